This design comes from an exercise in tuning for small area and few clock cycles on the open sky130 flow, not from production work.
RTL that was checked went through simulation tests only; none was proved equivalent to the original.
Order is by start time. A run may have started before the one above it ended, and the first run may already hold edits.
The series may have gaps, and a smaller design here may also do less where the tests do not look.
Function not checked in runs 2 to 5, 7 to 10 and 12: the RTL went through the layout flow alone.
Power figures rest on the tool's default switching activity, not on a simulated workload.

## design/flow/run.sh

```bash
#!/bin/bash
# synth_recipe.tcl (not shown) runs the flow's synth.tcl, then flattens the netlist and writes it again
# the make line also repeats each setting of config.mk as NAME=value (left out here)
make -C /OpenROAD-flow-scripts/flow DESIGN_CONFIG=/design/flow/config.mk WORK_HOME=/design/flow/orfs CLKGATE_MAP_FILE= SYNTH_SCRIPT=/design/flow/synth_recipe.tcl finish
```

## design/flow/config.mk

```make
export PLATFORM = sky130hd
export DESIGN_NAME = weight_update_engine
export DESIGN_NICKNAME = weight_update_engine
export VERILOG_FILES = /design/flow/design.v
export SDC_FILE = /design/flow/constraint.sdc
export NUM_CORES = 4
export LEC_CHECK = 0
export CAP_MARGIN = 20
export CORE_MARGIN = 2
export CORE_UTILIZATION = 40
export SLEW_MARGIN = 20
```

## design/flow/constraint.sdc

```tcl
create_clock -name core_clock -period 8.5 [get_ports {i_clk}]
set_input_delay 1.7000 -clock core_clock [delete_from_list [all_inputs] [get_ports {i_clk}]]
set_output_delay 1.7000 -clock core_clock [all_outputs]
set_load 0.01 [all_outputs]
```

## design/flow/design.v

```verilog
module weight_update_engine #(
  parameter int unsigned DATA_W = 16,
  parameter int unsigned FRAC_W = 8,
  parameter int unsigned LANES  = 4,
  parameter int unsigned DEPTH  = 64
) (
  input  logic                    i_clk,
  input  logic                    i_rst,
  input  logic                    i_start,
  input  logic                    i_mode,
  input  logic [DATA_W-1:0]       i_lr,
  input  logic                    i_in_valid,
  output logic                    o_in_ready,
  input  logic [LANES*DATA_W-1:0] i_w_old,
  input  logic [LANES*DATA_W-1:0] i_delta,
  output logic                    o_out_valid,
  input  logic                    i_out_ready,
  output logic [LANES*DATA_W-1:0] o_w_new,
  output logic                    o_busy,
  output logic                    o_done
);
  localparam int unsigned BEATS  = DEPTH / LANES;
  localparam int unsigned CNT_W  = $clog2(BEATS + 1);
  localparam int unsigned PROD_W = 2 * DATA_W;
  localparam logic [CNT_W-1:0] ALL_BEATS = CNT_W'(BEATS);
  localparam logic [CNT_W-1:0] LAST_BEAT = CNT_W'(BEATS - 1);
  localparam logic [0:0] S_IDLE = 1'b0;
  localparam logic [0:0] S_RUN  = 1'b1;
  localparam logic signed [PROD_W-1:0] STEP_MAX = {{(PROD_W - DATA_W){1'b0}}, {DATA_W{1'b1}}};
  localparam logic signed [PROD_W-1:0] STEP_MIN = {{(PROD_W - DATA_W){1'b1}}, {DATA_W{1'b0}}};
  localparam logic signed [DATA_W+1:0] RES_MAX = {3'b000, {(DATA_W - 1){1'b1}}};
  localparam logic signed [DATA_W+1:0] RES_MIN = {3'b111, {(DATA_W - 1){1'b0}}};
  function automatic logic [DATA_W-1:0] sat_data(input logic signed [DATA_W+1:0] v);
    logic [DATA_W+1:0] clamped;
    if (v > RES_MAX) begin
      clamped = RES_MAX;
    end else if (v < RES_MIN) begin
      clamped = RES_MIN;
    end else begin
      clamped = v;
    end
    sat_data = clamped[DATA_W-1:0];
  endfunction
  logic [0:0]        r_state;
  logic [0:0]        w_state_d;
  logic              r_mode;
  logic [DATA_W-1:0] r_lr;
  logic [CNT_W-1:0]  r_in_cnt;
  logic [CNT_W-1:0]  r_out_cnt;
  logic                     r_s1_valid;
  logic [DATA_W-1:0]        r_s1_w  [LANES];
  logic signed [PROD_W-1:0] r_s1_op [LANES];
  logic                     r_s2_valid;
  logic [LANES*DATA_W-1:0]  r_w_new;
  logic                     w_stall;
  logic                     w_in_fire;
  logic                     w_out_fire;
  logic                     w_last;
  logic                     w_start;
  logic signed [PROD_W-1:0] w_lr_ext;
  logic signed [PROD_W-1:0] w_d_ext   [LANES];
  logic signed [PROD_W-1:0] w_s1_op_d [LANES];
  logic signed [PROD_W-1:0] w_shift   [LANES];
  logic signed [DATA_W:0]   w_step    [LANES];
  logic signed [DATA_W:0]   w_sum     [LANES];
  logic signed [DATA_W+1:0] w_pre     [LANES];
  logic [LANES*DATA_W-1:0]  w_w_new_d;
  assign w_stall    = r_s2_valid && !i_out_ready;
  assign o_in_ready = (r_state == S_RUN) && (r_in_cnt < ALL_BEATS) && !w_stall;
  assign w_in_fire  = i_in_valid && o_in_ready;
  assign w_out_fire = r_s2_valid && i_out_ready;
  assign w_last     = w_out_fire && (r_state == S_RUN) && (r_out_cnt == LAST_BEAT);
  assign w_start    = (r_state == S_IDLE) && i_start;
  assign o_out_valid = r_s2_valid;
  assign o_w_new     = r_w_new;
  assign o_busy      = (r_state == S_RUN);
  assign o_done      = w_last;
  always_comb begin
    w_state_d = r_state;
    unique case (r_state)
      S_IDLE:  if (i_start) w_state_d = S_RUN;
      S_RUN:   if (w_last) w_state_d = S_IDLE;
      default: w_state_d = S_IDLE;
    endcase
  end
  always_comb begin
    w_lr_ext = $signed({{DATA_W{r_lr[DATA_W-1]}}, r_lr});
    for (int i = 0; i < LANES; i++) begin
      w_d_ext[i] = $signed({{DATA_W{i_delta[i*DATA_W+DATA_W-1]}}, i_delta[i*DATA_W +: DATA_W]});
      if (r_mode) begin
        w_s1_op_d[i] = w_lr_ext * w_d_ext[i];
      end else begin
        w_s1_op_d[i] = w_d_ext[i];
      end
    end
  end
  always_comb begin
    w_w_new_d = '0;
    for (int i = 0; i < LANES; i++) begin
      w_shift[i] = r_s1_op[i] >>> FRAC_W;
      if (w_shift[i] > STEP_MAX) begin
        w_step[i] = STEP_MAX[DATA_W:0];
      end else if (w_shift[i] < STEP_MIN) begin
        w_step[i] = STEP_MIN[DATA_W:0];
      end else begin
        w_step[i] = w_shift[i][DATA_W:0];
      end
      w_sum[i] = {r_s1_w[i][DATA_W-1], r_s1_w[i]}
               + {r_s1_op[i][DATA_W-1], r_s1_op[i][DATA_W-1:0]};
      if (r_mode) begin
        w_pre[i] = {{2{r_s1_w[i][DATA_W-1]}}, r_s1_w[i]} - {w_step[i][DATA_W], w_step[i]};
      end else begin
        w_pre[i] = {w_sum[i][DATA_W], w_sum[i]};
      end
      w_w_new_d[i*DATA_W +: DATA_W] = sat_data(w_pre[i]);
    end
  end
  always_ff @(posedge i_clk) begin
    if (i_rst) begin
      r_state    <= S_IDLE;
      r_mode     <= 1'b0;
      r_lr       <= '0;
      r_in_cnt   <= '0;
      r_out_cnt  <= '0;
      r_s1_valid <= 1'b0;
      r_s2_valid <= 1'b0;
      r_w_new    <= '0;
      for (int i = 0; i < LANES; i++) begin
        r_s1_w[i]  <= '0;
        r_s1_op[i] <= '0;
      end
    end else begin
      r_state <= w_state_d;
      if (w_start) begin
        r_mode    <= i_mode;
        r_lr      <= i_lr;
        r_in_cnt  <= '0;
        r_out_cnt <= '0;
      end else begin
        if (w_in_fire) r_in_cnt <= r_in_cnt + CNT_W'(1);
        if (w_out_fire) r_out_cnt <= r_out_cnt + CNT_W'(1);
      end
      if (!w_stall) begin
        r_s1_valid <= w_in_fire;
        if (w_in_fire) begin
          for (int i = 0; i < LANES; i++) begin
            r_s1_w[i]  <= i_w_old[i*DATA_W +: DATA_W];
            r_s1_op[i] <= w_s1_op_d[i];
          end
        end
        r_s2_valid <= r_s1_valid;
        if (r_s1_valid) r_w_new <= w_w_new_d;
      end
    end
  end
endmodule
```

==> notes.md, run 1 <==
sw power approximately 6000 uW; final setup TNS 0 ns; port bufs 217; First-pass DRT Iterations 6; status complete, no violations; Synth-to-Final Area Change 11.2%; CTS tree done; cts bufs inserted 39; Total Wirelength about 160000 um; r2r endpoint r_s1_op[0][23]; synthesized flop and latch total between 200 and 300; Residual DRC 0; sequential power share about an eighth; vias in the first global route between 40000 and 50000; Worst Path Buf+Inv 7; Crit. Startpoint i_delta[6]; Starting Density 40.4%; layout cell share with drive strength beyond 1 around 5.3%; fin nets around 8400; Slew @ Worst Pin roughly 1.1 ns; GR Overflow Total 0; Critical Path AT between 8 and 9 ns; Final Slew Violations 0; number of enable flip-flop cells after synthesis 0; stages on the worst setup path 24; Vias between 40000 and 50000; vias per inst between 5 and 6; top cells by area, synth fa_1 (37%), ha_1 (10%), dfxtp_1 (10%); Setup crit end r_s1_op[0][23]; largest net degree at the start of global routing roughly 130; setup bufs post-CTS 0; # setup viols final 0; max-cap viol count 0; clock power share approximately 15%; count of cell types in the netlist 96; All-Layer GR Usage 22.4%; Pwr per Cell Area 196 nW/um2; Reg2Reg Setup Slack between 1 and 1.5 ns; worst min path class flip-flop to flip-flop; total die area around 150000 um2; crit-path max FO 12; hpwl dp about 130000 um; Sink Count between 200 and 300; # IOs approximately 220; Core ar. about 140000 um2; Async SR Flop Fraction 0%; setup repair after global routing missed its margin false; placed inst area 62200 um2; Reg2Reg Launch Point r_lr[5]; internal power approximately 6500 uW; Setup WS pre-CTS slightly above 0.05 ns; Iter 0 DRT Violations roughly 2800; fmax between 100 and 150 MHz; Mapped Cells 6650; most frequent cells in the layout inv_1 (1185), fa_1 (1056), nand2_1 (814); Antenna Nets Post-Route 0; Die Y about 380 um; combinational power share roughly 72%; commonest non-fill, non-tap cell in the layout inv_1; first-pass GRT wire length roughly 260000 um; Crit path top cell by count fa_1; top-area cell type share of the netlist area 36.9%; Hold Violations, Final 0; mapped cell area ~57000 um2; hold buffer count at CTS 0; CP Cell Sequence clkdlybuf4s50_1, buf_4, and2_1, fa_1, inv_1, fa_1, fa_1, fa_1, inv_1, fa_1, inv_1, fa_1, inv_1, ha_1, a21o_1, a21oi_1, o31ai_1, a21oi_1, o21a_1, o21bai_1, xor2_1, a211oi_1, buf_4, nor3_1; max incr delay on CP 0.67 ns; critical path class primary input to flip-flop; Hold Startpoint r_s1_op[2][0]; area leader, netlist fa_1; Die Width approximately 380 um; DR WL/cell 18.5 um; Final period util between 90% and 100%; syn avg cell area 8.61 um2; Fin Clk Skew about 0.047 ns; hold path depth 2; cts repair resizes 0; Worst-path clk slew ~0.060 ns; P_leak about 0.031 uW; Reg2Reg Depth 23; initial antenna violation count 13; design area approximately 64000 um2; kind of cell adding the most delay to the critical path adder cells; CP max-delay cell clkdlybuf4s50_1; Skew-Pair Late Insertion Delay 0.61 ns; GPL Wtd Cong approximately 0.91; slew margin rel. ~28%; Setup crit end kind flip-flop; post-layout util around 45%; post-synthesis sequential area ratio between 10 and 15%; Clock Path Buffers 3; top_reg_cell synth dfxtp_1; Peak supply drop around 0.21 mV; crit path launch type primary input; CTS H-Tree Depth 2; switching share of power between 40% and 50%; Root Driver clkbuf_16; worst path required time between 8 and 9 ns; hold_ws around 0.46 ns; Rows between 100 and 150; worst setup margin between 0.6 and 0.7 ns; Final min period a little under 8 ns; YS warnings 9
-- logic make-up after synthesis --
group	synth area share, %
adder cells (fa/ha/maj)	47.0
AND/OR/NAND/NOR	16.0
flip-flops	10.0
AO/OA/AOI/OAI	12.6
buffers and inverters	9.97
multiplexers	0.918
XOR/XNOR	3.44
-- routing by layer --
metal	GRT usage, %	routed length, um
met5	0	108
met4	6.02	4630
met3	3.65	10700
met2	35.2	71800
met1	31.9	73800
-- power groups by stage --
| stage | sequential (uW) | combinational, uW | clock [uW] |
|---|---|---|---|
| detailed placement | 1560 | 8910 | 0 |
| finish | 1540 | 9020 | 1920 |
| floorplan | 1490 | 6630 | 0 |
| global placement | 1560 | 8790 | 0 |
| CTS | 1530 | 8990 | 1970 |
| global route | 1540 | 10200 | 2010 |
-- cell usage after synthesis, types with 29 or more instances --
cell type,number
a21o_1,85
inv_1,1186
dfxtp_1,286
nand3_1,49
nor3_1,64
fa_1,1056
xnor2_1,155
o211ai_1,40
and2_1,505
a31oi_1,29
a21oi_1,357
nand2b_1,61
o21a_1,46
o21ai_0,279
xor2_1,70
nor2_1,304
ha_1,463
nand2_1,815
a211oi_1,97
clkbuf_1,303
mux2i_1,48
-- cell type report --
cell class	count	area [um2]
diodes	7	17.5
clock buffers	50	1090
clock inverters	22	374
fillers	13800	78100
inverters	1187	4460
multi-input cells	4850	45800
flip-flops and latches	286	5750
well taps	1890	2360
repair buffers	410	3760
-- how the worst min path moves through the flow --
stage	slack [ns]	end
floorplan	0.44	r_s1_op[0][0]
global placement	0.45	r_s1_op[1][5]
detailed placement	0.45	r_s1_op[0][5]
CTS	0.46	r_s1_op[0][5]
global route	0.48	r_w_new[47]
finish	0.46	r_s1_op[2][0]
-- worst register-to-register path, delay by kind of cell (launching register included) --
| family | cells | cell delay [ns] |
|---|---|---|
| AOI/OAI and AO/OA | 7 | 1.71 |
| xor gates and xnor gates | 1 | 0.15 |
| adders and majority gates | 7 | 3.08 |
| buffers and inverters | 6 | 1.00 |
| DFF | 1 | 0.82 |
| and+or+nand+nor | 2 | 0.26 |
-- metrics by stage --
stage	std cells	power, uW
2_1_floorplan	6650	8130
3_3_place_gp	8622	10300
3_5_place_dp	8622	10500
4_1_cts	8694	12500
5_1_grt	8697	13800
6_report	8702	12500
-- flip-flops by register name (all words and copies together) (netlist names), 5 cells and up --
| register | flops |
|---|---|
| r_w_new | 64 |
| r_in_cnt | 5 |
| r_s1_op | 128 |
| r_out_cnt | 5 |
| r_lr | 16 |
| r_s1_w | 64 |
Testbench counts, summed over its fixed seeds: cycles 6,080.
==> run 2: changes to the inputs <==
==> design/flow/design.v (replaced) <==
module weight_update_engine #(
  parameter int unsigned DATA_W = 16,
  parameter int unsigned FRAC_W = 8,
  parameter int unsigned LANES  = 4,
  parameter int unsigned DEPTH  = 64
) (
  input  logic                    i_clk,
  input  logic                    i_rst,
  input  logic                    i_start,
  input  logic                    i_mode,
  input  logic [DATA_W-1:0]       i_lr,
  input  logic                    i_in_valid,
  output logic                    o_in_ready,
  input  logic [LANES*DATA_W-1:0] i_w_old,
  input  logic [LANES*DATA_W-1:0] i_delta,
  output logic                    o_out_valid,
  input  logic                    i_out_ready,
  output logic [LANES*DATA_W-1:0] o_w_new,
  output logic                    o_busy,
  output logic                    o_done
);
  localparam int unsigned BEATS = DEPTH / LANES;
  localparam int unsigned CNT_W = $clog2(BEATS);
  logic              r_busy;
  logic [CNT_W-1:0]  r_cnt;
  logic [DATA_W-1:0] r_lr;
  logic w_fire;
  logic w_last;
  assign o_busy      = r_busy;
  assign o_in_ready  = r_busy && i_out_ready;
  assign o_out_valid = r_busy && i_in_valid;
  assign w_fire      = r_busy && i_in_valid && i_out_ready;
  assign w_last      = w_fire && (r_cnt == CNT_W'(BEATS - 1));
  assign o_done      = w_last;
  always_ff @(posedge i_clk) begin
    if (i_rst) begin
      r_busy <= 1'b0;
    end else if (!r_busy) begin
      r_busy <= i_start;
    end else if (w_last) begin
      r_busy <= 1'b0;
    end
  end
  always_ff @(posedge i_clk) begin
    if (!r_busy) begin
      r_cnt <= '0;
      r_lr  <= i_mode ? i_lr : {{(DATA_W-FRAC_W){1'b1}}, {FRAC_W{1'b0}}};
    end else if (w_fire) begin
      r_cnt <= r_cnt + CNT_W'(1);
    end
  end
  logic [7:0] w_neg, w_one, w_two;
  logic [16:0] w_lrx;
  assign w_lrx = {r_lr, 1'b0};
  always_comb begin
    for (int k = 0; k < 8; k++) begin
      w_neg[k] = !w_lrx[2*k+2] && (w_lrx[2*k+1] || w_lrx[2*k]);
      w_one[k] = w_lrx[2*k+1] ^ w_lrx[2*k];
      w_two[k] = (w_lrx[2*k+2] && !w_lrx[2*k+1] && !w_lrx[2*k])
              || (!w_lrx[2*k+2] && w_lrx[2*k+1] && w_lrx[2*k]);
    end
  end
  for (genvar g = 0; g < LANES; g++) begin : g_lane
    wue_lane u_lane (
      .d   (i_delta[g*DATA_W +: DATA_W]),
      .w   (i_w_old[g*DATA_W +: DATA_W]),
      .neg (w_neg),
      .one (w_one),
      .two (w_two),
      .r   (o_w_new[g*DATA_W +: DATA_W])
    );
  end
endmodule
module wue_lane (
  input  logic [15:0] d,
  input  logic [15:0] w,
  input  logic [7:0]  neg,
  input  logic [7:0]  one,
  input  logic [7:0]  two,
  output logic [15:0] r
);
  logic [16:0] pp0;
  logic [16:0] pp1;
  logic [16:0] pp2;
  logic [16:0] pp3;
  logic [16:0] pp4;
  logic [16:0] pp5;
  logic [16:0] pp6;
  logic [16:0] pp7;
  logic [16:0] dx;
  assign dx = {d[15], d};
  assign pp0 = (({17{one[0]}} & dx) | ({17{two[0]}} & {dx[15:0], 1'b0})) ^ {17{neg[0]}};
  assign pp1 = (({17{one[1]}} & dx) | ({17{two[1]}} & {dx[15:0], 1'b0})) ^ {17{neg[1]}};
  assign pp2 = (({17{one[2]}} & dx) | ({17{two[2]}} & {dx[15:0], 1'b0})) ^ {17{neg[2]}};
  assign pp3 = (({17{one[3]}} & dx) | ({17{two[3]}} & {dx[15:0], 1'b0})) ^ {17{neg[3]}};
  assign pp4 = (({17{one[4]}} & dx) | ({17{two[4]}} & {dx[15:0], 1'b0})) ^ {17{neg[4]}};
  assign pp5 = (({17{one[5]}} & dx) | ({17{two[5]}} & {dx[15:0], 1'b0})) ^ {17{neg[5]}};
  assign pp6 = (({17{one[6]}} & dx) | ({17{two[6]}} & {dx[15:0], 1'b0})) ^ {17{neg[6]}};
  assign pp7 = (({17{one[7]}} & dx) | ({17{two[7]}} & {dx[15:0], 1'b0})) ^ {17{neg[7]}};
  logic s1;
  logic c2;
  logic s3;
  logic c4;
  logic s5;
  logic c6;
  logic s7;
  logic c8;
  logic s9;
  logic c10;
  logic s11;
  logic c12;
  logic s13;
  logic c14;
  logic s15;
  logic c16;
  logic s17;
  logic c18;
  logic s19;
  logic c20;
  logic s21;
  logic c22;
  logic s23;
  logic c24;
  logic s25;
  logic c26;
  logic s27;
  logic c28;
  logic s29;
  logic c30;
  logic s31;
  logic c32;
  logic s33;
  logic c34;
  logic s35;
  logic c36;
  logic s37;
  logic c38;
  logic s39;
  logic c40;
  logic s41;
  logic c42;
  logic s43;
  logic c44;
  logic s45;
  logic c46;
  logic s47;
  logic c48;
  logic s49;
  logic c50;
  logic s51;
  logic c52;
  logic s53;
  logic c54;
  logic s55;
  logic c56;
  logic s57;
  logic c58;
  logic s59;
  logic c60;
  logic s61;
  logic c62;
  logic s63;
  logic c64;
  logic s65;
  logic c66;
  logic s67;
  logic c68;
  logic s69;
  logic c70;
  logic s71;
  logic c72;
  logic s73;
  logic c74;
  logic s75;
  logic c76;
  logic s77;
  logic c78;
  logic s79;
  logic c80;
  logic s81;
  logic c82;
  logic s83;
  logic c84;
  logic s85;
  logic c86;
  logic s87;
  logic c88;
  logic s89;
  logic c90;
  logic s91;
  logic c92;
  logic s93;
  logic c94;
  logic s95;
  logic c96;
  logic s97;
  logic c98;
  logic s99;
  logic c100;
  logic s101;
  logic c102;
  logic s103;
  logic c104;
  logic s105;
  logic c106;
  logic s107;
  logic c108;
  logic s109;
  logic c110;
  logic s111;
  logic c112;
  logic s113;
  logic c114;
  logic s115;
  logic c116;
  logic s117;
  logic c118;
  logic s119;
  logic c120;
  logic s121;
  logic c122;
  logic s123;
  logic c124;
  logic s125;
  logic c126;
  logic s127;
  logic c128;
  logic s129;
  logic c130;
  logic s131;
  logic c132;
  logic s133;
  logic c134;
  logic s135;
  logic c136;
  logic s137;
  logic c138;
  logic s139;
  logic c140;
  logic s141;
  logic c142;
  logic s143;
  logic c144;
  logic s145;
  logic c146;
  logic s147;
  logic c148;
  logic s149;
  logic c150;
  logic s151;
  logic c152;
  logic s153;
  logic c154;
  logic s155;
  logic c156;
  logic s157;
  logic c158;
  logic s159;
  logic c160;
  logic s161;
  logic c162;
  logic s163;
  logic c164;
  logic s165;
  logic c166;
  logic s167;
  logic c168;
  logic s169;
  logic c170;
  logic s171;
  logic c172;
  logic s173;
  logic c174;
  logic s175;
  logic c176;
  logic s177;
  logic c178;
  logic s179;
  logic c180;
  logic s181;
  logic c182;
  logic s183;
  logic c184;
  logic s185;
  logic c186;
  logic s187;
  logic c188;
  logic s189;
  logic c190;
  logic s191;
  logic c192;
  logic s193;
  logic c194;
  logic s195;
  logic c196;
  logic s197;
  logic c198;
  logic s199;
  logic c200;
  logic s201;
  logic c202;
  logic s203;
  logic c204;
  logic s205;
  logic c206;
  logic s207;
  logic c208;
  logic s209;
  logic c210;
  logic s211;
  logic c212;
  logic s213;
  logic c214;
  logic s215;
  logic c216;
  logic s217;
  logic c218;
  logic s219;
  logic c220;
  logic s221;
  logic c222;
  logic s223;
  logic c224;
  logic s225;
  logic c226;
  logic s227;
  logic c228;
  logic s229;
  logic c230;
  logic s231;
  logic c232;
  logic s233;
  logic c234;
  logic s235;
  logic c236;
  logic s237;
  logic c238;
  logic s239;
  logic c240;
  logic s241;
  logic c242;
  logic s243;
  logic c244;
  logic s245;
  logic c246;
  logic s247;
  logic c248;
  logic s249;
  logic c250;
  logic s251;
  logic c252;
  logic s253;
  logic c254;
  logic s255;
  logic c256;
  logic s257;
  logic c258;
  logic s259;
  logic c260;
  logic s261;
  logic c262;
  logic s263;
  logic c264;
  logic s265;
  logic c266;
  logic s267;
  logic c268;
  logic s269;
  logic c270;
  wue_fa u_fa0 (.a(neg[1]), .b(pp1[0]), .ci(pp0[1]), .s(s1), .co(c2));
  wue_fa u_fa1 (.a(pp1[1]), .b(pp0[2]), .ci(~pp0[3]), .s(s3), .co(c4));
  wue_fa u_fa2 (.a(neg[2]), .b(pp1[2]), .ci(pp2[0]), .s(s5), .co(c6));
  wue_fa u_fa3 (.a(pp0[3]), .b(~pp0[4]), .ci(c4), .s(s7), .co(c8));
  wue_fa u_fa4 (.a(pp1[3]), .b(pp2[1]), .ci(pp0[4]), .s(s9), .co(c10));
  wue_fa u_fa5 (.a(~pp0[5]), .b(c6), .ci(s9), .s(s11), .co(c12));
  wue_fa u_fa6 (.a(neg[3]), .b(pp1[4]), .ci(pp2[2]), .s(s13), .co(c14));
  wue_fa u_fa7 (.a(pp3[0]), .b(pp0[5]), .ci(~pp0[6]), .s(s15), .co(c16));
  wue_fa u_fa8 (.a(c10), .b(s13), .ci(s15), .s(s17), .co(c18));
  wue_fa u_fa9 (.a(pp1[5]), .b(pp2[3]), .ci(pp3[1]), .s(s19), .co(c20));
  wue_fa u_fa10 (.a(pp0[6]), .b(~pp0[7]), .ci(c14), .s(s21), .co(c22));
  wue_fa u_fa11 (.a(c16), .b(s19), .ci(s21), .s(s23), .co(c24));
  wue_fa u_fa12 (.a(neg[4]), .b(w[0]), .ci(pp0[8]), .s(s25), .co(c26));
  wue_fa u_fa13 (.a(pp1[6]), .b(pp2[4]), .ci(pp3[2]), .s(s27), .co(c28));
  wue_fa u_fa14 (.a(pp4[0]), .b(pp0[7]), .ci(c20), .s(s29), .co(c30));
  wue_fa u_fa15 (.a(s25), .b(s27), .ci(c22), .s(s31), .co(c32));
  wue_fa u_fa16 (.a(w[1]), .b(pp0[9]), .ci(pp1[7]), .s(s35), .co(c36));
  wue_fa u_fa17 (.a(pp2[5]), .b(pp3[3]), .ci(pp4[1]), .s(s37), .co(c38));
  wue_fa u_fa18 (.a(c26), .b(c28), .ci(s35), .s(s39), .co(c40));
  wue_fa u_fa19 (.a(s37), .b(c30), .ci(s39), .s(s41), .co(c42));
  wue_fa u_fa20 (.a(neg[5]), .b(w[2]), .ci(pp0[10]), .s(s45), .co(c46));
  wue_fa u_fa21 (.a(pp1[8]), .b(pp2[6]), .ci(pp3[4]), .s(s47), .co(c48));
  wue_fa u_fa22 (.a(pp4[2]), .b(pp5[0]), .ci(c36), .s(s49), .co(c50));
  wue_fa u_fa23 (.a(c38), .b(s45), .ci(s47), .s(s51), .co(c52));
  wue_fa u_fa24 (.a(s49), .b(c40), .ci(s51), .s(s53), .co(c54));
  wue_fa u_fa25 (.a(w[3]), .b(pp0[11]), .ci(pp1[9]), .s(s57), .co(c58));
  wue_fa u_fa26 (.a(pp2[7]), .b(pp3[5]), .ci(pp4[3]), .s(s59), .co(c60));
  wue_fa u_fa27 (.a(pp5[1]), .b(c46), .ci(c48), .s(s61), .co(c62));
  wue_fa u_fa28 (.a(s57), .b(s59), .ci(c50), .s(s63), .co(c64));
  wue_fa u_fa29 (.a(s61), .b(c52), .ci(s63), .s(s65), .co(c66));
  wue_fa u_fa30 (.a(neg[6]), .b(w[4]), .ci(pp0[12]), .s(s69), .co(c70));
  wue_fa u_fa31 (.a(pp1[10]), .b(pp2[8]), .ci(pp3[6]), .s(s71), .co(c72));
  wue_fa u_fa32 (.a(pp4[4]), .b(pp5[2]), .ci(pp6[0]), .s(s73), .co(c74));
  wue_fa u_fa33 (.a(c58), .b(c60), .ci(s69), .s(s75), .co(c76));
  wue_fa u_fa34 (.a(s71), .b(s73), .ci(c62), .s(s77), .co(c78));
  wue_fa u_fa35 (.a(s75), .b(c64), .ci(s77), .s(s79), .co(c80));
  wue_fa u_fa36 (.a(w[5]), .b(pp0[13]), .ci(pp1[11]), .s(s83), .co(c84));
  wue_fa u_fa37 (.a(pp2[9]), .b(pp3[7]), .ci(pp4[5]), .s(s85), .co(c86));
  wue_fa u_fa38 (.a(pp5[3]), .b(pp6[1]), .ci(c70), .s(s87), .co(c88));
  wue_fa u_fa39 (.a(c72), .b(c74), .ci(s83), .s(s89), .co(c90));
  wue_fa u_fa40 (.a(s85), .b(s87), .ci(c76), .s(s91), .co(c92));
  wue_fa u_fa41 (.a(s89), .b(c78), .ci(s91), .s(s93), .co(c94));
  wue_fa u_fa42 (.a(neg[7]), .b(w[6]), .ci(pp0[14]), .s(s97), .co(c98));
  wue_fa u_fa43 (.a(pp1[12]), .b(pp2[10]), .ci(pp3[8]), .s(s99), .co(c100));
  wue_fa u_fa44 (.a(pp4[6]), .b(pp5[4]), .ci(pp6[2]), .s(s101), .co(c102));
  wue_fa u_fa45 (.a(pp7[0]), .b(c84), .ci(c86), .s(s103), .co(c104));
  wue_fa u_fa46 (.a(s97), .b(s99), .ci(s101), .s(s105), .co(c106));
  wue_fa u_fa47 (.a(c88), .b(s103), .ci(c90), .s(s107), .co(c108));
  wue_fa u_fa48 (.a(s105), .b(c92), .ci(s107), .s(s109), .co(c110));
  wue_fa u_fa49 (.a(w[7]), .b(pp0[15]), .ci(pp1[13]), .s(s113), .co(c114));
  wue_fa u_fa50 (.a(pp2[11]), .b(pp3[9]), .ci(pp4[7]), .s(s115), .co(c116));
  wue_fa u_fa51 (.a(pp5[5]), .b(pp6[3]), .ci(pp7[1]), .s(s117), .co(c118));
  wue_fa u_fa52 (.a(c98), .b(c100), .ci(c102), .s(s119), .co(c120));
  wue_fa u_fa53 (.a(s113), .b(s115), .ci(s117), .s(s121), .co(c122));
  wue_fa u_fa54 (.a(c104), .b(s119), .ci(c106), .s(s123), .co(c124));
  wue_fa u_fa55 (.a(s121), .b(c108), .ci(s123), .s(s125), .co(c126));
  wue_fa u_fa56 (.a(w[8]), .b(pp1[14]), .ci(pp2[12]), .s(s129), .co(c130));
  wue_fa u_fa57 (.a(pp3[10]), .b(pp4[8]), .ci(pp5[6]), .s(s131), .co(c132));
  wue_fa u_fa58 (.a(pp6[4]), .b(pp7[2]), .ci(pp0[16]), .s(s133), .co(c134));
  wue_fa u_fa59 (.a(c114), .b(c116), .ci(c118), .s(s135), .co(c136));
  wue_fa u_fa60 (.a(s129), .b(s131), .ci(s133), .s(s137), .co(c138));
  wue_fa u_fa61 (.a(c120), .b(s135), .ci(c122), .s(s139), .co(c140));
  wue_fa u_fa62 (.a(s137), .b(c124), .ci(s139), .s(s141), .co(c142));
  wue_fa u_fa63 (.a(w[9]), .b(pp1[15]), .ci(pp2[13]), .s(s145), .co(c146));
  wue_fa u_fa64 (.a(pp3[11]), .b(pp4[9]), .ci(pp5[7]), .s(s147), .co(c148));
  wue_fa u_fa65 (.a(pp6[5]), .b(pp7[3]), .ci(pp0[16]), .s(s149), .co(c150));
  wue_fa u_fa66 (.a(c130), .b(c132), .ci(c134), .s(s151), .co(c152));
  wue_fa u_fa67 (.a(s145), .b(s147), .ci(s149), .s(s153), .co(c154));
  wue_fa u_fa68 (.a(c136), .b(s151), .ci(c138), .s(s155), .co(c156));
  wue_fa u_fa69 (.a(s153), .b(c140), .ci(s155), .s(s157), .co(c158));
  wue_fa u_fa70 (.a(w[10]), .b(~pp1[16]), .ci(pp2[14]), .s(s161), .co(c162));
  wue_fa u_fa71 (.a(pp3[12]), .b(pp4[10]), .ci(pp5[8]), .s(s163), .co(c164));
  wue_fa u_fa72 (.a(pp6[6]), .b(pp7[4]), .ci(~pp0[16]), .s(s165), .co(c166));
  wue_fa u_fa73 (.a(c146), .b(c148), .ci(c150), .s(s167), .co(c168));
  wue_fa u_fa74 (.a(s161), .b(s163), .ci(s165), .s(s169), .co(c170));
  wue_fa u_fa75 (.a(c152), .b(s167), .ci(c154), .s(s171), .co(c172));
  wue_fa u_fa76 (.a(s169), .b(c156), .ci(s171), .s(s173), .co(c174));
  wue_fa u_fa77 (.a(w[11]), .b(pp3[13]), .ci(pp4[11]), .s(s177), .co(c178));
  wue_fa u_fa78 (.a(pp5[9]), .b(pp6[7]), .ci(pp7[5]), .s(s179), .co(c180));
  wue_fa u_fa79 (.a(~pp2[15]), .b(c162), .ci(c164), .s(s181), .co(c182));
  wue_fa u_fa80 (.a(c166), .b(s177), .ci(s179), .s(s183), .co(c184));
  wue_fa u_fa81 (.a(c168), .b(s181), .ci(c170), .s(s185), .co(c186));
  wue_fa u_fa82 (.a(s183), .b(c172), .ci(s185), .s(s187), .co(c188));
  wue_fa u_fa83 (.a(w[12]), .b(~pp2[16]), .ci(pp3[14]), .s(s191), .co(c192));
  wue_fa u_fa84 (.a(pp4[12]), .b(pp5[10]), .ci(pp6[8]), .s(s193), .co(c194));
  wue_fa u_fa85 (.a(pp7[6]), .b(pp2[15]), .ci(c178), .s(s195), .co(c196));
  wue_fa u_fa86 (.a(c180), .b(s191), .ci(s193), .s(s197), .co(c198));
  wue_fa u_fa87 (.a(c182), .b(s195), .ci(c184), .s(s199), .co(c200));
  wue_fa u_fa88 (.a(s197), .b(c186), .ci(s199), .s(s201), .co(c202));
  wue_fa u_fa89 (.a(w[13]), .b(pp4[13]), .ci(pp5[11]), .s(s205), .co(c206));
  wue_fa u_fa90 (.a(pp6[9]), .b(pp7[7]), .ci(~pp3[15]), .s(s207), .co(c208));
  wue_fa u_fa91 (.a(c192), .b(c194), .ci(s205), .s(s209), .co(c210));
  wue_fa u_fa92 (.a(s207), .b(c196), .ci(c198), .s(s211), .co(c212));
  wue_fa u_fa93 (.a(s209), .b(c200), .ci(s211), .s(s213), .co(c214));
  wue_fa u_fa94 (.a(w[14]), .b(~pp3[16]), .ci(pp4[14]), .s(s217), .co(c218));
  wue_fa u_fa95 (.a(pp5[12]), .b(pp6[10]), .ci(pp7[8]), .s(s219), .co(c220));
  wue_fa u_fa96 (.a(pp3[15]), .b(c206), .ci(c208), .s(s221), .co(c222));
  wue_fa u_fa97 (.a(s217), .b(s219), .ci(s221), .s(s223), .co(c224));
  wue_fa u_fa98 (.a(c210), .b(c212), .ci(s223), .s(s225), .co(c226));
  wue_fa u_fa99 (.a(~w[15]), .b(pp4[15]), .ci(pp5[13]), .s(s229), .co(c230));
  wue_fa u_fa100 (.a(pp6[11]), .b(pp7[9]), .ci(c218), .s(s231), .co(c232));
  wue_fa u_fa101 (.a(c220), .b(s229), .ci(c222), .s(s233), .co(c234));
  wue_fa u_fa102 (.a(s231), .b(c224), .ci(s233), .s(s235), .co(c236));
  wue_fa u_fa103 (.a(~pp4[16]), .b(pp5[14]), .ci(pp6[12]), .s(s239), .co(c240));
  wue_fa u_fa104 (.a(pp7[10]), .b(c230), .ci(s239), .s(s241), .co(c242));
  wue_fa u_fa105 (.a(c232), .b(s241), .ci(c234), .s(s243), .co(c244));
  wue_fa u_fa106 (.a(pp6[13]), .b(pp7[11]), .ci(~pp5[15]), .s(s247), .co(c248));
  wue_fa u_fa107 (.a(c240), .b(s247), .ci(c242), .s(s249), .co(c250));
  wue_fa u_fa108 (.a(~pp5[16]), .b(pp6[14]), .ci(pp7[12]), .s(s253), .co(c254));
  wue_fa u_fa109 (.a(pp5[15]), .b(c248), .ci(s253), .s(s255), .co(c256));
  wue_fa u_fa110 (.a(pp7[13]), .b(~pp6[15]), .ci(c254), .s(s259), .co(c260));
  wue_fa u_fa111 (.a(~pp6[16]), .b(pp7[14]), .ci(pp6[15]), .s(s263), .co(c264));
  wue_ha u_ha0 (.a(s29), .b(c24), .s(s33), .co(c34));
  wue_ha u_ha1 (.a(c32), .b(s41), .s(s43), .co(c44));
  wue_ha u_ha2 (.a(c42), .b(s53), .s(s55), .co(c56));
  wue_ha u_ha3 (.a(c54), .b(c56), .s(s67), .co(c68));
  wue_ha u_ha4 (.a(c66), .b(s79), .s(s81), .co(c82));
  wue_ha u_ha5 (.a(c80), .b(s93), .s(s95), .co(c96));
  wue_ha u_ha6 (.a(c94), .b(s109), .s(s111), .co(c112));
  wue_ha u_ha7 (.a(c110), .b(s125), .s(s127), .co(c128));
  wue_ha u_ha8 (.a(c126), .b(s141), .s(s143), .co(c144));
  wue_ha u_ha9 (.a(c142), .b(s157), .s(s159), .co(c160));
  wue_ha u_ha10 (.a(c158), .b(s173), .s(s175), .co(c176));
  wue_ha u_ha11 (.a(c174), .b(s187), .s(s189), .co(c190));
  wue_ha u_ha12 (.a(c188), .b(s201), .s(s203), .co(c204));
  wue_ha u_ha13 (.a(c202), .b(s213), .s(s215), .co(c216));
  wue_ha u_ha14 (.a(c214), .b(s225), .s(s227), .co(c228));
  wue_ha u_ha15 (.a(c226), .b(s235), .s(s237), .co(c238));
  wue_ha u_ha16 (.a(c236), .b(s243), .s(s245), .co(c246));
  wue_ha u_ha17 (.a(s249), .b(c244), .s(s251), .co(c252));
  wue_ha u_ha18 (.a(s255), .b(c250), .s(s257), .co(c258));
  wue_ha u_ha19 (.a(s259), .b(c256), .s(s261), .co(c262));
  wue_ha u_ha20 (.a(s263), .b(c260), .s(s265), .co(c266));
  wue_ha u_ha21 (.a(~pp7[15]), .b(c264), .s(s267), .co(c268));
  wue_ha u_ha22 (.a(~pp7[16]), .b(pp7[15]), .s(s269), .co(c270));
  logic [31:0] ra, rb, sum;
  assign ra = {c270, c268, c266, c262, c258, c252, c246, c238, c228, c216, c204, c190, c176, c160, c144, c128, c112, c96, c82, c68, s65, c44, c34, s31, c18, c12, c8, s5, c2, ~pp0[2], pp0[0], neg[0]};
  assign rb = {1'b0, s269, s267, s265, s261, s257, s251, s245, s237, s227, s215, s203, s189, s175, s159, s143, s127, s111, s95, s81, s67, s55, s43, s33, s23, s17, s11, s7, s3, s1, ~pp0[1], ~pp0[0]};
  assign sum = ra + rb + 32'h80000000;
  always_comb begin
    if (!sum[31] && (sum[30:23] != 8'h00))
      r = 16'h7fff;
    else if (sum[31] && (sum[30:23] != 8'hff))
      r = 16'h8000;
    else
      r = sum[23:8];
  end
endmodule
module wue_ha (
  input  logic a,
  input  logic b,
  output logic s,
  output logic co
);
  assign s  = a ^ b;
  assign co = a & b;
endmodule
module wue_fa (
  input  logic a,
  input  logic b,
  input  logic ci,
  output logic s,
  output logic co
);
  assign s  = a ^ b ^ ci;
  assign co = (a & b) | (a & ci) | (b & ci);
endmodule
--- a/design/flow/config.mk
+++ b/design/flow/config.mk
@@ -9,3 +9,4 @@
 export CORE_MARGIN = 2
 export CORE_UTILIZATION = 40
 export SLEW_MARGIN = 20
+export SYNTH_HIERARCHICAL = 1
==> run 2 against run 1 <==
- the layout now fails its checks (negative setup slack)
- final cell count down 47%
- highest routed layer unchanged
- die area down 51%
- non-clock buffer count grew 560
==> notes.md, run 2 <==
initial antenna violation count 1 (-12); max incr delay on CP 0.62 ns (-0.05 ns); Crit path top cell by count buf_4; Final Slew Violations 0 (unchanged); diode count 0 (-7); crit path launch type primary input; status failed layout checks; vias in the first global route 28100 (-40%); syn avg cell area 9.26 um2 (+7.6%); CP Cell Sequence clkbuf_2, buf_6, a22oi_1, xnor2_1, fa_2, fa_2, fa_1, fa_1, ha_4, ha_4, nand4_1, nor2_1, o21ai_2, and2_4, o41ai_4, xor2_1, a211o_1, o41ai_4, buf_4, buf_12, buf_4, buf_4, o21ai_2, buf_2; Vias 27500 (-40%); placed inst area 35500 um2 (-43%); cts bufs inserted 3 (-92%); crit-path max FO 7 (-5); hold_ws 0.494 ns (+0.0343 ns); Residual DRC 0 (unchanged); worst path required time 6.80 ns (-2.13 ns); vias per inst 5.93 (+13%); post-layout util 58.9% (+14 points); Critical Path AT 7.25 ns (-1.06 ns); fmax 112 MHz (-12%); slew margin rel. 16.8% (-11 points); GPL Wtd Cong 0.940 (+3.5%); Die Y 269 um (-30%); Root Driver clkbuf_16; area leader, netlist fa_1; Iter 0 DRT Violations 2564 (-8.9%); hpwl dp 74200 um (-43%); critical path class primary input to primary output; synthesized flop and latch total 21 (-93%); Worst Path Buf+Inv 7 (unchanged); Synth-to-Final Area Change 46.5%; # IOs 218 (unchanged); Reg2Reg Setup Slack 6.99 ns (+5.68 ns); Mapped Cells 3030 (-54%); Hold Violations, Final 0 (unchanged); Final period util 105% (+13 points); commonest non-fill, non-tap cell in the layout buf_4; number of enable flip-flop cells after synthesis 16 (+16); mapped cell area 28100 um2 (-51%); fin nets 4514 (-47%); largest net degree at the start of global routing 69 (-46%); count of cell types in the netlist 54 (-44%); All-Layer GR Usage 27.5% (+5.1 points); Antenna Nets Post-Route 0 (unchanged); Top reg by flops r_lr; top_reg_cell synth edfxtp_1; top cells by count, synth xnor2_1 (548), a22oi_1 (480), fa_1 (448); design area 41100 um2 (-35%); Die Width 269 um (-30%); total die area 72300 um2 (-51%); SO Faults negative setup slack; final setup TNS -20.24 ns (-20.24 ns); Setup crit end kind primary output; worst min path class flip-flop to flip-flop; most frequent cells in the layout buf_4 (569), xnor2_1 (476), a22oi_1 (319); First-pass DRT Iterations 6 (unchanged); Total Wirelength 108000 um (-33%); Skew-Pair Late Insertion Delay 0.29 ns (-0.32 ns); layout cell share with drive strength beyond 1 43.8% (+39 points); YS warnings 8 (-1); Fin Clk Skew 0.0223 ns (-0.0246 ns); first-pass GRT wire length 157000 um (-40%); max-cap viol count 0 (unchanged); Slew @ Worst Pin 1.24 ns (+0.166 ns); max reg flops 16 (-88%); Worst-path clk slew 0.06 ns (about the same); DR WL/cell 23.4 um (+26%); Async SR Flop Fraction 0% (unchanged); GR Overflow Total 0 (unchanged); hold buffer count at CTS 0 (unchanged); setup repair after global routing missed its margin true; CTS tree done; post-synthesis sequential area ratio 2.07% (-7.9 points); kind of cell adding the most delay to the critical path adder cells; worst setup margin -0.449 ns (-1.07 ns); Clock Path Buffers 2 (-1); top-area cell type share of the netlist area 31.9% (-5.0 points); CTS H-Tree Depth 1 (-1); most frequent cell after synthesis xnor2_1; Final min period 8.95 ns (+1.07 ns); top cells by area, synth fa_1 (32%), xnor2_1 (17%), a22oi_1 (13%); Rows 97 (-30%); Top Registers r_lr (16), r_cnt (4), r_busy (1); Core ar. 69800 um2 (-51%); # setup viols final 61 (+61); port bufs 217 (unchanged); Starting Density 40.2% (-0.16 points); Sink Count 21 (-93%); CP max-delay cell fa_1
## run 2: final cells by class
class                      count  area (um2)
timing repair buffer         970        8870
clock inverter                 1        5.00
clock buffer                   3        75.1
tap                          940        1180
sequential                    21         581
multi-input combinational   2601       30100
fill                        5836       28700
inverter                      95         357
## run 2: worst paths after layout
kind / endpoint / cells past startpoint / from
min reg2reg: r_cnt[3] / 2 / r_cnt[3]
max reg2reg: r_lr[8] / 1 / r_busy
max: o_w_new[13] / 24 / i_delta[6]
min: r_cnt[3] / 2 / r_cnt[3]
## run 2: metrics by stage
| step | std cells | setup WS [ns] |
|---|---|---|
| 3_5_place_dp | 4450 | -1.09 |
| 6_report | 4631 | -0.449 |
| 4_1_cts | 4518 | -0.859 |
| 5_1_grt | 4631 | -0.586 |
| 2_1_floorplan | 3030 | 0.0367 |
| 3_3_place_gp | 4450 | -1.03 |
## run 2: cell families (layout without fill, tap and decap cells)
logic type	Yosys count	count (layout)	share of synthesized area, %
adder cells (fa/ha/maj)	672	672	41.9
multiplexers	4	4	0.143
AND/OR/NAND/NOR	357	357	6.07
AO/OA/AOI/OAI	926	926	24.0
buffers and inverters	408	1069	5.67
flip-flops	21	21	2.07
XOR/XNOR	642	642	20.1
## run 2: routing by layer
| metal | share of wire, % | global-route usage [%] |
|---|---|---|
| met1 | 40 | 36.8 |
| met2 | 46 | 45.2 |
| met3 | 8.9 | 4.46 |
| met4 | 4.3 | 9.26 |
| met5 | 0.012 | 0 |
## run 2: what timing repair did
| action | 4_1_cts | 5_1_grt |
|---|---|---|
| pin swaps | 86 | 447 |
| setup buffers | 51 | 92 |
| gates cloned | 13 | 27 |
| setup endpoints to repair | 64 | 64 |
| gates resized for setup | 425 | 840 |
## run 2: modules after synthesis (local to each module, per instance)
module | copies in the design | flip-flops and latches | cell area (um2) | cells
wue_ha | 92 | 0 | 12.5 | 1
wue_lane | 4 | 0 | 4220 | 595
wue_fa | 448 | 0 | 20.0 | 1
weight_update_engine | 1 | 21 | 1080 | 110
Power of run 2 is left out: the tool's default activity adds up to more than one toggle a clock period on the data nets, which glitch-free logic cannot reach.
==> run 3: changes to the inputs <==
==> design/flow/flow/run.sh (new file) <==
#!/bin/bash
# Standard layout, with the port buffers made from plain buffers instead of delay cells.
set -euo pipefail
bash standard.sh "BUFFER_PORTS_ARGS=-buffer_cell sky130_fd_sc_hd__buf_2" finish > standard.log 2>&1
==> design/flow/standard.sh (new file) <==
#!/bin/bash
# synth_recipe.tcl (not shown) runs the flow's synth.tcl, then flattens the netlist and writes it again
# the make line also repeats each setting of config.mk as NAME=value (left out here)
make -C /OpenROAD-flow-scripts/flow DESIGN_CONFIG=/design/flow/config.mk WORK_HOME=/design/flow/orfs CLKGATE_MAP_FILE= SYNTH_SCRIPT=/design/flow/synth_recipe.tcl "${@:-finish}"
removed: design/flow/run.sh
==> run 3 against run 2 <==
- still fails the layout checks on negative setup slack
- synthesized area unchanged
- final cell count fell by 4.7%
- clock skew fell by 0.0071 ns
- design area shrank 6.9%
- critical path type unchanged
- critical endpoint is now o_w_new[62]
==> notes.md, run 3 <==
setup repair after global routing missed its margin true; placed inst area 33300 um2 (-6.1%); vias in the first global route 26700 (-5.2%); Residual DRC 0 (unchanged); Worst-path clk slew 0.06 ns (about the same); hold_ws 0.479 ns (-0.0144 ns); DR WL/cell 22.6 um (-3.4%); top cells by count, synth xnor2_1 (548), a22oi_1 (480), fa_1 (448); Skew-Pair Late Insertion Delay 0.29 ns (about the same); Fillers 6096 (+4.5%); Final min period 8.59 ns (-0.358 ns); Async SR Flop Fraction 0% (unchanged); top cells by area, synth fa_1 (32%), xnor2_1 (17%), a22oi_1 (13%); CTS H-Tree Depth 1 (unchanged); GR Overflow Total 0 (unchanged); area leader, netlist fa_1; cts bufs inserted 3 (unchanged); Slew @ Worst Pin 1.03 ns (-0.212 ns); Iter 0 DRT Violations 2062 (-20%); Clock Path Buffers 2 (unchanged); Final Slew Violations 0 (unchanged); fmax 116 MHz (+4.2%); mapped cell area 28100 um2 (unchanged); First-pass DRT Iterations 8 (+2); most frequent cell after synthesis xnor2_1; most frequent cells in the layout xnor2_1 (489), buf_4 (453), fa_1 (326); # setup viols final 50 (-18%); Top Registers r_lr (16), r_cnt (4), r_busy (1); hpwl dp 72500 um (-2.4%); Final period util 101% (-4.2 points); YS warnings 8 (unchanged); GPL Wtd Cong 0.907 (-3.5%); slew margin rel. 31.2% (+14 points); final setup TNS -2.20 ns (+18.04 ns); total die area 72300 um2 (unchanged); Vias 26000 (-5.4%); max-cap viol count 0 (unchanged); All-Layer GR Usage 26.5% (-1.0 points); met1 Usage GRT 35.6% (-1.2 points); crit-path max FO 11 (+4); Sink Count 21 (unchanged); fin nets 4295 (-4.9%); Starting Density 40.2% (unchanged); top_reg_cell synth edfxtp_1; max reg flops 16 (unchanged); initial antenna violation count 9 (+8); largest net degree at the start of global routing 48 (-30%); SO Faults negative setup slack; CTS tree done; crit path launch type primary input; Mapped Cells 3030 (unchanged); Setup crit end kind primary output; Synth-to-Final Area Change 36.3%; gr busiest metal met2; Core ar. 69800 um2 (unchanged); synthesized flop and latch total 21 (unchanged); worst setup margin -0.0908 ns (+0.358 ns); Fin Clk Skew 0.0152 ns (-0.00708 ns); hold buffer count at CTS 0 (unchanged); Die Width 269 um (unchanged); top-area cell type share of the netlist area 31.9% (unchanged); port bufs 217 (unchanged); count of cell types in the netlist 54 (unchanged); post-synthesis sequential area ratio 2.07% (unchanged); Top reg by flops r_lr; status failed layout checks; worst path required time 6.80 ns (about the same); Hold Violations, Final 0 (unchanged); GR met3 Demand/Resource 5.42% (+0.96 points); met2 Usage GRT 43.4% (-1.9 points); number of enable flip-flop cells after synthesis 16 (unchanged); Die Y 269 um (unchanged); layout cell share with drive strength beyond 1 41.4% (-2.4 points); Rows 97 (unchanged); syn avg cell area 9.26 um2 (unchanged); Antenna Nets Post-Route 0 (unchanged); Total Wirelength 99700 um (-7.9%); design area 38300 um2 (-6.9%); worst min path class flip-flop to flip-flop; Critical Path AT 6.89 ns (-0.36 ns); commonest non-fill, non-tap cell in the layout xnor2_1; critical path class primary input to primary output; vias per inst 5.89 (-0.73%); # IOs 218 (unchanged); Root Driver clkbuf_16; Setup WS pre-CTS -0.639 ns (+0.451 ns); first-pass GRT wire length 150000 um (-4.4%)
[run 3: final timing paths]
path,startpoint,to,slack (ns),cells past startpoint
hold / removal,r_cnt[1],r_cnt[1],0.48,2
setup reg to reg,r_busy,r_lr[4],7.01,1
setup / recovery,i_delta[56],o_w_new[62],-0.09,22
hold reg to reg,r_cnt[1],r_cnt[1],0.48,2
[run 3: modules after synthesis (local to each module, per instance)]
| module | times used | area [um2] |
|---|---|---|
| wue_fa | 448 | 20.0 |
| wue_ha | 92 | 12.5 |
| weight_update_engine | 1 | 1080 |
| wue_lane | 4 | 4220 |
[run 3: cell type report]
class | instances | area, um2 | share of cell area (%)
sequential | 21 | 581 | 1.52
timing repair buffer | 748 | 6520 | 17.0
multi-input combinational | 2604 | 29600 | 77.2
inverter | 95 | 357 | 0.932
clock buffer | 3 | 75.1 | 0.196
antenna | 1 | 2.50 | 0.00654
clock inverter | 1 | 5.00 | 0.0131
tap | 940 | 1180 | 3.07
[run 3: routing by layer]
metal	up-vias	wire length (um)	part of all wire (%)
met4	12	2960	3.0
met2	1230	46500	47
met1	12900	41900	42
met3	231	8340	8.4
li1	11600	-	-
met5	-	64	0.064
[run 3: repair_timing]
item | 4_1_cts | 5_1_grt
endpoints found under the setup margin | 60 | 61
hold endpoints to repair | 0 | 0
resized for setup | 418 | 403
setup buffers | 45 | 33
gates cloned | 8 | 7
pin swaps | 182 | 241
[run 3: metrics by stage]
stage                     utilization [%]  cells
final                                54.8   4413
after global routing                 54.8   4413
after CTS                            51.5   4377
after detailed placement             47.8   4324
after global placement               47.8   4324
after floorplan                         -   3030
[run 3: logic make-up after synthesis]
family / after synthesis / synth area share (%)
AOI/OAI and AO/OA: 926 / 24.0
buffers and inverters: 408 / 5.67
and+or+nand+nor: 357 / 6.07
muxes: 4 / 0.143
DFF: 21 / 2.07
xor gates and xnor gates: 642 / 20.1
adders and majority gates: 672 / 41.9
[run 3: worst max-delay path: stages]
cell	delay, ns
buf_8	0.14
buf_6	0.13
a22oi_2	0.22
xnor2_2	0.16
fa_2	0.49
fa_2	0.37
fa_1	0.47
fa_1	0.53
ha_4	0.22
ha_4	0.29
nand2_1	0.09
o21ai_4	0.21
nand3_2	0.09
and2_4	0.18
o41ai_4	0.32
xor2_1	0.12
a211o_1	0.27
o41ai_4	0.34
buf_4	0.18
clkbuf_16	0.15
o21ai_2	0.05
buf_2	0.14
Power of run 3 is left out for the same reason.
==> run 4: changes to the inputs <==
--- a/design/flow/design.v
+++ b/design/flow/design.v
@@ -21,16 +21,24 @@
 );
   localparam int unsigned BEATS = DEPTH / LANES;
   localparam int unsigned CNT_W = $clog2(BEATS);
-  logic              r_busy;
-  logic [CNT_W-1:0]  r_cnt;
-  logic [DATA_W-1:0] r_lr;
-  logic w_fire;
+  logic                    r_busy;
+  logic [CNT_W-1:0]        r_cnt;       
+  logic [DATA_W-1:0]       r_lr;
+  logic                    r_valid;
+  logic [LANES*DATA_W-1:0] r_w_new;
+  logic [LANES*DATA_W-1:0] w_w_new;
+  logic w_in_fire;
+  logic w_out_fire;
+  logic w_cnt_last;
   logic w_last;
+  assign w_cnt_last  = (r_cnt == CNT_W'(BEATS - 1));
   assign o_busy      = r_busy;
-  assign o_in_ready  = r_busy && i_out_ready;
-  assign o_out_valid = r_busy && i_in_valid;
-  assign w_fire      = r_busy && i_in_valid && i_out_ready;
-  assign w_last      = w_fire && (r_cnt == CNT_W'(BEATS - 1));
+  assign o_in_ready  = r_busy && (!r_valid || (i_out_ready && !w_cnt_last));
+  assign w_in_fire   = i_in_valid && o_in_ready;
+  assign w_out_fire  = r_valid && i_out_ready;
+  assign w_last      = w_out_fire && w_cnt_last;
+  assign o_out_valid = r_valid;
+  assign o_w_new     = r_w_new;
   assign o_done      = w_last;
   always_ff @(posedge i_clk) begin
     if (i_rst) begin
@@ -42,10 +50,20 @@
     end
   end
   always_ff @(posedge i_clk) begin
+    if (i_rst) begin
+      r_valid <= 1'b0;
+    end else if (!r_valid || i_out_ready) begin
+      r_valid <= w_in_fire;
+    end
+  end
+  always_ff @(posedge i_clk) begin
+    if (w_in_fire) r_w_new <= w_w_new;
+  end
+  always_ff @(posedge i_clk) begin
     if (!r_busy) begin
       r_cnt <= '0;
       r_lr  <= i_mode ? i_lr : {{(DATA_W-FRAC_W){1'b1}}, {FRAC_W{1'b0}}};
-    end else if (w_fire) begin
+    end else if (w_out_fire) begin
       r_cnt <= r_cnt + CNT_W'(1);
     end
   end
@@ -67,7 +85,7 @@
       .neg (w_neg),
       .one (w_one),
       .two (w_two),
-      .r   (o_w_new[g*DATA_W +: DATA_W])
+      .r   (w_w_new[g*DATA_W +: DATA_W])
     );
   end
 endmodule
==> run 4 against run 3 <==
- setup slack gained 0.92 ns
- utilization shrank 11 points
- wire length shrank 6.4%
- now clean on timing, DRC and antenna
- clock-buffer cell count grew 8
- flip-flop and latch count grew 65
- sequential share of layout area grew 6.3 points
- maximum frequency grew 12%
- via count shrank 6.1%
- hold slack gained 0.010 ns
- clock skew grew 0.0021 ns
==> notes.md, run 4 <==
Root Driver clkbuf_16; crit-path max FO 31 (+20); Final Slew Violations 0 (unchanged); hold_ws 0.490 ns (+0.0103 ns); slew margin rel. 23.2% (-8.0 points); hold buffer count at CTS 0 (unchanged); Rows 100 (+3.1%); Residual DRC 0 (unchanged); largest net degree at the start of global routing 73 (+52%); fmax 130 MHz (+12%); Final period util 90.2% (-11 points); max-cap viol count 0 (unchanged); syn avg cell area 9.69 um2 (+4.6%); total die area 77300 um2 (+6.9%); top cells by count, synth xnor2_1 (548), a22oi_1 (480), fa_1 (448); Final min period 7.67 ns (-0.922 ns); hold path depth 2 (unchanged); Hold Violations, Final 0 (unchanged); # IOs 218 (unchanged); post-layout util 43.4% (-11 points); worst path required time 8.60 ns (+1.80 ns); Synth-to-Final Area Change 7.46%; Core ar. 74400 um2 (+6.7%); Clock Path Buffers 2 (unchanged); Die Y 278 um (+3.4%); GPL Wtd Cong 0.870 (-4.2%); hpwl dp 68700 um (-5.2%); Total Wirelength 93300 um (-6.4%); First-pass DRT Iterations 6 (-2); final setup TNS 0 ns (+2.20 ns); initial antenna violation count 10 (+1); CTS H-Tree Depth 3 (+2); Iter 0 DRT Violations 1992 (-3.4%); synthesized flop and latch total 86 (+310%); cts bufs inserted 9 (+6); fin nets 3904 (-9.1%); vias per inst 6.01 (+2.0%); Worst-path clk slew 0.08 ns (+0.02 ns); count of cell types in the netlist 54 (unchanged); top cells by area, synth fa_1 (30%), xnor2_1 (16%), a22oi_1 (12%); mapped cell area 30000 um2 (+7.0%); top_reg_cell synth edfxtp_1; most frequent cell after synthesis xnor2_1; Setup crit end kind flip-flop; Async SR Flop Fraction 0% (unchanged); area leader, netlist fa_1; number of enable flip-flop cells after synthesis 80 (+64); setup repair after global routing missed its margin false; Top reg by flops r_w_new; Vias 24400 (-6.1%); worst min path class flip-flop to flip-flop; Fin Clk Skew 0.0173 ns (+0.00209 ns); crit path launch type flip-flop; commonest non-fill, non-tap cell in the layout xnor2_1; port bufs 217 (unchanged); status complete, no violations; post-synthesis sequential area ratio 8.40% (+6.3 points); CTS tree done; Mapped Cells 3099 (+2.3%); Antenna Nets Post-Route 0 (unchanged); Skew-Pair Late Insertion Delay 0.40 ns (+0.11 ns); top-area cell type share of the netlist area 29.9% (-2.1 points); Fillers 7271 (+19%); Starting Density 40.3% (+0.12 points); first-pass GRT wire length 147000 um (-2.4%); # setup viols final 0 (-100%); critical path class flip-flop to flip-flop; Top Registers r_w_new (64), r_lr (16), r_cnt (4); Die Width 278 um (+3.4%); Critical Path AT 7.77 ns (+0.88 ns); cts repair resizes 0 (-100%); DR WL/cell 23.0 um (+1.7%); most frequent cells in the layout xnor2_1 (548), a22oi_1 (480), fa_1 (448); Slew @ Worst Pin 1.15 ns (+0.117 ns); Reg2Reg Depth 21 (+20); All-Layer GR Usage 24.0% (-2.5 points); vias in the first global route 25200 (-5.6%); Reg2Reg Setup Slack 0.83 ns (-6.18 ns); layout cell share with drive strength beyond 1 13.5% (-28 points); setup bufs post-CTS 0 (-100%); YS warnings 8 (unchanged); max reg flops 64 (+48); GR Overflow Total 0 (unchanged); Sink Count 86 (+310%)
-- run 4: cell count changes after synthesis --
cell and delta:
a211oi_1 +2, a21boi_0 +1, and2_1 -1, and2_2 -1, dfxtp_1 +1, edfxtp_1 +64, nand2_1 +1, nor2_1 +2
nor3_1 -1, or2b_2 +1
-- run 4: kinds of logic after synthesis --
| logic type | after synthesis | share of synthesized area [%] |
|---|---|---|
| compound gates | 929 | 22.5 |
| fa+ha+maj | 672 | 39.2 |
| flops | 86 | 8.40 |
| buf+inv | 408 | 5.30 |
| simple gates | 358 | 5.68 |
| xor+xnor | 642 | 18.8 |
| mux | 4 | 0.133 |
-- run 4: final cells by class --
cell class	count	area [um2]	share of cell area, %
Sequential cell	86	2520	7.81
Clock inverter	4	72.6	0.225
Clock buffer	11	233	0.721
Inverter	95	357	1.10
Tap cell	969	1210	3.76
Timing Repair Buffer	285	1770	5.49
Multi-Input combinational cell	2605	26100	80.8
Antenna cell	6	15.0	0.0465
-- run 4: per-module statistics from Yosys (local to each module, per instance) --
module                flip-flops and latches  area [um2]  cells inside
wue_ha                                     0        12.5             1
wue_lane                                   0        4220           595
wue_fa                                     0        20.0             1
weight_update_engine                      86        3040           179
-- run 4: final timing paths --
path                 start           to
hold / removal    r_cnt[1]     r_cnt[1]
setup reg to reg   r_lr[5]  r_w_new[48]
hold reg to reg   r_cnt[1]     r_cnt[1]
setup / recovery   r_lr[5]  r_w_new[48]
-- run 4: metal layers --
layer,up-vias,routed length (um),track usage (%)
met3,161,6910,3.31
met2,1142,42800,38.4
met5,-,47,0
li1,10900,-,-
met1,12200,41100,33.8
met4,8,2400,7.33
-- run 4: metrics by stage --
stage	instances	cell area [um2]	worst slack (ns)
finish	4061	32300	0.831
global route	4057	32300	0.447
CTS	4055	32300	0.934
detailed placement	4040	32000	0.707
global placement	4040	32000	0.784
floorplan	3099	30000	1.14
-- run 4: worst max-delay path, cell delays in order, from the launching register on --
cell	delay (ns)
edfxtp_1	0.54
nand2_1	0.15
o21ai_4	0.89
buf_4	0.41
a22oi_1	0.13
xnor2_1	0.24
fa_1	0.50
fa_1	0.42
fa_1	0.52
fa_1	0.42
ha_1	0.29
ha_1	0.39
nand2_1	0.07
o21ai_0	0.38
o21ai_0	0.23
and2_1	0.19
o41ai_1	0.39
xor2_1	0.17
a211o_1	0.33
o41ai_4	0.29
buf_4	0.27
o21ai_0	0.13
Power of run 4 is left out for the same reason.
==> run 5: changes to the inputs <==
--- a/design/flow/design.v
+++ b/design/flow/design.v
@@ -21,24 +21,16 @@
 );
   localparam int unsigned BEATS = DEPTH / LANES;
   localparam int unsigned CNT_W = $clog2(BEATS);
-  logic                    r_busy;
-  logic [CNT_W-1:0]        r_cnt;       
-  logic [DATA_W-1:0]       r_lr;
-  logic                    r_valid;
-  logic [LANES*DATA_W-1:0] r_w_new;
-  logic [LANES*DATA_W-1:0] w_w_new;
-  logic w_in_fire;
-  logic w_out_fire;
-  logic w_cnt_last;
+  logic              r_busy;
+  logic [CNT_W-1:0]  r_cnt;
+  logic [DATA_W-1:0] r_lr;
+  logic w_fire;
   logic w_last;
-  assign w_cnt_last  = (r_cnt == CNT_W'(BEATS - 1));
   assign o_busy      = r_busy;
-  assign o_in_ready  = r_busy && (!r_valid || (i_out_ready && !w_cnt_last));
-  assign w_in_fire   = i_in_valid && o_in_ready;
-  assign w_out_fire  = r_valid && i_out_ready;
-  assign w_last      = w_out_fire && w_cnt_last;
-  assign o_out_valid = r_valid;
-  assign o_w_new     = r_w_new;
+  assign o_in_ready  = r_busy && i_out_ready;
+  assign o_out_valid = r_busy && i_in_valid;
+  assign w_fire      = r_busy && i_in_valid && i_out_ready;
+  assign w_last      = w_fire && (r_cnt == CNT_W'(BEATS - 1));
   assign o_done      = w_last;
   always_ff @(posedge i_clk) begin
     if (i_rst) begin
@@ -50,20 +42,10 @@
     end
   end
   always_ff @(posedge i_clk) begin
-    if (i_rst) begin
-      r_valid <= 1'b0;
-    end else if (!r_valid || i_out_ready) begin
-      r_valid <= w_in_fire;
-    end
-  end
-  always_ff @(posedge i_clk) begin
-    if (w_in_fire) r_w_new <= w_w_new;
-  end
-  always_ff @(posedge i_clk) begin
     if (!r_busy) begin
       r_cnt <= '0;
       r_lr  <= i_mode ? i_lr : {{(DATA_W-FRAC_W){1'b1}}, {FRAC_W{1'b0}}};
-    end else if (w_out_fire) begin
+    end else if (w_fire) begin
       r_cnt <= r_cnt + CNT_W'(1);
     end
   end
@@ -85,7 +67,7 @@
       .neg (w_neg),
       .one (w_one),
       .two (w_two),
-      .r   (w_w_new[g*DATA_W +: DATA_W])
+      .r   (o_w_new[g*DATA_W +: DATA_W])
     );
   end
 endmodule
@@ -523,14 +505,21 @@
   logic [31:0] ra, rb, sum;
   assign ra = {c270, c268, c266, c262, c258, c252, c246, c238, c228, c216, c204, c190, c176, c160, c144, c128, c112, c96, c82, c68, s65, c44, c34, s31, c18, c12, c8, s5, c2, ~pp0[2], pp0[0], neg[0]};
   assign rb = {1'b0, s269, s267, s265, s261, s257, s251, s245, s237, s227, s215, s203, s189, s175, s159, s143, s127, s111, s95, s81, s67, s55, s43, s33, s23, s17, s11, s7, s3, s1, ~pp0[1], ~pp0[0]};
-  assign sum = ra + rb + 32'h80000000;
+  logic [23:0] lo;
+  logic [8:0]  hi0, hi1;
+  logic        ovf0, ovf1, ovf, sgn;
+  assign lo   = {1'b0, ra[22:0]} + {1'b0, rb[22:0]};
+  assign hi0  = ra[31:23] + rb[31:23] + 9'h100;
+  assign hi1  = ra[31:23] + rb[31:23] + 9'h100 + 9'h001;
+  assign ovf0 = (hi0 != 9'h000) && (hi0 != 9'h1ff);
+  assign ovf1 = (hi1 != 9'h000) && (hi1 != 9'h1ff);
+  assign ovf  = lo[23] ? ovf1 : ovf0;
+  assign sgn  = lo[23] ? hi1[8] : hi0[8];
   always_comb begin
-    if (!sum[31] && (sum[30:23] != 8'h00))
-      r = 16'h7fff;
-    else if (sum[31] && (sum[30:23] != 8'hff))
-      r = 16'h8000;
+    if (ovf)
+      r = sgn ? 16'h8000 : 16'h7fff;
     else
-      r = sum[23:8];
+      r = {ra[23] ^ rb[23] ^ lo[23], lo[22:8]};
   end
 endmodule
 module wue_ha (
==> run 5 against run 4 <==
- clock-buffer cell count shrank 8
- the layout now fails its checks (negative setup slack)
- critical path type is now primary input to primary output
- final cell count shrank 3.0%
- highest routed layer unchanged
- maximum frequency shrank 11%
- clock skew shrank 0.0055 ns
- synthesized cell count shrank 10%
- synthesized area shrank 11%
- global-route usage grew 1.6 points
- critical endpoint is now o_w_new[35]
- flip-flop and latch count shrank 65
==> notes.md, run 5 <==
status failed layout checks; SO Faults negative setup slack; fin nets 3901 (-0.077%); syn avg cell area 9.65 um2 (-0.44%); Async SR Flop Fraction 0% (unchanged); Top reg by flops r_lr; synthesized flop and latch total 21 (-76%); layout cell share with drive strength beyond 1 30.2% (+17 points); Slew @ Worst Pin 0.872 ns (-0.276 ns); max reg flops 16 (-75%); CTS H-Tree Depth 1 (-2); post-synthesis sequential area ratio 2.16% (-6.2 points); Rows 94 (-6.0%); top cells by area, synth fa_1 (34%), xnor2_1 (18%), a22oi_1 (13%); Die Width 263 um (-5.4%); worst min path class flip-flop to flip-flop; top cells by count, synth xnor2_1 (540), a22oi_1 (480), fa_1 (452); Root Driver clkbuf_16; mapped cell area 26800 um2 (-11%); Total Wirelength 91100 um (-2.3%); Top Registers r_lr (16), r_cnt (4), r_busy (1); # IOs 218 (unchanged); GR Overflow Total 0 (unchanged); Starting Density 40.6% (+0.27 points); initial antenna violation count 4 (-6); Setup crit end kind primary output; Clock Path Buffers 2 (unchanged); All-Layer GR Usage 25.7% (+1.6 points); Iter 0 DRT Violations 1984 (-0.40%); GPL Wtd Cong 0.901 (+3.6%); # setup viols final 46 (+46); Final period util 101% (+11 points); vias per inst 5.96 (-0.78%); CTS tree done; fmax 116 MHz (-11%); Vias 23500 (-3.8%); Mapped Cells 2782 (-10%); Synth-to-Final Area Change 22.6%; Crit path top cell by count fa_2; top_reg_cell synth edfxtp_1; Residual DRC 0 (unchanged); largest net degree at the start of global routing 69 (-5.5%); Core ar. 66100 um2 (-11%); Final min period 8.62 ns (+0.953 ns); number of enable flip-flop cells after synthesis 16 (-80%); port bufs 217 (unchanged); area leader, netlist fa_1; cts bufs inserted 3 (-6); worst setup margin -0.122 ns (-0.953 ns); DR WL/cell 23.1 um (+0.68%); Die Y 263 um (-5.4%); Worst-path clk slew 0.06 ns (-0.02 ns); Sink Count 21 (-76%); post-layout util 49.8% (+6.4 points); total die area 69200 um2 (-10%); commonest non-fill, non-tap cell in the layout xnor2_1; max incr delay on CP 0.55 ns (-0.34 ns); crit-path max FO 8 (-74%); Antenna Nets Post-Route 0 (unchanged); First-pass DRT Iterations 6 (unchanged); Critical Path AT 6.92 ns (-0.85 ns); Hold Violations, Final 0 (unchanged); slew margin rel. 41.8% (+19 points); Fin Clk Skew 0.0118 ns (-0.00554 ns); most frequent cell after synthesis xnor2_1; CP max-delay cell fa_2; setup repair after global routing missed its margin true; CP Cell Sequence buf_2, a22oi_1, xnor2_1, fa_2, fa_1, fa_2, fa_2, ha_4, ha_4, fa_2, a21o_1, a221oi_2, xnor2_1, and4_1, or3b_4, or3b_4, nand3_4, o31ai_1, buf_2; vias in the first global route 25300 (+0.37%); count of cell types in the netlist 58 (+7.4%); most frequent cells in the layout xnor2_1 (514), a22oi_1 (419), fa_1 (381); critical path class primary input to primary output; max-cap viol count 0 (unchanged); first-pass GRT wire length 142000 um (-3.4%); Final Slew Violations 0 (unchanged); Skew-Pair Late Insertion Delay 0.27 ns (-0.13 ns); top-area cell type share of the netlist area 33.7% (+3.8 points); crit path launch type primary input; hpwl dp 69600 um (+1.3%); worst path required time 6.80 ns (-1.80 ns); hold_ws 0.489 ns (-0.000296 ns); YS warnings 8 (unchanged)
==> run 5: path summary, 6_finish.rpt <==
| check | endpoint | depth (start not counted) | slack, ns | start |
|---|---|---|---|---|
| worst min-delay path | r_cnt[1] | 2 | 0.49 | r_cnt[1] |
| worst min register to register | r_cnt[1] | 2 | 0.49 | r_cnt[1] |
| worst max register to register | r_lr[0] | 1 | 7.16 | r_busy |
| worst max-delay path | o_w_new[35] | 19 | -0.12 | i_delta[43] |
==> run 5: what timing repair did <==
action,in CTS,in global routing
hold buffers,0,0
cloned,4,1
gates resized for setup,208,141
setup endpoints to repair,62,64
pin swaps,76,73
setup buffers,27,9
hold endpoints to repair,0,0
==> run 5: final cells by class <==
cell class	instances	area, um2
clock inverter	1	5.00
multi-input combinational	2389	26300
tap	864	1080
sequential	21	581
inverter	79	297
fill	6124	33200
timing repair buffer	581	4620
clock buffer	3	75.1
antenna	1	2.50
==> run 5: modules after synthesis (local to each module, per instance) <==
module	cells	cell area, um2	flops+latches	times used
weight_update_engine	110	1080	21	1
wue_ha	1	12.5	0	92
wue_fa	1	20.0	0	448
wue_lane	533	3910	0	4
==> run 5: layer usage <==
layer	routed length [um]	vias up	GRT usage, %	part of all wire, %
met3	5670	143	2.63	6.2
met1	36800	11900	33.0	40
met2	45900	1030	45.5	50
met4	2650	6	7.51	2.9
met5	46	-	0	0.050
li1	-	10400	-	-
==> run 5: kinds of logic (layout without fill, tap and decap cells) <==
logic type / Yosys count / in the layout / synth area share, %
buffers and inverters: 376 / 664 / 5.61
DFF: 21 / 21 / 2.16
xor gates and xnor gates: 614 / 614 / 20.0
muxes: 8 / 8 / 0.354
and+or+nand+nor: 273 / 276 / 5.58
AOI/OAI and AO/OA: 814 / 815 / 22.1
adders and majority gates: 676 / 676 / 44.1
other: 0 / 1 / 0
==> run 5: critical path: cells and delay by family <==
kind	cells	cell delay, ns
AO/OA/AOI/OAI	4	0.73
XOR/XNOR	2	0.33
AND/OR/NAND/NOR	4	1.25
adder cells (fa/ha/maj)	7	2.52
buffers and inverters	2	0.36
==> run 5: through the flow <==
| step | setup TNS [ns] | worst slack (ns) | cell area [um2] | instances |
|---|---|---|---|---|
| after floorplan | 0 | 0.00137 | 27300 | 2782 |
| after global placement | -13.92 | -0.360 | 30900 | 3894 |
| after detailed placement | -17.82 | -0.436 | 30900 | 3894 |
| after CTS | -4.26 | -0.131 | 32200 | 3928 |
| after global routing | -12.55 | -0.285 | 32900 | 3938 |
| final | -2.62 | -0.122 | 32900 | 3939 |
Power of run 5 is left out for the same reason.
==> run 6: changes to the inputs <==
--- a/design/flow/design.v
+++ b/design/flow/design.v
@@ -21,16 +21,24 @@
 );
   localparam int unsigned BEATS = DEPTH / LANES;
   localparam int unsigned CNT_W = $clog2(BEATS);
-  logic              r_busy;
-  logic [CNT_W-1:0]  r_cnt;
-  logic [DATA_W-1:0] r_lr;
-  logic w_fire;
+  logic                    r_busy;
+  logic [CNT_W-1:0]        r_cnt;       
+  logic [DATA_W-1:0]       r_lr;
+  logic                    r_valid;
+  logic [LANES*DATA_W-1:0] r_w_new;
+  logic [LANES*DATA_W-1:0] w_w_new;
+  logic w_in_fire;
+  logic w_out_fire;
+  logic w_cnt_last;
   logic w_last;
+  assign w_cnt_last  = (r_cnt == CNT_W'(BEATS - 1));
   assign o_busy      = r_busy;
-  assign o_in_ready  = r_busy && i_out_ready;
-  assign o_out_valid = r_busy && i_in_valid;
-  assign w_fire      = r_busy && i_in_valid && i_out_ready;
-  assign w_last      = w_fire && (r_cnt == CNT_W'(BEATS - 1));
+  assign o_in_ready  = r_busy && (!r_valid || (i_out_ready && !w_cnt_last));
+  assign w_in_fire   = i_in_valid && o_in_ready;
+  assign w_out_fire  = r_valid && i_out_ready;
+  assign w_last      = w_out_fire && w_cnt_last;
+  assign o_out_valid = r_valid;
+  assign o_w_new     = r_w_new;
   assign o_done      = w_last;
   always_ff @(posedge i_clk) begin
     if (i_rst) begin
@@ -42,10 +50,20 @@
     end
   end
   always_ff @(posedge i_clk) begin
+    if (i_rst) begin
+      r_valid <= 1'b0;
+    end else if (!r_valid || i_out_ready) begin
+      r_valid <= w_in_fire;
+    end
+  end
+  always_ff @(posedge i_clk) begin
+    if (w_in_fire) r_w_new <= w_w_new;
+  end
+  always_ff @(posedge i_clk) begin
     if (!r_busy) begin
       r_cnt <= '0;
       r_lr  <= i_mode ? i_lr : {{(DATA_W-FRAC_W){1'b1}}, {FRAC_W{1'b0}}};
-    end else if (w_fire) begin
+    end else if (w_out_fire) begin
       r_cnt <= r_cnt + CNT_W'(1);
     end
   end
@@ -67,7 +85,7 @@
       .neg (w_neg),
       .one (w_one),
       .two (w_two),
-      .r   (o_w_new[g*DATA_W +: DATA_W])
+      .r   (w_w_new[g*DATA_W +: DATA_W])
     );
   end
 endmodule
==> design/flow/run.sh (new file) <==
#!/bin/bash
# synth_recipe.tcl (not shown) runs the flow's synth.tcl, then flattens the netlist and writes it again
# the make line also repeats each setting of config.mk as NAME=value (left out here)
make -C /OpenROAD-flow-scripts/flow DESIGN_CONFIG=/design/flow/config.mk WORK_HOME=/design/flow/orfs CLKGATE_MAP_FILE= SYNTH_SCRIPT=/design/flow/synth_recipe.tcl finish
removed: design/flow/flow/run.sh
removed: design/flow/standard.sh
==> run 6 against run 5 <==
- synthesized cell count grew 2.5%
- critical endpoint is now r_w_new[17]
- die area up 7.2%
- clock-buffer cell count grew 6
- design area decreased by 0.19%
- sequential share of layout area grew 5.9 points
- maximum frequency grew 11%
- clock skew increased by 0.0067 ns
- global-route usage fell by 0.79 points
- now clean on timing, DRC and antenna
==> notes.md, run 6 <==
status complete, no violations; synthesized flop and latch total 86 (+310%); fin nets 3758 (-3.7%); GPL Wtd Cong 0.909 (+0.87%); GR Overflow Total 0 (unchanged); Sink Count 86 (+310%); Mapped Cells 2851 (+2.5%); initial antenna violation count 4 (unchanged); Worst-path clk slew 0.09 ns (+0.03 ns); Reg2Reg Launch Point r_lr[11]; worst min path class flip-flop to flip-flop; Async SR Flop Fraction 0% (unchanged); cts bufs inserted 9 (+6); Iter 0 DRT Violations 2147 (+8.2%); Clock Path Buffers 2 (unchanged); Core ar. 71400 um2 (+8.0%); most frequent cell after synthesis xnor2_1; All-Layer GR Usage 24.9% (-0.79 points); max reg flops 64 (+48); total die area 74200 um2 (+7.2%); port bufs 217 (unchanged); CTS H-Tree Depth 3 (+2); Fillers 6674 (+9.0%); Hold Startpoint r_cnt[1]; Hold Violations, Final 0 (unchanged); Critical Path AT 7.88 ns (+0.96 ns); slew margin rel. 31.1% (-11 points); Top Registers r_w_new (64), r_lr (16), r_cnt (4); Reg2Reg Setup Slack 1.08 ns (-6.08 ns); Residual DRC 0 (unchanged); final setup TNS 0 ns (+2.62 ns); largest net degree at the start of global routing 69 (unchanged); cts repair resizes 0 (-100%); Vias 23200 (-1.1%); syn avg cell area 10.1 um2 (+4.7%); top cells by count, synth xnor2_1 (540), a22oi_1 (480), fa_1 (452); count of cell types in the netlist 59 (+1.7%); most frequent cells in the layout xnor2_1 (540), a22oi_1 (480), fa_1 (452); Die Y 272 um (+3.5%); Final period util 91.1% (-10 points); crit path launch type primary input; hpwl dp 70000 um (+0.56%); top-area cell type share of the netlist area 31.4% (-2.3 points); layout cell share with drive strength beyond 1 9.23% (-21 points); vias in the first global route 24700 (-2.2%); YS warnings 8 (unchanged); vias per inst 5.97 (+0.13%); critical path class primary input to flip-flop; CTS tree done; Crit. Startpoint i_delta[31]; Fin Clk Skew 0.0185 ns (+0.00675 ns); Setup crit end kind flip-flop; Root Driver clkbuf_16; Synth-to-Final Area Change 14.0%; Skew-Pair Late Insertion Delay 0.40 ns (+0.13 ns); # IOs 218 (unchanged); crit-path max FO 15 (+7); worst path required time 8.63 ns (+1.83 ns); first-pass GRT wire length 143000 um (+1.2%); Slew @ Worst Pin 1.03 ns (+0.161 ns); setup bufs post-CTS 0 (-100%); First-pass DRT Iterations 6 (unchanged); top cells by area, synth fa_1 (31%), xnor2_1 (16%), a22oi_1 (13%); setup repair after global routing missed its margin false; Final min period 7.74 ns (-0.878 ns); Starting Density 40.4% (-0.24 points); number of enable flip-flop cells after synthesis 80 (+64); # setup viols final 0 (-100%); commonest non-fill, non-tap cell in the layout xnor2_1; Total Wirelength 92000 um (+0.97%); hold buffer count at CTS 0 (unchanged); post-synthesis sequential area ratio 8.75% (+6.6 points); mapped cell area 28800 um2 (+7.3%); Final Slew Violations 0 (unchanged); DR WL/cell 23.6 um (+2.2%); top_reg_cell synth edfxtp_1; Die Width 272 um (+3.5%); Rows 98 (+4.3%); fmax 129 MHz (+11%); Antenna Nets Post-Route 0 (unchanged); max-cap viol count 0 (unchanged); Top reg by flops r_w_new; area leader, netlist fa_1
[run 6: cell count changes in the layout (fill, tap and decap cells not counted), sizes merged, moves of 3 or more]
| cell | change |
|---|---|
| inv | +4 |
| nand3 | -3 |
| clkdlybuf4s50 | +217 |
| buf | -430 |
| clkbuf | +5 |
| edfxtp | +64 |
[run 6: path summary, 6_finish.rpt]
kind	endpoint	cells past startpoint
max reg2reg	r_w_new[50]	20
max	r_w_new[17]	20
min reg2reg	r_cnt[1]	2
min	r_cnt[1]	2
[run 6: worst max-delay path, cell delays in order]
cell and delay, ns:
clkdlybuf4s50_1 0.75, buf_4 0.22, o21ai_0 0.11, xnor2_1 0.41, inv_1 0.11, fa_1 0.40
fa_1 0.45, fa_1 0.43, fa_1 0.41, ha_1 0.21, ha_1 0.22, fa_1 0.40
a21o_1 0.20, a221oi_2 0.29, xnor2_1 0.19, and4_1 0.22, or3b_1 0.36, or3b_4 0.41
nand3_4 0.21, o21ai_0 0.16
[run 6: modules after synthesis (local to each module, per instance)]
module / cells inside / area (um2) / times used
weight_update_engine: 179 / 3040 / 1
wue_lane: 533 / 3910 / 4
wue_fa: 1 / 20.0 / 448
wue_ha: 1 / 12.5 / 92
[run 6: final cells by class]
| type | instances | area, um2 | area share (%) |
|---|---|---|---|
| clock buffer | 9 | 225 | 0.686 |
| inverter | 79 | 297 | 0.903 |
| antenna | 3 | 7.51 | 0.0229 |
| sequential | 86 | 2520 | 7.68 |
| tap | 950 | 1190 | 3.62 |
| clock inverter | 7 | 78.8 | 0.240 |
| timing repair buffer | 367 | 3580 | 10.9 |
| multi-input combinational | 2389 | 25000 | 76.0 |
[run 6: routing by layer]
metal | global-route usage (%) | wire [um] | share of wire (%) | vias to the layer above
met5 | 0 | 31 | 0.034 | -
met4 | 8.30 | 2670 | 2.9 | 6
met3 | 3.81 | 6840 | 7.4 | 143
met2 | 40.6 | 43100 | 47 | 1066
met1 | 33.7 | 39300 | 43 | 11800
li1 | - | - | - | 10200
[run 6: cell families after synthesis]
logic type	after synthesis	share of synthesized area, %
XOR/XNOR	614	18.7
buffers and inverters	376	5.23
AO/OA/AOI/OAI	817	20.7
adder cells (fa/ha/maj)	676	41.1
flip-flops	86	8.75
multiplexers	8	0.330
AND/OR/NAND/NOR	274	5.21
[run 6: stage by stage]
step	worst slack, ns	instances	hold WS, ns	area, um2	utilization (%)
after detailed placement	0.323	3870	0.492	32500	45.6
after CTS	0.763	3886	0.506	32800	46.0
final	0.756	3890	0.501	32900	46.0
after floorplan	1.24	2851	0.453	28800	-
after global routing	0.391	3888	0.537	32800	46.0
after global placement	0.526	3870	0.460	32500	45.6
Testbench counts for the RTL of run 6, summed over its fixed seeds: cycles 5,760.
Power of run 6 is left out for the same reason.
==> run 7: changes to the inputs <==
--- a/design/flow/design.v
+++ b/design/flow/design.v
@@ -21,24 +21,16 @@
 );
   localparam int unsigned BEATS = DEPTH / LANES;
   localparam int unsigned CNT_W = $clog2(BEATS);
-  logic                    r_busy;
-  logic [CNT_W-1:0]        r_cnt;       
-  logic [DATA_W-1:0]       r_lr;
-  logic                    r_valid;
-  logic [LANES*DATA_W-1:0] r_w_new;
-  logic [LANES*DATA_W-1:0] w_w_new;
-  logic w_in_fire;
-  logic w_out_fire;
-  logic w_cnt_last;
+  logic              r_busy;
+  logic [CNT_W-1:0]  r_cnt;
+  logic [DATA_W-1:0] r_lr;
+  logic w_fire;
   logic w_last;
-  assign w_cnt_last  = (r_cnt == CNT_W'(BEATS - 1));
   assign o_busy      = r_busy;
-  assign o_in_ready  = r_busy && (!r_valid || (i_out_ready && !w_cnt_last));
-  assign w_in_fire   = i_in_valid && o_in_ready;
-  assign w_out_fire  = r_valid && i_out_ready;
-  assign w_last      = w_out_fire && w_cnt_last;
-  assign o_out_valid = r_valid;
-  assign o_w_new     = r_w_new;
+  assign o_in_ready  = r_busy && i_out_ready;
+  assign o_out_valid = r_busy && i_in_valid;
+  assign w_fire      = r_busy && i_in_valid && i_out_ready;
+  assign w_last      = w_fire && (r_cnt == CNT_W'(BEATS - 1));
   assign o_done      = w_last;
   always_ff @(posedge i_clk) begin
     if (i_rst) begin
@@ -50,20 +42,10 @@
     end
   end
   always_ff @(posedge i_clk) begin
-    if (i_rst) begin
-      r_valid <= 1'b0;
-    end else if (!r_valid || i_out_ready) begin
-      r_valid <= w_in_fire;
-    end
-  end
-  always_ff @(posedge i_clk) begin
-    if (w_in_fire) r_w_new <= w_w_new;
-  end
-  always_ff @(posedge i_clk) begin
     if (!r_busy) begin
       r_cnt <= '0;
       r_lr  <= i_mode ? i_lr : {{(DATA_W-FRAC_W){1'b1}}, {FRAC_W{1'b0}}};
-    end else if (w_out_fire) begin
+    end else if (w_fire) begin
       r_cnt <= r_cnt + CNT_W'(1);
     end
   end
@@ -85,7 +67,7 @@
       .neg (w_neg),
       .one (w_one),
       .two (w_two),
-      .r   (w_w_new[g*DATA_W +: DATA_W])
+      .r   (o_w_new[g*DATA_W +: DATA_W])
     );
   end
 endmodule
@@ -520,24 +502,273 @@
   wue_ha u_ha20 (.a(s263), .b(c260), .s(s265), .co(c266));
   wue_ha u_ha21 (.a(~pp7[15]), .b(c264), .s(s267), .co(c268));
   wue_ha u_ha22 (.a(~pp7[16]), .b(pp7[15]), .s(s269), .co(c270));
-  logic [31:0] ra, rb, sum;
+  logic [31:0] ra, rb;
   assign ra = {c270, c268, c266, c262, c258, c252, c246, c238, c228, c216, c204, c190, c176, c160, c144, c128, c112, c96, c82, c68, s65, c44, c34, s31, c18, c12, c8, s5, c2, ~pp0[2], pp0[0], neg[0]};
   assign rb = {1'b0, s269, s267, s265, s261, s257, s251, s245, s237, s227, s215, s203, s189, s175, s159, s143, s127, s111, s95, s81, s67, s55, s43, s33, s23, s17, s11, s7, s3, s1, ~pp0[1], ~pp0[0]};
-  logic [23:0] lo;
-  logic [8:0]  hi0, hi1;
-  logic        ovf0, ovf1, ovf, sgn;
-  assign lo   = {1'b0, ra[22:0]} + {1'b0, rb[22:0]};
-  assign hi0  = ra[31:23] + rb[31:23] + 9'h100;
-  assign hi1  = ra[31:23] + rb[31:23] + 9'h100 + 9'h001;
-  assign ovf0 = (hi0 != 9'h000) && (hi0 != 9'h1ff);
-  assign ovf1 = (hi1 != 9'h000) && (hi1 != 9'h1ff);
-  assign ovf  = lo[23] ? ovf1 : ovf0;
-  assign sgn  = lo[23] ? hi1[8] : hi0[8];
+  logic [31:0] g, p;
+  wue_ha u_pg0 (.a(ra[0]), .b(rb[0]), .s(p[0]), .co(g[0]));
+  wue_ha u_pg1 (.a(ra[1]), .b(rb[1]), .s(p[1]), .co(g[1]));
+  wue_ha u_pg2 (.a(ra[2]), .b(rb[2]), .s(p[2]), .co(g[2]));
+  wue_ha u_pg3 (.a(ra[3]), .b(rb[3]), .s(p[3]), .co(g[3]));
+  wue_ha u_pg4 (.a(ra[4]), .b(rb[4]), .s(p[4]), .co(g[4]));
+  wue_ha u_pg5 (.a(ra[5]), .b(rb[5]), .s(p[5]), .co(g[5]));
+  wue_ha u_pg6 (.a(ra[6]), .b(rb[6]), .s(p[6]), .co(g[6]));
+  wue_ha u_pg7 (.a(ra[7]), .b(rb[7]), .s(p[7]), .co(g[7]));
+  wue_ha u_pg8 (.a(ra[8]), .b(rb[8]), .s(p[8]), .co(g[8]));
+  wue_ha u_pg9 (.a(ra[9]), .b(rb[9]), .s(p[9]), .co(g[9]));
+  wue_ha u_pg10 (.a(ra[10]), .b(rb[10]), .s(p[10]), .co(g[10]));
+  wue_ha u_pg11 (.a(ra[11]), .b(rb[11]), .s(p[11]), .co(g[11]));
+  wue_ha u_pg12 (.a(ra[12]), .b(rb[12]), .s(p[12]), .co(g[12]));
+  wue_ha u_pg13 (.a(ra[13]), .b(rb[13]), .s(p[13]), .co(g[13]));
+  wue_ha u_pg14 (.a(ra[14]), .b(rb[14]), .s(p[14]), .co(g[14]));
+  wue_ha u_pg15 (.a(ra[15]), .b(rb[15]), .s(p[15]), .co(g[15]));
+  wue_ha u_pg16 (.a(ra[16]), .b(rb[16]), .s(p[16]), .co(g[16]));
+  wue_ha u_pg17 (.a(ra[17]), .b(rb[17]), .s(p[17]), .co(g[17]));
+  wue_ha u_pg18 (.a(ra[18]), .b(rb[18]), .s(p[18]), .co(g[18]));
+  wue_ha u_pg19 (.a(ra[19]), .b(rb[19]), .s(p[19]), .co(g[19]));
+  wue_ha u_pg20 (.a(ra[20]), .b(rb[20]), .s(p[20]), .co(g[20]));
+  wue_ha u_pg21 (.a(ra[21]), .b(rb[21]), .s(p[21]), .co(g[21]));
+  wue_ha u_pg22 (.a(ra[22]), .b(rb[22]), .s(p[22]), .co(g[22]));
+  wue_ha u_pg23 (.a(ra[23]), .b(rb[23]), .s(p[23]), .co(g[23]));
+  wue_ha u_pg24 (.a(ra[24]), .b(rb[24]), .s(p[24]), .co(g[24]));
+  wue_ha u_pg25 (.a(ra[25]), .b(rb[25]), .s(p[25]), .co(g[25]));
+  wue_ha u_pg26 (.a(ra[26]), .b(rb[26]), .s(p[26]), .co(g[26]));
+  wue_ha u_pg27 (.a(ra[27]), .b(rb[27]), .s(p[27]), .co(g[27]));
+  wue_ha u_pg28 (.a(ra[28]), .b(rb[28]), .s(p[28]), .co(g[28]));
+  wue_ha u_pg29 (.a(ra[29]), .b(rb[29]), .s(p[29]), .co(g[29]));
+  wue_ha u_pg30 (.a(ra[30]), .b(rb[30]), .s(p[30]), .co(g[30]));
+  assign g[31] = 1'b0;
+  assign p[31] = ra[31];
+  logic gx0_1, px0_1;
+  assign gx0_1 = g[1] | (p[1] & g[0]);
+  assign px0_1 = p[1] & p[0];
+  logic gx0_3, px0_3;
+  assign gx0_3 = g[3] | (p[3] & g[2]);
+  assign px0_3 = p[3] & p[2];
+  logic gx0_5, px0_5;
+  assign gx0_5 = g[5] | (p[5] & g[4]);
+  assign px0_5 = p[5] & p[4];
+  logic gx0_7, px0_7;
+  assign gx0_7 = g[7] | (p[7] & g[6]);
+  assign px0_7 = p[7] & p[6];
+  logic gx0_9, px0_9;
+  assign gx0_9 = g[9] | (p[9] & g[8]);
+  assign px0_9 = p[9] & p[8];
+  logic gx0_11, px0_11;
+  assign gx0_11 = g[11] | (p[11] & g[10]);
+  assign px0_11 = p[11] & p[10];
+  logic gx0_13, px0_13;
+  assign gx0_13 = g[13] | (p[13] & g[12]);
+  assign px0_13 = p[13] & p[12];
+  logic gx0_15, px0_15;
+  assign gx0_15 = g[15] | (p[15] & g[14]);
+  assign px0_15 = p[15] & p[14];
+  logic gx0_17, px0_17;
+  assign gx0_17 = g[17] | (p[17] & g[16]);
+  assign px0_17 = p[17] & p[16];
+  logic gx0_19, px0_19;
+  assign gx0_19 = g[19] | (p[19] & g[18]);
+  assign px0_19 = p[19] & p[18];
+  logic gx0_21, px0_21;
+  assign gx0_21 = g[21] | (p[21] & g[20]);
+  assign px0_21 = p[21] & p[20];
+  logic gx1_2, px1_2;
+  assign gx1_2 = g[2] | (p[2] & gx0_1);
+  assign px1_2 = p[2] & px0_1;
+  logic gx1_3, px1_3;
+  assign gx1_3 = gx0_3 | (px0_3 & gx0_1);
+  assign px1_3 = px0_3 & px0_1;
+  logic gx1_6, px1_6;
+  assign gx1_6 = g[6] | (p[6] & gx0_5);
+  assign px1_6 = p[6] & px0_5;
+  logic gx1_7, px1_7;
+  assign gx1_7 = gx0_7 | (px0_7 & gx0_5);
+  assign px1_7 = px0_7 & px0_5;
+  logic gx1_10, px1_10;
+  assign gx1_10 = g[10] | (p[10] & gx0_9);
+  assign px1_10 = p[10] & px0_9;
+  logic gx1_11, px1_11;
+  assign gx1_11 = gx0_11 | (px0_11 & gx0_9);
+  assign px1_11 = px0_11 & px0_9;
+  logic gx1_14, px1_14;
+  assign gx1_14 = g[14] | (p[14] & gx0_13);
+  assign px1_14 = p[14] & px0_13;
+  logic gx1_15, px1_15;
+  assign gx1_15 = gx0_15 | (px0_15 & gx0_13);
+  assign px1_15 = px0_15 & px0_13;
+  logic gx1_18, px1_18;
+  assign gx1_18 = g[18] | (p[18] & gx0_17);
+  assign px1_18 = p[18] & px0_17;
+  logic gx1_19, px1_19;
+  assign gx1_19 = gx0_19 | (px0_19 & gx0_17);
+  assign px1_19 = px0_19 & px0_17;
+  logic gx1_22, px1_22;
+  assign gx1_22 = g[22] | (p[22] & gx0_21);
+  assign px1_22 = p[22] & px0_21;
+  logic gx2_4, px2_4;
+  assign gx2_4 = g[4] | (p[4] & gx1_3);
+  assign px2_4 = p[4] & px1_3;
+  logic gx2_5, px2_5;
+  assign gx2_5 = gx0_5 | (px0_5 & gx1_3);
+  assign px2_5 = px0_5 & px1_3;
+  logic gx2_6, px2_6;
+  assign gx2_6 = gx1_6 | (px1_6 & gx1_3);
+  assign px2_6 = px1_6 & px1_3;
+  logic gx2_7, px2_7;
+  assign gx2_7 = gx1_7 | (px1_7 & gx1_3);
+  assign px2_7 = px1_7 & px1_3;
+  logic gx2_12, px2_12;
+  assign gx2_12 = g[12] | (p[12] & gx1_11);
+  assign px2_12 = p[12] & px1_11;
+  logic gx2_13, px2_13;
+  assign gx2_13 = gx0_13 | (px0_13 & gx1_11);
+  assign px2_13 = px0_13 & px1_11;
+  logic gx2_14, px2_14;
+  assign gx2_14 = gx1_14 | (px1_14 & gx1_11);
+  assign px2_14 = px1_14 & px1_11;
+  logic gx2_15, px2_15;
+  assign gx2_15 = gx1_15 | (px1_15 & gx1_11);
+  assign px2_15 = px1_15 & px1_11;
+  logic gx2_20, px2_20;
+  assign gx2_20 = g[20] | (p[20] & gx1_19);
+  assign px2_20 = p[20] & px1_19;
+  logic gx2_21, px2_21;
+  assign gx2_21 = gx0_21 | (px0_21 & gx1_19);
+  assign px2_21 = px0_21 & px1_19;
+  logic gx2_22, px2_22;
+  assign gx2_22 = gx1_22 | (px1_22 & gx1_19);
+  assign px2_22 = px1_22 & px1_19;
+  logic gx3_8, px3_8;
+  assign gx3_8 = g[8] | (p[8] & gx2_7);
+  assign px3_8 = p[8] & px2_7;
+  logic gx3_9, px3_9;
+  assign gx3_9 = gx0_9 | (px0_9 & gx2_7);
+  assign px3_9 = px0_9 & px2_7;
+  logic gx3_10, px3_10;
+  assign gx3_10 = gx1_10 | (px1_10 & gx2_7);
+  assign px3_10 = px1_10 & px2_7;
+  logic gx3_11, px3_11;
+  assign gx3_11 = gx1_11 | (px1_11 & gx2_7);
+  assign px3_11 = px1_11 & px2_7;
+  logic gx3_12, px3_12;
+  assign gx3_12 = gx2_12 | (px2_12 & gx2_7);
+  assign px3_12 = px2_12 & px2_7;
+  logic gx3_13, px3_13;
+  assign gx3_13 = gx2_13 | (px2_13 & gx2_7);
+  assign px3_13 = px2_13 & px2_7;
+  logic gx3_14, px3_14;
+  assign gx3_14 = gx2_14 | (px2_14 & gx2_7);
+  assign px3_14 = px2_14 & px2_7;
+  logic gx3_15, px3_15;
+  assign gx3_15 = gx2_15 | (px2_15 & gx2_7);
+  assign px3_15 = px2_15 & px2_7;
+  logic gx4_16, px4_16;
+  assign gx4_16 = g[16] | (p[16] & gx3_15);
+  assign px4_16 = p[16] & px3_15;
+  logic gx4_17, px4_17;
+  assign gx4_17 = gx0_17 | (px0_17 & gx3_15);
+  assign px4_17 = px0_17 & px3_15;
+  logic gx4_18, px4_18;
+  assign gx4_18 = gx1_18 | (px1_18 & gx3_15);
+  assign px4_18 = px1_18 & px3_15;
+  logic gx4_19, px4_19;
+  assign gx4_19 = gx1_19 | (px1_19 & gx3_15);
+  assign px4_19 = px1_19 & px3_15;
+  logic gx4_20, px4_20;
+  assign gx4_20 = gx2_20 | (px2_20 & gx3_15);
+  assign px4_20 = px2_20 & px3_15;
+  logic gx4_21, px4_21;
+  assign gx4_21 = gx2_21 | (px2_21 & gx3_15);
+  assign px4_21 = px2_21 & px3_15;
+  logic gx4_22, px4_22;
+  assign gx4_22 = gx2_22 | (px2_22 & gx3_15);
+  assign px4_22 = px2_22 & px3_15;
+  logic [23:8] c;
+  assign c[8] = gx2_7;
+  assign c[9] = gx3_8;
+  assign c[10] = gx3_9;
+  assign c[11] = gx3_10;
+  assign c[12] = gx3_11;
+  assign c[13] = gx3_12;
+  assign c[14] = gx3_13;
+  assign c[15] = gx3_14;
+  assign c[16] = gx3_15;
+  assign c[17] = gx4_16;
+  assign c[18] = gx4_17;
+  assign c[19] = gx4_18;
+  assign c[20] = gx4_19;
+  assign c[21] = gx4_20;
+  assign c[22] = gx4_21;
+  assign c[23] = gx4_22;
+  logic [8:0] t0, t1;    
+  logic [8:0] tc0, tc1;
+  localparam logic [8:0] KT = 9'h100;
+  logic gy0_1, py0_1;
+  assign gy0_1 = g[24] | (p[24] & g[23]);
+  assign py0_1 = p[24] & p[23];
+  logic gy0_3, py0_3;
+  assign gy0_3 = g[26] | (p[26] & g[25]);
+  assign py0_3 = p[26] & p[25];
+  logic gy0_5, py0_5;
+  assign gy0_5 = g[28] | (p[28] & g[27]);
+  assign py0_5 = p[28] & p[27];
+  logic gy0_7, py0_7;
+  assign gy0_7 = g[30] | (p[30] & g[29]);
+  assign py0_7 = p[30] & p[29];
+  logic gy1_2, py1_2;
+  assign gy1_2 = g[25] | (p[25] & gy0_1);
+  assign py1_2 = p[25] & py0_1;
+  logic gy1_3, py1_3;
+  assign gy1_3 = gy0_3 | (py0_3 & gy0_1);
+  assign py1_3 = py0_3 & py0_1;
+  logic gy1_6, py1_6;
+  assign gy1_6 = g[29] | (p[29] & gy0_5);
+  assign py1_6 = p[29] & py0_5;
+  logic gy1_7, py1_7;
+  assign gy1_7 = gy0_7 | (py0_7 & gy0_5);
+  assign py1_7 = py0_7 & py0_5;
+  logic gy2_4, py2_4;
+  assign gy2_4 = g[27] | (p[27] & gy1_3);
+  assign py2_4 = p[27] & py1_3;
+  logic gy2_5, py2_5;
+  assign gy2_5 = gy0_5 | (py0_5 & gy1_3);
+  assign py2_5 = py0_5 & py1_3;
+  logic gy2_6, py2_6;
+  assign gy2_6 = gy1_6 | (py1_6 & gy1_3);
+  assign py2_6 = py1_6 & py1_3;
+  logic gy2_7, py2_7;
+  assign gy2_7 = gy1_7 | (py1_7 & gy1_3);
+  assign py2_7 = py1_7 & py1_3;
+  assign tc0[0] = 1'b0;
+  assign tc1[0] = 1'b1;
+  assign tc0[1] = g[23];
+  assign tc1[1] = g[23] | p[23];
+  assign tc0[2] = gy0_1;
+  assign tc1[2] = gy0_1 | py0_1;
+  assign tc0[3] = gy1_2;
+  assign tc1[3] = gy1_2 | py1_2;
+  assign tc0[4] = gy1_3;
+  assign tc1[4] = gy1_3 | py1_3;
+  assign tc0[5] = gy2_4;
+  assign tc1[5] = gy2_4 | py2_4;
+  assign tc0[6] = gy2_5;
+  assign tc1[6] = gy2_5 | py2_5;
+  assign tc0[7] = gy2_6;
+  assign tc1[7] = gy2_6 | py2_6;
+  assign tc0[8] = gy2_7;
+  assign tc1[8] = gy2_7 | py2_7;
+  assign t0 = p[31:23] ^ tc0 ^ KT;
+  assign t1 = p[31:23] ^ tc1 ^ KT;
+  logic ovf0, ovf1, ovf, sgn;
+  assign ovf0 = (t0 != 9'h000) && (t0 != 9'h1ff);
+  assign ovf1 = (t1 != 9'h000) && (t1 != 9'h1ff);
+  assign ovf  = c[23] ? ovf1 : ovf0;
+  assign sgn  = c[23] ? t1[8] : t0[8];
   always_comb begin
     if (ovf)
       r = sgn ? 16'h8000 : 16'h7fff;
     else
-      r = {ra[23] ^ rb[23] ^ lo[23], lo[22:8]};
+      r = p[23:8] ^ c[23:8];
   end
 endmodule
 module wue_ha (
==> design/flow/flow/run.sh (new file) <==
#!/bin/bash
# Standard layout, with the port buffers made from plain buffers instead of delay cells.
set -euo pipefail
bash standard.sh "BUFFER_PORTS_ARGS=-buffer_cell sky130_fd_sc_hd__buf_2" finish > standard.log 2>&1
==> design/flow/standard.sh (new file) <==
#!/bin/bash
# synth_recipe.tcl (not shown) runs the flow's synth.tcl, then flattens the netlist and writes it again
# the make line also repeats each setting of config.mk as NAME=value (left out here)
make -C /OpenROAD-flow-scripts/flow DESIGN_CONFIG=/design/flow/config.mk WORK_HOME=/design/flow/orfs CLKGATE_MAP_FILE= SYNTH_SCRIPT=/design/flow/synth_recipe.tcl "${@:-finish}"
removed: design/flow/run.sh
==> run 7 against run 6 <==
- now fails the layout checks on negative setup slack
- maximum frequency shrank 10%
- sequential share of layout area shrank 6.0 points
- design area grew 4.8%
- utilization grew 6.3 points
- non-clock buffer count grew 250
- highest routed layer unchanged
==> notes.md, run 7 <==
largest net degree at the start of global routing 42 (-39%); DR WL/cell 23.0 um (-2.9%); initial antenna violation count 6 (+2); crit-path max FO 15 (unchanged); Mapped Cells 2778 (-2.6%); Critical Path AT 6.91 ns (-0.97 ns); max-cap viol count 0 (unchanged); hpwl dp 68700 um (-1.9%); CP max-delay cell fa_2; Rows 94 (-4.1%); Worst-path clk slew 0.07 ns (-0.02 ns); Multi-input gate area 27200 um2 (+8.8%); Root Driver clkbuf_16; worst min path class flip-flop to flip-flop; hold buffer count at CTS 0 (unchanged); worst setup margin -0.113 ns (-0.869 ns); Hold Startpoint r_cnt[3]; Residual DRC 0 (unchanged); Clock Path Buffers 2 (unchanged); Setup crit end kind primary output; worst path required time 6.80 ns (-1.83 ns); Final Slew Violations 0 (unchanged); fin nets 3948 (+5.1%); Vias 23700 (+2.1%); setup repair after global routing missed its margin true; layout cell share with drive strength beyond 1 34.7% (+25 points); vias in the first global route 25300 (+2.3%); Final period util 101% (+10 points); gr busiest metal met2; Skew-Pair Late Insertion Delay 0.26 ns (-0.14 ns); hold path depth 2 (unchanged); fmax 116 MHz (-10%); Fin Clk Skew 0.00454 ns (-0.0140 ns); Sink Count 21 (-76%); Die Width 262 um (-3.8%); area leader, netlist fa_1; Slew @ Worst Pin 1.04 ns (+0.00799 ns); Total Wirelength 91100 um (-0.92%); count of cell types in the netlist 49 (-17%); Hold Crit Endpoint r_cnt[3]; number of enable flip-flop cells after synthesis 16 (-80%); most frequent cells in the layout xnor2_1 (502), fa_1 (352), buf_4 (338); top-area cell type share of the netlist area 33.7% (+2.3 points); Register Area 581 um2 (-77%); simple-gate share of the synthesized area 5.26% (+0.051 points); Async SR Flop Fraction 0% (unchanged); Fillers 5801 (-13%); synthesized flop and latch total 21 (-76%); Antenna Nets Post-Route 0 (unchanged); Top Registers r_lr (16), r_cnt (4), r_busy (1); met2 Usage GRT 44.1% (+3.6 points); port bufs 217 (unchanged); post-synthesis compound-gate area fraction 20.6% (-0.10 points); adder-cell share of the synthesized area 45.2% (+4.1 points); total die area 68600 um2 (-7.5%); GPL Wtd Cong 0.882 (-3.0%); crit path launch type primary input; mapped cell area 26600 um2 (-7.7%); r2r endpoint r_lr[4]; most frequent cell after synthesis xnor2_1; CTS tree done; post-synthesis sequential area ratio 2.18% (-6.6 points); kind of cell adding the most delay to the critical path adder cells; # setup viols final 26 (+26); top_reg_cell synth edfxtp_1; Worst Path Buf+Inv 8 (+5); status failed layout checks; All-Layer GR Usage 25.8% (+0.92 points); Hold Violations, Final 0 (unchanged); Reg2Reg Setup Slack 7.15 ns (+6.07 ns); # IOs 218 (unchanged); CTS H-Tree Depth 1 (-2); Starting Density 40.4% (about the same); max reg flops 16 (-75%); Core ar. 65900 um2 (-7.7%); top cells by count, synth xnor2_1 (556), a22oi_1 (480), fa_1 (448); GR met3 Demand/Resource 3.38% (-0.43 points); cts bufs inserted 3 (-6); Setup WS pre-CTS -0.586 ns (-0.910 ns); first-pass GRT wire length 140000 um (-2.2%); Iter 0 DRT Violations 1905 (-11%); vias per inst 5.97 (about the same); Die Y 262 um (-3.8%); Reg2Reg Depth 1 (-95%); top cells by area, synth fa_1 (34%), xnor2_1 (18%), a22oi_1 (14%); SO Faults negative setup slack; met1 Usage GRT 34.1% (+0.38 points); xor/xnor share of the synthesized area 20.7% (+2.1 points); syn avg cell area 9.58 um2 (-5.2%); largest family of logic cells by synthesized area adder cells; First-pass DRT Iterations 6 (unchanged); slew margin rel. 30.6% (-0.54 points); commonest non-fill, non-tap cell in the layout xnor2_1; Reg2Reg Launch Point r_busy; stages on the worst setup path 25 (+25%); Final min period 8.61 ns (+0.869 ns); Synth-to-Final Area Change 29.5%; YS warnings 8 (unchanged); critical path class primary input to primary output; max incr delay on CP 0.55 ns (-0.20 ns); post-synthesis mux area share 0.301% (-0.029 points); GR Overflow Total 0 (unchanged); Top reg by flops r_lr
[run 7: cell types whose count changed after synthesis, moves of 17 or more]
cell,delta
o21ai_0,-52
a21o_1,+44
nor3_1,+17
o21ai_2,-32
edfxtp_1,-64
ha_1,+20
[run 7: kinds of logic after synthesis]
family	Yosys count
compound gates	750
fa+ha+maj	692
xor+xnor	630
buf+inv	392
simple gates	285
flops	21
mux	8
[run 7: worst max path at each step]
stage          slack, ns   startpoint     endpoint
2_1_floorplan      0.006  i_delta[14]   o_w_new[0]
3_3_place_gp       -0.60  i_delta[30]  o_w_new[16]
3_5_place_dp       -0.59  i_delta[29]  o_w_new[24]
4_1_cts            -0.13  i_delta[15]   o_w_new[7]
5_1_grt            -0.31  i_delta[12]   o_w_new[7]
6_report           -0.11   i_delta[7]   o_w_new[7]
[run 7: metrics by stage]
step / hold slack (ns) / std cells / utilization [%] / setup TNS (ns) / area (um2)
after detailed placement: 0.494 / 3899 / 46.7 / -24.32 / 30800
after floorplan: 0.454 / 2778 / - / 0 / 26800
after global placement: 0.464 / 3899 / 46.7 / -19.54 / 30800
after CTS: 0.505 / 3940 / 49.3 / -3.73 / 32400
final: 0.503 / 3971 / 52.3 / -1.67 / 34400
after global routing: 0.545 / 3970 / 52.3 / -10.67 / 34400
[run 7: cell type report]
class,instances,share of cell area (%)
flip-flops and latches,21,1.69
inverters,95,1.04
diodes,2,0.0145
multi-input cells,2368,78.8
clock inverters,1,0.0218
repair buffers,617,15.1
well taps,864,3.14
clock buffers,3,0.218
[run 7: modules after synthesis (local to each module, per instance)]
| module | flip-flops and latches | cells | times used |
|---|---|---|---|
| wue_ha | 0 | 1 | 216 |
| weight_update_engine | 21 | 110 | 1 |
| wue_fa | 0 | 1 | 448 |
| wue_lane | 0 | 501 | 4 |
[run 7: timing repair]
item / CTS / global route
setup endpoints to repair: 64 / 64
gates cloned: 4 / 3
setup buffers: 33 / 27
pin swaps: 142 / 213
gates resized for setup: 258 / 319
[run 7: per-layer routing]
layer | share of wire [%] | up-vias
li1 | - | 10400
met1 | 41 | 12000
met2 | 49 | 1091
met3 | 6.9 | 210
met4 | 3.3 | 4
met5 | 0.024 | -
Power of run 7 is left out for the same reason.
==> run 8: changes to the inputs <==
--- a/design/flow/design.v
+++ b/design/flow/design.v
@@ -21,16 +21,24 @@
 );
   localparam int unsigned BEATS = DEPTH / LANES;
   localparam int unsigned CNT_W = $clog2(BEATS);
-  logic              r_busy;
-  logic [CNT_W-1:0]  r_cnt;
-  logic [DATA_W-1:0] r_lr;
-  logic w_fire;
+  logic                    r_busy;
+  logic [CNT_W-1:0]        r_cnt;       
+  logic [DATA_W-1:0]       r_lr;
+  logic                    r_valid;
+  logic [LANES*DATA_W-1:0] r_w_new;
+  logic [LANES*DATA_W-1:0] w_w_new;
+  logic w_in_fire;
+  logic w_out_fire;
+  logic w_cnt_last;
   logic w_last;
+  assign w_cnt_last  = (r_cnt == CNT_W'(BEATS - 1));
   assign o_busy      = r_busy;
-  assign o_in_ready  = r_busy && i_out_ready;
-  assign o_out_valid = r_busy && i_in_valid;
-  assign w_fire      = r_busy && i_in_valid && i_out_ready;
-  assign w_last      = w_fire && (r_cnt == CNT_W'(BEATS - 1));
+  assign o_in_ready  = r_busy && (!r_valid || (i_out_ready && !w_cnt_last));
+  assign w_in_fire   = i_in_valid && o_in_ready;
+  assign w_out_fire  = r_valid && i_out_ready;
+  assign w_last      = w_out_fire && w_cnt_last;
+  assign o_out_valid = r_valid;
+  assign o_w_new     = r_w_new;
   assign o_done      = w_last;
   always_ff @(posedge i_clk) begin
     if (i_rst) begin
@@ -42,10 +50,20 @@
     end
   end
   always_ff @(posedge i_clk) begin
+    if (i_rst) begin
+      r_valid <= 1'b0;
+    end else if (!r_valid || i_out_ready) begin
+      r_valid <= w_in_fire;
+    end
+  end
+  always_ff @(posedge i_clk) begin
+    if (w_in_fire) r_w_new <= w_w_new;
+  end
+  always_ff @(posedge i_clk) begin
     if (!r_busy) begin
       r_cnt <= '0;
       r_lr  <= i_mode ? i_lr : {{(DATA_W-FRAC_W){1'b1}}, {FRAC_W{1'b0}}};
-    end else if (w_fire) begin
+    end else if (w_out_fire) begin
       r_cnt <= r_cnt + CNT_W'(1);
     end
   end
@@ -67,7 +85,7 @@
       .neg (w_neg),
       .one (w_one),
       .two (w_two),
-      .r   (o_w_new[g*DATA_W +: DATA_W])
+      .r   (w_w_new[g*DATA_W +: DATA_W])
     );
   end
 endmodule
==> run 8 against run 7 <==
- the run now finishes clean
- maximum frequency up 17%
- register-to-register slack worse by 6.0 ns
- via count down 3.5%
- flip-flop and latch count up 65
- clock-buffer cell count up 8
- synthesized area up 7.4%
- highest routed layer unchanged
==> notes.md, run 8 <==
Clock Path Buffers 2 (unchanged); Skew-Pair Late Insertion Delay 0.40 ns (+0.14 ns); syn avg cell area 10.0 um2 (+4.8%); top cells by count, synth xnor2_1 (556), a22oi_1 (480), fa_1 (448); slew margin rel. 30.9% (+0.30 points); Hold Violations, Final 0 (unchanged); Worst-path clk slew 0.08 ns (about the same); Fin Clk Skew 0.0156 ns (+0.0110 ns); post-synthesis sequential area ratio 8.83% (+6.6 points); total die area 73600 um2 (+7.3%); Async SR Flop Fraction 0% (unchanged); most frequent cells in the layout xnor2_1 (556), a22oi_1 (480), fa_1 (448); post-layout util 44.1% (-8.2 points); CTS H-Tree Depth 3 (+2); post-synthesis compound-gate area fraction 19.2% (-1.3 points); GR Overflow Total 0 (unchanged); most frequent cell after synthesis xnor2_1; layout cell share with drive strength beyond 1 12.5% (-22 points); Top Registers r_w_new (64), r_lr (16), r_cnt (4); top-area cell type share of the netlist area 31.4% (-2.3 points); Root Driver clkbuf_16; Die Width 271 um (+3.6%); vias per inst 6.01 (+0.66%); critical path class flip-flop to flip-flop; Rows 97 (+3.2%); Starting Density 40.6% (+0.19 points); top_reg_cell synth edfxtp_1; DR WL met2 41900 um (-5.9%); status complete, no violations; setup bufs post-CTS 0 (-100%); fmax 136 MHz (+17%); first-pass GRT wire length 141000 um (+0.25%); worst path required time 8.76 ns (+1.96 ns); adder-cell share of the synthesized area 42.1% (-3.1 points); area leader, netlist fa_1; Met3 Routed Length 7130 um (+14%); Setup crit end kind flip-flop; final setup TNS 0 ns (+1.67 ns); Vias 22900 (-3.5%); post-synthesis mux area share 0.280% (-0.021 points); First-pass DRT Iterations 6 (unchanged); simple-gate share of the synthesized area 4.90% (-0.36 points); Final min period 7.34 ns (-1.27 ns); largest net degree at the start of global routing 65 (+55%); cts repair resizes 0 (-100%); number of enable flip-flop cells after synthesis 80 (+64); Setup WS pre-CTS 0.764 ns (+1.35 ns); largest family of logic cells by synthesized area adder cells; Fillers 6768 (+17%); # setup viols final 0 (-100%); Final period util 86.4% (-15 points); Sink Count 86 (+310%); GPL Wtd Cong 0.882 (about the same); Antenna Nets Post-Route 0 (unchanged); Critical Path AT 7.61 ns (+0.70 ns); Top reg by flops r_w_new; Residual DRC 0 (unchanged); Iter 0 DRT Violations 2091 (+9.8%); DR top layer met5; Core ar. 70400 um2 (+6.9%); All-Layer GR Usage 24.3% (-1.5 points); commonest non-fill, non-tap cell in the layout xnor2_1; max-cap viol count 0 (unchanged); port bufs 217 (unchanged); Total Wirelength 89200 um (-2.1%); crit-path max FO 18 (+3); cts bufs inserted 9 (+6); hold buffer count at CTS 0 (unchanged); Post-Route M1 WL 37000 um (-0.77%); fin nets 3702 (-6.2%); Die Y 271 um (+3.6%); Mapped Cells 2847 (+2.5%); worst setup margin 1.16 ns (+1.27 ns); YS warnings 8 (unchanged); Synth-to-Final Area Change 8.63%; vias in the first global route 24900 (-1.5%); synthesized flop and latch total 86 (+310%); mapped cell area 28600 um2 (+7.4%); xor/xnor share of the synthesized area 19.3% (-1.4 points); top cells by area, synth fa_1 (31%), xnor2_1 (17%), a22oi_1 (13%); CTS tree done; max reg flops 64 (+48); worst min path class flip-flop to flip-flop; hpwl dp 66500 um (-3.2%); Final Slew Violations 0 (unchanged); DR WL/cell 23.4 um (+2.1%); Slew @ Worst Pin 1.03 ns (-0.00646 ns); # IOs 218 (unchanged); crit path launch type flip-flop; setup repair after global routing missed its margin false; count of cell types in the netlist 49 (unchanged); initial antenna violation count 5 (-1)
run 8: cell types whose count changed in the layout (fill, tap and decap cells not counted), sizes merged, moves of 2 or more:
| cell | before | now |
|---|---|---|
| clkbuf | 7 | 11 |
| o21a | 18 | 16 |
| buf | 613 | 299 |
| nor2 | 60 | 62 |
| and2 | 10 | 8 |
| a211oi | 4 | 6 |
| bufinv | 0 | 2 |
| edfxtp | 16 | 80 |
run 8: through the flow:
stage	hold slack [ns]	area (um2)	instances
after floorplan	0.453	28600	2847
after global placement	0.464	30700	3789
after detailed placement	0.485	30700	3789
after CTS	0.496	31000	3805
after global routing	0.531	31000	3805
final	0.503	31000	3808
run 8: kinds of logic after synthesis:
| family | after synthesis |
|---|---|
| buffers and inverters | 392 |
| multiplexers | 8 |
| XOR/XNOR | 630 |
| AO/OA/AOI/OAI | 753 |
| adder cells (fa/ha/maj) | 692 |
| AND/OR/NAND/NOR | 286 |
| flip-flops | 86 |
run 8: area by class of cell:
cell class                 instances  area (um2)  area share [%]
multi-input combinational       2369       24700            79.6
sequential                        86        2520            8.13
timing repair buffer             299        1960            6.33
tap                              940        1180            3.79
inverter                          95         357            1.15
clock buffer                      11         233           0.750
clock inverter                     5        83.8           0.270
antenna                            3        7.51          0.0242
run 8: worst paths after layout:
check,start,to,slack [ns],depth (start not counted)
worst max register to register,r_lr[1],r_w_new[19],1.16,19
worst min register to register,r_cnt[1],r_cnt[1],0.50,2
worst max-delay path,r_lr[1],r_w_new[19],1.16,19
worst min-delay path,r_cnt[1],r_cnt[1],0.50,2
run 8: per-layer routing:
metal,global-route usage [%],up-vias
li1,-,10000
met1,32.4,11500
met2,39.0,1100
met4,9.64,10
met3,4.38,203
met5,0,-
run 8: per-module statistics from Yosys (local to each module, per instance):
module / area, um2 / flip-flops and latches / cells inside
weight_update_engine: 3040 / 86 / 179
wue_fa: 20.0 / 0 / 1
wue_ha: 12.5 / 0 / 1
wue_lane: 3460 / 0 / 501
run 8: critical path: stages (launching register included):
cell and delay [ns]:
edfxtp_1 0.50, inv_1 0.15, ha_2 0.22, nor2_4 0.75, buf_4 0.38, xnor2_1 0.19, fa_1 0.49, fa_1 0.46
fa_1 0.52, fa_1 0.43, ha_1 0.30, ha_1 0.33, a21o_1 0.22, a21o_1 0.20, a2111o_1 0.42, and3_1 0.17
a311o_1 0.38, mux2i_1 0.14, nor2b_1 0.81, a21o_1 0.14
Power of run 8 is left out for the same reason.
==> run 9: changes to the inputs <==
==> design/flow/flow/run.sh (replaced) <==
#!/bin/bash
# Standard layout, with the port buffers made from plain buffers instead of delay cells.
set -euo pipefail
bash standard.sh "BUFFER_PORTS_ARGS=-buffer_cell sky130_fd_sc_hd__buf_1" finish > standard.log 2>&1
==> run 9 against run 8 <==
- non-clock buffer count grew 63
- setup slack got worse by 0.058 ns
- utilization rose by 0.24 points
- final cell count increased by 1.6%
- clock skew increased by 0.0072 ns
- die area did not move
- maximum frequency fell by 0.78%
- sequential share of layout area barely moved
- critical path depth fell by 2
- design area grew 0.55%
- largest cell class unchanged
==> notes.md, run 9 <==
status complete, no violations; Core ar. 70400 um2 (unchanged); # IOs 218 (unchanged); Fin Clk Skew 0.0228 ns (+0.00720 ns); Slew @ Worst Pin 1.03 ns (-0.00222 ns); Residual DRC 0 (unchanged); CP Cell Sequence buf_1, a22oi_1, xnor2_1, fa_1, fa_1, fa_1, fa_1, ha_1, ha_1, a21o_1, a21o_1, a2111o_1, and3_1, a311o_1, mux2i_1, nor2b_1, a21o_1; Total Wirelength 88300 um (-1.0%); All-Layer GR Usage 23.9% (-0.39 points); final setup TNS 0 ns (unchanged); worst path required time 8.76 ns (about the same); Root Driver clkbuf_16; CTS tree done; vias per inst 5.97 (-0.71%); initial antenna violation count 6 (+1); Top Registers r_w_new (64), r_lr (16), r_cnt (4); Die Y 271 um (unchanged); Sink Count 86 (unchanged); number of enable flip-flop cells after synthesis 80 (unchanged); Critical Path AT 7.66 ns (+0.05 ns); most frequent cell after synthesis xnor2_1; top cells by area, synth fa_1 (31%), xnor2_1 (17%), a22oi_1 (13%); count of cell types in the netlist 49 (unchanged); Reg2Reg Depth 19 (unchanged); total die area 73600 um2 (unchanged); worst min path class flip-flop to flip-flop; GPL Wtd Cong 0.882 (unchanged); Die Width 271 um (unchanged); first-pass GRT wire length 138000 um (-1.5%); cts bufs inserted 9 (unchanged); Skew-Pair Late Insertion Delay 0.40 ns (about the same); most frequent cells in the layout xnor2_1 (556), a22oi_1 (480), fa_1 (448); Antenna Nets Post-Route 0 (unchanged); Worst Path Buf+Inv 1 (-1); slew margin rel. 31.2% (+0.29 points); max incr delay on CP 0.77 ns (-0.04 ns); DR WL/cell 22.8 um (-2.6%); Setup crit end kind flip-flop; Synth-to-Final Area Change 9.23%; largest net degree at the start of global routing 65 (unchanged); hold path depth 2 (unchanged); layout cell share with drive strength beyond 1 6.90% (-5.6 points); synthesized flop and latch total 86 (unchanged); top-area cell type share of the netlist area 31.4% (unchanged); area leader, netlist fa_1; vias in the first global route 24400 (-2.0%); setup repair after global routing missed its margin false; GR Overflow Total 0 (unchanged); CP max-delay cell nor2b_1; # setup viols final 0 (unchanged); max reg flops 64 (unchanged); crit-path max FO 15 (-3); Top reg by flops r_w_new; Hold Violations, Final 0 (unchanged); Final period util 87.1% (+0.68 points); setup bufs post-CTS 0 (unchanged); Crit path top cell by count fa_1; Final Slew Violations 0 (unchanged); fin nets 3765 (+1.7%); cts repair resizes 0 (unchanged); Async SR Flop Fraction 0% (unchanged); Vias 23100 (+0.88%); crit path launch type primary input; Mapped Cells 2847 (unchanged); Iter 0 DRT Violations 2132 (+2.0%); stages on the worst setup path 17 (-2); post-synthesis sequential area ratio 8.83% (unchanged); syn avg cell area 10.0 um2 (unchanged); hold buffer count at CTS 0 (unchanged); YS warnings 8 (unchanged); max-cap viol count 0 (unchanged); top_reg_cell synth edfxtp_1; Final min period 7.40 ns (+0.0578 ns); port bufs 217 (unchanged); Starting Density 40.6% (unchanged); fmax 135 MHz (-0.78%); Clock Path Buffers 2 (unchanged); top cells by count, synth xnor2_1 (556), a22oi_1 (480), fa_1 (448); critical path class primary input to flip-flop; mapped cell area 28600 um2 (unchanged); Worst-path clk slew 0.08 ns (about the same); kind of cell adding the most delay to the critical path adder cells; hpwl dp 67900 um (+2.2%); First-pass DRT Iterations 6 (unchanged); post-layout util 44.3% (+0.24 points); commonest non-fill, non-tap cell in the layout xnor2_1; Rows 97 (unchanged); CTS H-Tree Depth 3 (unchanged)
[run 9: stage by stage]
step           area (um2)  hold WS (ns)  cells  setup slack (ns)
2_1_floorplan       28600         0.453   2847              1.39
3_5_place_dp        30900         0.485   3852             0.733
3_3_place_gp        30900         0.462   3852             0.805
4_1_cts             31200         0.497   3867              1.14
5_1_grt             31200         0.514   3869             0.759
6_report            31200         0.493   3869              1.10
[run 9: per-module statistics from Yosys, one instance, submodules excluded]
module	cells	flip-flops and latches	times used	area, um2
wue_fa	1	0	448	20.0
wue_ha	1	0	216	12.5
wue_lane	501	0	4	3460
weight_update_engine	179	86	1	3040
[run 9: metal layers]
metal | vias up | track usage, % | wire length [um]
li1 | 10200 | - | -
met1 | 11700 | 32.2 | 37300
met2 | 1118 | 39.1 | 41600
met3 | 150 | 3.92 | 6960
met4 | 8 | 7.71 | 2370
met5 | - | 0 | 50
[run 9: worst register-to-register path: cells and delay by family, from the launching register on]
kind                     cells  cell delay (ns)
AO/OA/AOI/OAI                5             1.38
XOR/XNOR                     1             0.13
adder cells (fa/ha/maj)      7             2.75
buffers and inverters        2             0.51
flip-flops                   1             0.65
multiplexers                 1             0.14
AND/OR/NAND/NOR              3             1.59
[run 9: worst paths after layout]
| check | start | endpoint | slack (ns) |
|---|---|---|---|
| worst max register to register | r_lr[7] | r_w_new[3] | 1.19 |
| worst max-delay path | i_delta[56] | r_w_new[49] | 1.10 |
| worst min-delay path | r_cnt[1] | r_cnt[1] | 0.49 |
| worst min register to register | r_cnt[1] | r_cnt[1] | 0.49 |
[run 9: kinds of logic after synthesis]
logic type / count (synthesis) / share of synthesized area (%)
fa+ha+maj: 692 / 42.1
xor+xnor: 630 / 19.3
compound gates: 753 / 19.2
mux: 8 / 0.280
buf+inv: 392 / 5.36
simple gates: 286 / 4.90
flops: 86 / 8.83
[run 9: cell type report]
| cell class | instances | area [um2] |
|---|---|---|
| clock inverter | 5 | 61.3 |
| tap | 940 | 1180 |
| multi-input combinational | 2369 | 24700 |
| antenna | 2 | 5.00 |
| clock buffer | 10 | 229 |
| inverter | 95 | 357 |
| fill | 6740 | 39200 |
| timing repair buffer | 362 | 2170 |
| sequential | 86 | 2520 |
Power of run 9 is left out for the same reason.
==> run 10: changes to the inputs <==
--- a/design/flow/config.mk
+++ b/design/flow/config.mk
@@ -8,5 +8,6 @@
 export CAP_MARGIN = 20
 export CORE_MARGIN = 2
 export CORE_UTILIZATION = 40
+export GPL_TIMING_DRIVEN = 0
 export SLEW_MARGIN = 20
 export SYNTH_HIERARCHICAL = 1
==> run 10 against run 9 <==
- still clean
- hold slack worse by 0.013 ns
- wire length is 0.45% lower
- sequential share of layout area hardly changed
==> notes.md, run 10 <==
status complete, no violations; fmax 123 MHz (-8.8%); YS warnings 8 (unchanged); Setup crit end kind flip-flop; number of enable flip-flop cells after synthesis 80 (unchanged); initial antenna violation count 18 (+12); setup repair after global routing missed its margin false; DR WL/cell 22.1 um (-3.2%); commonest non-fill, non-tap cell in the layout xnor2_1; area leader, netlist fa_1; Total Wirelength 87900 um (-0.45%); cts bufs inserted 9 (unchanged); Core ar. 70400 um2 (unchanged); max incr delay on CP 0.65 ns (-0.12 ns); Antenna Nets Post-Route 0 (unchanged); vias per inst 5.79 (-2.9%); All-Layer GR Usage 23.8% (-0.082 points); Crit path top cell by count fa_1; max reg flops 64 (unchanged); CTS tree done; slew margin rel. 39.5% (+8.3 points); post-synthesis sequential area ratio 8.83% (unchanged); Hold Startpoint r_cnt[1]; Register Area 2520 um2 (unchanged); CTS H-Tree Depth 3 (unchanged); Starting Density 40.6% (unchanged); non-filler cells, final 3979 (+2.8%); port bufs 157 (-28%); CP Cell Sequence inv_1, ha_1, nor2_2, clkbuf_1, buf_1, xnor2_1, fa_1, fa_1, fa_1, fa_1, ha_1, ha_1, a21o_1, a21o_1, a2111o_1, and3_1, a311o_1, mux2i_1, nor2b_1, buf_6, a21o_1; Skew-Pair Late Insertion Delay 0.41 ns (about the same); hold buffer count at CTS 0 (unchanged); crit path launch type flip-flop; Final min period 8.12 ns (+0.715 ns); First-pass DRT Iterations 6 (unchanged); kind of cell adding the most delay to the critical path adder cells; most frequent cells in the layout xnor2_1 (556), a22oi_1 (480), fa_1 (448); top cells by count, synth xnor2_1 (556), a22oi_1 (480), fa_1 (448); Die Y 271 um (unchanged); Crit. Startpoint r_lr[5]; hold path depth 2 (unchanged); Top reg by flops r_w_new; Vias 23100 (-0.15%); Async SR Flop Fraction 0% (unchanged); setup bufs post-CTS 0 (unchanged); Synth-to-Final Area Change 8.77%; syn avg cell area 10.0 um2 (unchanged); top_reg_cell synth edfxtp_1; count of cell types in the netlist 49 (unchanged); cts repair resizes 0 (unchanged); Multi-input gate area 24600 um2 (-0.20%); Sink Count 86 (unchanged); total die area 73600 um2 (unchanged); top cells by area, synth fa_1 (31%), xnor2_1 (17%), a22oi_1 (13%); most frequent cell after synthesis xnor2_1; CP max-delay cell buf_1; Top Registers r_w_new (64), r_lr (16), r_cnt (4); first-pass GRT wire length 137000 um (-1.2%); Mapped Cells 2847 (unchanged); GR Overflow Total 0 (unchanged); Die Width 271 um (unchanged); layout cell share with drive strength beyond 1 2.44% (-4.5 points); fin nets 3870 (+2.8%); # IOs 218 (unchanged); Fillers 6975 (+3.5%); hpwl dp 71100 um (+4.6%); largest net degree at the start of global routing 29 (-55%); # setup viols final 0 (unchanged); placed insts 3957 (+2.7%); crit-path max FO 10 (-5); vias in the first global route 23300 (-4.4%); Fin Clk Skew 0.0213 ns (-0.00146 ns); Reg2Reg Depth 21 (+2); Rows 97 (unchanged); Residual DRC 0 (unchanged); Slew @ Worst Pin 0.907 ns (-0.126 ns); Reg2Reg Launch Point r_lr[5]; GPL Wtd Cong 0.947 (+7.4%); Hold Violations, Final 0 (unchanged); Final Slew Violations 0 (unchanged); hold_ws 0.480 ns (-0.0128 ns); mapped cell area 28600 um2 (unchanged); stages on the worst setup path 21 (+4); Worst Path Buf+Inv 4 (+3); worst min path class flip-flop to flip-flop; Final period util 95.5% (+8.4 points); Iter 0 DRT Violations 2462 (+15%); final setup TNS 0 ns (unchanged); Clock Path Buffers 2 (unchanged); Worst-path clk slew 0.09 ns (about the same); top-area cell type share of the netlist area 31.4% (unchanged); critical path class flip-flop to flip-flop; max-cap viol count 0 (unchanged); Reg2Reg Setup Slack 0.38 ns (-0.81 ns); Critical Path AT 8.38 ns (+0.72 ns); synthesized flop and latch total 86 (unchanged); Root Driver clkbuf_16; worst path required time 8.77 ns (about the same)
## run 10: changes by cell type in the layout (fill, tap and decap cells not counted), moves of 7 or more
| cell | previous run | this run |
|---|---|---|
| buf_1 | 217 | 181 |
| buf_12 | 21 | 2 |
| ha_2 | 7 | 0 |
| buf_6 | 0 | 8 |
| clkbuf_1 | 1 | 262 |
| ha_1 | 237 | 244 |
| buf_4 | 124 | 0 |
## run 10: per-module statistics from Yosys, one instance, submodules excluded
module	cells inside	copies in the design	cell area [um2]
wue_fa	1	448	20.0
wue_ha	1	216	12.5
wue_lane	501	4	3460
weight_update_engine	179	1	3040
## run 10: through the flow
stage	util, %	instance area, um2	setup WS, ns
2_1_floorplan	-	28600	1.39
3_3_place_gp	43.1	30300	-1.45
3_5_place_dp	43.7	30700	0.259
4_1_cts	44.1	31100	0.213
5_1_grt	44.1	31100	0.00875
6_report	44.1	31100	0.382
## run 10: worst min-delay path, cell delays in order (launching register included)
cell     delay, ns
dfxtp_1       0.33
nand2_1       0.05
a21oi_1       0.05
## run 10: cell families after synthesis
kind of cell,Yosys count,share of synthesized area (%)
AOI/OAI and AO/OA,753,19.2
xor gates and xnor gates,630,19.3
adders and majority gates,692,42.1
buffers and inverters,392,5.36
DFF,86,8.83
muxes,8,0.280
and+or+nand+nor,286,4.90
## run 10: layer usage
| layer | share of wire, % | global-route usage (%) | wire length, um |
|---|---|---|---|
| met1 | 43 | 33.0 | 37600 |
| met2 | 46 | 37.6 | 40500 |
| met3 | 8.1 | 4.70 | 7160 |
| met4 | 2.9 | 7.10 | 2560 |
| met5 | 0.14 | 0 | 126 |
## run 10: final timing paths
| check | end |
|---|---|
| worst max-delay path | r_w_new[48] |
| worst min-delay path | r_cnt[1] |
| worst max register to register | r_w_new[48] |
| worst min register to register | r_cnt[1] |
## run 10: layout make-up
class                      instances  area share, %
multi-input combinational       2369           79.3
clock inverter                     5          0.270
inverter                          95           1.15
tap                              940           3.78
buffer                           297           3.80
sequential                        86           8.12
timing repair buffer             170           2.80
antenna                            7         0.0564
clock buffer                      10          0.737
Power of run 10 is left out for the same reason.
==> run 11: changes to the inputs <==
--- a/design/flow/design.v
+++ b/design/flow/design.v
@@ -78,6 +78,15 @@
               || (!w_lrx[2*k+2] && w_lrx[2*k+1] && w_lrx[2*k]);
     end
   end
+  logic [16:0] w_lv, w_lm;
+  logic [5:0]  w_mb;
+  assign w_lv = -{r_lr[DATA_W-1], r_lr};
+  assign w_lm = w_lv ^ {17{w_lv[16]}};
+  always_comb begin
+    for (int k = 9; k < 15; k++) begin
+      w_mb[k-9] = |(w_lm[15:0] >> (24 - k));
+    end
+  end
   for (genvar g = 0; g < LANES; g++) begin : g_lane
     wue_lane u_lane (
       .d   (i_delta[g*DATA_W +: DATA_W]),
@@ -85,6 +94,8 @@
       .neg (w_neg),
       .one (w_one),
       .two (w_two),
+      .mb  (w_mb),
+      .lsgn(w_lv[16]),
       .r   (w_w_new[g*DATA_W +: DATA_W])
     );
   end
@@ -95,6 +106,8 @@
   input  logic [7:0]  neg,
   input  logic [7:0]  one,
   input  logic [7:0]  two,
+  input  logic [5:0]  mb,
+  input  logic        lsgn,
   output logic [15:0] r
 );
   logic [16:0] pp0;
@@ -115,6 +128,8 @@
   assign pp5 = (({17{one[5]}} & dx) | ({17{two[5]}} & {dx[15:0], 1'b0})) ^ {17{neg[5]}};
   assign pp6 = (({17{one[6]}} & dx) | ({17{two[6]}} & {dx[15:0], 1'b0})) ^ {17{neg[6]}};
   assign pp7 = (({17{one[7]}} & dx) | ({17{two[7]}} & {dx[15:0], 1'b0})) ^ {17{neg[7]}};
+  logic big;
+  assign big = |((d[14:9] ^ {6{d[15]}}) & mb);
   logic s1;
   logic c2;
   logic s3;
@@ -373,18 +388,6 @@
   logic c256;
   logic s257;
   logic c258;
-  logic s259;
-  logic c260;
-  logic s261;
-  logic c262;
-  logic s263;
-  logic c264;
-  logic s265;
-  logic c266;
-  logic s267;
-  logic c268;
-  logic s269;
-  logic c270;
   wue_fa u_fa0 (.a(neg[1]), .b(pp1[0]), .ci(pp0[1]), .s(s1), .co(c2));
   wue_fa u_fa1 (.a(pp1[1]), .b(pp0[2]), .ci(~pp0[3]), .s(s3), .co(c4));
   wue_fa u_fa2 (.a(neg[2]), .b(pp1[2]), .ci(pp2[0]), .s(s5), .co(c6));
@@ -401,129 +404,123 @@
   wue_fa u_fa13 (.a(pp1[6]), .b(pp2[4]), .ci(pp3[2]), .s(s27), .co(c28));
   wue_fa u_fa14 (.a(pp4[0]), .b(pp0[7]), .ci(c20), .s(s29), .co(c30));
   wue_fa u_fa15 (.a(s25), .b(s27), .ci(c22), .s(s31), .co(c32));
-  wue_fa u_fa16 (.a(w[1]), .b(pp0[9]), .ci(pp1[7]), .s(s35), .co(c36));
-  wue_fa u_fa17 (.a(pp2[5]), .b(pp3[3]), .ci(pp4[1]), .s(s37), .co(c38));
-  wue_fa u_fa18 (.a(c26), .b(c28), .ci(s35), .s(s39), .co(c40));
-  wue_fa u_fa19 (.a(s37), .b(c30), .ci(s39), .s(s41), .co(c42));
-  wue_fa u_fa20 (.a(neg[5]), .b(w[2]), .ci(pp0[10]), .s(s45), .co(c46));
-  wue_fa u_fa21 (.a(pp1[8]), .b(pp2[6]), .ci(pp3[4]), .s(s47), .co(c48));
-  wue_fa u_fa22 (.a(pp4[2]), .b(pp5[0]), .ci(c36), .s(s49), .co(c50));
-  wue_fa u_fa23 (.a(c38), .b(s45), .ci(s47), .s(s51), .co(c52));
-  wue_fa u_fa24 (.a(s49), .b(c40), .ci(s51), .s(s53), .co(c54));
-  wue_fa u_fa25 (.a(w[3]), .b(pp0[11]), .ci(pp1[9]), .s(s57), .co(c58));
-  wue_fa u_fa26 (.a(pp2[7]), .b(pp3[5]), .ci(pp4[3]), .s(s59), .co(c60));
-  wue_fa u_fa27 (.a(pp5[1]), .b(c46), .ci(c48), .s(s61), .co(c62));
-  wue_fa u_fa28 (.a(s57), .b(s59), .ci(c50), .s(s63), .co(c64));
-  wue_fa u_fa29 (.a(s61), .b(c52), .ci(s63), .s(s65), .co(c66));
-  wue_fa u_fa30 (.a(neg[6]), .b(w[4]), .ci(pp0[12]), .s(s69), .co(c70));
-  wue_fa u_fa31 (.a(pp1[10]), .b(pp2[8]), .ci(pp3[6]), .s(s71), .co(c72));
-  wue_fa u_fa32 (.a(pp4[4]), .b(pp5[2]), .ci(pp6[0]), .s(s73), .co(c74));
-  wue_fa u_fa33 (.a(c58), .b(c60), .ci(s69), .s(s75), .co(c76));
-  wue_fa u_fa34 (.a(s71), .b(s73), .ci(c62), .s(s77), .co(c78));
-  wue_fa u_fa35 (.a(s75), .b(c64), .ci(s77), .s(s79), .co(c80));
-  wue_fa u_fa36 (.a(w[5]), .b(pp0[13]), .ci(pp1[11]), .s(s83), .co(c84));
-  wue_fa u_fa37 (.a(pp2[9]), .b(pp3[7]), .ci(pp4[5]), .s(s85), .co(c86));
-  wue_fa u_fa38 (.a(pp5[3]), .b(pp6[1]), .ci(c70), .s(s87), .co(c88));
-  wue_fa u_fa39 (.a(c72), .b(c74), .ci(s83), .s(s89), .co(c90));
-  wue_fa u_fa40 (.a(s85), .b(s87), .ci(c76), .s(s91), .co(c92));
-  wue_fa u_fa41 (.a(s89), .b(c78), .ci(s91), .s(s93), .co(c94));
-  wue_fa u_fa42 (.a(neg[7]), .b(w[6]), .ci(pp0[14]), .s(s97), .co(c98));
-  wue_fa u_fa43 (.a(pp1[12]), .b(pp2[10]), .ci(pp3[8]), .s(s99), .co(c100));
-  wue_fa u_fa44 (.a(pp4[6]), .b(pp5[4]), .ci(pp6[2]), .s(s101), .co(c102));
-  wue_fa u_fa45 (.a(pp7[0]), .b(c84), .ci(c86), .s(s103), .co(c104));
-  wue_fa u_fa46 (.a(s97), .b(s99), .ci(s101), .s(s105), .co(c106));
-  wue_fa u_fa47 (.a(c88), .b(s103), .ci(c90), .s(s107), .co(c108));
-  wue_fa u_fa48 (.a(s105), .b(c92), .ci(s107), .s(s109), .co(c110));
-  wue_fa u_fa49 (.a(w[7]), .b(pp0[15]), .ci(pp1[13]), .s(s113), .co(c114));
-  wue_fa u_fa50 (.a(pp2[11]), .b(pp3[9]), .ci(pp4[7]), .s(s115), .co(c116));
-  wue_fa u_fa51 (.a(pp5[5]), .b(pp6[3]), .ci(pp7[1]), .s(s117), .co(c118));
-  wue_fa u_fa52 (.a(c98), .b(c100), .ci(c102), .s(s119), .co(c120));
-  wue_fa u_fa53 (.a(s113), .b(s115), .ci(s117), .s(s121), .co(c122));
-  wue_fa u_fa54 (.a(c104), .b(s119), .ci(c106), .s(s123), .co(c124));
-  wue_fa u_fa55 (.a(s121), .b(c108), .ci(s123), .s(s125), .co(c126));
-  wue_fa u_fa56 (.a(w[8]), .b(pp1[14]), .ci(pp2[12]), .s(s129), .co(c130));
-  wue_fa u_fa57 (.a(pp3[10]), .b(pp4[8]), .ci(pp5[6]), .s(s131), .co(c132));
-  wue_fa u_fa58 (.a(pp6[4]), .b(pp7[2]), .ci(pp0[16]), .s(s133), .co(c134));
-  wue_fa u_fa59 (.a(c114), .b(c116), .ci(c118), .s(s135), .co(c136));
-  wue_fa u_fa60 (.a(s129), .b(s131), .ci(s133), .s(s137), .co(c138));
-  wue_fa u_fa61 (.a(c120), .b(s135), .ci(c122), .s(s139), .co(c140));
-  wue_fa u_fa62 (.a(s137), .b(c124), .ci(s139), .s(s141), .co(c142));
-  wue_fa u_fa63 (.a(w[9]), .b(pp1[15]), .ci(pp2[13]), .s(s145), .co(c146));
-  wue_fa u_fa64 (.a(pp3[11]), .b(pp4[9]), .ci(pp5[7]), .s(s147), .co(c148));
-  wue_fa u_fa65 (.a(pp6[5]), .b(pp7[3]), .ci(pp0[16]), .s(s149), .co(c150));
-  wue_fa u_fa66 (.a(c130), .b(c132), .ci(c134), .s(s151), .co(c152));
-  wue_fa u_fa67 (.a(s145), .b(s147), .ci(s149), .s(s153), .co(c154));
-  wue_fa u_fa68 (.a(c136), .b(s151), .ci(c138), .s(s155), .co(c156));
-  wue_fa u_fa69 (.a(s153), .b(c140), .ci(s155), .s(s157), .co(c158));
-  wue_fa u_fa70 (.a(w[10]), .b(~pp1[16]), .ci(pp2[14]), .s(s161), .co(c162));
-  wue_fa u_fa71 (.a(pp3[12]), .b(pp4[10]), .ci(pp5[8]), .s(s163), .co(c164));
-  wue_fa u_fa72 (.a(pp6[6]), .b(pp7[4]), .ci(~pp0[16]), .s(s165), .co(c166));
-  wue_fa u_fa73 (.a(c146), .b(c148), .ci(c150), .s(s167), .co(c168));
-  wue_fa u_fa74 (.a(s161), .b(s163), .ci(s165), .s(s169), .co(c170));
-  wue_fa u_fa75 (.a(c152), .b(s167), .ci(c154), .s(s171), .co(c172));
-  wue_fa u_fa76 (.a(s169), .b(c156), .ci(s171), .s(s173), .co(c174));
-  wue_fa u_fa77 (.a(w[11]), .b(pp3[13]), .ci(pp4[11]), .s(s177), .co(c178));
-  wue_fa u_fa78 (.a(pp5[9]), .b(pp6[7]), .ci(pp7[5]), .s(s179), .co(c180));
-  wue_fa u_fa79 (.a(~pp2[15]), .b(c162), .ci(c164), .s(s181), .co(c182));
-  wue_fa u_fa80 (.a(c166), .b(s177), .ci(s179), .s(s183), .co(c184));
-  wue_fa u_fa81 (.a(c168), .b(s181), .ci(c170), .s(s185), .co(c186));
-  wue_fa u_fa82 (.a(s183), .b(c172), .ci(s185), .s(s187), .co(c188));
-  wue_fa u_fa83 (.a(w[12]), .b(~pp2[16]), .ci(pp3[14]), .s(s191), .co(c192));
-  wue_fa u_fa84 (.a(pp4[12]), .b(pp5[10]), .ci(pp6[8]), .s(s193), .co(c194));
-  wue_fa u_fa85 (.a(pp7[6]), .b(pp2[15]), .ci(c178), .s(s195), .co(c196));
-  wue_fa u_fa86 (.a(c180), .b(s191), .ci(s193), .s(s197), .co(c198));
-  wue_fa u_fa87 (.a(c182), .b(s195), .ci(c184), .s(s199), .co(c200));
-  wue_fa u_fa88 (.a(s197), .b(c186), .ci(s199), .s(s201), .co(c202));
-  wue_fa u_fa89 (.a(w[13]), .b(pp4[13]), .ci(pp5[11]), .s(s205), .co(c206));
-  wue_fa u_fa90 (.a(pp6[9]), .b(pp7[7]), .ci(~pp3[15]), .s(s207), .co(c208));
-  wue_fa u_fa91 (.a(c192), .b(c194), .ci(s205), .s(s209), .co(c210));
-  wue_fa u_fa92 (.a(s207), .b(c196), .ci(c198), .s(s211), .co(c212));
-  wue_fa u_fa93 (.a(s209), .b(c200), .ci(s211), .s(s213), .co(c214));
-  wue_fa u_fa94 (.a(w[14]), .b(~pp3[16]), .ci(pp4[14]), .s(s217), .co(c218));
-  wue_fa u_fa95 (.a(pp5[12]), .b(pp6[10]), .ci(pp7[8]), .s(s219), .co(c220));
-  wue_fa u_fa96 (.a(pp3[15]), .b(c206), .ci(c208), .s(s221), .co(c222));
-  wue_fa u_fa97 (.a(s217), .b(s219), .ci(s221), .s(s223), .co(c224));
-  wue_fa u_fa98 (.a(c210), .b(c212), .ci(s223), .s(s225), .co(c226));
-  wue_fa u_fa99 (.a(~w[15]), .b(pp4[15]), .ci(pp5[13]), .s(s229), .co(c230));
-  wue_fa u_fa100 (.a(pp6[11]), .b(pp7[9]), .ci(c218), .s(s231), .co(c232));
-  wue_fa u_fa101 (.a(c220), .b(s229), .ci(c222), .s(s233), .co(c234));
-  wue_fa u_fa102 (.a(s231), .b(c224), .ci(s233), .s(s235), .co(c236));
-  wue_fa u_fa103 (.a(~pp4[16]), .b(pp5[14]), .ci(pp6[12]), .s(s239), .co(c240));
-  wue_fa u_fa104 (.a(pp7[10]), .b(c230), .ci(s239), .s(s241), .co(c242));
-  wue_fa u_fa105 (.a(c232), .b(s241), .ci(c234), .s(s243), .co(c244));
-  wue_fa u_fa106 (.a(pp6[13]), .b(pp7[11]), .ci(~pp5[15]), .s(s247), .co(c248));
-  wue_fa u_fa107 (.a(c240), .b(s247), .ci(c242), .s(s249), .co(c250));
-  wue_fa u_fa108 (.a(~pp5[16]), .b(pp6[14]), .ci(pp7[12]), .s(s253), .co(c254));
-  wue_fa u_fa109 (.a(pp5[15]), .b(c248), .ci(s253), .s(s255), .co(c256));
-  wue_fa u_fa110 (.a(pp7[13]), .b(~pp6[15]), .ci(c254), .s(s259), .co(c260));
-  wue_fa u_fa111 (.a(~pp6[16]), .b(pp7[14]), .ci(pp6[15]), .s(s263), .co(c264));
-  wue_ha u_ha0 (.a(s29), .b(c24), .s(s33), .co(c34));
-  wue_ha u_ha1 (.a(c32), .b(s41), .s(s43), .co(c44));
-  wue_ha u_ha2 (.a(c42), .b(s53), .s(s55), .co(c56));
-  wue_ha u_ha3 (.a(c54), .b(c56), .s(s67), .co(c68));
-  wue_ha u_ha4 (.a(c66), .b(s79), .s(s81), .co(c82));
-  wue_ha u_ha5 (.a(c80), .b(s93), .s(s95), .co(c96));
-  wue_ha u_ha6 (.a(c94), .b(s109), .s(s111), .co(c112));
-  wue_ha u_ha7 (.a(c110), .b(s125), .s(s127), .co(c128));
-  wue_ha u_ha8 (.a(c126), .b(s141), .s(s143), .co(c144));
-  wue_ha u_ha9 (.a(c142), .b(s157), .s(s159), .co(c160));
-  wue_ha u_ha10 (.a(c158), .b(s173), .s(s175), .co(c176));
-  wue_ha u_ha11 (.a(c174), .b(s187), .s(s189), .co(c190));
-  wue_ha u_ha12 (.a(c188), .b(s201), .s(s203), .co(c204));
-  wue_ha u_ha13 (.a(c202), .b(s213), .s(s215), .co(c216));
-  wue_ha u_ha14 (.a(c214), .b(s225), .s(s227), .co(c228));
-  wue_ha u_ha15 (.a(c226), .b(s235), .s(s237), .co(c238));
-  wue_ha u_ha16 (.a(c236), .b(s243), .s(s245), .co(c246));
-  wue_ha u_ha17 (.a(s249), .b(c244), .s(s251), .co(c252));
-  wue_ha u_ha18 (.a(s255), .b(c250), .s(s257), .co(c258));
-  wue_ha u_ha19 (.a(s259), .b(c256), .s(s261), .co(c262));
-  wue_ha u_ha20 (.a(s263), .b(c260), .s(s265), .co(c266));
-  wue_ha u_ha21 (.a(~pp7[15]), .b(c264), .s(s267), .co(c268));
-  wue_ha u_ha22 (.a(~pp7[16]), .b(pp7[15]), .s(s269), .co(c270));
-  logic [31:0] ra, rb;
-  assign ra = {c270, c268, c266, c262, c258, c252, c246, c238, c228, c216, c204, c190, c176, c160, c144, c128, c112, c96, c82, c68, s65, c44, c34, s31, c18, c12, c8, s5, c2, ~pp0[2], pp0[0], neg[0]};
-  assign rb = {1'b0, s269, s267, s265, s261, s257, s251, s245, s237, s227, s215, s203, s189, s175, s159, s143, s127, s111, s95, s81, s67, s55, s43, s33, s23, s17, s11, s7, s3, s1, ~pp0[1], ~pp0[0]};
-  logic [31:0] g, p;
+  wue_fa u_fa16 (.a(s29), .b(c24), .ci(s31), .s(s33), .co(c34));
+  wue_fa u_fa17 (.a(w[1]), .b(pp0[9]), .ci(pp1[7]), .s(s35), .co(c36));
+  wue_fa u_fa18 (.a(pp2[5]), .b(pp3[3]), .ci(pp4[1]), .s(s37), .co(c38));
+  wue_fa u_fa19 (.a(c26), .b(c28), .ci(s35), .s(s39), .co(c40));
+  wue_fa u_fa20 (.a(s37), .b(c30), .ci(s39), .s(s41), .co(c42));
+  wue_fa u_fa21 (.a(c32), .b(s41), .ci(c34), .s(s43), .co(c44));
+  wue_fa u_fa22 (.a(neg[5]), .b(w[2]), .ci(pp0[10]), .s(s45), .co(c46));
+  wue_fa u_fa23 (.a(pp1[8]), .b(pp2[6]), .ci(pp3[4]), .s(s47), .co(c48));
+  wue_fa u_fa24 (.a(pp4[2]), .b(pp5[0]), .ci(c36), .s(s49), .co(c50));
+  wue_fa u_fa25 (.a(c38), .b(s45), .ci(s47), .s(s51), .co(c52));
+  wue_fa u_fa26 (.a(s49), .b(c40), .ci(s51), .s(s53), .co(c54));
+  wue_fa u_fa27 (.a(c42), .b(s53), .ci(c44), .s(s55), .co(c56));
+  wue_fa u_fa28 (.a(w[3]), .b(pp0[11]), .ci(pp1[9]), .s(s57), .co(c58));
+  wue_fa u_fa29 (.a(pp2[7]), .b(pp3[5]), .ci(pp4[3]), .s(s59), .co(c60));
+  wue_fa u_fa30 (.a(pp5[1]), .b(c46), .ci(c48), .s(s61), .co(c62));
+  wue_fa u_fa31 (.a(s57), .b(s59), .ci(c50), .s(s63), .co(c64));
+  wue_fa u_fa32 (.a(s61), .b(c52), .ci(s63), .s(s65), .co(c66));
+  wue_fa u_fa33 (.a(c54), .b(s65), .ci(c56), .s(s67), .co(c68));
+  wue_fa u_fa34 (.a(neg[6]), .b(w[4]), .ci(pp0[12]), .s(s69), .co(c70));
+  wue_fa u_fa35 (.a(pp1[10]), .b(pp2[8]), .ci(pp3[6]), .s(s71), .co(c72));
+  wue_fa u_fa36 (.a(pp4[4]), .b(pp5[2]), .ci(pp6[0]), .s(s73), .co(c74));
+  wue_fa u_fa37 (.a(c58), .b(c60), .ci(s69), .s(s75), .co(c76));
+  wue_fa u_fa38 (.a(s71), .b(s73), .ci(c62), .s(s77), .co(c78));
+  wue_fa u_fa39 (.a(s75), .b(c64), .ci(s77), .s(s79), .co(c80));
+  wue_fa u_fa40 (.a(w[5]), .b(pp0[13]), .ci(pp1[11]), .s(s83), .co(c84));
+  wue_fa u_fa41 (.a(pp2[9]), .b(pp3[7]), .ci(pp4[5]), .s(s85), .co(c86));
+  wue_fa u_fa42 (.a(pp5[3]), .b(pp6[1]), .ci(c70), .s(s87), .co(c88));
+  wue_fa u_fa43 (.a(c72), .b(c74), .ci(s83), .s(s89), .co(c90));
+  wue_fa u_fa44 (.a(s85), .b(s87), .ci(c76), .s(s91), .co(c92));
+  wue_fa u_fa45 (.a(s89), .b(c78), .ci(s91), .s(s93), .co(c94));
+  wue_fa u_fa46 (.a(c80), .b(s93), .ci(c82), .s(s95), .co(c96));
+  wue_fa u_fa47 (.a(neg[7]), .b(w[6]), .ci(pp0[14]), .s(s97), .co(c98));
+  wue_fa u_fa48 (.a(pp1[12]), .b(pp2[10]), .ci(pp3[8]), .s(s99), .co(c100));
+  wue_fa u_fa49 (.a(pp4[6]), .b(pp5[4]), .ci(pp6[2]), .s(s101), .co(c102));
+  wue_fa u_fa50 (.a(pp7[0]), .b(c84), .ci(c86), .s(s103), .co(c104));
+  wue_fa u_fa51 (.a(s97), .b(s99), .ci(s101), .s(s105), .co(c106));
+  wue_fa u_fa52 (.a(c88), .b(s103), .ci(c90), .s(s107), .co(c108));
+  wue_fa u_fa53 (.a(s105), .b(c92), .ci(s107), .s(s109), .co(c110));
+  wue_fa u_fa54 (.a(c94), .b(s109), .ci(c96), .s(s111), .co(c112));
+  wue_fa u_fa55 (.a(w[7]), .b(pp0[15]), .ci(pp1[13]), .s(s113), .co(c114));
+  wue_fa u_fa56 (.a(pp2[11]), .b(pp3[9]), .ci(pp4[7]), .s(s115), .co(c116));
+  wue_fa u_fa57 (.a(pp5[5]), .b(pp6[3]), .ci(pp7[1]), .s(s117), .co(c118));
+  wue_fa u_fa58 (.a(c98), .b(c100), .ci(c102), .s(s119), .co(c120));
+  wue_fa u_fa59 (.a(s113), .b(s115), .ci(s117), .s(s121), .co(c122));
+  wue_fa u_fa60 (.a(c104), .b(s119), .ci(c106), .s(s123), .co(c124));
+  wue_fa u_fa61 (.a(s121), .b(c108), .ci(s123), .s(s125), .co(c126));
+  wue_fa u_fa62 (.a(w[8]), .b(pp1[14]), .ci(pp2[12]), .s(s129), .co(c130));
+  wue_fa u_fa63 (.a(pp3[10]), .b(pp4[8]), .ci(pp5[6]), .s(s131), .co(c132));
+  wue_fa u_fa64 (.a(pp6[4]), .b(pp7[2]), .ci(pp0[16]), .s(s133), .co(c134));
+  wue_fa u_fa65 (.a(c114), .b(c116), .ci(c118), .s(s135), .co(c136));
+  wue_fa u_fa66 (.a(s129), .b(s131), .ci(s133), .s(s137), .co(c138));
+  wue_fa u_fa67 (.a(c120), .b(s135), .ci(c122), .s(s139), .co(c140));
+  wue_fa u_fa68 (.a(s137), .b(c124), .ci(s139), .s(s141), .co(c142));
+  wue_fa u_fa69 (.a(c126), .b(s141), .ci(c128), .s(s143), .co(c144));
+  wue_fa u_fa70 (.a(w[9]), .b(pp1[15]), .ci(pp2[13]), .s(s145), .co(c146));
+  wue_fa u_fa71 (.a(pp3[11]), .b(pp4[9]), .ci(pp5[7]), .s(s147), .co(c148));
+  wue_fa u_fa72 (.a(pp6[5]), .b(pp7[3]), .ci(pp0[16]), .s(s149), .co(c150));
+  wue_fa u_fa73 (.a(c130), .b(c132), .ci(c134), .s(s151), .co(c152));
+  wue_fa u_fa74 (.a(s145), .b(s147), .ci(s149), .s(s153), .co(c154));
+  wue_fa u_fa75 (.a(c136), .b(s151), .ci(c138), .s(s155), .co(c156));
+  wue_fa u_fa76 (.a(s153), .b(c140), .ci(s155), .s(s157), .co(c158));
+  wue_fa u_fa77 (.a(c142), .b(s157), .ci(c144), .s(s159), .co(c160));
+  wue_fa u_fa78 (.a(w[10]), .b(~pp1[16]), .ci(pp2[14]), .s(s161), .co(c162));
+  wue_fa u_fa79 (.a(pp3[12]), .b(pp4[10]), .ci(pp5[8]), .s(s163), .co(c164));
+  wue_fa u_fa80 (.a(pp6[6]), .b(pp7[4]), .ci(~pp0[16]), .s(s165), .co(c166));
+  wue_fa u_fa81 (.a(c146), .b(c148), .ci(c150), .s(s167), .co(c168));
+  wue_fa u_fa82 (.a(s161), .b(s163), .ci(s165), .s(s169), .co(c170));
+  wue_fa u_fa83 (.a(c152), .b(s167), .ci(c154), .s(s171), .co(c172));
+  wue_fa u_fa84 (.a(s169), .b(c156), .ci(s171), .s(s173), .co(c174));
+  wue_fa u_fa85 (.a(w[11]), .b(pp3[13]), .ci(pp4[11]), .s(s177), .co(c178));
+  wue_fa u_fa86 (.a(pp5[9]), .b(pp6[7]), .ci(pp7[5]), .s(s179), .co(c180));
+  wue_fa u_fa87 (.a(~pp2[15]), .b(c162), .ci(c164), .s(s181), .co(c182));
+  wue_fa u_fa88 (.a(c166), .b(s177), .ci(s179), .s(s183), .co(c184));
+  wue_fa u_fa89 (.a(c168), .b(s181), .ci(c170), .s(s185), .co(c186));
+  wue_fa u_fa90 (.a(s183), .b(c172), .ci(s185), .s(s187), .co(c188));
+  wue_fa u_fa91 (.a(c174), .b(s187), .ci(c176), .s(s189), .co(c190));
+  wue_fa u_fa92 (.a(w[12]), .b(~pp2[16]), .ci(pp3[14]), .s(s191), .co(c192));
+  wue_fa u_fa93 (.a(pp4[12]), .b(pp5[10]), .ci(pp6[8]), .s(s193), .co(c194));
+  wue_fa u_fa94 (.a(pp7[6]), .b(pp2[15]), .ci(c178), .s(s195), .co(c196));
+  wue_fa u_fa95 (.a(c180), .b(s191), .ci(s193), .s(s197), .co(c198));
+  wue_fa u_fa96 (.a(c182), .b(s195), .ci(c184), .s(s199), .co(c200));
+  wue_fa u_fa97 (.a(s197), .b(c186), .ci(s199), .s(s201), .co(c202));
+  wue_fa u_fa98 (.a(c188), .b(s201), .ci(c190), .s(s203), .co(c204));
+  wue_fa u_fa99 (.a(w[13]), .b(pp4[13]), .ci(pp5[11]), .s(s205), .co(c206));
+  wue_fa u_fa100 (.a(pp6[9]), .b(pp7[7]), .ci(~pp3[15]), .s(s207), .co(c208));
+  wue_fa u_fa101 (.a(c192), .b(c194), .ci(s205), .s(s209), .co(c210));
+  wue_fa u_fa102 (.a(s207), .b(c196), .ci(c198), .s(s211), .co(c212));
+  wue_fa u_fa103 (.a(s209), .b(c200), .ci(s211), .s(s213), .co(c214));
+  wue_fa u_fa104 (.a(w[14]), .b(~pp3[16]), .ci(pp4[14]), .s(s217), .co(c218));
+  wue_fa u_fa105 (.a(pp5[12]), .b(pp6[10]), .ci(pp7[8]), .s(s219), .co(c220));
+  wue_fa u_fa106 (.a(pp3[15]), .b(c206), .ci(c208), .s(s221), .co(c222));
+  wue_fa u_fa107 (.a(s217), .b(s219), .ci(s221), .s(s223), .co(c224));
+  wue_fa u_fa108 (.a(c210), .b(c212), .ci(s223), .s(s225), .co(c226));
+  wue_fa u_fa109 (.a(c214), .b(s225), .ci(c216), .s(s227), .co(c228));
+  wue_fa u_fa110 (.a(~w[15]), .b(pp4[15]), .ci(pp5[13]), .s(s229), .co(c230));
+  wue_fa u_fa111 (.a(pp6[11]), .b(pp7[9]), .ci(c218), .s(s231), .co(c232));
+  wue_fa u_fa112 (.a(c220), .b(s229), .ci(c222), .s(s233), .co(c234));
+  wue_fa u_fa113 (.a(s231), .b(c224), .ci(s233), .s(s235), .co(c236));
+  wue_fa u_fa114 (.a(c226), .b(s235), .ci(c228), .s(s237), .co(c238));
+  wue_fa u_fa115 (.a(~pp4[16]), .b(pp5[14]), .ci(pp6[12]), .s(s239), .co(c240));
+  wue_fa u_fa116 (.a(pp7[10]), .b(c230), .ci(s239), .s(s241), .co(c242));
+  wue_fa u_fa117 (.a(c232), .b(s241), .ci(c234), .s(s243), .co(c244));
+  wue_fa u_fa118 (.a(pp6[13]), .b(pp7[11]), .ci(~pp5[15]), .s(s247), .co(c248));
+  wue_fa u_fa119 (.a(c240), .b(s247), .ci(c242), .s(s249), .co(c250));
+  wue_fa u_fa120 (.a(s249), .b(c244), .ci(c246), .s(s251), .co(c252));
+  wue_fa u_fa121 (.a(~pp5[16]), .b(pp6[14]), .ci(pp7[12]), .s(s253), .co(c254));
+  wue_fa u_fa122 (.a(pp5[15]), .b(c248), .ci(s253), .s(s255), .co(c256));
+  wue_fa u_fa123 (.a(s255), .b(c250), .ci(c252), .s(s257), .co(c258));
+  wue_ha u_ha0 (.a(c66), .b(s79), .s(s81), .co(c82));
+  wue_ha u_ha1 (.a(c110), .b(s125), .s(s127), .co(c128));
+  wue_ha u_ha2 (.a(c158), .b(s173), .s(s175), .co(c176));
+  wue_ha u_ha3 (.a(c202), .b(s213), .s(s215), .co(c216));
+  wue_ha u_ha4 (.a(c236), .b(s243), .s(s245), .co(c246));
+  logic [26:0] ra, rb;
+  assign ra = {s257, s251, c238, s237, s227, c204, s203, s189, c160, s159, s143, c112, s111, s95, c68, s67, s55, s43, s33, c18, c12, c8, s5, c2, ~pp0[2], pp0[0], neg[0]};
+  assign rb = {1'b0, 1'b0, s245, 1'b0, 1'b0, s215, 1'b0, 1'b0, s175, 1'b0, 1'b0, s127, 1'b0, 1'b0, s81, 1'b0, 1'b0, 1'b0, 1'b0, s23, s17, s11, s7, s3, s1, ~pp0[1], ~pp0[0]};
+  logic [26:0] g, p;
   wue_ha u_pg0 (.a(ra[0]), .b(rb[0]), .s(p[0]), .co(g[0]));
   wue_ha u_pg1 (.a(ra[1]), .b(rb[1]), .s(p[1]), .co(g[1]));
   wue_ha u_pg2 (.a(ra[2]), .b(rb[2]), .s(p[2]), .co(g[2]));
@@ -532,31 +529,39 @@
   wue_ha u_pg5 (.a(ra[5]), .b(rb[5]), .s(p[5]), .co(g[5]));
   wue_ha u_pg6 (.a(ra[6]), .b(rb[6]), .s(p[6]), .co(g[6]));
   wue_ha u_pg7 (.a(ra[7]), .b(rb[7]), .s(p[7]), .co(g[7]));
-  wue_ha u_pg8 (.a(ra[8]), .b(rb[8]), .s(p[8]), .co(g[8]));
-  wue_ha u_pg9 (.a(ra[9]), .b(rb[9]), .s(p[9]), .co(g[9]));
-  wue_ha u_pg10 (.a(ra[10]), .b(rb[10]), .s(p[10]), .co(g[10]));
-  wue_ha u_pg11 (.a(ra[11]), .b(rb[11]), .s(p[11]), .co(g[11]));
+  assign g[8] = 1'b0;
+  assign p[8] = ra[8];
+  assign g[9] = 1'b0;
+  assign p[9] = ra[9];
+  assign g[10] = 1'b0;
+  assign p[10] = ra[10];
+  assign g[11] = 1'b0;
+  assign p[11] = ra[11];
   wue_ha u_pg12 (.a(ra[12]), .b(rb[12]), .s(p[12]), .co(g[12]));
-  wue_ha u_pg13 (.a(ra[13]), .b(rb[13]), .s(p[13]), .co(g[13]));
-  wue_ha u_pg14 (.a(ra[14]), .b(rb[14]), .s(p[14]), .co(g[14]));
+  assign g[13] = 1'b0;
+  assign p[13] = ra[13];
+  assign g[14] = 1'b0;
+  assign p[14] = ra[14];
   wue_ha u_pg15 (.a(ra[15]), .b(rb[15]), .s(p[15]), .co(g[15]));
-  wue_ha u_pg16 (.a(ra[16]), .b(rb[16]), .s(p[16]), .co(g[16]));
-  wue_ha u_pg17 (.a(ra[17]), .b(rb[17]), .s(p[17]), .co(g[17]));
+  assign g[16] = 1'b0;
+  assign p[16] = ra[16];
+  assign g[17] = 1'b0;
+  assign p[17] = ra[17];
   wue_ha u_pg18 (.a(ra[18]), .b(rb[18]), .s(p[18]), .co(g[18]));
-  wue_ha u_pg19 (.a(ra[19]), .b(rb[19]), .s(p[19]), .co(g[19]));
-  wue_ha u_pg20 (.a(ra[20]), .b(rb[20]), .s(p[20]), .co(g[20]));
+  assign g[19] = 1'b0;
+  assign p[19] = ra[19];
+  assign g[20] = 1'b0;
+  assign p[20] = ra[20];
   wue_ha u_pg21 (.a(ra[21]), .b(rb[21]), .s(p[21]), .co(g[21]));
-  wue_ha u_pg22 (.a(ra[22]), .b(rb[22]), .s(p[22]), .co(g[22]));
-  wue_ha u_pg23 (.a(ra[23]), .b(rb[23]), .s(p[23]), .co(g[23]));
+  assign g[22] = 1'b0;
+  assign p[22] = ra[22];
+  assign g[23] = 1'b0;
+  assign p[23] = ra[23];
   wue_ha u_pg24 (.a(ra[24]), .b(rb[24]), .s(p[24]), .co(g[24]));
-  wue_ha u_pg25 (.a(ra[25]), .b(rb[25]), .s(p[25]), .co(g[25]));
-  wue_ha u_pg26 (.a(ra[26]), .b(rb[26]), .s(p[26]), .co(g[26]));
-  wue_ha u_pg27 (.a(ra[27]), .b(rb[27]), .s(p[27]), .co(g[27]));
-  wue_ha u_pg28 (.a(ra[28]), .b(rb[28]), .s(p[28]), .co(g[28]));
-  wue_ha u_pg29 (.a(ra[29]), .b(rb[29]), .s(p[29]), .co(g[29]));
-  wue_ha u_pg30 (.a(ra[30]), .b(rb[30]), .s(p[30]), .co(g[30]));
-  assign g[31] = 1'b0;
-  assign p[31] = ra[31];
+  assign g[25] = 1'b0;
+  assign p[25] = ra[25];
+  assign g[26] = 1'b0;
+  assign p[26] = ra[26];
   logic gx0_1, px0_1;
   assign gx0_1 = g[1] | (p[1] & g[0]);
   assign px0_1 = p[1] & p[0];
@@ -718,45 +723,15 @@
   assign c[21] = gx4_20;
   assign c[22] = gx4_21;
   assign c[23] = gx4_22;
-  logic [8:0] t0, t1;    
-  logic [8:0] tc0, tc1;
-  localparam logic [8:0] KT = 9'h100;
+  logic [3:0] t0, t1;    
+  logic [3:0] tc0, tc1;
+  localparam logic [3:0] KT = 4'h0;
   logic gy0_1, py0_1;
   assign gy0_1 = g[24] | (p[24] & g[23]);
   assign py0_1 = p[24] & p[23];
-  logic gy0_3, py0_3;
-  assign gy0_3 = g[26] | (p[26] & g[25]);
-  assign py0_3 = p[26] & p[25];
-  logic gy0_5, py0_5;
-  assign gy0_5 = g[28] | (p[28] & g[27]);
-  assign py0_5 = p[28] & p[27];
-  logic gy0_7, py0_7;
-  assign gy0_7 = g[30] | (p[30] & g[29]);
-  assign py0_7 = p[30] & p[29];
   logic gy1_2, py1_2;
   assign gy1_2 = g[25] | (p[25] & gy0_1);
   assign py1_2 = p[25] & py0_1;
-  logic gy1_3, py1_3;
-  assign gy1_3 = gy0_3 | (py0_3 & gy0_1);
-  assign py1_3 = py0_3 & py0_1;
-  logic gy1_6, py1_6;
-  assign gy1_6 = g[29] | (p[29] & gy0_5);
-  assign py1_6 = p[29] & py0_5;
-  logic gy1_7, py1_7;
-  assign gy1_7 = gy0_7 | (py0_7 & gy0_5);
-  assign py1_7 = py0_7 & py0_5;
-  logic gy2_4, py2_4;
-  assign gy2_4 = g[27] | (p[27] & gy1_3);
-  assign py2_4 = p[27] & py1_3;
-  logic gy2_5, py2_5;
-  assign gy2_5 = gy0_5 | (py0_5 & gy1_3);
-  assign py2_5 = py0_5 & py1_3;
-  logic gy2_6, py2_6;
-  assign gy2_6 = gy1_6 | (py1_6 & gy1_3);
-  assign py2_6 = py1_6 & py1_3;
-  logic gy2_7, py2_7;
-  assign gy2_7 = gy1_7 | (py1_7 & gy1_3);
-  assign py2_7 = py1_7 & py1_3;
   assign tc0[0] = 1'b0;
   assign tc1[0] = 1'b1;
   assign tc0[1] = g[23];
@@ -765,25 +740,17 @@
   assign tc1[2] = gy0_1 | py0_1;
   assign tc0[3] = gy1_2;
   assign tc1[3] = gy1_2 | py1_2;
-  assign tc0[4] = gy1_3;
-  assign tc1[4] = gy1_3 | py1_3;
-  assign tc0[5] = gy2_4;
-  assign tc1[5] = gy2_4 | py2_4;
-  assign tc0[6] = gy2_5;
-  assign tc1[6] = gy2_5 | py2_5;
-  assign tc0[7] = gy2_6;
-  assign tc1[7] = gy2_6 | py2_6;
-  assign tc0[8] = gy2_7;
-  assign tc1[8] = gy2_7 | py2_7;
-  assign t0 = p[31:23] ^ tc0 ^ KT;
-  assign t1 = p[31:23] ^ tc1 ^ KT;
+  assign t0 = p[26:23] ^ tc0 ^ KT;
+  assign t1 = p[26:23] ^ tc1 ^ KT;
   logic ovf0, ovf1, ovf, sgn;
-  assign ovf0 = (t0 != 9'h000) && (t0 != 9'h1ff);
-  assign ovf1 = (t1 != 9'h000) && (t1 != 9'h1ff);
+  assign ovf0 = (t0 != 4'h0) && (t0 != 4'hf);
+  assign ovf1 = (t1 != 4'h0) && (t1 != 4'hf);
   assign ovf  = c[23] ? ovf1 : ovf0;
-  assign sgn  = c[23] ? t1[8] : t0[8];
+  assign sgn  = c[23] ? t1[3] : t0[3];
   always_comb begin
-    if (ovf)
+    if (big)
+      r = (lsgn ^ d[15]) ? 16'h8000 : 16'h7fff;
+    else if (ovf)
       r = sgn ? 16'h8000 : 16'h7fff;
     else
       r = p[23:8] ^ c[23:8];
==> design/flow/flow/run.sh (replaced) <==
#!/bin/bash
# Standard layout, with the port buffers made from plain buffers instead of delay cells.
set -euo pipefail
bash standard.sh "BUFFER_PORTS_ARGS=-buffer_cell sky130_fd_sc_hd__buf_2" finish > standard.log 2>&1
--- a/design/flow/config.mk
+++ b/design/flow/config.mk
@@ -8,6 +8,5 @@
 export CAP_MARGIN = 20
 export CORE_MARGIN = 2
 export CORE_UTILIZATION = 40
-export GPL_TIMING_DRIVEN = 0
 export SLEW_MARGIN = 20
 export SYNTH_HIERARCHICAL = 1
==> run 11 against run 10 <==
- still clean
- global-route usage up 1.7 points
- clock skew decreased by 0.0065 ns
- hold slack better by 0.017 ns
- utilization shrank 0.55 points
- synthesized cell count decreased by 6.3%
- first-iteration DRC count shrank 9.5%
- critical path type unchanged
==> notes.md, run 11 <==
status complete, no violations; DR WL/cell 24.8 um (+12%); Core ar. 67000 um2 (-4.8%); most frequent cells in the layout xnor2_1 (531), fa_1 (496), a22oi_1 (469); Skew-Pair Late Insertion Delay 0.40 ns (about the same); r2r endpoint r_w_new[30]; Crit path top cell by count fa_1; hold_ws 0.497 ns (+0.0169 ns); Hold Violations, Final 0 (unchanged); First-pass DRT Iterations 6 (unchanged); adder-cell share of the synthesized area 41.0% (-1.0 points); Residual DRC 0 (unchanged); fin nets 3419 (-12%); Antenna Nets Post-Route 0 (unchanged); max incr delay on CP 0.66 ns (about the same); Final period util 90.3% (-5.2 points); mapped cell area 27000 um2 (-5.5%); CP max-delay cell o21ai_4; first-pass GRT wire length 138000 um (+0.66%); count of cell types in the netlist 61 (+24%); Worst Path Buf+Inv 2 (-2); Slew @ Worst Pin 1.15 ns (+0.246 ns); Final min period 7.67 ns (-0.443 ns); slew margin rel. 22.6% (-17 points); # setup viols final 0 (unchanged); layout cell share with drive strength beyond 1 13.1% (+11 points); Root Driver clkbuf_16; hold buffer count at CTS 0 (unchanged); GPL Wtd Cong 0.904 (-4.5%); port bufs 217 (+38%); kind of cell adding the most delay to the critical path adder cells; CTS tree done; top cells by count, synth xnor2_1 (531), fa_1 (496), a22oi_1 (469); setup bufs post-CTS 0 (unchanged); Setup crit end r_w_new[30]; CTS H-Tree Depth 3 (unchanged); Die Width 264 um (-2.7%); GR Overflow Total 0 (unchanged); Top reg by flops r_w_new; Critical Path AT 7.83 ns (-0.55 ns); largest net degree at the start of global routing 66 (+130%); post-synthesis compound-gate area fraction 19.1% (-0.19 points); Setup crit end kind flip-flop; Synth-to-Final Area Change 8.22%; Sink Count 86 (unchanged); Rows 95 (-2.1%); crit-path max FO 26 (+16); worst min path class flip-flop to flip-flop; xor/xnor share of the synthesized area 18.7% (-0.57 points); vias in the first global route 23500 (+0.97%); top cells by area, synth fa_1 (37%), xnor2_1 (17%), a22oi_1 (13%); hpwl dp 63300 um (-11%); cts bufs inserted 9 (unchanged); # IOs 218 (unchanged); Async SR Flop Fraction 0% (unchanged); critical path class flip-flop to flip-flop; total die area 69600 um2 (-5.4%); Final Slew Violations 0 (unchanged); setup repair after global routing missed its margin false; most frequent cell after synthesis xnor2_1; post-synthesis sequential area ratio 9.34% (+0.51 points); Top Registers r_w_new (64), r_lr (16), r_cnt (4); Total Wirelength 88200 um (+0.38%); commonest non-fill, non-tap cell in the layout xnor2_1; Worst-path clk slew 0.08 ns (about the same); stages on the worst setup path 22 (+4.8%); Mapped Cells 2668 (-6.3%); Fin Clk Skew 0.0148 ns (-0.00654 ns); cts repair resizes 0 (unchanged); top-area cell type share of the netlist area 36.8% (+5.4 points); Fillers 6485 (-7.0%); Die Y 264 um (-2.7%); synthesized flop and latch total 86 (unchanged); worst path required time 8.65 ns (-0.12 ns); max-cap viol count 0 (unchanged); top_reg_cell synth edfxtp_1; post-synthesis mux area share 0.0741% (-0.21 points); area leader, netlist fa_1; vias per inst 6.10 (+5.4%); Crit. Startpoint r_lr[5]; YS warnings 8 (unchanged); final setup TNS 0 ns (unchanged); Vias 21700 (-5.7%); Iter 0 DRT Violations 2228 (-9.5%); largest family of logic cells by synthesized area adder cells; syn avg cell area 10.1 um2 (+0.87%); All-Layer GR Usage 25.5% (+1.7 points); Clock Path Buffers 2 (unchanged); CP Cell Sequence inv_1, nand2_1, o21ai_4, buf_4, a22oi_1, xnor2_1, fa_1, fa_1, fa_1, fa_1, ha_1, fa_1, fa_1, ha_1, ha_1, xnor2_1, nand2_1, o21ai_1, nand3_1, o211ai_2, o21ba_4, a41o_1; Starting Density 40.3% (-0.30 points); initial antenna violation count 3 (-15); fmax 130 MHz (+5.8%); max reg flops 64 (unchanged); Reg2Reg Setup Slack 0.83 ns (+0.44 ns); number of enable flip-flop cells after synthesis 80 (unchanged); simple-gate share of the synthesized area 6.17% (+1.3 points); Reg2Reg Depth 22 (+4.8%); Reg2Reg Launch Point r_lr[5]; crit path launch type flip-flop
## run 11: area by class of cell
class                      count  area [um2]  share of cell area, %
timing repair buffer         284        1760                   6.04
inverter                     105         394                   1.35
clock buffer                   9         225                  0.771
sequential                    86        2520                   8.63
multi-input combinational   2195       23100                   79.2
tap                          873        1090                   3.74
antenna                        1        2.50                0.00856
clock inverter                 7        86.3                  0.295
## run 11: kinds of logic after synthesis
logic type,count (synthesis)
fa+ha+maj,588
mux,2
simple gates,313
xor+xnor,578
flops,86
buf+inv,387
compound gates,714
## run 11: worst register-to-register path: cells and delay by family (launching register included)
kind,cells,cell delay (ns)
AOI/OAI and AO/OA,6,2.09
DFF,1,0.56
buffers and inverters,2,0.68
xor gates and xnor gates,2,0.49
and+or+nand+nor,3,0.33
adders and majority gates,9,3.29
## run 11: routing by layer
layer  up-vias  GRT usage (%)  routed length (um)
met2      1135           42.9               43000
met3       217           4.83                7580
li1       9285              -                   -
met4         4           10.8                3580
met5         -              0                  21
met1     11100           32.2               34100
## run 11: per-module statistics from Yosys, one instance, submodules excluded
module	area, um2	times used	flops+latches	cells inside
weight_update_engine	3560	1	86	248
wue_fa	20.0	496	0	1
wue_ha	12.5	72	0	1
wue_lane	3150	4	0	463
## run 11: worst min path at each step
stage,to,from,cells after the start,slack (ns)
floorplan,r_cnt[1],r_cnt[1],2,0.45
detailed placement,r_cnt[1],r_cnt[1],2,0.49
global route,r_cnt[1],r_cnt[1],2,0.52
finish,r_cnt[1],r_cnt[1],2,0.50
global placement,r_cnt[1],r_cnt[1],2,0.46
CTS,r_cnt[1],r_cnt[1],2,0.50
## run 11: metrics by stage
step | instances | setup slack [ns] | instance area, um2 | utilization, %
6_report | 3560 | 0.825 | 29200 | 43.6
5_1_grt | 3560 | 0.499 | 29200 | 43.6
4_1_cts | 3559 | 0.963 | 29200 | 43.6
3_5_place_dp | 3543 | 0.630 | 28900 | 43.1
3_3_place_gp | 3543 | 0.649 | 28900 | 43.1
2_1_floorplan | 2668 | 1.01 | 27000 | -
Testbench counts for the RTL of run 11, summed over its fixed seeds: cycles 5,760.
Power of run 11 is left out for the same reason.
==> run 12: changes to the inputs <==
--- a/design/flow/design.v
+++ b/design/flow/design.v
@@ -67,17 +67,22 @@
       r_cnt <= r_cnt + CNT_W'(1);
     end
   end
-  logic [7:0] w_neg, w_one, w_two;
-  logic [16:0] w_lrx;
-  assign w_lrx = {r_lr, 1'b0};
+  logic [17:0] w_dm;
+  logic [6:0]  w_a, w_b, w_c;
+  logic [3:0]  w_d7;
+  logic        w_neg7, w_one7, w_two7;
+  assign w_dm = 18'd10922 - {{2{r_lr[DATA_W-1]}}, r_lr};
   always_comb begin
-    for (int k = 0; k < 8; k++) begin
-      w_neg[k] = !w_lrx[2*k+2] && (w_lrx[2*k+1] || w_lrx[2*k]);
-      w_one[k] = w_lrx[2*k+1] ^ w_lrx[2*k];
-      w_two[k] = (w_lrx[2*k+2] && !w_lrx[2*k+1] && !w_lrx[2*k])
-              || (!w_lrx[2*k+2] && w_lrx[2*k+1] && w_lrx[2*k]);
+    for (int k = 0; k < 7; k++) begin
+      w_a[k] = !w_dm[2*k+1] && w_dm[2*k];
+      w_b[k] = !w_dm[2*k+1] && !w_dm[2*k];
+      w_c[k] = w_dm[2*k+1] && w_dm[2*k];
     end
   end
+  assign w_d7   = w_dm[17:14];
+  assign w_neg7 = w_d7[3];
+  assign w_one7 = w_d7[0];
+  assign w_two7 = (w_d7 == 4'd2) || (w_d7 == 4'he);
   logic [16:0] w_lv, w_lm;
   logic [5:0]  w_mb;
   assign w_lv = -{r_lr[DATA_W-1], r_lr};
@@ -91,9 +96,12 @@
     wue_lane u_lane (
       .d   (i_delta[g*DATA_W +: DATA_W]),
       .w   (i_w_old[g*DATA_W +: DATA_W]),
-      .neg (w_neg),
-      .one (w_one),
-      .two (w_two),
+      .sa  (w_a),
+      .sb  (w_b),
+      .sc  (w_c),
+      .neg7(w_neg7),
+      .one7(w_one7),
+      .two7(w_two7),
       .mb  (w_mb),
       .lsgn(w_lv[16]),
       .r   (w_w_new[g*DATA_W +: DATA_W])
@@ -103,9 +111,12 @@
 module wue_lane (
   input  logic [15:0] d,
   input  logic [15:0] w,
-  input  logic [7:0]  neg,
-  input  logic [7:0]  one,
-  input  logic [7:0]  two,
+  input  logic [6:0]  sa,
+  input  logic [6:0]  sb,
+  input  logic [6:0]  sc,
+  input  logic        neg7,
+  input  logic        one7,
+  input  logic        two7,
   input  logic [5:0]  mb,
   input  logic        lsgn,
   output logic [15:0] r
@@ -120,14 +131,16 @@
   logic [16:0] pp7;
   logic [16:0] dx;
   assign dx = {d[15], d};
-  assign pp0 = (({17{one[0]}} & dx) | ({17{two[0]}} & {dx[15:0], 1'b0})) ^ {17{neg[0]}};
-  assign pp1 = (({17{one[1]}} & dx) | ({17{two[1]}} & {dx[15:0], 1'b0})) ^ {17{neg[1]}};
-  assign pp2 = (({17{one[2]}} & dx) | ({17{two[2]}} & {dx[15:0], 1'b0})) ^ {17{neg[2]}};
-  assign pp3 = (({17{one[3]}} & dx) | ({17{two[3]}} & {dx[15:0], 1'b0})) ^ {17{neg[3]}};
-  assign pp4 = (({17{one[4]}} & dx) | ({17{two[4]}} & {dx[15:0], 1'b0})) ^ {17{neg[4]}};
-  assign pp5 = (({17{one[5]}} & dx) | ({17{two[5]}} & {dx[15:0], 1'b0})) ^ {17{neg[5]}};
-  assign pp6 = (({17{one[6]}} & dx) | ({17{two[6]}} & {dx[15:0], 1'b0})) ^ {17{neg[6]}};
-  assign pp7 = (({17{one[7]}} & dx) | ({17{two[7]}} & {dx[15:0], 1'b0})) ^ {17{neg[7]}};
+  logic [7:0] neg;
+  assign neg = {neg7, ~sc};
+  assign pp0 = ~(({17{sa[0]}} & dx) | ({17{sb[0]}} & {dx[15:0], 1'b0}) | ({17{sc[0]}} & ~dx));
+  assign pp1 = ~(({17{sa[1]}} & dx) | ({17{sb[1]}} & {dx[15:0], 1'b0}) | ({17{sc[1]}} & ~dx));
+  assign pp2 = ~(({17{sa[2]}} & dx) | ({17{sb[2]}} & {dx[15:0], 1'b0}) | ({17{sc[2]}} & ~dx));
+  assign pp3 = ~(({17{sa[3]}} & dx) | ({17{sb[3]}} & {dx[15:0], 1'b0}) | ({17{sc[3]}} & ~dx));
+  assign pp4 = ~(({17{sa[4]}} & dx) | ({17{sb[4]}} & {dx[15:0], 1'b0}) | ({17{sc[4]}} & ~dx));
+  assign pp5 = ~(({17{sa[5]}} & dx) | ({17{sb[5]}} & {dx[15:0], 1'b0}) | ({17{sc[5]}} & ~dx));
+  assign pp6 = ~(({17{sa[6]}} & dx) | ({17{sb[6]}} & {dx[15:0], 1'b0}) | ({17{sc[6]}} & ~dx));
+  assign pp7 = (({17{one7}} & dx) | ({17{two7}} & {dx[15:0], 1'b0})) ^ {17{neg7}};
   logic big;
   assign big = |((d[14:9] ^ {6{d[15]}}) & mb);
   logic s1;
==> run 12 against run 11 <==
- clock skew rose by 0.0022 ns
- synthesized cell count fell by 0.30%
- wire length down 1.3%
- flip-flop and latch count stayed put
- synthesized area fell by 5.8%
- die area fell by 5.7%
- via count is 3.7% higher
- critical path depth increased by 3
- critical path type unchanged
- critical endpoint is now r_w_new[41]
==> notes.md, run 12 <==
fmax 127 MHz (-2.3%); Setup WS pre-CTS 0.694 ns (+0.0644 ns); Critical Path AT 7.97 ns (+0.14 ns); top_reg_cell synth edfxtp_1; post-synthesis sequential area ratio 9.91% (+0.57 points); syn avg cell area 9.57 um2 (-5.5%); critical path class flip-flop to flip-flop; hold buffer count at CTS 0 (unchanged); All-Layer GR Usage 26.4% (+0.89 points); crit-path max FO 15 (-42%); layout cell share with drive strength beyond 1 12.9% (-0.14 points); most frequent cell after synthesis fa_1; Mapped Cells 2660 (-0.30%); Async SR Flop Fraction 0% (unchanged); Worst Path Buf+Inv 3 (+1); Reg2Reg Setup Slack 0.64 ns (-0.18 ns); worst min path class flip-flop to flip-flop; Starting Density 40.4% (+0.13 points); top cells by area, synth fa_1 (39%), a221oi_1 (13%), edfxtp_1 (9.4%); CTS H-Tree Depth 3 (unchanged); fin nets 3394 (-0.73%); YS warnings 8 (unchanged); setup repair after global routing missed its margin false; DR WL/cell 24.8 um (about the same); non-filler cells, final 3517 (-1.2%); Residual DRC 0 (unchanged); Sink Count 86 (unchanged); Slew @ Worst Pin 1.18 ns (+0.0223 ns); Fin Clk Skew 0.0169 ns (+0.00216 ns); Setup crit end kind flip-flop; Antenna Nets Post-Route 0 (unchanged); cts repair resizes 0 (unchanged); GR Overflow Total 0 (unchanged); cts bufs inserted 9 (unchanged); Crit path top cell by count fa_1; Die Y 256 um (-2.9%); crit path launch type flip-flop; Top reg by flops r_w_new; Rows 92 (-3.2%); port bufs 217 (unchanged); final setup TNS 0 ns (unchanged); status complete, no violations; Final min period 7.86 ns (+0.182 ns); hpwl dp 62900 um (-0.62%); First-pass DRT Iterations 6 (unchanged); CTS tree done; Skew-Pair Late Insertion Delay 0.40 ns (about the same); Worst-path clk slew 0.08 ns (about the same); synthesized flop and latch total 86 (unchanged); GR met3 Demand/Resource 4.52% (-0.31 points); Iter 0 DRT Violations 2566 (+15%); placed insts 3498 (-1.3%); area leader, netlist fa_1; initial antenna violation count 5 (+2); setup bufs post-CTS 0 (unchanged); most frequent cells in the layout fa_1 (496), nor2_1 (459), a221oi_1 (372); mapped cell area 25400 um2 (-5.8%); Final Slew Violations 0 (unchanged); Synth-to-Final Area Change 8.36%; first-pass GRT wire length 136000 um (-1.3%); top cells by count, synth fa_1 (496), nor2_1 (462), a221oi_1 (372); slew margin rel. 19.4% (-3.2 points); met2 Usage GRT 43.5% (+0.56 points); Core ar. 63000 um2 (-6.1%); number of enable flip-flop cells after synthesis 80 (unchanged); kind of cell adding the most delay to the critical path adder cells; worst path required time 8.61 ns (-0.04 ns); top-area cell type share of the netlist area 39.0% (+2.3 points); vias in the first global route 23300 (-0.88%); Total Wirelength 87100 um (-1.3%); max-cap viol count 0 (unchanged); CP max-delay cell a211oi_1; Vias 22500 (+3.7%); max reg flops 64 (unchanged); Root Driver clkbuf_16; vias per inst 6.40 (+4.9%); Top Registers r_w_new (64), r_lr (16), r_cnt (4); placed inst area 27300 um2 (-5.7%); GPL Wtd Cong 0.894 (-1.2%); largest net degree at the start of global routing 65 (-1.5%); max incr delay on CP 0.52 ns (-0.14 ns); met1 Usage GRT 34.4% (+2.2 points); # setup viols final 0 (unchanged); worst setup margin 0.643 ns (-0.182 ns); design area 27600 um2 (-5.7%); Hold Violations, Final 0 (unchanged); count of cell types in the netlist 61 (unchanged); Final period util 92.4% (+2.1 points); commonest non-fill, non-tap cell in the layout fa_1; Die Width 256 um (-2.9%); total die area 65700 um2 (-5.7%); # IOs 218 (unchanged); gr busiest metal met2; Clock Path Buffers 2 (unchanged)
## run 12: cell count changes after synthesis, moves of 20 or more
cell      before  now
nor2_1        42  462
clkinv_1       0   24
a221o_1        0   40
mux2i_1        2   35
xnor2_1      531   89
nand2_1      113   66
xor2_1        47   27
o21ai_0       45   77
o211ai_1       4   68
a21oi_1       83   56
a22oi_1      469   52
a221oi_1       4  372
## run 12: area by class of cell
type / instances / area [um2]
diodes: 3 / 7.51
clock buffers: 10 / 229
clock inverters: 6 / 70.1
fillers: 6073 / 35400
inverters: 130 / 488
multi-input cells: 2151 / 21500
flip-flops and latches: 86 / 2520
well taps: 846 / 1060
repair buffers: 285 / 1710
## run 12: logic make-up after synthesis
| family | after synthesis | share of synthesized area, % |
|---|---|---|
| AND/OR/NAND/NOR | 668 | 11.2 |
| multiplexers | 35 | 1.38 |
| buffers and inverters | 423 | 6.45 |
| flip-flops | 86 | 9.91 |
| adder cells (fa/ha/maj) | 581 | 43.2 |
| AO/OA/AOI/OAI | 751 | 23.8 |
| XOR/XNOR | 116 | 3.99 |
## run 12: modules after synthesis, one instance, submodules excluded
module / flip-flops and latches / cells inside
wue_ha: 0 / 1
wue_lane: 0 / 466
wue_fa: 0 / 1
weight_update_engine: 86 / 228
## run 12: worst paths after layout
path	from	to	depth (start not counted)
setup reg to reg	r_lr[1]	r_w_new[41]	25
hold reg to reg	r_cnt[1]	r_cnt[1]	2
setup / recovery	r_lr[1]	r_w_new[41]	25
hold / removal	r_cnt[1]	r_cnt[1]	2
## run 12: layer usage
layer,part of all wire [%],vias to the layer above
met5,0.038,-
met1,39,11300
met2,48,1263
met4,3.9,6
li1,-,9702
met3,8.6,214
## run 12: stage by stage
stage	hold WS [ns]	utilization, %
after detailed placement	0.479	43.3
after floorplan	0.453	-
after global placement	0.462	43.3
final	0.486	43.8
after global routing	0.522	43.8
after CTS	0.490	43.8
## run 12: worst reg2reg max path, cell delays in order (launching register included)
cell and delay, ns:
edfxtp_1 0.50, a211o_1 0.38, a211oi_1 0.52, o21ai_0 0.31
a21boi_1 0.27, buf_4 0.19, clkinv_1 0.23, buf_4 0.28
nor2_1 0.10, a221oi_1 0.07, fa_1 0.48, fa_1 0.44
fa_1 0.51, fa_1 0.42, ha_1 0.20, fa_1 0.38
fa_1 0.41, ha_1 0.27, ha_1 0.26, nor4bb_1 0.29
a31oi_1 0.07, o21ai_0 0.16, nand2_1 0.08, mux2i_1 0.18
a21o_1 0.40, o211ai_1 0.17
Power of run 12 is not shown: the default activity estimate is doubtful for this run.
==> run 13: changes to the inputs <==
--- a/design/flow/design.v
+++ b/design/flow/design.v
@@ -83,13 +83,18 @@
   assign w_neg7 = w_d7[3];
   assign w_one7 = w_d7[0];
   assign w_two7 = (w_d7 == 4'd2) || (w_d7 == 4'he);
-  logic [16:0] w_lv, w_lm;
+  logic [7:0] w_m;
+  always_comb begin
+    for (int k = 0; k < 8; k++) begin
+      w_m[k] = |(r_lr[7:0] << k);
+    end
+  end
+  logic [15:0] w_lm;
   logic [5:0]  w_mb;
-  assign w_lv = -{r_lr[DATA_W-1], r_lr};
-  assign w_lm = w_lv ^ {17{w_lv[16]}};
+  assign w_lm = r_lr ^ {16{r_lr[DATA_W-1]}};
   always_comb begin
     for (int k = 9; k < 15; k++) begin
-      w_mb[k-9] = |(w_lm[15:0] >> (24 - k));
+      w_mb[k-9] = |(w_lm >> (24 - k));
     end
   end
   for (genvar g = 0; g < LANES; g++) begin : g_lane
@@ -102,8 +107,9 @@
       .neg7(w_neg7),
       .one7(w_one7),
       .two7(w_two7),
+      .m   (w_m),
       .mb  (w_mb),
-      .lsgn(w_lv[16]),
+      .lsgn(!r_lr[DATA_W-1]),
       .r   (w_w_new[g*DATA_W +: DATA_W])
     );
   end
@@ -119,6 +125,7 @@
   input  logic        two7,
   input  logic [5:0]  mb,
   input  logic        lsgn,
+  input  logic [7:0]  m,
   output logic [15:0] r
 );
   logic [16:0] pp0;
@@ -133,14 +140,18 @@
   assign dx = {d[15], d};
   logic [7:0] neg;
   assign neg = {neg7, ~sc};
-  assign pp0 = ~(({17{sa[0]}} & dx) | ({17{sb[0]}} & {dx[15:0], 1'b0}) | ({17{sc[0]}} & ~dx));
-  assign pp1 = ~(({17{sa[1]}} & dx) | ({17{sb[1]}} & {dx[15:0], 1'b0}) | ({17{sc[1]}} & ~dx));
-  assign pp2 = ~(({17{sa[2]}} & dx) | ({17{sb[2]}} & {dx[15:0], 1'b0}) | ({17{sc[2]}} & ~dx));
-  assign pp3 = ~(({17{sa[3]}} & dx) | ({17{sb[3]}} & {dx[15:0], 1'b0}) | ({17{sc[3]}} & ~dx));
-  assign pp4 = ~(({17{sa[4]}} & dx) | ({17{sb[4]}} & {dx[15:0], 1'b0}) | ({17{sc[4]}} & ~dx));
-  assign pp5 = ~(({17{sa[5]}} & dx) | ({17{sb[5]}} & {dx[15:0], 1'b0}) | ({17{sc[5]}} & ~dx));
-  assign pp6 = ~(({17{sa[6]}} & dx) | ({17{sb[6]}} & {dx[15:0], 1'b0}) | ({17{sc[6]}} & ~dx));
+  logic [16:0] dn;
+  assign dn = ~dx;
+  assign pp0 = ~(({17{sa[0]}} & dx) | ({17{sb[0]}} & {dx[15:0], 1'b0}) | ({17{sc[0]}} & dn));
+  assign pp1 = ~(({17{sa[1]}} & dx) | ({17{sb[1]}} & {dx[15:0], 1'b0}) | ({17{sc[1]}} & dn));
+  assign pp2 = ~(({17{sa[2]}} & dx) | ({17{sb[2]}} & {dx[15:0], 1'b0}) | ({17{sc[2]}} & dn));
+  assign pp3 = ~(({17{sa[3]}} & dx) | ({17{sb[3]}} & {dx[15:0], 1'b0}) | ({17{sc[3]}} & dn));
+  assign pp4 = ~(({17{sa[4]}} & dx) | ({17{sb[4]}} & {dx[15:0], 1'b0}) | ({17{sc[4]}} & dn));
+  assign pp5 = ~(({17{sa[5]}} & dx) | ({17{sb[5]}} & {dx[15:0], 1'b0}) | ({17{sc[5]}} & dn));
+  assign pp6 = ~(({17{sa[6]}} & dx) | ({17{sb[6]}} & {dx[15:0], 1'b0}) | ({17{sc[6]}} & dn));
   assign pp7 = (({17{one7}} & dx) | ({17{two7}} & {dx[15:0], 1'b0})) ^ {17{neg7}};
+  logic nz;
+  assign nz = |(d[7:0] & m);
   logic big;
   assign big = |((d[14:9] ^ {6{d[15]}}) & mb);
   logic s1;
@@ -401,68 +412,68 @@
   logic c256;
   logic s257;
   logic c258;
-  wue_fa u_fa0 (.a(neg[1]), .b(pp1[0]), .ci(pp0[1]), .s(s1), .co(c2));
-  wue_fa u_fa1 (.a(pp1[1]), .b(pp0[2]), .ci(~pp0[3]), .s(s3), .co(c4));
-  wue_fa u_fa2 (.a(neg[2]), .b(pp1[2]), .ci(pp2[0]), .s(s5), .co(c6));
-  wue_fa u_fa3 (.a(pp0[3]), .b(~pp0[4]), .ci(c4), .s(s7), .co(c8));
-  wue_fa u_fa4 (.a(pp1[3]), .b(pp2[1]), .ci(pp0[4]), .s(s9), .co(c10));
-  wue_fa u_fa5 (.a(~pp0[5]), .b(c6), .ci(s9), .s(s11), .co(c12));
-  wue_fa u_fa6 (.a(neg[3]), .b(pp1[4]), .ci(pp2[2]), .s(s13), .co(c14));
-  wue_fa u_fa7 (.a(pp3[0]), .b(pp0[5]), .ci(~pp0[6]), .s(s15), .co(c16));
-  wue_fa u_fa8 (.a(c10), .b(s13), .ci(s15), .s(s17), .co(c18));
-  wue_fa u_fa9 (.a(pp1[5]), .b(pp2[3]), .ci(pp3[1]), .s(s19), .co(c20));
-  wue_fa u_fa10 (.a(pp0[6]), .b(~pp0[7]), .ci(c14), .s(s21), .co(c22));
-  wue_fa u_fa11 (.a(c16), .b(s19), .ci(s21), .s(s23), .co(c24));
-  wue_fa u_fa12 (.a(neg[4]), .b(w[0]), .ci(pp0[8]), .s(s25), .co(c26));
-  wue_fa u_fa13 (.a(pp1[6]), .b(pp2[4]), .ci(pp3[2]), .s(s27), .co(c28));
-  wue_fa u_fa14 (.a(pp4[0]), .b(pp0[7]), .ci(c20), .s(s29), .co(c30));
-  wue_fa u_fa15 (.a(s25), .b(s27), .ci(c22), .s(s31), .co(c32));
-  wue_fa u_fa16 (.a(s29), .b(c24), .ci(s31), .s(s33), .co(c34));
+  wue_fa u_fa0 (.a(neg[1]), .b(pp0[2]), .ci(pp1[0]), .s(s1), .co(c2));
+  wue_fa u_fa1 (.a(pp0[3]), .b(pp1[1]), .ci(c2), .s(s3), .co(c4));
+  wue_fa u_fa2 (.a(neg[2]), .b(pp0[4]), .ci(pp1[2]), .s(s5), .co(c6));
+  wue_fa u_fa3 (.a(pp2[0]), .b(s5), .ci(c4), .s(s7), .co(c8));
+  wue_fa u_fa4 (.a(pp0[5]), .b(pp1[3]), .ci(pp2[1]), .s(s9), .co(c10));
+  wue_fa u_fa5 (.a(c6), .b(s9), .ci(c8), .s(s11), .co(c12));
+  wue_fa u_fa6 (.a(neg[3]), .b(pp0[6]), .ci(pp1[4]), .s(s13), .co(c14));
+  wue_fa u_fa7 (.a(pp2[2]), .b(pp3[0]), .ci(c10), .s(s15), .co(c16));
+  wue_fa u_fa8 (.a(s13), .b(s15), .ci(c12), .s(s17), .co(c18));
+  wue_fa u_fa9 (.a(pp0[7]), .b(pp1[5]), .ci(pp2[3]), .s(s19), .co(c20));
+  wue_fa u_fa10 (.a(pp3[1]), .b(c14), .ci(s19), .s(s21), .co(c22));
+  wue_fa u_fa11 (.a(c16), .b(s21), .ci(c18), .s(s23), .co(c24));
+  wue_fa u_fa12 (.a(neg[4]), .b(w[0]), .ci(nz), .s(s25), .co(c26));
+  wue_fa u_fa13 (.a(pp0[8]), .b(pp1[6]), .ci(pp2[4]), .s(s27), .co(c28));
+  wue_fa u_fa14 (.a(pp3[2]), .b(pp4[0]), .ci(s25), .s(s29), .co(c30));
+  wue_fa u_fa15 (.a(c20), .b(s27), .ci(s29), .s(s31), .co(c32));
+  wue_fa u_fa16 (.a(c22), .b(s31), .ci(c24), .s(s33), .co(c34));
   wue_fa u_fa17 (.a(w[1]), .b(pp0[9]), .ci(pp1[7]), .s(s35), .co(c36));
   wue_fa u_fa18 (.a(pp2[5]), .b(pp3[3]), .ci(pp4[1]), .s(s37), .co(c38));
   wue_fa u_fa19 (.a(c26), .b(c28), .ci(s35), .s(s39), .co(c40));
-  wue_fa u_fa20 (.a(s37), .b(c30), .ci(s39), .s(s41), .co(c42));
-  wue_fa u_fa21 (.a(c32), .b(s41), .ci(c34), .s(s43), .co(c44));
-  wue_fa u_fa22 (.a(neg[5]), .b(w[2]), .ci(pp0[10]), .s(s45), .co(c46));
-  wue_fa u_fa23 (.a(pp1[8]), .b(pp2[6]), .ci(pp3[4]), .s(s47), .co(c48));
-  wue_fa u_fa24 (.a(pp4[2]), .b(pp5[0]), .ci(c36), .s(s49), .co(c50));
-  wue_fa u_fa25 (.a(c38), .b(s45), .ci(s47), .s(s51), .co(c52));
-  wue_fa u_fa26 (.a(s49), .b(c40), .ci(s51), .s(s53), .co(c54));
-  wue_fa u_fa27 (.a(c42), .b(s53), .ci(c44), .s(s55), .co(c56));
-  wue_fa u_fa28 (.a(w[3]), .b(pp0[11]), .ci(pp1[9]), .s(s57), .co(c58));
-  wue_fa u_fa29 (.a(pp2[7]), .b(pp3[5]), .ci(pp4[3]), .s(s59), .co(c60));
-  wue_fa u_fa30 (.a(pp5[1]), .b(c46), .ci(c48), .s(s61), .co(c62));
-  wue_fa u_fa31 (.a(s57), .b(s59), .ci(c50), .s(s63), .co(c64));
-  wue_fa u_fa32 (.a(s61), .b(c52), .ci(s63), .s(s65), .co(c66));
-  wue_fa u_fa33 (.a(c54), .b(s65), .ci(c56), .s(s67), .co(c68));
-  wue_fa u_fa34 (.a(neg[6]), .b(w[4]), .ci(pp0[12]), .s(s69), .co(c70));
-  wue_fa u_fa35 (.a(pp1[10]), .b(pp2[8]), .ci(pp3[6]), .s(s71), .co(c72));
-  wue_fa u_fa36 (.a(pp4[4]), .b(pp5[2]), .ci(pp6[0]), .s(s73), .co(c74));
-  wue_fa u_fa37 (.a(c58), .b(c60), .ci(s69), .s(s75), .co(c76));
-  wue_fa u_fa38 (.a(s71), .b(s73), .ci(c62), .s(s77), .co(c78));
-  wue_fa u_fa39 (.a(s75), .b(c64), .ci(s77), .s(s79), .co(c80));
+  wue_fa u_fa20 (.a(s37), .b(c30), .ci(c32), .s(s41), .co(c42));
+  wue_fa u_fa21 (.a(neg[5]), .b(w[2]), .ci(pp0[10]), .s(s45), .co(c46));
+  wue_fa u_fa22 (.a(pp1[8]), .b(pp2[6]), .ci(pp3[4]), .s(s47), .co(c48));
+  wue_fa u_fa23 (.a(pp4[2]), .b(pp5[0]), .ci(c36), .s(s49), .co(c50));
+  wue_fa u_fa24 (.a(c38), .b(s45), .ci(s47), .s(s51), .co(c52));
+  wue_fa u_fa25 (.a(s49), .b(c40), .ci(s51), .s(s53), .co(c54));
+  wue_fa u_fa26 (.a(c42), .b(s53), .ci(c44), .s(s55), .co(c56));
+  wue_fa u_fa27 (.a(w[3]), .b(pp0[11]), .ci(pp1[9]), .s(s57), .co(c58));
+  wue_fa u_fa28 (.a(pp2[7]), .b(pp3[5]), .ci(pp4[3]), .s(s59), .co(c60));
+  wue_fa u_fa29 (.a(pp5[1]), .b(c46), .ci(c48), .s(s61), .co(c62));
+  wue_fa u_fa30 (.a(s57), .b(s59), .ci(c50), .s(s63), .co(c64));
+  wue_fa u_fa31 (.a(s61), .b(c52), .ci(s63), .s(s65), .co(c66));
+  wue_fa u_fa32 (.a(c54), .b(s65), .ci(c56), .s(s67), .co(c68));
+  wue_fa u_fa33 (.a(neg[6]), .b(w[4]), .ci(pp0[12]), .s(s69), .co(c70));
+  wue_fa u_fa34 (.a(pp1[10]), .b(pp2[8]), .ci(pp3[6]), .s(s71), .co(c72));
+  wue_fa u_fa35 (.a(pp4[4]), .b(pp5[2]), .ci(pp6[0]), .s(s73), .co(c74));
+  wue_fa u_fa36 (.a(c58), .b(c60), .ci(s69), .s(s75), .co(c76));
+  wue_fa u_fa37 (.a(s71), .b(s73), .ci(c62), .s(s77), .co(c78));
+  wue_fa u_fa38 (.a(s75), .b(c64), .ci(s77), .s(s79), .co(c80));
+  wue_fa u_fa39 (.a(c66), .b(s79), .ci(c68), .s(s81), .co(c82));
   wue_fa u_fa40 (.a(w[5]), .b(pp0[13]), .ci(pp1[11]), .s(s83), .co(c84));
   wue_fa u_fa41 (.a(pp2[9]), .b(pp3[7]), .ci(pp4[5]), .s(s85), .co(c86));
   wue_fa u_fa42 (.a(pp5[3]), .b(pp6[1]), .ci(c70), .s(s87), .co(c88));
   wue_fa u_fa43 (.a(c72), .b(c74), .ci(s83), .s(s89), .co(c90));
   wue_fa u_fa44 (.a(s85), .b(s87), .ci(c76), .s(s91), .co(c92));
   wue_fa u_fa45 (.a(s89), .b(c78), .ci(s91), .s(s93), .co(c94));
-  wue_fa u_fa46 (.a(c80), .b(s93), .ci(c82), .s(s95), .co(c96));
-  wue_fa u_fa47 (.a(neg[7]), .b(w[6]), .ci(pp0[14]), .s(s97), .co(c98));
-  wue_fa u_fa48 (.a(pp1[12]), .b(pp2[10]), .ci(pp3[8]), .s(s99), .co(c100));
-  wue_fa u_fa49 (.a(pp4[6]), .b(pp5[4]), .ci(pp6[2]), .s(s101), .co(c102));
-  wue_fa u_fa50 (.a(pp7[0]), .b(c84), .ci(c86), .s(s103), .co(c104));
-  wue_fa u_fa51 (.a(s97), .b(s99), .ci(s101), .s(s105), .co(c106));
-  wue_fa u_fa52 (.a(c88), .b(s103), .ci(c90), .s(s107), .co(c108));
-  wue_fa u_fa53 (.a(s105), .b(c92), .ci(s107), .s(s109), .co(c110));
-  wue_fa u_fa54 (.a(c94), .b(s109), .ci(c96), .s(s111), .co(c112));
-  wue_fa u_fa55 (.a(w[7]), .b(pp0[15]), .ci(pp1[13]), .s(s113), .co(c114));
-  wue_fa u_fa56 (.a(pp2[11]), .b(pp3[9]), .ci(pp4[7]), .s(s115), .co(c116));
-  wue_fa u_fa57 (.a(pp5[5]), .b(pp6[3]), .ci(pp7[1]), .s(s117), .co(c118));
-  wue_fa u_fa58 (.a(c98), .b(c100), .ci(c102), .s(s119), .co(c120));
-  wue_fa u_fa59 (.a(s113), .b(s115), .ci(s117), .s(s121), .co(c122));
-  wue_fa u_fa60 (.a(c104), .b(s119), .ci(c106), .s(s123), .co(c124));
-  wue_fa u_fa61 (.a(s121), .b(c108), .ci(s123), .s(s125), .co(c126));
+  wue_fa u_fa46 (.a(neg[7]), .b(w[6]), .ci(pp0[14]), .s(s97), .co(c98));
+  wue_fa u_fa47 (.a(pp1[12]), .b(pp2[10]), .ci(pp3[8]), .s(s99), .co(c100));
+  wue_fa u_fa48 (.a(pp4[6]), .b(pp5[4]), .ci(pp6[2]), .s(s101), .co(c102));
+  wue_fa u_fa49 (.a(pp7[0]), .b(c84), .ci(c86), .s(s103), .co(c104));
+  wue_fa u_fa50 (.a(s97), .b(s99), .ci(s101), .s(s105), .co(c106));
+  wue_fa u_fa51 (.a(c88), .b(s103), .ci(c90), .s(s107), .co(c108));
+  wue_fa u_fa52 (.a(s105), .b(c92), .ci(s107), .s(s109), .co(c110));
+  wue_fa u_fa53 (.a(c94), .b(s109), .ci(c96), .s(s111), .co(c112));
+  wue_fa u_fa54 (.a(w[7]), .b(pp0[15]), .ci(pp1[13]), .s(s113), .co(c114));
+  wue_fa u_fa55 (.a(pp2[11]), .b(pp3[9]), .ci(pp4[7]), .s(s115), .co(c116));
+  wue_fa u_fa56 (.a(pp5[5]), .b(pp6[3]), .ci(pp7[1]), .s(s117), .co(c118));
+  wue_fa u_fa57 (.a(c98), .b(c100), .ci(c102), .s(s119), .co(c120));
+  wue_fa u_fa58 (.a(s113), .b(s115), .ci(s117), .s(s121), .co(c122));
+  wue_fa u_fa59 (.a(c104), .b(s119), .ci(c106), .s(s123), .co(c124));
+  wue_fa u_fa60 (.a(s121), .b(c108), .ci(s123), .s(s125), .co(c126));
+  wue_fa u_fa61 (.a(c110), .b(s125), .ci(c112), .s(s127), .co(c128));
   wue_fa u_fa62 (.a(w[8]), .b(pp1[14]), .ci(pp2[12]), .s(s129), .co(c130));
   wue_fa u_fa63 (.a(pp3[10]), .b(pp4[8]), .ci(pp5[6]), .s(s131), .co(c132));
   wue_fa u_fa64 (.a(pp6[4]), .b(pp7[2]), .ci(pp0[16]), .s(s133), .co(c134));
@@ -470,109 +481,115 @@
   wue_fa u_fa66 (.a(s129), .b(s131), .ci(s133), .s(s137), .co(c138));
   wue_fa u_fa67 (.a(c120), .b(s135), .ci(c122), .s(s139), .co(c140));
   wue_fa u_fa68 (.a(s137), .b(c124), .ci(s139), .s(s141), .co(c142));
-  wue_fa u_fa69 (.a(c126), .b(s141), .ci(c128), .s(s143), .co(c144));
-  wue_fa u_fa70 (.a(w[9]), .b(pp1[15]), .ci(pp2[13]), .s(s145), .co(c146));
-  wue_fa u_fa71 (.a(pp3[11]), .b(pp4[9]), .ci(pp5[7]), .s(s147), .co(c148));
-  wue_fa u_fa72 (.a(pp6[5]), .b(pp7[3]), .ci(pp0[16]), .s(s149), .co(c150));
-  wue_fa u_fa73 (.a(c130), .b(c132), .ci(c134), .s(s151), .co(c152));
-  wue_fa u_fa74 (.a(s145), .b(s147), .ci(s149), .s(s153), .co(c154));
-  wue_fa u_fa75 (.a(c136), .b(s151), .ci(c138), .s(s155), .co(c156));
-  wue_fa u_fa76 (.a(s153), .b(c140), .ci(s155), .s(s157), .co(c158));
-  wue_fa u_fa77 (.a(c142), .b(s157), .ci(c144), .s(s159), .co(c160));
-  wue_fa u_fa78 (.a(w[10]), .b(~pp1[16]), .ci(pp2[14]), .s(s161), .co(c162));
-  wue_fa u_fa79 (.a(pp3[12]), .b(pp4[10]), .ci(pp5[8]), .s(s163), .co(c164));
-  wue_fa u_fa80 (.a(pp6[6]), .b(pp7[4]), .ci(~pp0[16]), .s(s165), .co(c166));
-  wue_fa u_fa81 (.a(c146), .b(c148), .ci(c150), .s(s167), .co(c168));
-  wue_fa u_fa82 (.a(s161), .b(s163), .ci(s165), .s(s169), .co(c170));
-  wue_fa u_fa83 (.a(c152), .b(s167), .ci(c154), .s(s171), .co(c172));
-  wue_fa u_fa84 (.a(s169), .b(c156), .ci(s171), .s(s173), .co(c174));
+  wue_fa u_fa69 (.a(w[9]), .b(pp1[15]), .ci(pp2[13]), .s(s145), .co(c146));
+  wue_fa u_fa70 (.a(pp3[11]), .b(pp4[9]), .ci(pp5[7]), .s(s147), .co(c148));
+  wue_fa u_fa71 (.a(pp6[5]), .b(pp7[3]), .ci(pp0[16]), .s(s149), .co(c150));
+  wue_fa u_fa72 (.a(c130), .b(c132), .ci(c134), .s(s151), .co(c152));
+  wue_fa u_fa73 (.a(s145), .b(s147), .ci(s149), .s(s153), .co(c154));
+  wue_fa u_fa74 (.a(c136), .b(s151), .ci(c138), .s(s155), .co(c156));
+  wue_fa u_fa75 (.a(s153), .b(c140), .ci(s155), .s(s157), .co(c158));
+  wue_fa u_fa76 (.a(c142), .b(s157), .ci(c144), .s(s159), .co(c160));
+  wue_fa u_fa77 (.a(w[10]), .b(~pp1[16]), .ci(pp2[14]), .s(s161), .co(c162));
+  wue_fa u_fa78 (.a(pp3[12]), .b(pp4[10]), .ci(pp5[8]), .s(s163), .co(c164));
+  wue_fa u_fa79 (.a(pp6[6]), .b(pp7[4]), .ci(~pp0[16]), .s(s165), .co(c166));
+  wue_fa u_fa80 (.a(c146), .b(c148), .ci(c150), .s(s167), .co(c168));
+  wue_fa u_fa81 (.a(s161), .b(s163), .ci(s165), .s(s169), .co(c170));
+  wue_fa u_fa82 (.a(c152), .b(s167), .ci(c154), .s(s171), .co(c172));
+  wue_fa u_fa83 (.a(s169), .b(c156), .ci(s171), .s(s173), .co(c174));
+  wue_fa u_fa84 (.a(c158), .b(s173), .ci(c160), .s(s175), .co(c176));
   wue_fa u_fa85 (.a(w[11]), .b(pp3[13]), .ci(pp4[11]), .s(s177), .co(c178));
   wue_fa u_fa86 (.a(pp5[9]), .b(pp6[7]), .ci(pp7[5]), .s(s179), .co(c180));
   wue_fa u_fa87 (.a(~pp2[15]), .b(c162), .ci(c164), .s(s181), .co(c182));
   wue_fa u_fa88 (.a(c166), .b(s177), .ci(s179), .s(s183), .co(c184));
   wue_fa u_fa89 (.a(c168), .b(s181), .ci(c170), .s(s185), .co(c186));
   wue_fa u_fa90 (.a(s183), .b(c172), .ci(s185), .s(s187), .co(c188));
-  wue_fa u_fa91 (.a(c174), .b(s187), .ci(c176), .s(s189), .co(c190));
-  wue_fa u_fa92 (.a(w[12]), .b(~pp2[16]), .ci(pp3[14]), .s(s191), .co(c192));
-  wue_fa u_fa93 (.a(pp4[12]), .b(pp5[10]), .ci(pp6[8]), .s(s193), .co(c194));
-  wue_fa u_fa94 (.a(pp7[6]), .b(pp2[15]), .ci(c178), .s(s195), .co(c196));
-  wue_fa u_fa95 (.a(c180), .b(s191), .ci(s193), .s(s197), .co(c198));
-  wue_fa u_fa96 (.a(c182), .b(s195), .ci(c184), .s(s199), .co(c200));
-  wue_fa u_fa97 (.a(s197), .b(c186), .ci(s199), .s(s201), .co(c202));
-  wue_fa u_fa98 (.a(c188), .b(s201), .ci(c190), .s(s203), .co(c204));
-  wue_fa u_fa99 (.a(w[13]), .b(pp4[13]), .ci(pp5[11]), .s(s205), .co(c206));
-  wue_fa u_fa100 (.a(pp6[9]), .b(pp7[7]), .ci(~pp3[15]), .s(s207), .co(c208));
-  wue_fa u_fa101 (.a(c192), .b(c194), .ci(s205), .s(s209), .co(c210));
-  wue_fa u_fa102 (.a(s207), .b(c196), .ci(c198), .s(s211), .co(c212));
-  wue_fa u_fa103 (.a(s209), .b(c200), .ci(s211), .s(s213), .co(c214));
+  wue_fa u_fa91 (.a(w[12]), .b(~pp2[16]), .ci(pp3[14]), .s(s191), .co(c192));
+  wue_fa u_fa92 (.a(pp4[12]), .b(pp5[10]), .ci(pp6[8]), .s(s193), .co(c194));
+  wue_fa u_fa93 (.a(pp7[6]), .b(pp2[15]), .ci(c178), .s(s195), .co(c196));
+  wue_fa u_fa94 (.a(c180), .b(s191), .ci(s193), .s(s197), .co(c198));
+  wue_fa u_fa95 (.a(c182), .b(s195), .ci(c184), .s(s199), .co(c200));
+  wue_fa u_fa96 (.a(s197), .b(c186), .ci(s199), .s(s201), .co(c202));
+  wue_fa u_fa97 (.a(c188), .b(s201), .ci(c190), .s(s203), .co(c204));
+  wue_fa u_fa98 (.a(w[13]), .b(pp4[13]), .ci(pp5[11]), .s(s205), .co(c206));
+  wue_fa u_fa99 (.a(pp6[9]), .b(pp7[7]), .ci(~pp3[15]), .s(s207), .co(c208));
+  wue_fa u_fa100 (.a(c192), .b(c194), .ci(s205), .s(s209), .co(c210));
+  wue_fa u_fa101 (.a(s207), .b(c196), .ci(c198), .s(s211), .co(c212));
+  wue_fa u_fa102 (.a(s209), .b(c200), .ci(s211), .s(s213), .co(c214));
+  wue_fa u_fa103 (.a(c202), .b(s213), .ci(c204), .s(s215), .co(c216));
   wue_fa u_fa104 (.a(w[14]), .b(~pp3[16]), .ci(pp4[14]), .s(s217), .co(c218));
   wue_fa u_fa105 (.a(pp5[12]), .b(pp6[10]), .ci(pp7[8]), .s(s219), .co(c220));
   wue_fa u_fa106 (.a(pp3[15]), .b(c206), .ci(c208), .s(s221), .co(c222));
   wue_fa u_fa107 (.a(s217), .b(s219), .ci(s221), .s(s223), .co(c224));
   wue_fa u_fa108 (.a(c210), .b(c212), .ci(s223), .s(s225), .co(c226));
-  wue_fa u_fa109 (.a(c214), .b(s225), .ci(c216), .s(s227), .co(c228));
-  wue_fa u_fa110 (.a(~w[15]), .b(pp4[15]), .ci(pp5[13]), .s(s229), .co(c230));
-  wue_fa u_fa111 (.a(pp6[11]), .b(pp7[9]), .ci(c218), .s(s231), .co(c232));
-  wue_fa u_fa112 (.a(c220), .b(s229), .ci(c222), .s(s233), .co(c234));
-  wue_fa u_fa113 (.a(s231), .b(c224), .ci(s233), .s(s235), .co(c236));
-  wue_fa u_fa114 (.a(c226), .b(s235), .ci(c228), .s(s237), .co(c238));
-  wue_fa u_fa115 (.a(~pp4[16]), .b(pp5[14]), .ci(pp6[12]), .s(s239), .co(c240));
-  wue_fa u_fa116 (.a(pp7[10]), .b(c230), .ci(s239), .s(s241), .co(c242));
-  wue_fa u_fa117 (.a(c232), .b(s241), .ci(c234), .s(s243), .co(c244));
+  wue_fa u_fa109 (.a(~w[15]), .b(pp4[15]), .ci(pp5[13]), .s(s229), .co(c230));
+  wue_fa u_fa110 (.a(pp6[11]), .b(pp7[9]), .ci(c218), .s(s231), .co(c232));
+  wue_fa u_fa111 (.a(c220), .b(s229), .ci(c222), .s(s233), .co(c234));
+  wue_fa u_fa112 (.a(s231), .b(c224), .ci(s233), .s(s235), .co(c236));
+  wue_fa u_fa113 (.a(c226), .b(s235), .ci(c228), .s(s237), .co(c238));
+  wue_fa u_fa114 (.a(~pp4[16]), .b(pp5[14]), .ci(pp6[12]), .s(s239), .co(c240));
+  wue_fa u_fa115 (.a(pp7[10]), .b(c230), .ci(s239), .s(s241), .co(c242));
+  wue_fa u_fa116 (.a(c232), .b(s241), .ci(c234), .s(s243), .co(c244));
+  wue_fa u_fa117 (.a(c236), .b(s243), .ci(c238), .s(s245), .co(c246));
   wue_fa u_fa118 (.a(pp6[13]), .b(pp7[11]), .ci(~pp5[15]), .s(s247), .co(c248));
   wue_fa u_fa119 (.a(c240), .b(s247), .ci(c242), .s(s249), .co(c250));
-  wue_fa u_fa120 (.a(s249), .b(c244), .ci(c246), .s(s251), .co(c252));
-  wue_fa u_fa121 (.a(~pp5[16]), .b(pp6[14]), .ci(pp7[12]), .s(s253), .co(c254));
-  wue_fa u_fa122 (.a(pp5[15]), .b(c248), .ci(s253), .s(s255), .co(c256));
-  wue_fa u_fa123 (.a(s255), .b(c250), .ci(c252), .s(s257), .co(c258));
-  wue_ha u_ha0 (.a(c66), .b(s79), .s(s81), .co(c82));
-  wue_ha u_ha1 (.a(c110), .b(s125), .s(s127), .co(c128));
-  wue_ha u_ha2 (.a(c158), .b(s173), .s(s175), .co(c176));
-  wue_ha u_ha3 (.a(c202), .b(s213), .s(s215), .co(c216));
-  wue_ha u_ha4 (.a(c236), .b(s243), .s(s245), .co(c246));
+  wue_fa u_fa120 (.a(~pp5[16]), .b(pp6[14]), .ci(pp7[12]), .s(s253), .co(c254));
+  wue_fa u_fa121 (.a(pp5[15]), .b(c248), .ci(s253), .s(s255), .co(c256));
+  wue_fa u_fa122 (.a(s255), .b(c250), .ci(c252), .s(s257), .co(c258));
+  wue_ha u_ha0 (.a(s39), .b(s41), .s(s43), .co(c44));
+  wue_ha u_ha1 (.a(c80), .b(s93), .s(s95), .co(c96));
+  wue_ha u_ha2 (.a(c126), .b(s141), .s(s143), .co(c144));
+  wue_ha u_ha3 (.a(c174), .b(s187), .s(s189), .co(c190));
+  wue_ha u_ha4 (.a(c214), .b(s225), .s(s227), .co(c228));
+  wue_ha u_ha5 (.a(s249), .b(c244), .s(s251), .co(c252));
   logic [26:0] ra, rb;
-  assign ra = {s257, s251, c238, s237, s227, c204, s203, s189, c160, s159, s143, c112, s111, s95, c68, s67, s55, s43, s33, c18, c12, c8, s5, c2, ~pp0[2], pp0[0], neg[0]};
-  assign rb = {1'b0, 1'b0, s245, 1'b0, 1'b0, s215, 1'b0, 1'b0, s175, 1'b0, 1'b0, s127, 1'b0, 1'b0, s81, 1'b0, 1'b0, 1'b0, 1'b0, s23, s17, s11, s7, s3, s1, ~pp0[1], ~pp0[0]};
+  assign ra = {s257, c246, s245, s237, c216, s215, s203, c176, s175, s159, c128, s127, s111, c82, s81, s67, s55, c34, s33, s23, s17, s11, s7, s3, s1, pp0[1], pp0[0]};
+  assign rb = {1'b0, s251, 1'b0, 1'b0, s227, 1'b0, 1'b0, s189, 1'b0, 1'b0, s143, 1'b0, 1'b0, s95, 1'b0, 1'b0, 1'b0, s43, 1'b0, 1'b0, 1'b0, 1'b0, 1'b0, 1'b0, 1'b0, 1'b0, neg[0]};
   logic [26:0] g, p;
   wue_ha u_pg0 (.a(ra[0]), .b(rb[0]), .s(p[0]), .co(g[0]));
-  wue_ha u_pg1 (.a(ra[1]), .b(rb[1]), .s(p[1]), .co(g[1]));
-  wue_ha u_pg2 (.a(ra[2]), .b(rb[2]), .s(p[2]), .co(g[2]));
-  wue_ha u_pg3 (.a(ra[3]), .b(rb[3]), .s(p[3]), .co(g[3]));
-  wue_ha u_pg4 (.a(ra[4]), .b(rb[4]), .s(p[4]), .co(g[4]));
-  wue_ha u_pg5 (.a(ra[5]), .b(rb[5]), .s(p[5]), .co(g[5]));
-  wue_ha u_pg6 (.a(ra[6]), .b(rb[6]), .s(p[6]), .co(g[6]));
-  wue_ha u_pg7 (.a(ra[7]), .b(rb[7]), .s(p[7]), .co(g[7]));
+  assign g[1] = 1'b0;
+  assign p[1] = ra[1];
+  assign g[2] = 1'b0;
+  assign p[2] = ra[2];
+  assign g[3] = 1'b0;
+  assign p[3] = ra[3];
+  assign g[4] = 1'b0;
+  assign p[4] = ra[4];
+  assign g[5] = 1'b0;
+  assign p[5] = ra[5];
+  assign g[6] = 1'b0;
+  assign p[6] = ra[6];
+  assign g[7] = 1'b0;
+  assign p[7] = ra[7];
   assign g[8] = 1'b0;
   assign p[8] = ra[8];
-  assign g[9] = 1'b0;
-  assign p[9] = ra[9];
+  wue_ha u_pg9 (.a(ra[9]), .b(rb[9]), .s(p[9]), .co(g[9]));
   assign g[10] = 1'b0;
   assign p[10] = ra[10];
   assign g[11] = 1'b0;
   assign p[11] = ra[11];
-  wue_ha u_pg12 (.a(ra[12]), .b(rb[12]), .s(p[12]), .co(g[12]));
-  assign g[13] = 1'b0;
-  assign p[13] = ra[13];
+  assign g[12] = 1'b0;
+  assign p[12] = ra[12];
+  wue_ha u_pg13 (.a(ra[13]), .b(rb[13]), .s(p[13]), .co(g[13]));
   assign g[14] = 1'b0;
   assign p[14] = ra[14];
-  wue_ha u_pg15 (.a(ra[15]), .b(rb[15]), .s(p[15]), .co(g[15]));
-  assign g[16] = 1'b0;
-  assign p[16] = ra[16];
+  assign g[15] = 1'b0;
+  assign p[15] = ra[15];
+  wue_ha u_pg16 (.a(ra[16]), .b(rb[16]), .s(p[16]), .co(g[16]));
   assign g[17] = 1'b0;
   assign p[17] = ra[17];
-  wue_ha u_pg18 (.a(ra[18]), .b(rb[18]), .s(p[18]), .co(g[18]));
-  assign g[19] = 1'b0;
-  assign p[19] = ra[19];
+  assign g[18] = 1'b0;
+  assign p[18] = ra[18];
+  wue_ha u_pg19 (.a(ra[19]), .b(rb[19]), .s(p[19]), .co(g[19]));
   assign g[20] = 1'b0;
   assign p[20] = ra[20];
-  wue_ha u_pg21 (.a(ra[21]), .b(rb[21]), .s(p[21]), .co(g[21]));
-  assign g[22] = 1'b0;
-  assign p[22] = ra[22];
+  assign g[21] = 1'b0;
+  assign p[21] = ra[21];
+  wue_ha u_pg22 (.a(ra[22]), .b(rb[22]), .s(p[22]), .co(g[22]));
   assign g[23] = 1'b0;
   assign p[23] = ra[23];
-  wue_ha u_pg24 (.a(ra[24]), .b(rb[24]), .s(p[24]), .co(g[24]));
-  assign g[25] = 1'b0;
-  assign p[25] = ra[25];
+  assign g[24] = 1'b0;
+  assign p[24] = ra[24];
+  wue_ha u_pg25 (.a(ra[25]), .b(rb[25]), .s(p[25]), .co(g[25]));
   assign g[26] = 1'b0;
   assign p[26] = ra[26];
   logic gx0_1, px0_1;
==> run 13 against run 12 <==
- sequential share of layout area hardly changed
- clock-buffer cell count is 1 lower
- register-to-register slack worse by 0.48 ns
- hold slack better by 0.0031 ns
- die area is 2.3% lower
- wire length is 0.66% lower
- utilization is 0.97 points higher
- global-route usage is 0.82 points higher
- synthesized area is 2.3% lower
- via count is 2.2% lower
- clock skew is 0.0041 ns higher
- largest cell class unchanged
==> notes.md, run 13 <==
Hold Violations, Final 0 (unchanged); top cells by count, synth fa_1 (492), nor2_1 (461), a221oi_1 (400); critical path class flip-flop to flip-flop; crit path launch type flip-flop; post-synthesis compound-gate area fraction 23.6% (-0.18 points); hold path depth 2 (unchanged); vias per inst 6.35 (-0.78%); Slew @ Worst Pin 1.20 ns (+0.0269 ns); # setup viols final 0 (unchanged); GPL Wtd Cong 0.944 (+5.6%); Reg2Reg Depth 25 (unchanged); CTS H-Tree Depth 3 (unchanged); Reg2Reg Setup Slack 0.16 ns (-0.48 ns); number of enable flip-flop cells after synthesis 80 (unchanged); layout cell share with drive strength beyond 1 18.1% (+5.2 points); Rows 91 (-1.1%); total die area 64200 um2 (-2.3%); first-pass GRT wire length 133000 um (-2.1%); crit-path max FO 9 (-6); most frequent cell after synthesis fa_1; most frequent cells in the layout fa_1 (492), nor2_1 (455), a221oi_1 (400); Skew-Pair Late Insertion Delay 0.42 ns (+0.02 ns); non-filler cells, final 3468 (-1.4%); Root Driver clkbuf_16; Top reg by flops r_w_new; CP max-delay cell fa_1; Die Width 253 um (-1.1%); Async SR Flop Fraction 0% (unchanged); post-synthesis sequential area ratio 10.1% (+0.24 points); # IOs 218 (unchanged); Crit. Startpoint r_lr[0]; largest family of logic cells by synthesized area adder cells; Vias 22000 (-2.2%); Setup crit end kind flip-flop; port bufs 217 (unchanged); gr busiest metal met2; synthesized flop and latch total 86 (unchanged); largest net degree at the start of global routing 65 (unchanged); area leader, netlist fa_1; Starting Density 40.4% (-0.059 points); Synth-to-Final Area Change 10.9%; fin nets 3331 (-1.9%); initial antenna violation count 11 (+6); CTS tree done; adder-cell share of the synthesized area 42.9% (-0.25 points); Setup WS pre-CTS -0.0655 ns (-0.760 ns); max incr delay on CP 0.57 ns (+0.05 ns); met1 Usage GRT 35.9% (+1.5 points); First-pass DRT Iterations 7 (+1); worst min path class flip-flop to flip-flop; worst path required time 8.65 ns (+0.04 ns); Die Y 253 um (-1.1%); simple-gate share of the synthesized area 11.1% (-0.18 points); met2 Usage GRT 44.0% (+0.48 points); Final Slew Violations 0 (unchanged); top-area cell type share of the netlist area 39.6% (+0.60 points); Reg2Reg Launch Point r_lr[0]; All-Layer GR Usage 27.2% (+0.82 points); Crit path top cell by count fa_1; top cells by area, synth fa_1 (40%), a221oi_1 (14%), edfxtp_1 (9.7%); Critical Path AT 8.49 ns (+0.52 ns); max reg flops 64 (unchanged); Mapped Cells 2540 (-4.5%); hold buffer count at CTS 0 (unchanged); Final period util 98.1% (+5.7 points); Hold Startpoint r_cnt[1]; worst setup margin 0.160 ns (-0.483 ns); max-cap viol count 0 (unchanged); Final min period 8.34 ns (+0.483 ns); Worst-path clk slew 0.09 ns (about the same); syn avg cell area 9.79 um2 (+2.3%); Core ar. 61600 um2 (-2.2%); Worst Path Buf+Inv 3 (unchanged); commonest non-fill, non-tap cell in the layout fa_1; fmax 120 MHz (-5.8%); xor/xnor share of the synthesized area 4.58% (+0.59 points); Iter 0 DRT Violations 2873 (+12%); hpwl dp 65000 um (+3.3%); Fin Clk Skew 0.0210 ns (+0.00406 ns); DR WL/cell 25.0 um (+0.75%); placed insts 3441 (-1.6%); YS warnings 8 (unchanged); count of cell types in the netlist 64 (+4.9%); vias in the first global route 22100 (-5.1%); Total Wirelength 86500 um (-0.66%); cts bufs inserted 9 (unchanged); Sink Count 86 (unchanged); Antenna Nets Post-Route 0 (unchanged); Clock Path Buffers 2 (unchanged); kind of cell adding the most delay to the critical path adder cells; Residual DRC 0 (unchanged); mapped cell area 24900 um2 (-2.3%); Top Registers r_w_new (64), r_lr (16), r_cnt (4); GR met3 Demand/Resource 6.30% (+1.8 points); GR Overflow Total 0 (unchanged); r2r endpoint r_w_new[39]; top_reg_cell synth edfxtp_1; post-synthesis mux area share 1.73% (+0.35 points); Hold Crit Endpoint r_cnt[1]; slew margin rel. 19.3% (-0.087 points); status complete, no violations
run 13: worst max path at each step:
stage                        endpoint  depth (start not counted)
after global routing      r_w_new[35]                         25
final                     r_w_new[39]                         25
after floorplan           r_w_new[10]                         23
after CTS                 r_w_new[39]                         24
after detailed placement  r_w_new[60]                         23
after global placement    r_w_new[50]                         23
run 13: cell type report:
cell class                      count  area, um2
Tap cell                          837       1050
Sequential cell                    86       2520
Inverter                           91        345
Multi-Input combinational cell   2090      21100
Fill cell                        5858      34000
Antenna cell                        3       7.51
Timing Repair Buffer              345       2250
Clock buffer                        9        225
Clock inverter                      7       47.5
run 13: worst reg2reg max path, stage by stage, from the launching register on:
cell and delay, ns:
edfxtp_1 0.40, buf_4 0.21, or3_4 0.47, or2_4 0.32, or3_4 0.42, or2_2 0.41
a22oi_1 0.23, nand4_1 0.25, fa_1 0.57, fa_1 0.45, fa_1 0.43, fa_1 0.46
ha_1 0.21, fa_1 0.40, fa_1 0.39, fa_1 0.38, ha_1 0.25, nand3_1 0.12
nand2_1 0.11, a311oi_4 0.41, o21bai_1 0.19, a311o_2 0.42, a41oi_4 0.23, buf_12 0.15
buf_4 0.16, o21ai_2 0.06
run 13: modules after synthesis, one instance, submodules excluded:
module | copies in the design | cells | cell area [um2] | flops+latches
wue_lane | 4 | 443 | 2760 | 0
weight_update_engine | 1 | 224 | 3310 | 86
wue_fa | 492 | 1 | 20.0 | 0
wue_ha | 52 | 1 | 12.5 | 0
run 13: logic make-up after synthesis:
family | after synthesis
compound gates | 701
xor+xnor | 130
fa+ha+maj | 558
buf+inv | 371
flops | 86
mux | 40
other cells | 1
simple gates | 653
run 13: stage by stage:
stage | hold slack, ns | TNS [ns] | util, % | area, um2
floorplan | 0.454 | 0 | - | 24900
global placement | 0.466 | 0 | 44.0 | 27100
detailed placement | 0.477 | -0.253 | 44.0 | 27100
CTS | 0.488 | 0 | 44.5 | 27400
global route | 0.515 | -0.0552 | 44.8 | 27600
finish | 0.489 | 0 | 44.8 | 27600
run 13: repair_timing:
item | 4_1_cts | 5_1_grt
setup buffers | 1 | 7
pin swaps | 1 | 3
endpoints found under the setup margin | 16 | 58
gates cloned | 0 | 0
resized for setup | 2 | 7
run 13: metal layers:
metal  wire (um)  up-vias
met4        3200       18
met3        8620      219
met5         109        -
met2       40900     1350
met1       33700    11000
li1            -     9426
Testbench counts for the RTL of run 13, summed over its fixed seeds: cycles 5,760.
Power of run 13 is left out: the tool's default activity adds up to more than one toggle a clock period on the data nets, which glitch-free logic cannot reach.
==> run 14: changes to the inputs <==
--- a/design/flow/design.v
+++ b/design/flow/design.v
@@ -141,7 +141,7 @@
   logic [7:0] neg;
   assign neg = {neg7, ~sc};
   logic [16:0] dn;
-  assign dn = ~dx;
+  wue_inv u_inv (.a(dx), .y(dn));
   assign pp0 = ~(({17{sa[0]}} & dx) | ({17{sb[0]}} & {dx[15:0], 1'b0}) | ({17{sc[0]}} & dn));
   assign pp1 = ~(({17{sa[1]}} & dx) | ({17{sb[1]}} & {dx[15:0], 1'b0}) | ({17{sc[1]}} & dn));
   assign pp2 = ~(({17{sa[2]}} & dx) | ({17{sb[2]}} & {dx[15:0], 1'b0}) | ({17{sc[2]}} & dn));
@@ -424,15 +424,15 @@
   wue_fa u_fa9 (.a(pp0[7]), .b(pp1[5]), .ci(pp2[3]), .s(s19), .co(c20));
   wue_fa u_fa10 (.a(pp3[1]), .b(c14), .ci(s19), .s(s21), .co(c22));
   wue_fa u_fa11 (.a(c16), .b(s21), .ci(c18), .s(s23), .co(c24));
-  wue_fa u_fa12 (.a(neg[4]), .b(w[0]), .ci(nz), .s(s25), .co(c26));
-  wue_fa u_fa13 (.a(pp0[8]), .b(pp1[6]), .ci(pp2[4]), .s(s27), .co(c28));
-  wue_fa u_fa14 (.a(pp3[2]), .b(pp4[0]), .ci(s25), .s(s29), .co(c30));
-  wue_fa u_fa15 (.a(c20), .b(s27), .ci(s29), .s(s31), .co(c32));
-  wue_fa u_fa16 (.a(c22), .b(s31), .ci(c24), .s(s33), .co(c34));
+  wue_fa u_fa12 (.a(neg[4]), .b(w[0]), .ci(pp0[8]), .s(s25), .co(c26));
+  wue_fa u_fa13 (.a(pp1[6]), .b(pp2[4]), .ci(pp3[2]), .s(s27), .co(c28));
+  wue_fa u_fa14 (.a(pp4[0]), .b(c20), .ci(s25), .s(s29), .co(c30));
+  wue_fa u_fa15 (.a(s27), .b(c22), .ci(s29), .s(s31), .co(c32));
+  wue_fa u_fa16 (.a(nz), .b(s31), .ci(c24), .s(s33), .co(c34));
   wue_fa u_fa17 (.a(w[1]), .b(pp0[9]), .ci(pp1[7]), .s(s35), .co(c36));
   wue_fa u_fa18 (.a(pp2[5]), .b(pp3[3]), .ci(pp4[1]), .s(s37), .co(c38));
   wue_fa u_fa19 (.a(c26), .b(c28), .ci(s35), .s(s39), .co(c40));
-  wue_fa u_fa20 (.a(s37), .b(c30), .ci(c32), .s(s41), .co(c42));
+  wue_fa u_fa20 (.a(s37), .b(c30), .ci(s39), .s(s41), .co(c42));
   wue_fa u_fa21 (.a(neg[5]), .b(w[2]), .ci(pp0[10]), .s(s45), .co(c46));
   wue_fa u_fa22 (.a(pp1[8]), .b(pp2[6]), .ci(pp3[4]), .s(s47), .co(c48));
   wue_fa u_fa23 (.a(pp4[2]), .b(pp5[0]), .ci(c36), .s(s49), .co(c50));
@@ -535,7 +535,7 @@
   wue_fa u_fa120 (.a(~pp5[16]), .b(pp6[14]), .ci(pp7[12]), .s(s253), .co(c254));
   wue_fa u_fa121 (.a(pp5[15]), .b(c248), .ci(s253), .s(s255), .co(c256));
   wue_fa u_fa122 (.a(s255), .b(c250), .ci(c252), .s(s257), .co(c258));
-  wue_ha u_ha0 (.a(s39), .b(s41), .s(s43), .co(c44));
+  wue_ha u_ha0 (.a(c32), .b(s41), .s(s43), .co(c44));
   wue_ha u_ha1 (.a(c80), .b(s93), .s(s95), .co(c96));
   wue_ha u_ha2 (.a(c126), .b(s141), .s(s143), .co(c144));
   wue_ha u_ha3 (.a(c174), .b(s187), .s(s189), .co(c190));
@@ -786,6 +786,12 @@
       r = p[23:8] ^ c[23:8];
   end
 endmodule
+module wue_inv (
+  input  logic [16:0] a,
+  output logic [16:0] y
+);
+  assign y = ~a;
+endmodule
 module wue_ha (
   input  logic a,
   input  logic b,
--- a/design/flow/config.mk
+++ b/design/flow/config.mk
@@ -6,7 +6,10 @@
 export NUM_CORES = 4
 export LEC_CHECK = 0
 export CAP_MARGIN = 20
+export CELL_PAD_IN_SITES_DETAIL_PLACEMENT = 1
+export CELL_PAD_IN_SITES_GLOBAL_PLACEMENT = 1
 export CORE_MARGIN = 2
 export CORE_UTILIZATION = 40
+export PLACE_DENSITY = 0.5
 export SLEW_MARGIN = 20
 export SYNTH_HIERARCHICAL = 1
==> run 14 against run 13 <==
- synthesized cell count is 13% lower
- clock-buffer cell count is 1 higher
- flip-flop and latch count stayed put
- global-route usage is 3.2 points higher
- non-clock buffer count is 37 lower
- utilization hardly changed
- still clean on timing, DRC and antenna
- hold slack worse by 0.0051 ns
- synthesized area is 3.1% lower
- critical path depth is 1 lower
- register-to-register slack better by 0.27 ns
- maximum frequency is 3.4% higher
==> notes.md, run 14 <==
Async SR Flop Fraction 0% (unchanged); Die Y 249 um (-1.5%); DR WL met2 45900 um (+12%); Iter 0 DRT Violations 5069 (+76%); Hold Violations, Final 0 (unchanged); Rows 89 (-2.2%); layout cell share with drive strength beyond 1 17.8% (-0.26 points); Top Registers r_w_new (64), r_lr (16), r_cnt (4); Reg2Reg Launch Point r_lr[1]; Root Driver clkbuf_16; CP Cell Sequence a21oi_1, nor2b_1, o21ai_1, xor2_1, nor2_4, buf_12, a222oi_1, inv_1, fa_1, fa_1, fa_1, fa_1, ha_1, fa_1, fa_1, ha_1, ha_1, or3_1, a211oi_1, a311oi_1, o31ai_2, nand3b_1, a31oi_4, o2bb2ai_1; top-area cell type share of the netlist area 40.9% (+1.3 points); largest net degree at the start of global routing 69 (+6.2%); Setup WS pre-CTS 0.233 ns (+0.298 ns); DR top layer met5; Final min period 8.07 ns (-0.272 ns); Final Slew Violations 0 (unchanged); vias in the first global route 22700 (+2.5%); Fin Clk Skew 0.0138 ns (-0.00719 ns); kind of cell adding the most delay to the critical path adder cells; initial antenna violation count 4 (-7); total die area 62200 um2 (-3.0%); Synth-to-Final Area Change 10.0%; post-layout util 44.7% (about the same); cts bufs inserted 9 (unchanged); slew margin rel. 27.5% (+8.2 points); setup repair after global routing missed its margin false; post-synthesis sequential area ratio 10.5% (+0.32 points); mapped cell area 24100 um2 (-3.1%); Vias 21700 (-1.4%); First-pass DRT Iterations 20 (+13); status complete, no violations; hpwl dp 68700 um (+5.6%); top_reg_cell synth edfxtp_1; CTS tree done; Skew-Pair Late Insertion Delay 0.40 ns (-0.02 ns); number of enable flip-flop cells after synthesis 80 (unchanged); Slew @ Worst Pin 1.08 ns (-0.126 ns); Sink Count 86 (unchanged); area leader, netlist fa_1; top cells by count, synth fa_1 (492), a222oi_1 (420), clkbuf_1 (239); Setup crit end kind flip-flop; Post-Route M1 WL 36300 um (+7.7%); All-Layer GR Usage 30.4% (+3.2 points); critical path class flip-flop to flip-flop; Clock Path Buffers 2 (unchanged); Antenna Nets Post-Route 0 (unchanged); Critical Path AT 8.19 ns (-0.30 ns); hold buffer count at CTS 0 (unchanged); first-pass GRT wire length 145000 um (+9.4%); most frequent cells in the layout fa_1 (492), a222oi_1 (420), buf_2 (217); # IOs 218 (unchanged); # setup viols final 0 (unchanged); CTS H-Tree Depth 3 (unchanged); Die Width 249 um (-1.5%); worst path required time 8.62 ns (-0.03 ns); crit path launch type flip-flop; GR Overflow Total 0 (unchanged); CP max-delay cell fa_1; fmax 124 MHz (+3.4%); vias per inst 7.16 (+13%); Crit path top cell by count fa_1; Crit. Startpoint r_lr[1]; Mapped Cells 2208 (-13%); GPL Wtd Cong 0.860 (-9.0%); Total Wirelength 95600 um (+10%); DR WL/cell 31.5 um (+26%); top cells by area, synth fa_1 (41%), a222oi_1 (17%), edfxtp_1 (10%); Met3 Routed Length 9770 um (+13%); worst setup margin 0.432 ns (+0.272 ns); max incr delay on CP 0.51 ns (-0.06 ns); Starting Density 40.7% (+0.32 points); Top reg by flops r_w_new; commonest non-fill, non-tap cell in the layout fa_1; max-cap viol count 0 (unchanged); YS warnings 8 (unchanged); worst min path class flip-flop to flip-flop; Worst Path Buf+Inv 2 (-1); Residual DRC 0 (unchanged); Final period util 94.9% (-3.2 points); syn avg cell area 10.9 um2 (+12%); max reg flops 64 (unchanged); count of cell types in the netlist 61 (-4.7%); most frequent cell after synthesis fa_1; final setup TNS 0 ns (unchanged); Worst-path clk slew 0.08 ns (about the same); crit-path max FO 25 (+16); Hold Startpoint r_busy; synthesized flop and latch total 86 (unchanged); port bufs 217 (unchanged); Core ar. 59200 um2 (-3.8%); fin nets 2963 (-11%)
[run 14: layout make-up]
| cell class | count | area [um2] |
|---|---|---|
| antenna | 2 | 5.00 |
| multi-input combinational | 1699 | 20100 |
| timing repair buffer | 308 | 2040 |
| inverter | 151 | 567 |
| clock buffer | 10 | 229 |
| sequential | 86 | 2520 |
| tap | 773 | 967 |
| clock inverter | 4 | 50.0 |
| fill | 6389 | 32700 |
[run 14: repair_timing]
action,CTS,global route
setup endpoints to repair,0,60
setup buffers,0,3
resized for setup,0,3
[run 14: logic make-up (layout without fill, tap and decap cells)]
group | count (synthesis) | after routing | share of synthesized area, %
multiplexers | 4 | 4 | 0.166
AND/OR/NAND/NOR | 277 | 278 | 6.15
AO/OA/AOI/OAI | 725 | 725 | 27.2
XOR/XNOR | 126 | 126 | 4.58
adder cells (fa/ha/maj) | 558 | 558 | 44.3
buffers and inverters | 431 | 473 | 7.11
flip-flops | 86 | 86 | 10.5
other | 1 | 10 | 0.0156
[run 14: per-module statistics from Yosys, one instance, submodules excluded]
module | copies in the design | cells inside | cell area (um2) | flip-flops and latches
weight_update_engine | 1 | 224 | 3310 | 86
wue_lane | 4 | 343 | 2510 | 0
wue_inv | 4 | 17 | 63.8 | 0
wue_fa | 492 | 1 | 20.0 | 0
wue_ha | 52 | 1 | 12.5 | 0
[run 14: metrics by stage]
stage                     cells  area, um2  hold WS [ns]
final                      3033      26500         0.484
after global placement     3013      26200         0.466
after global routing       3031      26500         0.535
after CTS                  3027      26400         0.494
after detailed placement   3013      26200         0.483
after floorplan            2215      24100         0.454
[run 14: per-layer routing]
layer,GRT usage [%],up-vias
li1,-,8795
met1,40.5,11200
met2,49.7,1515
met3,5.49,219
met4,11.1,4
met5,0,-
[run 14: final timing paths]
path                 end  slack (ns)  cells after the start
max          r_w_new[36]        0.43                     24
min               r_busy        0.48                      1
max reg2reg  r_w_new[36]        0.43                     24
min reg2reg       r_busy        0.48                      1
Testbench counts for the RTL of run 14, summed over its fixed seeds: cycles 5,760.
Power of run 14 is left out for the same reason.
==> run 15: changes to the inputs <==
--- a/design/flow/design.v
+++ b/design/flow/design.v
@@ -141,7 +141,7 @@
   logic [7:0] neg;
   assign neg = {neg7, ~sc};
   logic [16:0] dn;
-  wue_inv u_inv (.a(dx), .y(dn));
+  assign dn = ~dx;
   assign pp0 = ~(({17{sa[0]}} & dx) | ({17{sb[0]}} & {dx[15:0], 1'b0}) | ({17{sc[0]}} & dn));
   assign pp1 = ~(({17{sa[1]}} & dx) | ({17{sb[1]}} & {dx[15:0], 1'b0}) | ({17{sc[1]}} & dn));
   assign pp2 = ~(({17{sa[2]}} & dx) | ({17{sb[2]}} & {dx[15:0], 1'b0}) | ({17{sc[2]}} & dn));
@@ -786,12 +786,6 @@
       r = p[23:8] ^ c[23:8];
   end
 endmodule
-module wue_inv (
-  input  logic [16:0] a,
-  output logic [16:0] y
-);
-  assign y = ~a;
-endmodule
 module wue_ha (
   input  logic a,
   input  logic b,
--- a/design/flow/config.mk
+++ b/design/flow/config.mk
@@ -6,10 +6,7 @@
 export NUM_CORES = 4
 export LEC_CHECK = 0
 export CAP_MARGIN = 20
-export CELL_PAD_IN_SITES_DETAIL_PLACEMENT = 1
-export CELL_PAD_IN_SITES_GLOBAL_PLACEMENT = 1
 export CORE_MARGIN = 2
 export CORE_UTILIZATION = 40
-export PLACE_DENSITY = 0.5
 export SLEW_MARGIN = 20
 export SYNTH_HIERARCHICAL = 1
==> run 15 against run 14 <==
- largest cell class unchanged
- hold slack barely moved
- synthesized cell count rose by 15%
- via count rose by 0.78%
- wire length fell by 11%
- global-route usage fell by 3.5 points
- synthesized area rose by 3.2%
- final cell count rose by 13%
- design area rose by 2.6%
- flip-flop and latch count did not move
- non-clock buffer count did not move
- critical path depth rose by 1
==> notes.md, run 15 <==
YS warnings 8 (unchanged); top cells by area, synth fa_1 (40%), a221oi_1 (14%), edfxtp_1 (9.7%); hold_ws 0.483 ns (-0.000445 ns); layout cell share with drive strength beyond 1 16.8% (-1.0 points); Die Width 253 um (+1.5%); Setup crit end kind flip-flop; Worst-path clk slew 0.08 ns (about the same); Synth-to-Final Area Change 9.46%; crit path launch type flip-flop; slew margin rel. 26.0% (-1.5 points); mapped cell area 24900 um2 (+3.2%); most frequent cells in the layout fa_1 (492), nor2_1 (455), a221oi_1 (400); CTS tree done; Sink Count 86 (unchanged); cts bufs inserted 9 (unchanged); largest net degree at the start of global routing 69 (unchanged); critical path class flip-flop to flip-flop; first-pass GRT wire length 133000 um (-8.5%); worst path required time 8.65 ns (+0.03 ns); CTS H-Tree Depth 3 (unchanged); GR Overflow Total 0 (unchanged); Final Slew Violations 0 (unchanged); post-synthesis sequential area ratio 10.1% (-0.32 points); hpwl dp 61500 um (-10%); port bufs 217 (unchanged); initial antenna violation count 4 (unchanged); final setup TNS 0 ns (unchanged); Top reg by flops r_w_new; vias in the first global route 22800 (+0.64%); Final period util 94.7% (-0.17 points); First-pass DRT Iterations 9 (-55%); Iter 0 DRT Violations 2789 (-45%); count of cell types in the netlist 64 (+4.9%); total die area 64200 um2 (+3.1%); Reg2Reg Setup Slack 0.45 ns (about the same); fin nets 3294 (+11%); fmax 124 MHz (+0.18%); Async SR Flop Fraction 0% (unchanged); Rows 91 (+2.2%); Residual DRC 0 (unchanged); number of enable flip-flop cells after synthesis 80 (unchanged); All-Layer GR Usage 26.9% (-3.5 points); Fin Clk Skew 0.0193 ns (+0.00546 ns); Antenna Nets Post-Route 0 (unchanged); Fillers 5836 (-8.7%); status complete, no violations; most frequent cell after synthesis fa_1; Clock Path Buffers 2 (unchanged); Critical Path AT 8.20 ns (about the same); syn avg cell area 9.79 um2 (-10%); commonest non-fill, non-tap cell in the layout fa_1; design area 27200 um2 (+2.6%); # IOs 218 (unchanged); Core ar. 61600 um2 (+4.0%); Die Y 253 um (+1.5%); Slew @ Worst Pin 1.10 ns (+0.0243 ns); # setup viols final 0 (unchanged); post-layout util 44.2% (-0.57 points); Total Wirelength 85500 um (-11%); synthesized flop and latch total 86 (unchanged); Skew-Pair Late Insertion Delay 0.41 ns (about the same); DR WL/cell 24.9 um (-21%); GPL Wtd Cong 0.883 (+2.7%); Final min period 8.05 ns (-0.0147 ns); hold buffer count at CTS 0 (unchanged); top cells by count, synth fa_1 (492), nor2_1 (461), a221oi_1 (400); Hold Violations, Final 0 (unchanged); Starting Density 40.4% (-0.32 points); top-area cell type share of the netlist area 39.6% (-1.3 points); vias per inst 6.38 (-11%); Root Driver clkbuf_16; placed inst area 26800 um2 (+2.5%); Top Registers r_w_new (64), r_lr (16), r_cnt (4); Register Area 2520 um2 (unchanged); setup repair after global routing missed its margin false; worst min path class flip-flop to flip-flop; top_reg_cell synth edfxtp_1; Vias 21900 (+0.78%); Mapped Cells 2540 (+15%); crit-path max FO 15 (-40%); Multi-input gate area 21100 um2 (+4.8%); max reg flops 64 (unchanged); area leader, netlist fa_1; max-cap viol count 0 (unchanged)
run 15: cell types whose count changed after synthesis, moves of 44 or more:
cell	before	now
inv_1	147	71
o21ai_2	0	44
nor2_1	33	461
a221oi_1	0	400
a222oi_1	420	4
o2bb2ai_1	57	1
run 15: Yosys stat by module, one instance, submodules excluded:
module                flops+latches  area [um2]  cells inside  copies in the design
weight_update_engine             86        3310           224                     1
wue_fa                            0        20.0             1                   492
wue_ha                            0        12.5             1                    52
wue_lane                          0        2760           443                     4
run 15: per-layer routing:
layer / up-vias / routed length, um / part of all wire (%) / GRT usage [%]
met5: - / 23 / 0.027 / 0
met4: 4 / 2990 / 3.5 / 10.5
met3: 202 / 8830 / 10 / 6.64
met2: 1405 / 40600 / 48 / 43.5
met1: 10900 / 33000 / 39 / 34.7
li1: 9348 / - / - / -
run 15: path summary, 6_finish.rpt:
path,from,to,cells after the start
max,r_lr[5],r_w_new[59],25
min,r_cnt[1],r_cnt[1],2
max reg2reg,r_lr[5],r_w_new[59],25
min reg2reg,r_cnt[1],r_cnt[1],2
run 15: worst max-delay path: stages, from the launching register on:
cell,delay [ns]
edfxtp_1,0.57
nand3_1,0.15
o22ai_2,0.37
xnor2_1,0.18
nor2_1,0.42
buf_4,0.24
clkinv_1,0.33
buf_4,0.33
nor2_1,0.13
a221oi_1,0.08
fa_1,0.45
fa_1,0.50
fa_1,0.54
fa_1,0.42
ha_1,0.21
fa_1,0.38
fa_1,0.38
ha_1,0.23
nor2_1,0.13
nand2_1,0.10
a311oi_2,0.48
o21bai_1,0.21
a311o_2,0.43
a41oi_4,0.13
buf_4,0.26
o21ai_0,0.14
run 15: area by class of cell:
class	instances	area share (%)
Inverter	91	1.27
Antenna cell	2	0.0184
Tap cell	837	3.85
Sequential cell	86	9.27
Clock inverter	5	0.152
Multi-Input combinational cell	2090	77.5
Timing Repair Buffer	308	7.05
Clock buffer	11	0.892
run 15: kinds of logic (layout without fill, tap and decap cells):
kind of cell / count (synthesis) / after routing / share of synthesized area (%)
buffers and inverters: 371 / 415 / 5.87
multiplexers: 40 / 40 / 1.73
flip-flops: 86 / 86 / 10.1
other: 1 / 10 / 0.0151
adder cells (fa/ha/maj): 558 / 558 / 42.9
AO/OA/AOI/OAI: 701 / 701 / 23.6
XOR/XNOR: 130 / 130 / 4.58
AND/OR/NAND/NOR: 653 / 653 / 11.1
run 15: stage by stage:
step,worst slack (ns),std cells
after CTS,0.198,3420
after detailed placement,0.222,3404
after global placement,0.483,3404
after global routing,0.0276,3430
after floorplan,0.547,2547
final,0.446,3430
run 15: repair_timing:
action	4_1_cts	5_1_grt
setup buffers	0	8
endpoints found under the setup margin	0	60
gates resized for setup	0	6
Testbench counts for the RTL of run 15, summed over its fixed seeds: cycles 5,760.
Power of run 15 is left out for the same reason.
==> run 16: changes to the inputs <==
==> design/flow/flow/run.sh (replaced) <==
#!/bin/bash
# Standard layout, with the port buffers made from plain buffers instead of delay cells, and
# gates off the critical paths downsized after global routing.
set -euo pipefail
bash standard.sh "BUFFER_PORTS_ARGS=-buffer_cell sky130_fd_sc_hd__buf_2" RECOVER_POWER=100 finish > standard.log 2>&1
==> run 16 against run 15 <==
- the layout now fails its checks (max-capacitance violations, max-slew violations)
- design area decreased by 0.77%
- global-route usage unchanged
- utilization decreased by 0.34 points
- non-clock buffer count unchanged
- sequential share of layout area increased by 0.072 points
- critical endpoint is now r_w_new[55]
==> notes.md, run 16 <==
status failed layout checks; SO Faults max-capacitance violations, max-slew violations; Skew-Pair Late Insertion Delay 0.41 ns (about the same); max-cap viol count 1 (+1); Fillers 5891 (+0.94%); Starting Density 40.4% (unchanged); Synth-to-Final Area Change 8.62%; worst path required time 8.65 ns (about the same); Iter 0 DRT Violations 2713 (-2.7%); Async SR Flop Fraction 0% (unchanged); most frequent cell after synthesis fa_1; Clock Path Buffers 2 (unchanged); largest net degree at the start of global routing 69 (unchanged); First-pass DRT Iterations 7 (-2); Setup crit end kind flip-flop; Antenna Nets Post-Route 0 (unchanged); area leader, netlist fa_1; vias per inst 6.35 (-0.48%); Slew @ Worst Pin 5.02 ns (+3.92 ns); vias in the first global route 22800 (unchanged); initial antenna violation count 4 (unchanged); Top reg by flops r_w_new; Residual DRC 0 (unchanged); hold buffer count at CTS 0 (unchanged); # setup viols final 0 (unchanged); hpwl dp 61500 um (unchanged); hold path depth 2 (unchanged); Root Driver clkbuf_16; crit path launch type flip-flop; Core ar. 61600 um2 (unchanged); critical path class flip-flop to flip-flop; port bufs 217 (unchanged); Hold Crit Endpoint r_cnt[1]; Fin Clk Skew 0.0185 ns (-0.000794 ns); commonest non-fill, non-tap cell in the layout fa_1; fin nets 3294 (unchanged); first-pass GRT wire length 133000 um (unchanged); cts bufs inserted 9 (unchanged); All-Layer GR Usage 26.9% (unchanged); crit-path max FO 15 (unchanged); YS warnings 8 (unchanged); CTS tree done; syn avg cell area 9.79 um2 (unchanged); Final min period 8.05 ns (-0.00574 ns); slew margin rel. -235% (-260 points); synthesized flop and latch total 86 (unchanged); fmax 124 MHz (about the same); Reg2Reg Setup Slack 0.45 ns (about the same); top-area cell type share of the netlist area 39.6% (unchanged); Vias 21800 (-0.48%); Final period util 94.7% (about the same); Final Slew Violations 65 (+65); setup repair after global routing missed its margin false; total die area 64200 um2 (unchanged); Hold Startpoint r_cnt[1]; max reg flops 64 (unchanged); Die Y 253 um (unchanged); Reg2Reg Launch Point r_lr[5]; Die Width 253 um (unchanged); count of cell types in the netlist 64 (unchanged); mapped cell area 24900 um2 (unchanged); post-synthesis sequential area ratio 10.1% (unchanged); layout cell share with drive strength beyond 1 13.1% (-3.7 points); most frequent cells in the layout fa_1 (492), nor2_1 (455), a221oi_1 (400); Total Wirelength 85500 um (about the same); top cells by area, synth fa_1 (40%), a221oi_1 (14%), edfxtp_1 (9.7%); GPL Wtd Cong 0.883 (unchanged); Mapped Cells 2540 (unchanged); Reg2Reg Depth 25 (unchanged); # IOs 218 (unchanged); GR Overflow Total 0 (unchanged); r2r endpoint r_w_new[55]; final setup TNS 0 ns (unchanged); DR WL/cell 24.9 um (about the same); worst min path class flip-flop to flip-flop; CTS H-Tree Depth 3 (unchanged); top_reg_cell synth edfxtp_1; Hold Violations, Final 0 (unchanged); Critical Path AT 8.19 ns (about the same); top cells by count, synth fa_1 (492), nor2_1 (461), a221oi_1 (400); Rows 91 (unchanged); Worst-path clk slew 0.08 ns (about the same); Sink Count 86 (unchanged); number of enable flip-flop cells after synthesis 80 (unchanged); Top Registers r_w_new (64), r_lr (16), r_cnt (4)
run 16: worst max-delay path by stage:
stage                        from     endpoint  slack [ns]  depth (start not counted)
final                     r_lr[5]  r_w_new[55]        0.45                         25
after global routing      r_lr[5]   r_w_new[5]        0.04                         26
after CTS                 r_lr[1]   r_w_new[2]        0.20                         25
after detailed placement  r_lr[1]   r_w_new[2]        0.22                         25
after global placement    r_lr[1]  r_w_new[50]        0.48                         26
after floorplan           r_lr[0]  r_w_new[10]        0.55                         23
run 16: per-module statistics from Yosys (local to each module, per instance):
| module | cell area [um2] | cells inside |
|---|---|---|
| wue_fa | 20.0 | 1 |
| wue_ha | 12.5 | 1 |
| wue_lane | 2760 | 443 |
| weight_update_engine | 3310 | 224 |
run 16: logic make-up after synthesis:
group,share of synthesized area [%]
AO/OA/AOI/OAI,23.6
AND/OR/NAND/NOR,11.1
adder cells (fa/ha/maj),42.9
buffers and inverters,5.87
XOR/XNOR,4.58
flip-flops,10.1
multiplexers,1.73
other,0.0151
run 16: layout make-up:
type,instances,area [um2],share of cell area [%]
repair buffers,308,1830,6.76
well taps,837,1050,3.88
clock inverters,5,41.3,0.153
multi-input cells,2090,21000,77.7
inverters,91,345,1.28
flip-flops and latches,86,2520,9.34
diodes,2,5.00,0.0185
clock buffers,11,243,0.899
run 16: worst max-delay path: stages, from the launching register on:
cell      delay, ns
edfxtp_1       0.57
nand3_1        0.15
o22ai_2        0.37
xnor2_1        0.19
nor2_1         0.43
buf_4          0.24
clkinv_1       0.33
buf_4          0.33
nor2_1         0.12
a221oi_1       0.08
fa_1           0.45
fa_1           0.51
fa_1           0.54
fa_1           0.42
ha_1           0.21
fa_1           0.38
fa_1           0.38
ha_1           0.23
nor2_1         0.13
nand2_1        0.10
a311oi_2       0.48
o21bai_1       0.20
a311o_2        0.40
a41oi_1        0.17
buf_4          0.24
o21ai_0        0.12
run 16: metrics by stage:
| stage | hold WS [ns] | area, um2 | worst slack, ns | std cells | utilization (%) |
|---|---|---|---|---|---|
| 2_1_floorplan | 0.454 | 24900 | 0.547 | 2547 | - |
| 3_3_place_gp | 0.466 | 26800 | 0.483 | 3404 | 43.5 |
| 3_5_place_dp | 0.475 | 26800 | 0.222 | 3404 | 43.5 |
| 4_1_cts | 0.486 | 27100 | 0.198 | 3420 | 44.0 |
| 5_1_grt | 0.520 | 27000 | 0.0380 | 3430 | 43.8 |
| 6_report | 0.484 | 27000 | 0.452 | 3430 | 43.8 |
run 16: per-layer routing:
metal  part of all wire [%]  vias to the layer above  GRT usage [%]  routed length [um]
met2                     47                     1353           43.5               40500
met3                     10                      205           6.64                8860
met5                  0.027                        -              0                  23
li1                       -                     9347              -                   -
met4                    3.5                        4           10.5                3010
met1                     39                    10900           34.7               33200
run 16: timing repair:
| item | CTS | global route |
|---|---|---|
| resized for setup | 0 | 6 |
| setup buffers | 0 | 8 |
| setup endpoints to repair | 0 | 60 |
Power of run 16 is left out for the same reason.
==> run 17: changes to the inputs <==
==> design/flow/flow/run.sh (replaced) <==
#!/bin/bash
# Standard layout, with the port buffers made from plain buffers instead of delay cells.
set -euo pipefail
bash standard.sh "BUFFER_PORTS_ARGS=-buffer_cell sky130_fd_sc_hd__buf_2" finish > standard.log 2>&1
--- a/design/flow/config.mk
+++ b/design/flow/config.mk
@@ -7,6 +7,6 @@
 export LEC_CHECK = 0
 export CAP_MARGIN = 20
 export CORE_MARGIN = 2
-export CORE_UTILIZATION = 40
+export CORE_UTILIZATION = 55
 export SLEW_MARGIN = 20
 export SYNTH_HIERARCHICAL = 1
==> run 17 against run 16 <==
- non-clock buffer count fell by 2
- wire length fell by 5.0%
- the run now finishes clean
- synthesized area stayed put
- clock skew is 0.00076 ns lower
==> notes.md, run 17 <==
hpwl dp 57400 um (-6.7%); top_reg_cell synth edfxtp_1; count of cell types in the netlist 64 (unchanged); Top Registers r_w_new (64), r_lr (16), r_cnt (4); number of enable flip-flop cells after synthesis 80 (unchanged); Root Driver clkbuf_16; # IOs 218 (unchanged); CTS tree done; Sink Count 86 (unchanged); syn avg cell area 9.79 um2 (unchanged); Fin Clk Skew 0.0177 ns (-0.000763 ns); Antenna Nets Post-Route 0 (unchanged); Hold Violations, Final 0 (unchanged); total die area 46900 um2 (-27%); max-cap viol count 0 (-1); Async SR Flop Fraction 0% (unchanged); crit-path max FO 28 (+13); GR Overflow Total 0 (unchanged); GPL Wtd Cong 0.872 (-1.2%); layout cell share with drive strength beyond 1 16.6% (+3.6 points); crit path launch type flip-flop; Die Y 217 um (-14%); worst path required time 8.61 ns (-0.04 ns); Critical Path AT 8.26 ns (+0.07 ns); Iter 0 DRT Violations 2915 (+7.4%); YS warnings 8 (unchanged); synthesized flop and latch total 86 (unchanged); top-area cell type share of the netlist area 39.6% (unchanged); fmax 123 MHz (-1.2%); All-Layer GR Usage 35.2% (+8.3 points); worst min path class flip-flop to flip-flop; final setup TNS 0 ns (unchanged); DR WL/cell 25.5 um (+2.4%); largest net degree at the start of global routing 65 (-5.8%); slew margin rel. 29.9% (+260 points); Worst-path clk slew 0.08 ns (about the same); Total Wirelength 81300 um (-5.0%); Clock Path Buffers 2 (unchanged); Synth-to-Final Area Change 8.34%; Top reg by flops r_w_new; vias per inst 6.88 (+8.3%); Skew-Pair Late Insertion Delay 0.41 ns (about the same); Final Slew Violations 0 (-100%); vias in the first global route 22200 (-2.6%); max reg flops 64 (unchanged); Final period util 95.9% (+1.2 points); status complete, no violations; area leader, netlist fa_1; Setup crit end kind flip-flop; CTS H-Tree Depth 3 (unchanged); commonest non-fill, non-tap cell in the layout fa_1; cts bufs inserted 9 (unchanged); first-pass GRT wire length 127000 um (-4.5%); fin nets 3292 (-0.061%); top cells by area, synth fa_1 (40%), a221oi_1 (14%), edfxtp_1 (9.7%); post-synthesis sequential area ratio 10.1% (unchanged); First-pass DRT Iterations 8 (+1); diode count 0 (-2); top cells by count, synth fa_1 (492), nor2_1 (461), a221oi_1 (400); Slew @ Worst Pin 1.04 ns (-3.98 ns); Starting Density 56.0% (+16 points); Mapped Cells 2540 (unchanged); Core ar. 44400 um2 (-28%); mapped cell area 24900 um2 (unchanged); most frequent cells in the layout fa_1 (492), nor2_1 (455), a221oi_1 (400); Die Width 217 um (-14%); Residual DRC 0 (unchanged); most frequent cell after synthesis fa_1; setup repair after global routing missed its margin false; hold buffer count at CTS 0 (unchanged); # setup viols final 0 (unchanged); initial antenna violation count 1 (-3); Final min period 8.15 ns (+0.101 ns); port bufs 217 (unchanged); Rows 77 (-15%); Vias 21900 (+0.47%); critical path class flip-flop to flip-flop
-- run 17: cell types whose count changed in the layout (fill, tap and decap cells not counted), moves of 3 or more --
| cell | before | now |
|---|---|---|
| and2_0 | 8 | 0 |
| and2_1 | 9 | 16 |
| buf_12 | 12 | 15 |
| buf_2 | 147 | 217 |
| clkbuf_1 | 72 | 1 |
| clkbuf_4 | 5 | 0 |
| o21ai_0 | 87 | 67 |
| o21ai_2 | 22 | 44 |
-- run 17: stage by stage --
stage	area, um2	worst slack, ns	cells	hold slack [ns]	utilization (%)
after global routing	26900	0.0219	3181	0.500	60.6
after detailed placement	26500	0.306	3159	0.473	59.7
final	26900	0.351	3181	0.485	60.6
after global placement	26500	0.427	3159	0.467	59.7
after CTS	26900	0.261	3175	0.483	60.5
after floorplan	24900	0.547	2547	0.454	-
-- run 17: timing repair --
action                     in CTS  in global routing
setup buffers                   0                  6
gates resized for setup         0                  3
setup endpoints to repair       0                 37
hold endpoints to repair        0                  0
-- run 17: cell families after synthesis --
group	count (synthesis)	synth area share [%]
compound gates	701	23.6
xor+xnor	130	4.58
fa+ha+maj	558	42.9
buf+inv	371	5.87
flops	86	10.1
mux	40	1.73
other cells	1	0.0151
simple gates	653	11.1
-- run 17: cell type report --
type                       count  area (um2)
inverter                      91         345
multi-input combinational   2090       21100
clock buffer                  10         229
tap                          592         741
clock inverter                 6        86.3
timing repair buffer         306        1940
fill                        3801       17500
sequential                    86        2520
-- run 17: layer usage --
metal | part of all wire (%) | vias up | global-route usage, % | routed length [um]
met4 | 4.1 | 2 | 15.0 | 3350
met5 | 0.0086 | - | 0 | 7
met1 | 39 | 10900 | 47.2 | 31400
met3 | 10 | 198 | 6.93 | 8230
met2 | 47 | 1408 | 56.0 | 38200
li1 | - | 9347 | - | -
-- run 17: worst max-delay path, stage by stage (launching register included) --
cell and delay (ns):
edfxtp_1 0.55, nand3_1 0.14, o22ai_2 0.44, o31ai_1 0.11
a21oi_1 0.35, nor2b_4 0.62, buf_12 0.28, a221oi_1 0.14
fa_1 0.49, fa_1 0.46, fa_1 0.51, fa_1 0.42
ha_1 0.21, fa_1 0.38, fa_1 0.38, ha_1 0.34
ha_1 0.25, nor2_1 0.12, xnor2_1 0.13, mux2_2 0.38
a21boi_0 0.14, a21bo_2 0.24, a41oi_4 0.53, o21ai_0 0.21
-- run 17: final timing paths --
path	depth (start not counted)	startpoint	end	slack [ns]
worst max-delay path	23	r_lr[5]	r_w_new[46]	0.35
worst min-delay path	2	r_cnt[1]	r_cnt[1]	0.49
worst max register to register	23	r_lr[5]	r_w_new[46]	0.35
worst min register to register	2	r_cnt[1]	r_cnt[1]	0.49
-- run 17: per-module statistics from Yosys (local to each module, per instance) --
module,area (um2),copies in the design,flops+latches,cells inside
weight_update_engine,3310,1,86,224
wue_lane,2760,4,0,443
wue_fa,20.0,492,0,1
wue_ha,12.5,52,0,1
Power of run 17 is left out for the same reason.
==> run 18: changes to the inputs <==
--- a/design/flow/design.v
+++ b/design/flow/design.v
@@ -141,7 +141,7 @@
   logic [7:0] neg;
   assign neg = {neg7, ~sc};
   logic [16:0] dn;
-  assign dn = ~dx;
+  wue_inv u_inv (.a(dx), .y(dn));
   assign pp0 = ~(({17{sa[0]}} & dx) | ({17{sb[0]}} & {dx[15:0], 1'b0}) | ({17{sc[0]}} & dn));
   assign pp1 = ~(({17{sa[1]}} & dx) | ({17{sb[1]}} & {dx[15:0], 1'b0}) | ({17{sc[1]}} & dn));
   assign pp2 = ~(({17{sa[2]}} & dx) | ({17{sb[2]}} & {dx[15:0], 1'b0}) | ({17{sc[2]}} & dn));
@@ -786,6 +786,12 @@
       r = p[23:8] ^ c[23:8];
   end
 endmodule
+module wue_inv (
+  input  logic [16:0] a,
+  output logic [16:0] y
+);
+  assign y = ~a;
+endmodule
 module wue_ha (
   input  logic a,
   input  logic b,
--- a/design/flow/config.mk
+++ b/design/flow/config.mk
@@ -6,7 +6,10 @@
 export NUM_CORES = 4
 export LEC_CHECK = 0
 export CAP_MARGIN = 20
+export CELL_PAD_IN_SITES_DETAIL_PLACEMENT = 1
+export CELL_PAD_IN_SITES_GLOBAL_PLACEMENT = 1
 export CORE_MARGIN = 2
-export CORE_UTILIZATION = 55
+export CORE_UTILIZATION = 50
+export PLACE_DENSITY = 0.6
 export SLEW_MARGIN = 20
 export SYNTH_HIERARCHICAL = 1
==> run 18 against run 17 <==
- wire length grew 12%
- synthesized area shrank 3.1%
- register-to-register slack is essentially flat
- global-route usage grew 1.4 points
- synthesized cell count shrank 13%
- flip-flop and latch count is the same
- clock skew grew 0.0061 ns
- setup slack lost 0.014 ns
- utilization shrank 5.5 points
- critical endpoint is now r_w_new[3]
- highest routed layer unchanged
==> notes.md, run 18 <==
initial antenna violation count 5 (+4); total die area 50000 um2 (+6.5%); syn avg cell area 10.9 um2 (+12%); Setup crit end kind flip-flop; crit path launch type flip-flop; area leader, netlist fa_1; First-pass DRT Iterations 14 (+6); hpwl dp 65200 um (+14%); cts bufs inserted 9 (unchanged); Residual DRC 0 (unchanged); Slew @ Worst Pin 1.05 ns (+0.00559 ns); slew margin rel. 30.1% (+0.22 points); DR WL/cell 31.6 um (+24%); Final Slew Violations 0 (unchanged); Die Y 224 um (+3.2%); vias per inst 7.73 (+12%); largest net degree at the start of global routing 65 (unchanged); post-synthesis mux area share 0.166% (-1.6 points); Rows 80 (+3.9%); adder-cell share of the synthesized area 44.3% (+1.4 points); xor/xnor share of the synthesized area 4.58% (about the same); GR Overflow Total 0 (unchanged); port bufs 217 (unchanged); YS warnings 8 (unchanged); Synth-to-Final Area Change 8.96%; max-cap viol count 0 (unchanged); count of cell types in the netlist 61 (-4.7%); Total Wirelength 90800 um (+12%); Starting Density 50.6% (-5.4 points); number of enable flip-flop cells after synthesis 80 (unchanged); largest family of logic cells by synthesized area adder cells; worst path required time 8.65 ns (+0.04 ns); commonest non-fill, non-tap cell in the layout fa_1; fin nets 2962 (-10%); post-synthesis sequential area ratio 10.5% (+0.32 points); most frequent cell after synthesis fa_1; top-area cell type share of the netlist area 40.9% (+1.3 points); worst min path class flip-flop to flip-flop; # setup viols final 0 (unchanged); All-Layer GR Usage 36.6% (+1.4 points); Fillers 5052 (+33%); Clock Path Buffers 2 (unchanged); first-pass GRT wire length 140000 um (+10%); Iter 0 DRT Violations 5884 (+100%); status complete, no violations; Mapped Cells 2208 (-13%); top cells by area, synth fa_1 (41%), a222oi_1 (17%), edfxtp_1 (10%); CTS H-Tree Depth 3 (unchanged); most frequent cells in the layout fa_1 (492), a222oi_1 (420), buf_2 (217); final setup TNS 0 ns (unchanged); Hold Violations, Final 0 (unchanged); Async SR Flop Fraction 0% (unchanged); Vias 22200 (+1.4%); CTS tree done; Final period util 96.0% (+0.16 points); top cells by count, synth fa_1 (492), a222oi_1 (420), clkbuf_1 (239); hold buffer count at CTS 0 (unchanged); setup repair after global routing missed its margin false; layout cell share with drive strength beyond 1 17.9% (+1.2 points); Antenna Nets Post-Route 0 (unchanged); post-synthesis compound-gate area fraction 27.2% (+3.6 points); fmax 123 MHz (-0.17%); Root Driver clkbuf_16; Final min period 8.16 ns (+0.0139 ns); GPL Wtd Cong 0.911 (+4.4%); Core ar. 47600 um2 (+7.3%); Top Registers r_w_new (64), r_lr (16), r_cnt (4); # IOs 218 (unchanged); vias in the first global route 23300 (+4.8%); crit-path max FO 24 (-14%); critical path class flip-flop to flip-flop; simple-gate share of the synthesized area 6.15% (-4.9 points); synthesized flop and latch total 86 (unchanged); Die Width 224 um (+3.2%); max reg flops 64 (unchanged); mapped cell area 24100 um2 (-3.1%); Top reg by flops r_w_new; Critical Path AT 8.31 ns (+0.05 ns); Fin Clk Skew 0.0238 ns (+0.00606 ns); top_reg_cell synth edfxtp_1; Worst-path clk slew 0.09 ns (about the same); Sink Count 86 (unchanged); Skew-Pair Late Insertion Delay 0.42 ns (about the same)
## run 18: changes by cell type after synthesis, moves of 44 or more
| cell | before | now |
|---|---|---|
| a221oi_1 | 400 | 0 |
| a222oi_1 | 4 | 420 |
| inv_1 | 71 | 147 |
| nor2_1 | 461 | 33 |
| o21ai_2 | 44 | 0 |
| o2bb2ai_1 | 1 | 57 |
## run 18: routing by layer
metal / vias to the layer above / track usage, % / wire length [um]
met5: - / 0 / 38
met4: 6 / 17.0 / 4970
met3: 388 / 7.16 / 10300
met2: 1724 / 58.6 / 42600
met1: 11300 / 48.1 / 32900
li1: 8800 / - / -
## run 18: area by class of cell
cell class / instances / area (um2) / area share, %
diodes: 1 / 2.50 / 0.00953
clock buffers: 10 / 229 / 0.872
clock inverters: 4 / 97.6 / 0.372
inverters: 151 / 568 / 2.16
multi-input cells: 1699 / 20100 / 76.6
flip-flops and latches: 86 / 2520 / 9.61
well taps: 615 / 769 / 2.93
repair buffers: 307 / 1940 / 7.41
## run 18: cells by family (layout without fill, tap and decap cells)
kind of cell | after synthesis | after routing
muxes | 4 | 4
xor gates and xnor gates | 126 | 126
and+or+nand+nor | 277 | 278
DFF | 86 | 86
adders and majority gates | 558 | 558
other | 1 | 9
AOI/OAI and AO/OA | 725 | 725
buffers and inverters | 431 | 472
## run 18: worst paths after layout
kind                                from    endpoint  slack (ns)  cells after the start
worst min register to register  r_cnt[1]    r_cnt[1]        0.49                      2
worst min-delay path            r_cnt[1]    r_cnt[1]        0.49                      2
worst max-delay path             r_lr[5]  r_w_new[3]        0.34                     24
worst max register to register   r_lr[5]  r_w_new[3]        0.34                     24
## run 18: critical path, stage by stage (launching register included)
cell and delay (ns):
edfxtp_1 0.60, nand3_1 0.15, o22ai_2 0.45, nor3b_1 0.30, nor3_1 0.10, buf_4 0.19, nor2_4 0.42, buf_4 0.41
a222oi_1 0.20, fa_1 0.47, fa_1 0.54, fa_1 0.44, fa_1 0.45, ha_1 0.20, fa_1 0.39, fa_1 0.37
ha_1 0.34, ha_1 0.26, or3_1 0.34, a211oi_1 0.25, a311oi_1 0.09, o31ai_2 0.12, nand3b_1 0.17, a31oi_4 0.45
o2bb2ai_1 0.19
## run 18: Yosys stat by module (local to each module, per instance)
module,flip-flops and latches,cell area (um2)
weight_update_engine,86,3310
wue_ha,0,12.5
wue_lane,0,2510
wue_inv,0,63.8
wue_fa,0,20.0
## run 18: repair_timing
item / CTS / global route
setup buffers: 0 / 3
setup endpoints to repair: 0 / 37
gates resized for setup: 0 / 5
## run 18: stage by stage
| step | util (%) | std cells | hold WS [ns] | area [um2] | worst slack, ns |
|---|---|---|---|---|---|
| 2_1_floorplan | - | 2215 | 0.454 | 24100 | 0.632 |
| 3_3_place_gp | 54.2 | 2853 | 0.468 | 25800 | 0.530 |
| 3_5_place_dp | 54.3 | 2854 | 0.477 | 25900 | 0.277 |
| 4_1_cts | 55.0 | 2868 | 0.487 | 26200 | 0.237 |
| 5_1_grt | 55.1 | 2873 | 0.512 | 26300 | 0.0215 |
| 6_report | 55.1 | 2873 | 0.489 | 26300 | 0.337 |
Testbench counts for the RTL of run 18, summed over its fixed seeds: cycles 5,760.
Power of run 18 is left out for the same reason.

-- port drivers added, routing unchanged --
How much do the figures lean on ideal ports? The routed layouts below were timed once more, with nothing changed but the port constraints.
Step 1, drivers: a clkbuf_16 drives i_clk and a buf_2 each remaining input, both assumed.
Step 2 moves the port delays by t, midway between the first and last clock arrival at a register: inputs arrive t later, outputs are due t later. That takes back most of the time a late clock gives input paths.
Slacks: no drivers / after step 1 / after step 2; pairs: no drivers / after step 1.
run	t, ns	slack for setup (ns)	pins driven straight from the clock port
run 1	0.664	0.621 / 0.583 / -0.082	1
run 2	0.332	-0.449 / -0.494 / -0.485	1
run 3	0.328	-0.091 / -0.165 / -0.165	1
run 4	0.444	0.831 / 0.831 / 0.640	1
run 5	0.309	-0.122 / -0.169 / -0.169	1
run 6	0.459	0.756 / 0.783 / 0.324	1
run 7	0.297	-0.113 / -0.178 / -0.178	1
run 8	0.454	1.155 / 1.155 / 0.811	1
run 9	0.460	1.097 / 1.136 / 0.676	1
run 10	0.463	0.382 / 0.382 / 0.230	1
run 11	0.454	0.825 / 0.825 / 0.568	1
run 12	0.448	0.643 / 0.643 / 0.643	1
run 13	0.465	0.160 / 0.160 / 0.160	1
run 14	0.462	0.432 / 0.432 / 0.259	1
run 15	0.460	0.446 / 0.446 / 0.446	1
run 16	0.460	0.452 / 0.452 / 0.452	1
run 17	0.461	0.351 / 0.351 / 0.351	1
run 18	0.473	0.337 / 0.337 / 0.337	1
Met with ideal ports but missed after step 2: setup timing in run 1. For run 1, which loses most, drivers alone change the setup slack by -0.038 ns; drivers and shift together by -0.703 ns.
